From an optimization exercise on the open Yosys and OpenROAD flow, aimed at small area and few clock cycles per item; shortcuts taken in it are not production practice.
At most, simulation tests tie the RTL to the original design; equivalence was not proved.
The runs stand in the order in which they began. Some may have run side by side, so a run need not build on the results above it, and the first need not be the original design.
The series may have gaps, and a smaller design here may also do less where the tests do not look.
No functional check of the RTL was part of runs 1, 11, 13 to 15, 18 and 19.
Power figures rest on the tool's default switching activity, not on a simulated workload.

File: flow/run.sh
#!/bin/bash
# synth_recipe.tcl (not shown) runs the flow's synth.tcl, then flattens the netlist and writes it again
# the make line also repeats each setting of config.mk as NAME=value (left out here)
make -C /OpenROAD-flow-scripts/flow DESIGN_CONFIG=/design/flow/config.mk WORK_HOME=/design/flow/orfs CLKGATE_MAP_FILE= SYNTH_SCRIPT=/design/flow/synth_recipe.tcl finish
File: flow/config.mk
export PLATFORM = sky130hd
export DESIGN_NAME = fft_bram_pingpong_ctrl
export DESIGN_NICKNAME = fft_bram_pingpong_ctrl
export VERILOG_FILES = /design/flow/design.v
export SDC_FILE = /design/flow/constraint.sdc
export NUM_CORES = 4
export LEC_CHECK = 0
export CAP_MARGIN = 20
export CORE_MARGIN = 2
export CORE_UTILIZATION = 40
export SLEW_MARGIN = 20
File: flow/constraint.sdc
create_clock -name core_clock -period 5.0 [get_ports {clk}]
set_input_delay 1.0000 -clock core_clock [delete_from_list [all_inputs] [get_ports {clk}]]
set_output_delay 1.0000 -clock core_clock [all_outputs]
set_load 0.01 [all_outputs]
File: flow/design.v
package fft_bram_pkg;
    typedef enum logic [1:0] {
        IDLE      = 2'd0,
        WRITE     = 2'd1,
        WAIT_BANK = 2'd2
    } state_t;
    localparam int DEF_NUM_CH      = 8;
    localparam int DEF_SAMPLE_W    = 24;
    localparam int DEF_OUT_W       = 32;
    localparam int DEF_FRAME_BEATS = 64;
    function automatic int clog2(input int v);
        int r;
        r = 1;
        for (int i = 1; i < 31; i++) begin
            if ((32'sd1 << i) < v) r = i + 1;
        end
        clog2 = r;
    endfunction
    function automatic logic [63:0] sign_ext(input logic [63:0] sample, input int sw, input int ow);
        logic [63:0] shl;
        logic [63:0] ext;
        shl = sample << (64 - sw);
        ext = $signed(shl) >>> (64 - sw);
        sign_ext = ext & ((64'd1 << ow) - 64'd1);
    endfunction
endpackage
module fft_beat_skid #(
    parameter int BEAT_W = 384
) (
    input  logic              clk,
    input  logic              rst,
    input  logic [BEAT_W-1:0] din,
    input  logic              push,
    input  logic              pop,
    input  logic              wait_bank,
    output logic              ready,
    output logic              hold_full,
    output logic [BEAT_W-1:0] hold_data
);
    logic ready_en;
    always_ff @(posedge clk or posedge rst) begin
        if (rst) begin
            ready_en  <= 1'b0;
            hold_full <= 1'b0;
            hold_data <= '0;
        end else begin
            ready_en <= 1'b1;
            if (push) begin
                hold_full <= 1'b1;
                hold_data <= din;
            end else if (pop) begin
                hold_full <= 1'b0;
            end
        end
    end
    assign ready = ready_en && !hold_full && !wait_bank;
endmodule
module fft_bram_pingpong_ctrl #(
    parameter int NUM_CH      = fft_bram_pkg::DEF_NUM_CH,
    parameter int SAMPLE_W    = fft_bram_pkg::DEF_SAMPLE_W,
    parameter int OUT_W       = fft_bram_pkg::DEF_OUT_W,
    parameter int FRAME_BEATS = fft_bram_pkg::DEF_FRAME_BEATS
) (
    input  logic                         clk,
    input  logic                         rst,
    input  logic [NUM_CH*2*SAMPLE_W-1:0] s_axis_tdata,
    input  logic                         s_axis_tvalid,
    input  logic                         s_axis_tlast,
    output logic                         s_axis_tready,
    input  logic                         bank_release,
    output logic [31:0]                  bram_addr,
    output logic [OUT_W-1:0]             bram_din_re,
    output logic [OUT_W-1:0]             bram_din_im,
    output logic [3:0]                   bram_we,
    output logic                         bram_en,
    output logic                         bram_rst,
    output logic                         bank_sel,
    output logic                         frame_done,
    output logic                         err_tlast
);
    localparam int SLICE_W = 2 * SAMPLE_W;
    localparam int BEAT_W  = NUM_CH * SLICE_W;
    localparam int WORDS   = FRAME_BEATS * NUM_CH;
    localparam int SLC_W   = fft_bram_pkg::clog2(NUM_CH);
    localparam int WIDX_W  = fft_bram_pkg::clog2(WORDS);
    localparam int BCNT_W  = fft_bram_pkg::clog2(FRAME_BEATS);
    localparam logic [31:0] BANK_BYTES = 32'(WORDS * 4);
    fft_bram_pkg::state_t              state, state_nx;
    logic [BEAT_W-1:0]   sh_data;
    logic [BEAT_W-1:0]   hold_data;
    logic [SLC_W-1:0]    slice_cnt;
    logic [WIDX_W-1:0]   word_idx;
    logic [BCNT_W-1:0]   beat_cnt;
    logic [1:0]          busy;
    logic                rel_ptr;
    logic                hold_full;
    logic                accept, writing, last_slice, last_word;
    logic                rel_ok, other_free, resume;
    logic                direct, pop, push;
    logic [SLICE_W-1:0]  cur;
    fft_beat_skid #(.BEAT_W(BEAT_W)) u_skid (
        .clk       (clk),
        .rst       (rst),
        .din       (s_axis_tdata),
        .push      (push),
        .pop       (pop),
        .wait_bank (state == fft_bram_pkg::WAIT_BANK),
        .ready     (s_axis_tready),
        .hold_full (hold_full),
        .hold_data (hold_data)
    );
    assign accept     = s_axis_tvalid && s_axis_tready;
    assign writing    = (state == fft_bram_pkg::WRITE);
    assign last_slice = writing && (slice_cnt == SLC_W'(NUM_CH - 1));
    assign last_word  = writing && (word_idx == WIDX_W'(WORDS - 1));
    assign rel_ok     = bank_release && busy[rel_ptr];
    assign other_free = !busy[!bank_sel] || (rel_ok && (rel_ptr == !bank_sel));
    assign resume     = (state == fft_bram_pkg::WAIT_BANK) && rel_ok;
    assign push       = accept && !direct;
    always_comb begin
        state_nx = state;
        direct   = 1'b0;
        pop      = 1'b0;
        case (state)
            fft_bram_pkg::IDLE: begin
                if (accept) begin
                    direct   = 1'b1;
                    state_nx = fft_bram_pkg::WRITE;
                end
            end
            fft_bram_pkg::WRITE: begin
                if (last_slice) begin
                    if (last_word && !other_free) state_nx = fft_bram_pkg::WAIT_BANK;
                    else if (hold_full)           pop = 1'b1;
                    else if (accept)              direct = 1'b1;
                    else                          state_nx = fft_bram_pkg::IDLE;
                end
            end
            fft_bram_pkg::WAIT_BANK: begin
                if (rel_ok) begin
                    pop      = hold_full;
                    state_nx = hold_full ? fft_bram_pkg::WRITE : fft_bram_pkg::IDLE;
                end
            end
            default: state_nx = fft_bram_pkg::IDLE;
        endcase
    end
    always_ff @(posedge clk or posedge rst) begin
        if (rst) state <= fft_bram_pkg::IDLE;
        else     state <= state_nx;
    end
    always_ff @(posedge clk or posedge rst) begin
        if (rst) begin
            sh_data    <= '0;
            slice_cnt  <= '0;
            word_idx   <= '0;
            beat_cnt   <= '0;
            bank_sel   <= 1'b0;
            busy       <= 2'b00;
            rel_ptr    <= 1'b0;
            frame_done <= 1'b0;
            err_tlast  <= 1'b0;
        end else begin
            if (direct || pop) begin
                sh_data   <= pop ? hold_data : s_axis_tdata;
                slice_cnt <= '0;
            end else if (writing) begin
                sh_data   <= sh_data >> SLICE_W;
                slice_cnt <= last_slice ? '0 : slice_cnt + 1'b1;
            end
            if (writing) word_idx <= last_word ? '0 : word_idx + 1'b1;
            if ((last_word && other_free) || resume) bank_sel <= !bank_sel;
            if (rel_ok) begin
                busy[rel_ptr] <= 1'b0;
                rel_ptr       <= !rel_ptr;
            end
            if (last_word) busy[bank_sel] <= 1'b1;
            frame_done <= last_word;
            err_tlast  <= accept && (s_axis_tlast != (beat_cnt == BCNT_W'(FRAME_BEATS - 1)));
            if (accept) beat_cnt <= (beat_cnt == BCNT_W'(FRAME_BEATS - 1)) ? '0 : beat_cnt + 1'b1;
        end
    end
    assign cur         = sh_data[SLICE_W-1:0];
    assign bram_en     = writing;
    assign bram_we     = writing ? 4'hF : 4'h0;
    assign bram_addr   = (bank_sel ? BANK_BYTES : 32'd0) + 32'({word_idx, 2'b00});
    assign bram_din_re = writing ? OUT_W'(fft_bram_pkg::sign_ext(64'(cur[SAMPLE_W-1:0]), SAMPLE_W, OUT_W)) : '0;
    assign bram_din_im = writing ? OUT_W'(fft_bram_pkg::sign_ext(64'(cur[SLICE_W-1:SAMPLE_W]), SAMPLE_W, OUT_W)) : '0;
    assign bram_rst    = rst;
endmodule
==> results of run 1 <==
## power groups by stage
stage	Clock, mW	Combinational [mW]	Sequential, mW
after floorplan	0	5.97	10.2
after global placement	0	7.87	10.8
after detailed placement	0	8.06	10.8
after CTS	6.92	8.10	10.7
after global routing	7.19	8.88	11.1
final	6.76	8.04	10.7
## tightest hold or removal path: stages, from the launching register on
cell     delay [ns]
dfrtp_1        0.34
nand2_1        0.04
o21ai_0        0.06
## sequential cells by signal, indices dropped and copies added (netlist names)
name / flops
sh_data: 384
u_skid.hold_data: 384
word_idx: 9
beat_cnt: 6
slice_cnt: 3
busy: 2
state: 2
bank_sel: 1
err_tlast: 1
frame_done: 1
rel_ptr: 1
u_skid.hold_full: 1
u_skid.ready_en: 1
## cells in the final DEF (no fill, tap or decap), drive strengths merged, types with 2 or more instances in the layout
cell type / count
o22ai: 210
o21ai: 219
a221oi: 96
buf: 99
and3: 3
nor2: 239
or3: 2
nor3: 3
bufinv: 8
conb: 23
nand4: 3
and2: 49
clkbuf: 126
ha: 9
xnor2: 3
nand3: 5
a21oi: 133
inv: 11
nand2: 489
mux2i: 215
clkdlybuf4s50: 472
diode: 14
xor2: 4
clkinv: 17
dfrtp: 796
o2bb2ai: 2
a22o: 3
nor2b: 3
a222oi: 80
mux2: 405
o31ai: 2
## kinds of logic after synthesis
logic type / Yosys count
buffers and inverters: 332
multiplexers: 620
flip-flops: 796
XOR/XNOR: 7
AO/OA/AOI/OAI: 753
adder cells (fa/ha/maj): 9
AND/OR/NAND/NOR: 800
other: 2
## Yosys cell counts, types with 2 or more instances
cell type	number	area [sq um]
a221oi_1	82	718
nand2_1	489	1840
buf_6	10	113
nand4_1	3	18.8
nor2_1	239	897
a22o_1	3	26.3
a21oi_1	133	666
dfrtp_1	796	19900
a222oi_1	80	801
conb_1	2	7.51
o21ai_0	217	1090
nor2b_1	3	18.8
o21ai_2	2	17.5
inv_1	7	26.3
and3_1	3	18.8
buf_2	118	591
xor2_1	4	35.0
a221oi_2	14	210
mux2i_1	215	2150
o2bb2ai_1	2	17.5
clkbuf_1	138	518
nor3_1	2	10.0
ha_1	9	113
nand3_1	5	25.0
o22ai_1	209	1310
buf_4	47	353
buf_1	11	41.3
mux2_2	405	4560
xnor2_1	3	26.3
or3_1	2	12.5
and2_1	49	307
## final cells by class
class / instances / share of cell area (%)
sequential: 796 / 43.6
multi-input combinational: 2212 / 33.3
timing repair buffer: 571 / 13.2
clock buffer: 126 / 5.72
tap: 1176 / 3.22
clock inverter: 30 / 0.881
antenna: 14 / 0.0766
inverter: 7 / 0.0657
## routing by layer
| metal | global-route usage (%) | routed length, um | vias up |
|---|---|---|---|
| li1 | - | - | 12679 |
| met3 | 5.15 | 7720 | 164 |
| met4 | 6.06 | 2060 | 50 |
| met5 | 0 | 347 | - |
| met1 | 34.5 | 52000 | 13836 |
| met2 | 33.2 | 47600 | 819 |
## stage by stage
stage	power (mW)	area [sq um]	util [%]
floorplan	16.2	36700	-
global placement	18.6	42700	47.2
detailed placement	18.9	42700	47.2
CTS	25.7	45700	50.5
global route	27.1	45700	50.5
finish	25.5	45700	50.5
## how the worst min path moves through the flow
stage | from | end | slack (ns) | depth (start not counted)
final | u_skid.hold_data[283]$_DFFE_PP0P_ | sh_data[283]$_DFFE_PP0P_ | 0.45 | 2
after global routing | u_skid.hold_data[221]$_DFFE_PP0P_ | sh_data[221]$_DFFE_PP0P_ | 0.49 | 2
after CTS | u_skid.hold_data[283]$_DFFE_PP0P_ | sh_data[283]$_DFFE_PP0P_ | 0.46 | 2
after detailed placement | u_skid.hold_data[59]$_DFFE_PP0P_ | sh_data[59]$_DFFE_PP0P_ | 0.46 | 2
after global placement | u_skid.hold_data[7]$_DFFE_PP0P_ | sh_data[7]$_DFFE_PP0P_ | 0.45 | 2
after floorplan | u_skid.hold_data[0]$_DFFE_PP0P_ | sh_data[0]$_DFFE_PP0P_ | 0.44 | 2
==> impl_metrics.py, run 1 <==
metrics = {
    "critical_path": {
        "endpoint": "bram_din_im[19]",
        "cp_slowest_cell": "ha_4",
        "crit_path_end_kind": "output pin",
        "r2r-end": "u_skid.hold_data[170]$_DFFE_PP0P_",
        "crit_buf_inv": 4,
        "crit_arrival_ns": 3.14,
        "reg2reg_from": "word_idx[0]$_DFFE_PP0N_",
        "critical_path_class": "reg2out",
        "cp_top_family": "buffers and inverters",
        "reg2reg_slack_ns": 1.65,
        "cp_num_cells": 6,
        "cp_max_fo": 35,
        "crit_path_max_incr_delay_ns": 0.58,
        "crit_path_start_kind": "flop",
        "cp-startpoint": "state[1]$_DFFE_PP0P_",
        "crit_required_ns": 4.00,
        "crit_top_cell": "buf_4",
        "path_cells": "inv_1 -> ha_4 -> buf_4 -> buf_4 -> and2_1 -> clkdlybuf4s50_1",
        "r2r_cells": 10,
    },
    "timing": {
        "setup_violations": 0,
        "period_minus_slack_ns": 4.14,
        "worst_slack_ns": 0.863,
        "worst_pin_slew_ns": 1.05,
        "setup_tns_ns": 0,
        "fmax_mhz": 242,
        "hold_viol": 0,
        "fin_crit_sh_pct": 82.7,
        "relSlewSlack_pct": 30.0,
        "rsz0062_at_grt": "no",
        "clock_skew_ns": 0.0267,
        "slew_viol_final": 0,
        "whs_ns": 0.454,
    },
    "clock_tree": {
        "clock-root-buffer": "clkbuf_16",
        "cts.clk_slew.worst_paths_ns": 0.06,
        "insertion_delay_ns": 0.65,
        "cts_tree": "done",
        "htreeDepth": 3,
        "cts_buffers": 88,
        "clk_path_buf_depth": 3,
        "cts_num_sinks": 796,
        "ctsHoldBuffers": 0,
        "cts_setup_buffers": 0,
        "cts_resized": 0,
    },
    "logic_synthesis": {
        "yosysWarnings": 2,
        "ys.flop_type": "dfrtp_1",
        "synth_comb_area_leader": "multiplexers",
        "synthesis.area_sq_um": 36600,
        "synthMuxAreaShare_pct": 18.3,
        "synth_compound_area_share_pct": 13.6,
        "synth.distinct_cells": 48,
        "synth_edf_count": 0,
        "synth_xor_xnor_area_share_pct": 0.167,
        "netlist_instances": 3319,
        "async_flop_share_pct": 100,
        "synth_fa_ha_area_share_pct": 0.308,
        "syn_area_per_cell_sq_um": 11.0,
        "yosys.area_share.simple_pct": 8.71,
        "ys_seq_elements": 796,
        "synth_seq_area_share_pct": 54.4,
    },
    "final_layout": {
        "drive_gt1_share_pct": 18.1,
        "fillers": 8123,
        "stdcell_count": 4932,
        "area_delta_synth_final_pct": 24.8,
        "multi_input_area_sq_um": 15200,
        "nets": 4074,
        "register_area_sq_um": 19900,
    },
    "placed_design": {
        "place_ws_ns": 1.21,
        "dp_hpwl_um": 72300,
        "dp.cells": 4762,
        "port-buffer-count": 472,
        "routabilityCongestion": 0.811,
    },
    "power": {
        "pwr-share-seq_pct": 42.1,
        "p_sw_mw": 8.09,
        "p_clk_share_pct": 26.5,
        "swShare_pct": 31.7,
        "vdd_ir_drop_max_uv": 501,
        "power_leakage_nw": 20.9,
        "power_frac_comb_pct": 31.5,
        "power.internal_mw": 17.5,
        "powerDensity_nw_per_um2": 559,
    },
    "grt": {
        "grt_pass1_vias": 26835,
        "grt_start_max_net_pins": 151,
        "antenna_found_initial": 40,
        "grt_use_total_pct": 22.9,
        "overflow": 0,
        "grt_pass1_wl_um": 168000,
    },
    "route": {
        "vias": 27548,
        "first_pass_iters": 9,
        "ant_nets": 0,
        "vias_per_cell": 5.59,
        "drc_errors": 0,
        "wl_per_cell_um": 22.2,
        "wl_um": 110000,
        "drt_iter0_markers": 2702,
    },
    "floorplanning": {
        "core_sq_um": 90400,
        "die_y_um": 307,
        "ios": 495,
        "dieArea_sq_um": 94000,
        "start_util_pct": 40.5,
        "die_x_um": 307,
        "rows": 110,
    },
    "flow_run": {
        "drv_cap": 0,
    },
    "status": {
        "status": "timing/DRC/antenna clean",
    },
    "worst_hold_path": {
        "hold_path.class": "reg2reg",
    },
}
==> run 2, diff against run 1 <==
==> flow/design.v (replaced) <==
package fft_bram_pkg;
    typedef enum logic [1:0] {
        IDLE      = 2'd0,
        WRITE     = 2'd1,
        WAIT_BANK = 2'd2
    } state_t;
    localparam int DEF_NUM_CH      = 8;
    localparam int DEF_SAMPLE_W    = 24;
    localparam int DEF_OUT_W       = 32;
    localparam int DEF_FRAME_BEATS = 64;
    function automatic int clog2(input int v);
        int r;
        r = 1;
        for (int i = 1; i < 31; i++) begin
            if ((32'sd1 << i) < v) r = i + 1;
        end
        clog2 = r;
    endfunction
    function automatic logic [63:0] sign_ext(input logic [63:0] sample, input int sw, input int ow);
        logic [63:0] shl;
        logic [63:0] ext;
        shl = sample << (64 - sw);
        ext = $signed(shl) >>> (64 - sw);
        sign_ext = ext & ((64'd1 << ow) - 64'd1);
    endfunction
endpackage
module fft_beat_skid #(
    parameter int NUM_CH  = 8,
    parameter int SLICE_W = 48
) (
    input  logic                      clk,
    input  logic [NUM_CH*SLICE_W-1:0] din,
    input  logic                      push,
    output logic [SLICE_W-1:0]        head
);
    logic [SLICE_W-1:0] sh [NUM_CH];
    always_ff @(posedge clk) begin
        sh[NUM_CH-1] <= ~(din[(NUM_CH-1)*SLICE_W +: SLICE_W] & {SLICE_W{push}});
        for (int k = 0; k < NUM_CH - 1; k++) begin
            if ((NUM_CH - 1 - k) % 2 == 0)
                sh[k] <= ~((din[k*SLICE_W +: SLICE_W] & {SLICE_W{push}}) | sh[k+1]);
            else
                sh[k] <= ~((din[k*SLICE_W +: SLICE_W] | {SLICE_W{!push}}) & sh[k+1]);
        end
    end
    assign head = sh[0];
endmodule
module fft_bram_pingpong_ctrl #(
    parameter int NUM_CH      = fft_bram_pkg::DEF_NUM_CH,
    parameter int SAMPLE_W    = fft_bram_pkg::DEF_SAMPLE_W,
    parameter int OUT_W       = fft_bram_pkg::DEF_OUT_W,
    parameter int FRAME_BEATS = fft_bram_pkg::DEF_FRAME_BEATS
) (
    input  logic                         clk,
    input  logic                         rst,
    input  logic [NUM_CH*2*SAMPLE_W-1:0] s_axis_tdata,
    input  logic                         s_axis_tvalid,
    input  logic                         s_axis_tlast,
    output logic                         s_axis_tready,
    input  logic                         bank_release,
    output logic [31:0]                  bram_addr,
    output logic [OUT_W-1:0]             bram_din_re,
    output logic [OUT_W-1:0]             bram_din_im,
    output logic [3:0]                   bram_we,
    output logic                         bram_en,
    output logic                         bram_rst,
    output logic                         bank_sel,
    output logic                         frame_done,
    output logic                         err_tlast
);
    localparam int SLICE_W = 2 * SAMPLE_W;
    localparam int WORDS   = FRAME_BEATS * NUM_CH;
    localparam int SLC_W   = fft_bram_pkg::clog2(NUM_CH);
    localparam int WIDX_W  = fft_bram_pkg::clog2(WORDS);
    localparam int BIDX_W  = WIDX_W - SLC_W;
    logic [WIDX_W:0]     wcnt;
    logic                writing;
    logic [1:0]          owed;        
    logic                last_slice, last_word, new_frame, rel, bank_ok, accept, beat_last;
    logic [BIDX_W-1:0]   bidx;
    logic [SLICE_W-1:0]  cur, head;
    logic [SLC_W-1:0]    flush;       
    logic                flushed;
    fft_beat_skid #(.NUM_CH(NUM_CH), .SLICE_W(SLICE_W)) u_skid (
        .clk  (clk),
        .din  (s_axis_tdata),
        .push (accept),
        .head (head)
    );
    assign bidx       = wcnt[WIDX_W-1:SLC_W];
    assign last_slice = writing && (wcnt[SLC_W-1:0] == SLC_W'(NUM_CH - 1));
    assign last_word  = last_slice && (bidx == BIDX_W'(FRAME_BEATS - 1));
    assign new_frame  = writing ? (bidx == BIDX_W'(FRAME_BEATS - 1)) : (bidx == '0);
    assign rel        = bank_release && (owed != 2'd0);
    assign bank_ok    = !new_frame ||
                        (last_word ? (owed == 2'd0 || (owed == 2'd1 && rel))
                                   : (owed != 2'd2 || rel));
    assign flushed    = (flush == SLC_W'(NUM_CH - 1));
    assign s_axis_tready = !rst && flushed && (!writing || last_slice) && bank_ok;
    assign accept     = s_axis_tvalid && s_axis_tready;
    assign beat_last  = writing ? (bidx == BIDX_W'(FRAME_BEATS - 2)) : (bidx == BIDX_W'(FRAME_BEATS - 1));
    always_ff @(posedge clk or posedge rst) begin
        if (rst) begin
            wcnt       <= '0;
            flush      <= '0;
            writing    <= 1'b0;
            owed       <= 2'd0;
            frame_done <= 1'b0;
            err_tlast  <= 1'b0;
        end else begin
            if (writing) wcnt <= wcnt + 1'b1;
            if (!flushed) flush <= flush + 1'b1;
            writing    <= accept || (writing && !last_slice);
            owed       <= owed + {1'b0, last_word} - {1'b0, rel};
            frame_done <= last_word;
            err_tlast  <= accept && (s_axis_tlast != beat_last);
        end
    end
    assign bram_en     = writing;
    assign bram_we     = {4{writing}};
    assign bram_addr   = 32'({wcnt, 2'b00});
    assign bank_sel    = wcnt[WIDX_W];
    assign cur         = wcnt[0] ? head : ~head;
    assign bram_din_re = OUT_W'($signed(cur[SAMPLE_W-1:0]));
    assign bram_din_im = OUT_W'($signed(cur[SLICE_W-1:SAMPLE_W]));
    assign bram_rst    = rst;
endmodule
==> run 2 against run 1 <==
Still clean. Register-to-register slack better by 0.44 ns. Synthesized area down 68%. First-iteration DRC count down 86%. Synthesized cell count down 70%.
==> impl_metrics.py, run 2 <==
metrics = {
    "route": {
        "wl_per_cell_um": 17.6,
        "drt_iter0_markers": 373,
        "drc_errors": 0,
        "wl_um": 32700,
        "vias": 8352,
        "first_pass_iters": 4,
        "ant_nets": 0,
        "vias_per_cell": 4.49,
    },
    "placed_design": {
        "dp_hpwl_um": 24200,
        "dp.cells": 1776,
        "routabilityCongestion": 0.827,
        "placed_area_sq_um": 16300,
        "place_ws_ns": 1.31,
        "port-buffer-count": 472,
    },
    "floorplanning": {
        "start_util_pct": 40.5,
        "dieArea_sq_um": 30300,
        "die_x_um": 174,
        "core_sq_um": 28600,
        "die_y_um": 174,
        "ios": 495,
        "rows": 62,
    },
    "logic_synthesis": {
        "synth_edf_count": 0,
        "synth.distinct_cells": 29,
        "netlist_instances": 982,
        "synth.top_cell.area_share_pct": 66.4,
        "ys_seq_elements": 402,
        "synth_seq_area_share_pct": 70.3,
        "ys.flop_type": "dfxtp_1",
        "yosysWarnings": 3,
        "ys_top_cells_by_area": "dfxtp_1 66%, o21ai_1 6.9%, a21oi_1 6.2%, xnor2_1 4.2%, dfrtp_1 3.9%",
        "yosysTopAreaCell": "dfxtp_1",
        "synthesis.area_sq_um": 11600,
        "syn_area_per_cell_sq_um": 11.8,
        "yosys-top-cells-count": "384 x dfxtp_1, 160 x o21ai_1, 144 x a21oi_1",
        "yosysMostFrequentCell": "dfxtp_1",
        "async_flop_share_pct": 4.48,
    },
    "critical_path": {
        "critical_path_class": "reg2out",
        "reg2reg_from": "wcnt[0]$_DFFE_PP0P_",
        "r2r-end": "u_skid.sh[3][14]$_DFF_P_",
        "endpoint": "s_axis_tready",
        "cp-startpoint": "wcnt[0]$_DFFE_PP0P_",
        "r2r_cells": 7,
        "reg2reg_slack_ns": 2.09,
        "cp_max_fo": 25,
        "crit_required_ns": 4.00,
        "crit_arrival_ns": 2.72,
        "crit_path_end_kind": "output pin",
        "crit_path_start_kind": "flop",
    },
    "timing": {
        "hold_viol": 0,
        "rsz0062_at_grt": "no",
        "whs_ns": 0.372,
        "clock_skew_ns": 0.0164,
        "setup_tns_ns": 0,
        "worst_slack_ns": 1.28,
        "worst_pin_slew_ns": 0.711,
        "slew_viol_final": 0,
        "fmax_mhz": 269,
        "relSlewSlack_pct": 52.6,
        "setup_violations": 0,
        "period_minus_slack_ns": 3.72,
        "fin_crit_sh_pct": 74.4,
    },
    "final_layout": {
        "final_common_cell": "clkdlybuf4s50_1",
        "mostFrequentLayoutCells": "472 x clkdlybuf4s50_1, 384 x dfxtp_1, 160 x o21ai_1",
        "nets": 1831,
        "stdcell_count": 1859,
        "largest-register": "u_skid.sh",
        "largest_reg_flops": 384,
        "fillers": 2338,
        "drive_gt1_share_pct": 5.39,
        "fin_util_pct": 61.4,
        "area_delta_synth_final_pct": 51.8,
        "multi_input_area_sq_um": 2770,
        "reg_top3": "u_skid.sh x384, wcnt x10, flush x3",
        "finish.instance_area_sq_um": 17600,
        "register_area_sq_um": 8140,
    },
    "grt": {
        "grt_use_total_pct": 21.0,
        "grt_start_max_net_pins": 100,
        "grt_pass1_wl_um": 48600,
        "antenna_found_initial": 9,
        "overflow": 0,
        "grt_pass1_vias": 8314,
    },
    "power": {
        "p_clk_share_pct": 26.9,
        "p_sw_mw": 2.95,
        "power.total_mw": 10.8,
        "power_leakage_nw": 6.80,
        "pwr-share-seq_pct": 44.3,
        "swShare_pct": 27.2,
        "power_frac_comb_pct": 28.8,
        "powerDensity_nw_per_um2": 617,
        "power.internal_mw": 7.89,
        "vdd_ir_drop_max_uv": 274,
    },
    "clock_tree": {
        "clk_path_buf_depth": 3,
        "cts_buffers": 42,
        "cts_setup_buffers": 0,
        "cts_tree": "done",
        "cts.clk_slew.worst_paths_ns": 0.06,
        "ctsHoldBuffers": 0,
        "insertion_delay_ns": 0.52,
        "cts_resized": 0,
        "htreeDepth": 2,
        "clock-root-buffer": "clkbuf_16",
        "cts_num_sinks": 402,
    },
    "flow_run": {
        "drv_cap": 0,
    },
    "worst_hold_path": {
        "hold_path.class": "reg2reg",
        "worstHoldStart": "u_skid.sh[4][33]$_DFF_P_",
    },
    "status": {
        "status": "timing/DRC/antenna clean",
    },
}
run 2: layer usage:
metal	vias to the layer above	global-route usage [%]	wire, um
met1	3810	23.7	12800
li1	4189	-	-
met5	-	0	27
met3	56	6.63	2450
met4	4	7.39	840
met2	293	37.4	16600
run 2: power by group through the flow:
| stage | combinational (mW) | sequential (mW) | clock, mW |
|---|---|---|---|
| after floorplan | 1.74 | 4.70 | 0 |
| after global placement | 3.14 | 4.85 | 0 |
| after detailed placement | 3.17 | 4.87 | 0 |
| after CTS | 3.18 | 4.81 | 2.99 |
| after global routing | 3.39 | 4.92 | 3.13 |
| final | 3.12 | 4.80 | 2.92 |
run 2: kinds of logic (layout without fill, tap and decap cells):
group                    count (synthesis)  after routing  synth area share, %
XOR/XNOR                                61             61                 4.61
buffers and inverters                   97            561                 6.53
flip-flops                             402            402                 70.3
AO/OA/AOI/OAI                          339            339                 14.7
multiplexers                             4              4                0.389
AND/OR/NAND/NOR                         72             72                 2.80
other                                    1             30               0.0324
adder cells (fa/ha/maj)                  6              6                0.648
run 2: worst min-delay path by stage:
stage	slack, ns	cells after the start	end
detailed placement	0.36	1	u_skid.sh[6][12]$_DFF_P_
floorplan	0.35	1	u_skid.sh[0][39]$_DFF_P_
global route	0.38	1	u_skid.sh[3][32]$_DFF_P_
finish	0.37	1	u_skid.sh[3][33]$_DFF_P_
CTS	0.38	1	u_skid.sh[3][8]$_DFF_P_
global placement	0.36	1	u_skid.sh[6][18]$_DFF_P_
run 2: cell type report:
class	instances	share of cell area, %
timing repair buffer	483	27.6
antenna	8	0.114
clock buffer	62	6.87
tap	384	2.73
inverter	3	0.0640
clock inverter	13	0.569
sequential	402	46.3
multi-input combinational	504	15.7
run 2: worst max-delay path, stage by stage, from the launching register on:
cell and delay [ns]:
dfrtp_4 0.65, ha_1 0.33, ha_1 0.20, nand2b_1 0.15, and3_1 0.23, and3_1 0.18, clkdlybuf4s50_1 0.47
Testbench counts for the RTL of run 2, summed over its fixed seeds: cycles 34,029, beats 4,096.
==> run 3, diff against run 2 <==
==> flow/flow/run.sh (new file) <==
#!/bin/bash
# Standard layout, with the smallest buffer on every input and output port.
set -euo pipefail
bash standard.sh "BUFFER_PORTS_ARGS=-buffer_cell sky130_fd_sc_hd__buf_1" finish > standard.log 2>&1
==> flow/standard.sh (new file) <==
#!/bin/bash
# synth_recipe.tcl (not shown) runs the flow's synth.tcl, then flattens the netlist and writes it again
# the make line also repeats each setting of config.mk as NAME=value (left out here)
make -C /OpenROAD-flow-scripts/flow DESIGN_CONFIG=/design/flow/config.mk WORK_HOME=/design/flow/orfs CLKGATE_MAP_FILE= SYNTH_SCRIPT=/design/flow/synth_recipe.tcl "${@:-finish}"
removed: flow/run.sh
==> run 3 against run 2 <==
Still clean. Via count down 1.3%. Clock power increased by 4%. Clock skew fell by 0.0052 ns. Synthesized area unchanged. Synthesized cell count did not move. Total power is 7.8% lower. Critical path depth unchanged. Utilization fell by 10 points. Final cell count down 0.97%. Sequential share of layout area is 9.4 points higher. Largest cell class unchanged. Largest power group unchanged.
==> impl_metrics.py, run 3 <==
metrics = {
    "logic_synthesis": {
        "yosysTopAreaCell": "dfxtp_1",
        "synth.distinct_cells": 29,
        "ys_top_cells_by_area": "dfxtp_1 66%, o21ai_1 6.9%, a21oi_1 6.2%, xnor2_1 4.2%, dfrtp_1 3.9%",
        "syn_area_per_cell_sq_um": 11.8,
        "ys.flop_type": "dfxtp_1",
        "yosysWarnings": 3,
        "synthesis.area_sq_um": 11600,
        "synth.top_cell.area_share_pct": 66.4,
        "netlist_instances": 982,
        "ys_seq_elements": 402,
        "async_flop_share_pct": 4.48,
        "yosysMostFrequentCell": "dfxtp_1",
        "synth_seq_area_share_pct": 70.3,
        "synth_edf_count": 0,
        "yosys-top-cells-count": "384 x dfxtp_1, 160 x o21ai_1, 144 x a21oi_1",
    },
    "final_layout": {
        "nets": 1824,
        "mostFrequentLayoutCells": "472 x buf_1, 384 x dfxtp_1, 160 x o21ai_1",
        "finish.instance_area_sq_um": 14600,
        "drive_gt1_share_pct": 5.22,
        "antenna_cells": 0,
        "stdcell_count": 1841,
        "register_area_sq_um": 8140,
        "largest-register": "u_skid.sh",
        "largest_reg_flops": 384,
        "fillers": 2702,
        "final_common_cell": "buf_1",
        "reg_top3": "u_skid.sh x384, wcnt x10, flush x3",
        "fin_util_pct": 51.1,
        "area_delta_synth_final_pct": 26.2,
        "multi_input_area_sq_um": 2770,
    },
    "route": {
        "first_pass_iters": 4,
        "vias_per_cell": 4.48,
        "wl_per_cell_um": 15.6,
        "drc_errors": 0,
        "top_layer": "met4",
        "drt_iter0_markers": 417,
        "wl_met3_um": 2240,
        "ant_nets": 0,
        "wl_met2_um": 14100,
        "wl_um": 28800,
        "vias": 8242,
        "wl_met1_um": 11600,
    },
    "timing": {
        "fin_crit_sh_pct": 68.0,
        "fmax_mhz": 294,
        "hold_viol": 0,
        "setup_violations": 0,
        "slew_viol_final": 0,
        "period_minus_slack_ns": 3.40,
        "worst_pin_slew_ns": 0.710,
        "relSlewSlack_pct": 52.6,
        "rsz0062_at_grt": "no",
        "clock_skew_ns": 0.0112,
        "setup_tns_ns": 0,
    },
    "clock_tree": {
        "clock-root-buffer": "clkbuf_16",
        "cts_tree": "done",
        "cts_setup_buffers": 0,
        "cts_buffers": 41,
        "cts.clk_slew.worst_paths_ns": 0.06,
        "cts_resized": 0,
        "cts_num_sinks": 402,
        "htreeDepth": 2,
        "ctsHoldBuffers": 0,
        "clk_path_buf_depth": 3,
        "insertion_delay_ns": 0.51,
    },
    "power": {
        "vdd_ir_drop_max_uv": 313,
        "power_leakage_nw": 5.49,
        "power.total_mw": 10.0,
        "powerDensity_nw_per_um2": 684,
    },
    "critical_path": {
        "crit_path_end_kind": "output pin",
        "crit_arrival_ns": 2.40,
        "critical_path_class": "reg2out",
        "crit_path_start_kind": "flop",
        "cp_max_fo": 24,
        "crit_required_ns": 4.00,
    },
    "grt": {
        "grt_pass1_wl_um": 43500,
        "grt_use_total_pct": 18.4,
        "antenna_found_initial": 0,
        "grt_start_max_net_pins": 103,
        "grt_pass1_vias": 8034,
        "overflow": 0,
    },
    "floorplanning": {
        "die_x_um": 174,
        "start_util_pct": 40.5,
        "die_y_um": 174,
        "rows": 62,
        "ios": 495,
        "dieArea_sq_um": 30300,
        "core_sq_um": 28600,
    },
    "flow_run": {
        "drv_cap": 0,
    },
    "placed_design": {
        "placed_area_sq_um": 13300,
        "routabilityCongestion": 0.850,
        "dp.cells": 1770,
        "dp_hpwl_um": 20800,
        "port-buffer-count": 472,
    },
    "status": {
        "status": "timing/DRC/antenna clean",
    },
    "worst_hold_path": {
        "hold_path.class": "reg2reg",
    },
}
[run 3: changes by cell type in the layout (fill, tap and decap cells not counted)]
| cell | before | now |
|---|---|---|
| buf_1 | 0 | 472 |
| clkdlybuf4s50_1 | 472 | 0 |
| diode_2 | 8 | 0 |
| clkbuf_1 | 13 | 6 |
| buf_4 | 7 | 1 |
| bufinv_16 | 1 | 4 |
| clkbuf_8 | 6 | 9 |
| clkinv_2 | 9 | 6 |
| clkinvlp_4 | 1 | 4 |
| clkbuf_16 | 43 | 41 |
| inv_6 | 1 | 0 |
[run 3: path summary, 6_finish.rpt]
kind	from	endpoint	slack (ns)	depth (start not counted)
setup / recovery	wcnt[0]$_DFFE_PP0P_	s_axis_tready	1.60	6
hold / removal	u_skid.sh[3][32]$_DFF_P_	u_skid.sh[2][32]$_DFF_P_	0.37	1
setup reg to reg	wcnt[0]$_DFFE_PP0P_	u_skid.sh[0][18]$_DFF_P_	2.40	7
hold reg to reg	u_skid.sh[3][32]$_DFF_P_	u_skid.sh[2][32]$_DFF_P_	0.37	1
max in group asynchronous	rst	wcnt[0]$_DFFE_PP0P_	3.89	2
min in group asynchronous	rst	wcnt[8]$_DFFE_PP0P_	0.59	2
[run 3: layer usage]
layer	global-route usage (%)	vias to the layer above
met5	0	-
met3	5.73	65
met4	6.48	0
met2	32.0	321
met1	21.3	3703
li1	-	4153
[run 3: per-stage QoR]
step	hold WS (ns)	setup WS, ns
finish	0.372	1.60
global route	0.381	1.45
CTS	0.375	1.55
detailed placement	0.361	1.74
global placement	0.357	1.75
floorplan	0.354	2.13
[run 3: kinds of logic after synthesis]
| logic type | Yosys count | share of synthesized area [%] |
|---|---|---|
| fa+ha+maj | 6 | 0.648 |
| xor+xnor | 61 | 4.61 |
| flops | 402 | 70.3 |
| mux | 4 | 0.389 |
| simple gates | 72 | 2.80 |
| buf+inv | 97 | 6.53 |
| other cells | 1 | 0.0324 |
| compound gates | 339 | 14.7 |
[run 3: cell type report]
cell class              instances  share of cell area, %
flip-flops and latches        402                   55.7
multi-input cells             504                   18.9
repair buffers                477                   12.7
clock buffers                  56                   8.02
well taps                     384                   3.29
clock inverters                15                   1.29
inverters                       3                 0.0770
[run 3: worst max-delay path, cell delays in order, from the launching register on]
cell	delay, ns
dfrtp_4	0.67
ha_1	0.33
ha_1	0.21
nand2b_1	0.15
and3_1	0.22
and3_1	0.18
buf_1	0.13
[run 3: power by group]
part / internal (mW) / switching [mW]
registers: 4.36 / 0.438
logic: 0.898 / 1.27
clock network: 1.84 / 1.19
==> run 4, diff against run 3 <==
--- a/flow/config.mk
+++ b/flow/config.mk
@@ -8,4 +8,6 @@
 export CAP_MARGIN = 20
 export CORE_MARGIN = 2
 export CORE_UTILIZATION = 40
+export CTS_BUF_LIST = sky130_fd_sc_hd__clkbuf_4
+export CTS_CLUSTER_SIZE = 20
 export SLEW_MARGIN = 20
==> run 4 against run 3 <==
Sequential cell count unchanged. Sequential share of layout area increased by 0.83 points. Register-to-register slack got worse by 0.03 ns. Total power decreased by 5.7%. Sequential power about the same. Clock-buffer cell count increased by 87.
==> impl_metrics.py, run 4 <==
metrics = {
    "final_layout": {
        "mostFrequentLayoutCells": "472 x buf_1, 384 x dfxtp_1, 160 x o21ai_1",
        "fillers": 2815,
        "reg_top3": "u_skid.sh x384, wcnt x10, flush x3",
        "largest_reg_flops": 384,
        "final_common_cell": "buf_1",
        "fin_util_pct": 50.3,
        "largest-register": "u_skid.sh",
        "drive_gt1_share_pct": 10.4,
        "nets": 1882,
        "area_delta_synth_final_pct": 24.4,
    },
    "critical_path": {
        "critical_path_class": "reg2out",
        "crit_path_end_kind": "output pin",
        "cp_max_fo": 24,
        "crit_arrival_ns": 2.57,
        "crit_required_ns": 4.00,
        "crit_path_start_kind": "flop",
    },
    "grt": {
        "grtUsageMet3_pct": 7.37,
        "met2_usage_pct": 31.9,
        "antenna_found_initial": 1,
        "busiest_layer": "met2",
        "grt_use_total_pct": 18.6,
        "grt_pass1_wl_um": 44000,
        "overflow": 0,
        "grt_use_met1_pct": 20.7,
        "grt_start_max_net_pins": 103,
        "grt_pass1_vias": 8447,
    },
    "timing": {
        "fmax_mhz": 280,
        "setup_tns_ns": 0,
        "hold_viol": 0,
        "period_minus_slack_ns": 3.57,
        "setup_violations": 0,
        "clock_skew_ns": 0.0537,
        "slew_viol_final": 0,
        "rsz0062_at_grt": "no",
        "relSlewSlack_pct": 51.0,
        "fin_crit_sh_pct": 71.5,
        "worst_pin_slew_ns": 0.735,
    },
    "flow_run": {
        "drv_cap": 0,
    },
    "clock_tree": {
        "cts.clk_slew.worst_paths_ns": 0.07,
        "htreeDepth": 3,
        "insertion_delay_ns": 0.69,
        "cts_tree": "done",
        "cts_resized": 0,
        "clock-root-buffer": "clkbuf_4",
        "cts_setup_buffers": 0,
        "ctsHoldBuffers": 0,
        "cts_buffers": 99,
        "clk_path_buf_depth": 3,
        "cts_num_sinks": 402,
    },
    "status": {
        "status": "timing/DRC/antenna clean",
    },
    "logic_synthesis": {
        "yosys-top-cells-count": "384 x dfxtp_1, 160 x o21ai_1, 144 x a21oi_1",
        "netlist_instances": 982,
        "yosysTopAreaCell": "dfxtp_1",
        "synthesis.area_sq_um": 11600,
        "synth_edf_count": 0,
        "async_flop_share_pct": 4.48,
        "yosysMostFrequentCell": "dfxtp_1",
        "ys.flop_type": "dfxtp_1",
        "yosysWarnings": 3,
        "synth.top_cell.area_share_pct": 66.4,
        "synth_seq_area_share_pct": 70.3,
        "ys_top_cells_by_area": "dfxtp_1 66%, o21ai_1 6.9%, a21oi_1 6.2%, xnor2_1 4.2%, dfrtp_1 3.9%",
        "ys_seq_elements": 402,
        "synth.distinct_cells": 29,
        "syn_area_per_cell_sq_um": 11.8,
    },
    "placed_design": {
        "port-buffer-count": 472,
        "routabilityCongestion": 0.850,
        "dp_hpwl_um": 20800,
    },
    "power": {
        "vdd_ir_drop_max_uv": 287,
        "powerDensity_nw_per_um2": 654,
        "power_leakage_nw": 5.52,
    },
    "floorplanning": {
        "start_util_pct": 40.5,
        "die_y_um": 174,
        "rows": 62,
        "ios": 495,
        "core_sq_um": 28600,
        "die_x_um": 174,
        "dieArea_sq_um": 30300,
    },
    "route": {
        "vias_per_cell": 4.44,
        "wl_um": 28800,
        "wl_per_cell_um": 15.0,
        "vias": 8558,
        "drt_iter0_markers": 389,
        "ant_nets": 0,
        "drc_errors": 0,
        "first_pass_iters": 4,
    },
    "worst_hold_path": {
        "hold_path.class": "reg2reg",
    },
}
==> run 4: final timing paths <==
check	from	endpoint	slack, ns	cells after the start
max	wcnt[0]$_DFFE_PP0P_	s_axis_tready	1.43	6
min in group asynchronous	rst	wcnt[8]$_DFFE_PP0P_	0.42	2
min reg2reg	u_skid.sh[3][27]$_DFF_P_	u_skid.sh[2][27]$_DFF_P_	0.33	1
min	u_skid.sh[3][27]$_DFF_P_	u_skid.sh[2][27]$_DFF_P_	0.33	1
max in group asynchronous	rst	wcnt[0]$_DFFE_PP0P_	4.03	2
max reg2reg	wcnt[0]$_DFFE_PP0P_	u_skid.sh[0][18]$_DFF_P_	2.37	7
==> run 4: final cells by class <==
cell class / instances / area (sq um) / share of cell area, %
Multi-Input combinational cell: 504 / 2770 / 19.2
Timing Repair Buffer: 477 / 1860 / 12.9
Clock buffer: 143 / 1070 / 7.45
Clock inverter: 13 / 71.3 / 0.495
Antenna cell: 1 / 2.50 / 0.0174
Tap cell: 384 / 480 / 3.34
Sequential cell: 402 / 8140 / 56.5
Inverter: 3 / 11.3 / 0.0782
==> run 4: report_power, final <==
part           switching (mW)  internal (mW)
Sequential              0.437           4.36
Clock                    1.17           1.30
Combinational            1.27          0.898
==> run 4: cell families after synthesis <==
logic type	count (synthesis)	share of synthesized area, %
other	1	0.0324
adder cells (fa/ha/maj)	6	0.648
AND/OR/NAND/NOR	72	2.80
flip-flops	402	70.3
buffers and inverters	97	6.53
multiplexers	4	0.389
XOR/XNOR	61	4.61
AO/OA/AOI/OAI	339	14.7
==> run 4: layer usage <==
layer	vias to the layer above	share of wire, %
met5	-	0
met4	0	2.6
met3	50	8.5
met2	359	49
met1	3820	40
li1	4329	-
==> run 4: metrics by stage <==
stage	hold WS (ns)	total power [mW]	instances	area [sq um]	setup slack [ns]
2_1_floorplan	0.354	6.44	1003	11700	2.13
4_1_cts	0.334	9.58	1926	14400	1.33
3_3_place_gp	0.357	7.03	1770	13300	1.75
6_report	0.332	9.43	1927	14400	1.43
5_1_grt	0.337	10.1	1927	14400	1.21
3_5_place_dp	0.361	7.08	1770	13300	1.74
==> run 4: critical path, cell delays in order (launching register included) <==
cell      delay [ns]
dfrtp_4         0.67
ha_1            0.33
ha_1            0.21
nand2b_1        0.15
and3_1          0.22
and3_1          0.18
buf_1           0.13
==> run 5, diff against run 4 <==
--- a/flow/config.mk
+++ b/flow/config.mk
@@ -8,6 +8,7 @@
 export CAP_MARGIN = 20
 export CORE_MARGIN = 2
 export CORE_UTILIZATION = 40
-export CTS_BUF_LIST = sky130_fd_sc_hd__clkbuf_4
-export CTS_CLUSTER_SIZE = 20
+export CTS_BUF_LIST = sky130_fd_sc_hd__clkbuf_8
+export CTS_CLUSTER_DIAMETER = 60
+export CTS_CLUSTER_SIZE = 30
 export SLEW_MARGIN = 20
==> run 5 against run 4 <==
Clock skew shrank 0.032 ns. Clock-buffer cell count decreased by 112. Utilization fell by 2.0 points.
==> impl_metrics.py, run 5 <==
metrics = {
    "status": {
        "status": "timing/DRC/antenna clean",
    },
    "logic_synthesis": {
        "ys_top_cells_by_area": "dfxtp_1 66%, o21ai_1 6.9%, a21oi_1 6.2%, xnor2_1 4.2%, dfrtp_1 3.9%",
        "synth_seq_area_share_pct": 70.3,
        "yosysTopAreaCell": "dfxtp_1",
        "ys_seq_elements": 402,
        "synth.top_cell.area_share_pct": 66.4,
        "yosysWarnings": 3,
        "yosysMostFrequentCell": "dfxtp_1",
        "synth_compound_area_share_pct": 14.7,
        "synthMuxAreaShare_pct": 0.389,
        "synth_xor_xnor_area_share_pct": 4.61,
        "ys.flop_type": "dfxtp_1",
        "synthesis.area_sq_um": 11600,
        "syn_area_per_cell_sq_um": 11.8,
        "async_flop_share_pct": 4.48,
        "yosys-top-cells-count": "384 x dfxtp_1, 160 x o21ai_1, 144 x a21oi_1",
        "synth.distinct_cells": 29,
        "synth_fa_ha_area_share_pct": 0.648,
        "synth_edf_count": 0,
        "yosys.area_share.simple_pct": 2.80,
        "netlist_instances": 982,
        "synth_comb_area_leader": "compound AO/OA/AOI/OAI gates",
    },
    "placed_design": {
        "dp.cells": 1770,
        "routabilityCongestion": 0.850,
        "dp_hpwl_um": 20800,
        "port-buffer-count": 472,
        "place_ws_ns": 1.74,
    },
    "critical_path": {
        "crit_buf_inv": 1,
        "cp_max_fo": 24,
        "cp-startpoint": "wcnt[0]$_DFFE_PP0P_",
        "reg2reg_slack_ns": 2.33,
        "reg2reg_from": "wcnt[0]$_DFFE_PP0P_",
        "cp_top_family": "flip-flops",
        "cp_slowest_cell": "dfrtp_4",
        "crit_path_start_kind": "flop",
        "critical_path_class": "reg2out",
        "r2r-end": "u_skid.sh[0][18]$_DFF_P_",
        "crit_path_end_kind": "output pin",
        "crit_arrival_ns": 2.49,
        "crit_required_ns": 4.00,
        "crit_path_max_incr_delay_ns": 0.69,
        "path_cells": "ha_1 -> ha_1 -> nand2b_1 -> and3_1 -> and3_1 -> buf_1",
        "r2r_cells": 7,
    },
    "route": {
        "wl_per_cell_um": 15.5,
        "drc_errors": 0,
        "wl_um": 28300,
        "vias": 8115,
        "ant_nets": 0,
        "vias_per_cell": 4.46,
        "first_pass_iters": 4,
        "drt_iter0_markers": 463,
    },
    "final_layout": {
        "area_delta_synth_final_pct": 19.5,
        "largest-register": "u_skid.sh",
        "stdcell_count": 1819,
        "antenna_cells": 0,
        "largest_reg_flops": 384,
        "nets": 1812,
        "register_area_sq_um": 8140,
        "reg_top3": "u_skid.sh x384, wcnt x10, flush x3",
        "mostFrequentLayoutCells": "472 x buf_1, 384 x dfxtp_1, 160 x o21ai_1",
        "final_common_cell": "buf_1",
        "drive_gt1_share_pct": 4.04,
        "fillers": 2804,
        "multi_input_area_sq_um": 2770,
    },
    "grt": {
        "grt_use_total_pct": 17.9,
        "grt_pass1_wl_um": 42500,
        "overflow": 0,
        "grt_pass1_vias": 7807,
        "grt_use_met1_pct": 21.5,
        "met2_usage_pct": 31.1,
        "busiest_layer": "met2",
        "grt_start_max_net_pins": 103,
        "grtUsageMet3_pct": 4.92,
        "antenna_found_initial": 0,
    },
    "floorplanning": {
        "die_y_um": 174,
        "ios": 495,
        "core_sq_um": 28600,
        "dieArea_sq_um": 30300,
        "die_x_um": 174,
        "start_util_pct": 40.5,
        "rows": 62,
    },
    "clock_tree": {
        "ctsHoldBuffers": 0,
        "htreeDepth": 1,
        "cts_resized": 0,
        "insertion_delay_ns": 0.58,
        "cts_num_sinks": 402,
        "cts.clk_slew.worst_paths_ns": 0.11,
        "clk_path_buf_depth": 3,
        "cts_tree": "done",
        "clock-root-buffer": "clkbuf_8",
        "cts_setup_buffers": 0,
        "cts_buffers": 29,
    },
    "timing": {
        "whs_ns": 0.366,
        "hold_viol": 0,
        "setup_violations": 0,
        "setup_tns_ns": 0,
        "relSlewSlack_pct": 53.6,
        "fmax_mhz": 287,
        "worst_pin_slew_ns": 0.696,
        "fin_crit_sh_pct": 69.8,
        "rsz0062_at_grt": "no",
        "clock_skew_ns": 0.0219,
        "period_minus_slack_ns": 3.49,
        "worst_slack_ns": 1.51,
        "slew_viol_final": 0,
    },
    "worst_hold_path": {
        "worstHoldStart": "u_skid.sh[2][33]$_DFF_P_",
        "hold_path.class": "reg2reg",
        "hold-path-endpoint": "u_skid.sh[1][33]$_DFF_P_",
        "whs_path_depth": 1,
    },
    "flow_run": {
        "drv_cap": 0,
    },
    "power": {
        "vdd_ir_drop_max_uv": 260,
        "power.total_mw": 8.63,
        "powerDensity_nw_per_um2": 623,
        "power_leakage_nw": 5.14,
    },
}
[run 5: cell counts after synthesis]
No cell type changed its count.
[run 5: cell families (layout without fill, tap and decap cells)]
kind of cell | count (synthesis) | count (layout)
AOI/OAI and AO/OA | 339 | 339
xor gates and xnor gates | 61 | 61
adders and majority gates | 6 | 6
buffers and inverters | 97 | 529
DFF | 402 | 402
muxes | 4 | 4
other | 1 | 22
and+or+nand+nor | 72 | 72
[run 5: cell type report]
type                    count  share of cell area, %
clock buffers              31                   3.08
clock inverters            18                   1.12
inverters                   3                 0.0814
multi-input cells         504                   20.0
flip-flops and latches    402                   58.8
well taps                 384                   3.47
repair buffers            477                   13.4
[run 5: power by group]
part,switching [mW],internal (mW)
clock,1.06,0.620
sequential,0.433,4.35
combinational,1.27,0.898
total,2.76,5.87
[run 5: per-stage QoR]
stage,instance area (sq um),utilization (%)
2_1_floorplan,11700,-
3_3_place_gp,13300,46.3
3_5_place_dp,13300,46.3
4_1_cts,13800,48.4
5_1_grt,13800,48.4
6_report,13800,48.4
[run 5: per-layer routing]
metal / wire, um / share of wire, % / vias up
li1: - / - / 4126
met1: 11600 / 41 / 3631
met2: 13800 / 49 / 313
met3: 2120 / 7.5 / 45
met4: 755 / 2.7 / 0
met5: 0 / 0 / -
[run 5: how the worst max path moves through the flow]
stage | depth (start not counted) | endpoint | slack (ns)
4_1_cts | 6 | s_axis_tready | 1.43
3_3_place_gp | 5 | s_axis_tready | 1.75
3_5_place_dp | 5 | s_axis_tready | 1.74
2_1_floorplan | 3 | s_axis_tready | 2.13
5_1_grt | 3 | bram_din_re[29] | 1.32
6_report | 6 | s_axis_tready | 1.51
==> run 6, diff against run 5 <==
--- a/flow/config.mk
+++ b/flow/config.mk
@@ -8,7 +8,5 @@
 export CAP_MARGIN = 20
 export CORE_MARGIN = 2
 export CORE_UTILIZATION = 40
-export CTS_BUF_LIST = sky130_fd_sc_hd__clkbuf_8
-export CTS_CLUSTER_DIAMETER = 60
-export CTS_CLUSTER_SIZE = 30
+export CTS_BUF_LIST = sky130_fd_sc_hd__clkbuf_2 sky130_fd_sc_hd__clkbuf_4
 export SLEW_MARGIN = 20
==> run 6 against run 5 <==
Non-clock buffer count unchanged. Critical path depth unchanged. Still clean. Final cell count increased by 5.9%. Clock power increased by 46%. Highest routed layer unchanged. Clock skew increased by 0.032 ns. Critical path type unchanged. Wire length increased by 2.1%. Cell area increased by 4.1%. Sequential power about the same. Total power increased by 9.3%.
==> impl_metrics.py, run 6 <==
metrics = {
    "route": {
        "ant_nets": 0,
        "vias_per_cell": 4.44,
        "vias": 8564,
        "wl_um": 28900,
        "drt_iter0_markers": 383,
        "drc_errors": 0,
        "first_pass_iters": 4,
        "wl_per_cell_um": 15.0,
    },
    "power": {
        "power.internal_mw": 6.56,
        "vdd_ir_drop_max_uv": 273,
        "powerDensity_nw_per_um2": 654,
        "pwr-share-seq_pct": 50.9,
        "power_frac_comb_pct": 23.0,
        "p_clk_share_pct": 26.1,
        "p_sw_mw": 2.87,
        "power_leakage_nw": 5.52,
        "swShare_pct": 30.5,
        "power.total_mw": 9.43,
    },
    "logic_synthesis": {
        "synth_comb_area_leader": "compound AO/OA/AOI/OAI gates",
        "synth_xor_xnor_area_share_pct": 4.61,
        "yosysTopAreaCell": "dfxtp_1",
        "async_flop_share_pct": 4.48,
        "ys.flop_type": "dfxtp_1",
        "synth_seq_area_share_pct": 70.3,
        "yosys-top-cells-count": "384 x dfxtp_1, 160 x o21ai_1, 144 x a21oi_1",
        "synth_compound_area_share_pct": 14.7,
        "synth.top_cell.area_share_pct": 66.4,
        "synth_edf_count": 0,
        "syn_area_per_cell_sq_um": 11.8,
        "synthesis.area_sq_um": 11600,
        "synth_fa_ha_area_share_pct": 0.648,
        "synthMuxAreaShare_pct": 0.389,
        "yosys.area_share.simple_pct": 2.80,
        "ys_top_cells_by_area": "dfxtp_1 66%, o21ai_1 6.9%, a21oi_1 6.2%, xnor2_1 4.2%, dfrtp_1 3.9%",
        "synth.distinct_cells": 29,
        "yosysWarnings": 3,
        "yosysMostFrequentCell": "dfxtp_1",
        "netlist_instances": 982,
        "ys_seq_elements": 402,
    },
    "floorplanning": {
        "die_y_um": 174,
        "core_sq_um": 28600,
        "rows": 62,
        "die_x_um": 174,
        "start_util_pct": 40.5,
        "ios": 495,
        "dieArea_sq_um": 30300,
    },
    "critical_path": {
        "r2r-end": "u_skid.sh[0][18]$_DFF_P_",
        "cp_slowest_cell": "dfrtp_4",
        "reg2reg_slack_ns": 2.36,
        "critical_path_class": "reg2out",
        "crit_required_ns": 4.00,
        "crit_path_start_kind": "flop",
        "r2r_cells": 7,
        "cp-startpoint": "wcnt[0]$_DFFE_PP0P_",
        "crit_arrival_ns": 2.58,
        "endpoint": "s_axis_tready",
        "crit_path_end_kind": "output pin",
        "crit_path_max_incr_delay_ns": 0.67,
        "reg2reg_from": "wcnt[0]$_DFFE_PP0P_",
        "cp_max_fo": 24,
        "path_cells": "ha_1 -> ha_1 -> nand2b_1 -> and3_1 -> and3_1 -> buf_1",
    },
    "clock_tree": {
        "clock-root-buffer": "clkbuf_4",
        "insertion_delay_ns": 0.69,
        "cts_num_sinks": 402,
        "htreeDepth": 3,
        "cts.clk_slew.worst_paths_ns": 0.07,
        "cts_setup_buffers": 0,
        "ctsHoldBuffers": 0,
        "cts_tree": "done",
        "cts_resized": 0,
        "cts_buffers": 99,
        "clk_path_buf_depth": 3,
    },
    "placed_design": {
        "port-buffer-count": 472,
        "dp_hpwl_um": 20800,
        "placed_area_sq_um": 13300,
        "dp.cells": 1770,
        "routabilityCongestion": 0.850,
    },
    "grt": {
        "overflow": 0,
        "grt_start_max_net_pins": 103,
        "grt_pass1_vias": 8449,
        "grt_pass1_wl_um": 44000,
        "antenna_found_initial": 1,
        "grt_use_total_pct": 18.6,
    },
    "final_layout": {
        "area_delta_synth_final_pct": 24.4,
        "nets": 1882,
        "final_common_cell": "buf_1",
        "drive_gt1_share_pct": 10.4,
        "fin_util_pct": 50.3,
        "stdcell_count": 1927,
        "mostFrequentLayoutCells": "472 x buf_1, 384 x dfxtp_1, 160 x o21ai_1",
        "reg_top3": "u_skid.sh x384, wcnt x10, flush x3",
        "largest-register": "u_skid.sh",
        "finish.instance_area_sq_um": 14400,
        "largest_reg_flops": 384,
    },
    "timing": {
        "setup_violations": 0,
        "rsz0062_at_grt": "no",
        "relSlewSlack_pct": 51.1,
        "fin_crit_sh_pct": 71.5,
        "period_minus_slack_ns": 3.58,
        "slew_viol_final": 0,
        "setup_tns_ns": 0,
        "fmax_mhz": 280,
        "clock_skew_ns": 0.0537,
        "hold_viol": 0,
        "worst_pin_slew_ns": 0.733,
    },
    "status": {
        "status": "timing/DRC/antenna clean",
    },
    "flow_run": {
        "drv_cap": 0,
    },
    "worst_hold_path": {
        "hold_path.class": "reg2reg",
    },
}
==> run 6: cell counts after synthesis <==
Identical to the previous run, type by type.
==> run 6: power by group through the flow <==
stage	clock network, mW	logic [mW]	registers [mW]
after CTS	2.56	2.21	4.81
after global placement	0	2.18	4.84
final	2.46	2.17	4.80
after detailed placement	0	2.21	4.88
after global routing	2.74	2.43	4.91
after floorplan	0	1.74	4.70
==> run 6: worst min path at each step <==
stage | slack [ns] | depth (start not counted) | startpoint | end
after floorplan | 0.35 | 1 | u_skid.sh[1][39]$_DFF_P_ | u_skid.sh[0][39]$_DFF_P_
after global placement | 0.36 | 1 | u_skid.sh[1][44]$_DFF_P_ | u_skid.sh[0][44]$_DFF_P_
after detailed placement | 0.36 | 1 | u_skid.sh[5][47]$_DFF_P_ | u_skid.sh[4][47]$_DFF_P_
after CTS | 0.34 | 2 | rst | wcnt[8]$_DFFE_PP0P_
after global routing | 0.34 | 1 | u_skid.sh[5][0]$_DFF_P_ | u_skid.sh[4][0]$_DFF_P_
final | 0.33 | 1 | u_skid.sh[3][27]$_DFF_P_ | u_skid.sh[2][27]$_DFF_P_
==> run 6: logic make-up after synthesis <==
| kind of cell | after synthesis |
|---|---|
| flops | 402 |
| compound gates | 339 |
| buf+inv | 97 |
| simple gates | 72 |
| xor+xnor | 61 |
| fa+ha+maj | 6 |
| mux | 4 |
| other cells | 1 |
==> run 6: cell type report <==
type	instances	area [sq um]
Fill cell	2812	14200
Sequential cell	402	8140
Multi-Input combinational cell	504	2770
Timing Repair Buffer	477	1860
Clock buffer	143	1070
Tap cell	384	480
Clock inverter	13	71.3
Inverter	3	11.3
Antenna cell	1	2.50
==> run 6: worst max-delay path: cells and delay by family (launching register included) <==
family	cells	cell delay, ns
buffers and inverters	1	0.13
AND/OR/NAND/NOR	3	0.55
adder cells (fa/ha/maj)	2	0.54
flip-flops	1	0.67
==> run 6: per-stage QoR <==
stage,worst slack (ns),hold slack [ns]
2_1_floorplan,2.13,0.354
3_3_place_gp,1.75,0.357
3_5_place_dp,1.74,0.361
4_1_cts,1.33,0.335
5_1_grt,1.21,0.338
6_report,1.42,0.332
==> run 6: routing by layer <==
metal / wire length, um / track usage [%] / part of all wire [%] / up-vias
met1: 11500 / 20.7 / 40 / 3818
met3: 2460 / 7.41 / 8.5 / 53
li1: - / - / - / 4326
met2: 14200 / 31.9 / 49 / 367
met4: 746 / 7.42 / 2.6 / 0
met5: 0 / 0 / 0 / -
==> run 7, diff against run 6 <==
--- a/flow/config.mk
+++ b/flow/config.mk
@@ -7,6 +7,9 @@
 export LEC_CHECK = 0
 export CAP_MARGIN = 20
 export CORE_MARGIN = 2
-export CORE_UTILIZATION = 40
-export CTS_BUF_LIST = sky130_fd_sc_hd__clkbuf_2 sky130_fd_sc_hd__clkbuf_4
+export CORE_UTILIZATION = 70
+export CTS_BUF_LIST = sky130_fd_sc_hd__clkbuf_16
+export CTS_CLUSTER_DIAMETER = 50
+export CTS_CLUSTER_SIZE = 30
+export PLACE_DENSITY = 0.8
 export SLEW_MARGIN = 20
==> run 7 against run 6 <==
The run now fails in I/O pin placement. Synthesized area unchanged. Synthesized cell count is the same.
==> impl_metrics.py, run 7 <==
metrics = {
    "status": {
        "status": "aborted with a tool error",
        "lastStage": "I/O pin placement",
        "error": "[ERROR PPL-0024] Number of IO pins (495) exceeds maximum number of available positions (472). Increase the die perimeter from 530.50um to 673.20um.",
    },
    "logic_synthesis": {
        "synth.top_cell.area_share_pct": 66.4,
        "yosysTopAreaCell": "dfxtp_1",
        "synth_edf_count": 0,
        "synthesis.area_sq_um": 11600,
        "yosysWarnings": 3,
        "yosys-top-cells-count": "384 x dfxtp_1, 160 x o21ai_1, 144 x a21oi_1",
        "ys_seq_elements": 402,
        "ys_top_cells_by_area": "dfxtp_1 66%, o21ai_1 6.9%, a21oi_1 6.2%, xnor2_1 4.2%, dfrtp_1 3.9%",
        "ys.flop_type": "dfxtp_1",
        "async_flop_share_pct": 4.48,
        "yosysMostFrequentCell": "dfxtp_1",
        "synth.distinct_cells": 29,
        "netlist_instances": 982,
        "synth_seq_area_share_pct": 70.3,
        "syn_area_per_cell_sq_um": 11.8,
    },
    "floorplanning": {
        "die_x_um": 133,
        "die_y_um": 133,
        "start_util_pct": 70.8,
        "rows": 47,
    },
}
-- run 7: cell counts after synthesis --
Identical to the previous run, type by type.
-- run 7: cell families after synthesis --
kind of cell / synth area share [%]
compound gates: 14.7
xor+xnor: 4.61
fa+ha+maj: 0.648
buf+inv: 6.53
flops: 70.3
mux: 0.389
other cells: 0.0324
simple gates: 2.80
==> run 8, diff against run 7 <==
--- a/flow/config.mk
+++ b/flow/config.mk
@@ -8,8 +8,8 @@
 export CAP_MARGIN = 20
 export CORE_MARGIN = 2
 export CORE_UTILIZATION = 70
-export CTS_BUF_LIST = sky130_fd_sc_hd__clkbuf_16
+export CTS_BUF_LIST = sky130_fd_sc_hd__clkbuf_8
 export CTS_CLUSTER_DIAMETER = 50
-export CTS_CLUSTER_SIZE = 30
+export CTS_CLUSTER_SIZE = 25
 export PLACE_DENSITY = 0.8
 export SLEW_MARGIN = 20
==> run 8 against run 7 <==
The run again fails in I/O pin placement. Synthesized area unchanged. Synthesized cell count unchanged.
==> impl_metrics.py, run 8 <==
metrics = {
    "floorplanning": {
        "die_x_um": 133,
        "rows": 47,
        "start_util_pct": 70.8,
        "die_y_um": 133,
    },
    "logic_synthesis": {
        "netlist_instances": 982,
        "ys_seq_elements": 402,
        "syn_area_per_cell_sq_um": 11.8,
        "ys_top_cells_by_area": "dfxtp_1 66%, o21ai_1 6.9%, a21oi_1 6.2%, xnor2_1 4.2%, dfrtp_1 3.9%",
        "synth.top_cell.area_share_pct": 66.4,
        "yosys-top-cells-count": "384 x dfxtp_1, 160 x o21ai_1, 144 x a21oi_1",
        "synthesis.area_sq_um": 11600,
        "ys.flop_type": "dfxtp_1",
        "yosysMostFrequentCell": "dfxtp_1",
        "async_flop_share_pct": 4.48,
        "synth_seq_area_share_pct": 70.3,
        "synth.distinct_cells": 29,
        "synth_edf_count": 0,
        "yosysTopAreaCell": "dfxtp_1",
        "yosysWarnings": 3,
    },
    "status": {
        "error": "[ERROR PPL-0024] Number of IO pins (495) exceeds maximum number of available positions (472). Increase the die perimeter from 530.50um to 673.20um.",
        "status": "aborted with a tool error",
        "lastStage": "I/O pin placement",
    },
}
-- run 8: cell counts after synthesis --
Identical to the previous run, type by type.
-- run 8: cell families after synthesis --
| logic type | Yosys count | synth area share, % |
|---|---|---|
| and+or+nand+nor | 72 | 2.80 |
| xor gates and xnor gates | 61 | 4.61 |
| DFF | 402 | 70.3 |
| buffers and inverters | 97 | 6.53 |
| muxes | 4 | 0.389 |
| AOI/OAI and AO/OA | 339 | 14.7 |
| adders and majority gates | 6 | 0.648 |
| other | 1 | 0.0324 |
==> run 9, diff against run 8 <==
--- a/flow/config.mk
+++ b/flow/config.mk
@@ -7,9 +7,9 @@
 export LEC_CHECK = 0
 export CAP_MARGIN = 20
 export CORE_MARGIN = 2
-export CORE_UTILIZATION = 70
+export CORE_UTILIZATION = 40
 export CTS_BUF_LIST = sky130_fd_sc_hd__clkbuf_8
-export CTS_CLUSTER_DIAMETER = 50
-export CTS_CLUSTER_SIZE = 25
-export PLACE_DENSITY = 0.8
+export CTS_CLUSTER_DIAMETER = 40
+export CTS_CLUSTER_SIZE = 30
+export PLACE_DENSITY = 0.75
 export SLEW_MARGIN = 20
==> run 9 against run 8 <==
Synthesized cell count unchanged. Synthesized area stayed put. Now clean on timing, DRC and antenna.
==> impl_metrics.py, run 9 <==
metrics = {
    "timing": {
        "worst_pin_slew_ns": 0.726,
        "slew_viol_final": 0,
        "relSlewSlack_pct": 51.6,
        "hold_viol": 0,
        "clock_skew_ns": 0.0269,
        "period_minus_slack_ns": 3.52,
        "setup_violations": 0,
        "fmax_mhz": 284,
        "setup_tns_ns": 0,
        "rsz0062_at_grt": "no",
        "fin_crit_sh_pct": 70.4,
    },
    "grt": {
        "grt_pass1_wl_um": 44200,
        "grt_use_met1_pct": 23.1,
        "antenna_found_initial": 1,
        "grt_pass1_vias": 8392,
        "overflow": 0,
        "grt_start_max_net_pins": 106,
        "met2_usage_pct": 31.6,
        "grt_use_total_pct": 18.6,
        "grtUsageMet3_pct": 4.81,
        "busiest_layer": "met2",
    },
    "logic_synthesis": {
        "synth_seq_area_share_pct": 70.3,
        "synth.distinct_cells": 29,
        "ys_seq_elements": 402,
        "netlist_instances": 982,
        "ys.flop_type": "dfxtp_1",
        "yosysTopAreaCell": "dfxtp_1",
        "synthesis.area_sq_um": 11600,
        "yosysWarnings": 3,
        "synth.top_cell.area_share_pct": 66.4,
        "synth_edf_count": 0,
        "syn_area_per_cell_sq_um": 11.8,
        "yosysMostFrequentCell": "dfxtp_1",
        "ys_top_cells_by_area": "dfxtp_1 66%, o21ai_1 6.9%, a21oi_1 6.2%, xnor2_1 4.2%, dfrtp_1 3.9%",
        "async_flop_share_pct": 4.48,
        "yosys-top-cells-count": "384 x dfxtp_1, 160 x o21ai_1, 144 x a21oi_1",
    },
    "floorplanning": {
        "ios": 495,
        "rows": 62,
        "die_x_um": 174,
        "die_y_um": 174,
        "core_sq_um": 28600,
        "start_util_pct": 40.5,
        "dieArea_sq_um": 30300,
    },
    "final_layout": {
        "fillers": 2597,
        "largest-register": "u_skid.sh",
        "largest_reg_flops": 384,
        "stdcell_count": 1849,
        "antenna_cells": 0,
        "final_common_cell": "buf_1",
        "nets": 1828,
        "drive_gt1_share_pct": 6.14,
        "register_area_sq_um": 8140,
        "area_delta_synth_final_pct": 23.9,
        "reg_top3": "u_skid.sh x384, wcnt x10, flush x3",
        "multi_input_area_sq_um": 2770,
        "mostFrequentLayoutCells": "472 x buf_1, 384 x dfxtp_1, 160 x o21ai_1",
        "finish.instance_area_sq_um": 14300,
    },
    "critical_path": {
        "cp_max_fo": 32,
        "crit_path_end_kind": "output pin",
        "critical_path_class": "reg2out",
        "crit_required_ns": 4.00,
        "crit_arrival_ns": 2.52,
        "crit_path_start_kind": "flop",
    },
    "placed_design": {
        "routabilityCongestion": 0.909,
        "placed_area_sq_um": 13300,
        "dp.cells": 1773,
        "dp_hpwl_um": 22300,
        "port-buffer-count": 472,
    },
    "route": {
        "first_pass_iters": 7,
        "drt_iter0_markers": 478,
        "wl_um": 29700,
        "ant_nets": 0,
        "vias_per_cell": 4.59,
        "vias": 8495,
        "drc_errors": 0,
        "wl_per_cell_um": 16.1,
    },
    "clock_tree": {
        "cts.clk_slew.worst_paths_ns": 0.11,
        "cts_setup_buffers": 0,
        "cts_tree": "done",
        "htreeDepth": 2,
        "cts_resized": 0,
        "clock-root-buffer": "clkbuf_8",
        "cts_num_sinks": 402,
        "clk_path_buf_depth": 3,
        "insertion_delay_ns": 0.56,
        "cts_buffers": 42,
        "ctsHoldBuffers": 0,
    },
    "status": {
        "status": "timing/DRC/antenna clean",
    },
    "power": {
        "power_leakage_nw": 5.37,
        "vdd_ir_drop_max_uv": 290,
        "powerDensity_nw_per_um2": 665,
    },
    "worst_hold_path": {
        "hold_path.class": "reg2reg",
    },
    "flow_run": {
        "drv_cap": 0,
    },
}
## run 9: cell counts after synthesis
Identical to the previous run, type by type.
## run 9: critical path, stage by stage (launching register included)
cell     delay, ns
dfrtp_2       0.76
buf_4         0.57
xnor2_1       0.36
buf_1         0.21
## run 9: per-layer routing
metal,part of all wire [%],vias to the layer above
met5,0.044,-
met4,2.7,2
met2,48,324
li1,-,4168
met1,42,3943
met3,7.1,58
## run 9: path summary, 6_finish.rpt
| kind | slack (ns) | start | to | depth (start not counted) |
|---|---|---|---|---|
| min in group asynchronous | 0.51 | rst | owed[0]$_DFF_PP0_ | 2 |
| max | 1.48 | wcnt[0]$_DFFE_PP0P_ | bram_din_re[26] | 3 |
| min reg2reg | 0.36 | u_skid.sh[4][33]$_DFF_P_ | u_skid.sh[3][33]$_DFF_P_ | 1 |
| min | 0.36 | u_skid.sh[4][33]$_DFF_P_ | u_skid.sh[3][33]$_DFF_P_ | 1 |
| max reg2reg | 2.01 | wcnt[0]$_DFFE_PP0P_ | u_skid.sh[5][1]$_DFF_P_ | 7 |
| max in group asynchronous | 4.02 | rst | wcnt[0]$_DFFE_PP0P_ | 2 |
## run 9: cells by family (layout without fill, tap and decap cells)
family | after synthesis | in the layout | synth area share, %
muxes | 4 | 4 | 0.389
and+or+nand+nor | 72 | 72 | 2.80
DFF | 402 | 402 | 70.3
xor gates and xnor gates | 61 | 61 | 4.61
AOI/OAI and AO/OA | 339 | 339 | 14.7
buffers and inverters | 97 | 559 | 6.53
other | 1 | 22 | 0.0324
adders and majority gates | 6 | 6 | 0.648
## run 9: final cells by class
cell class / count / area share (%)
flip-flops and latches: 402 / 56.7
clock inverters: 31 / 3.13
well taps: 384 / 3.35
repair buffers: 480 / 13.1
clock buffers: 45 / 4.32
multi-input cells: 504 / 19.3
inverters: 3 / 0.0785
## run 9: power breakdown
part	internal (mW)	switching, mW	leakage [nW]	total [mW]
Combinational	0.902	1.28	1.44	2.18
Sequential	4.36	0.498	3.41	4.85
Clock	1.21	1.29	0.519	2.50
Total	6.46	3.07	5.37	9.54
## run 9: through the flow
step / hold WS, ns / power (mW) / util (%) / worst slack, ns
floorplan: 0.354 / 6.44 / - / 2.13
global placement: 0.356 / 7.05 / 46.4 / 1.75
global route: 0.359 / 10.1 / 50.1 / 1.29
detailed placement: 0.362 / 7.14 / 46.4 / 1.68
finish: 0.356 / 9.54 / 50.1 / 1.48
CTS: 0.358 / 9.63 / 50.1 / 1.40
==> run 10, diff against run 9 <==
--- a/flow/config.mk
+++ b/flow/config.mk
@@ -8,8 +8,7 @@
 export CAP_MARGIN = 20
 export CORE_MARGIN = 2
 export CORE_UTILIZATION = 40
-export CTS_BUF_LIST = sky130_fd_sc_hd__clkbuf_8
+export CTS_BUF_LIST = sky130_fd_sc_hd__clkbuf_16
 export CTS_CLUSTER_DIAMETER = 40
-export CTS_CLUSTER_SIZE = 30
-export PLACE_DENSITY = 0.75
+export CTS_CLUSTER_SIZE = 25
 export SLEW_MARGIN = 20
==> run 10 against run 9 <==
Critical endpoint is now s_axis_tready. Clock power up 34%. Setup slack better by 0.10 ns. Sequential cell count unchanged. Register-to-register slack improved by 0.36 ns. Largest cell class unchanged.
==> impl_metrics.py, run 10 <==
metrics = {
    "grt": {
        "grt_pass1_vias": 8028,
        "grt_use_total_pct": 18.3,
        "overflow": 0,
        "antenna_found_initial": 0,
        "grt_start_max_net_pins": 103,
        "grt_pass1_wl_um": 43500,
    },
    "route": {
        "vias_per_cell": 4.47,
        "drc_errors": 0,
        "wl_um": 28800,
        "first_pass_iters": 4,
        "drt_iter0_markers": 407,
        "wl_per_cell_um": 15.6,
        "vias": 8270,
        "ant_nets": 0,
    },
    "power": {
        "pwr-share-seq_pct": 46.5,
        "p_clk_share_pct": 32.4,
        "power_frac_comb_pct": 21.1,
        "p_sw_mw": 3.06,
        "power_leakage_nw": 5.58,
        "power.internal_mw": 7.27,
        "vdd_ir_drop_max_uv": 431,
        "swShare_pct": 29.6,
        "powerDensity_nw_per_um2": 697,
    },
    "final_layout": {
        "area_delta_synth_final_pct": 27.8,
        "fillers": 2680,
        "antenna_cells": 0,
        "largest_reg_flops": 384,
        "fin_util_pct": 51.7,
        "mostFrequentLayoutCells": "472 x buf_1, 384 x dfxtp_1, 160 x o21ai_1",
        "drive_gt1_share_pct": 5.94,
        "nets": 1826,
        "final_common_cell": "buf_1",
        "largest-register": "u_skid.sh",
        "reg_top3": "u_skid.sh x384, wcnt x10, flush x3",
    },
    "critical_path": {
        "crit_path_start_kind": "flop",
        "cp_slowest_cell": "dfrtp_4",
        "path_cells": "ha_1 -> ha_1 -> nand2b_1 -> and3_1 -> and3_1 -> buf_1",
        "crit_required_ns": 4.00,
        "crit_path_max_incr_delay_ns": 0.67,
        "cp_top_family": "flip-flops",
        "cp_max_fo": 24,
        "crit_buf_inv": 1,
        "crit_arrival_ns": 2.42,
        "critical_path_class": "reg2out",
        "crit_path_end_kind": "output pin",
    },
    "timing": {
        "rsz0062_at_grt": "no",
        "worst_pin_slew_ns": 0.705,
        "setup_tns_ns": 0,
        "setup_violations": 0,
        "fin_crit_sh_pct": 68.4,
        "period_minus_slack_ns": 3.42,
        "clock_skew_ns": 0.0138,
        "relSlewSlack_pct": 52.9,
        "hold_viol": 0,
        "slew_viol_final": 0,
        "fmax_mhz": 292,
    },
    "clock_tree": {
        "ctsHoldBuffers": 0,
        "cts_tree": "done",
        "clk_path_buf_depth": 3,
        "cts_num_sinks": 402,
        "clock-root-buffer": "clkbuf_16",
        "cts_buffers": 43,
        "cts_setup_buffers": 0,
        "insertion_delay_ns": 0.53,
        "htreeDepth": 2,
        "cts.clk_slew.worst_paths_ns": 0.06,
        "cts_resized": 0,
    },
    "logic_synthesis": {
        "async_flop_share_pct": 4.48,
        "syn_area_per_cell_sq_um": 11.8,
        "yosysMostFrequentCell": "dfxtp_1",
        "yosysWarnings": 3,
        "ys_top_cells_by_area": "dfxtp_1 66%, o21ai_1 6.9%, a21oi_1 6.2%, xnor2_1 4.2%, dfrtp_1 3.9%",
        "synthesis.area_sq_um": 11600,
        "ys.flop_type": "dfxtp_1",
        "synth_seq_area_share_pct": 70.3,
        "synth_edf_count": 0,
        "synth.distinct_cells": 29,
        "ys_seq_elements": 402,
        "netlist_instances": 982,
        "synth.top_cell.area_share_pct": 66.4,
        "yosysTopAreaCell": "dfxtp_1",
        "yosys-top-cells-count": "384 x dfxtp_1, 160 x o21ai_1, 144 x a21oi_1",
    },
    "floorplanning": {
        "die_x_um": 174,
        "start_util_pct": 40.5,
        "core_sq_um": 28600,
        "ios": 495,
        "dieArea_sq_um": 30300,
        "rows": 62,
        "die_y_um": 174,
    },
    "status": {
        "status": "timing/DRC/antenna clean",
    },
    "placed_design": {
        "routabilityCongestion": 0.850,
        "dp_hpwl_um": 20800,
        "port-buffer-count": 472,
    },
    "flow_run": {
        "drv_cap": 0,
    },
    "worst_hold_path": {
        "hold_path.class": "reg2reg",
    },
}
-- run 10: cells by family after synthesis --
group | count (synthesis) | synth area share, %
flip-flops | 402 | 70.3
AO/OA/AOI/OAI | 339 | 14.7
buffers and inverters | 97 | 6.53
AND/OR/NAND/NOR | 72 | 2.80
XOR/XNOR | 61 | 4.61
adder cells (fa/ha/maj) | 6 | 0.648
multiplexers | 4 | 0.389
other | 1 | 0.0324
-- run 10: cell type report --
type                    instances  area, sq um  area share [%]
clock buffers                  47         1180            7.94
clock inverters                32          369            2.49
inverters                       3         11.3          0.0761
multi-input cells             504         2770            18.7
flip-flops and latches        402         8140            55.0
well taps                     384          480            3.25
repair buffers                477         1860            12.6
-- run 10: worst reg2reg max path, stage by stage (launching register included) --
cell,delay (ns)
dfrtp_4,0.67
ha_1,0.34
ha_1,0.21
nand2b_1,0.16
and3_1,0.22
nand4_1,0.22
buf_12,0.37
o21ai_1,0.30
-- run 10: path summary, 6_finish.rpt --
path | slack, ns | startpoint | cells past startpoint | end
setup / recovery | 1.58 | wcnt[0]$_DFFE_PP0P_ | 6 | s_axis_tready
hold / removal | 0.37 | u_skid.sh[5][0]$_DFF_P_ | 1 | u_skid.sh[4][0]$_DFF_P_
setup reg to reg | 2.37 | wcnt[0]$_DFFE_PP0P_ | 7 | u_skid.sh[0][18]$_DFF_P_
hold reg to reg | 0.37 | u_skid.sh[5][0]$_DFF_P_ | 1 | u_skid.sh[4][0]$_DFF_P_
max in group asynchronous | 3.90 | rst | 2 | wcnt[0]$_DFFE_PP0P_
min in group asynchronous | 0.58 | rst | 2 | wcnt[8]$_DFFE_PP0P_
-- run 10: per-layer routing --
layer	vias up	wire length [um]	GRT usage (%)
met5	-	0	0
met4	0	932	6.93
met3	57	2170	5.62
met2	314	14100	31.6
met1	3723	11700	21.4
li1	4176	-	-
-- run 10: power by group through the flow --
stage / Sequential [mW] / Combinational, mW / Clock, mW
after floorplan: 4.70 / 1.74 / 0
after global placement: 4.84 / 2.18 / 0
after detailed placement: 4.88 / 2.21 / 0
after CTS: 4.81 / 2.22 / 3.42
after global routing: 4.91 / 2.43 / 3.55
final: 4.80 / 2.17 / 3.34
-- run 10: metrics by stage --
stage | std cells | power [mW] | hold slack [ns] | setup slack [ns] | cell area, sq um
finish | 1849 | 10.3 | 0.372 | 1.58 | 14800
global route | 1849 | 10.9 | 0.379 | 1.43 | 14800
CTS | 1849 | 10.4 | 0.373 | 1.53 | 14800
detailed placement | 1770 | 7.08 | 0.361 | 1.74 | 13300
global placement | 1770 | 7.03 | 0.357 | 1.75 | 13300
floorplan | 1003 | 6.44 | 0.354 | 2.13 | 11700
==> run 11, diff against run 10 <==
--- a/flow/design.v
+++ b/flow/design.v
@@ -79,8 +79,7 @@
     logic                last_slice, last_word, new_frame, rel, bank_ok, accept, beat_last;
     logic [BIDX_W-1:0]   bidx;
     logic [SLICE_W-1:0]  cur, head;
-    logic [SLC_W-1:0]    flush;       
-    logic                flushed;
+    logic                flushing;    
     fft_beat_skid #(.NUM_CH(NUM_CH), .SLICE_W(SLICE_W)) u_skid (
         .clk  (clk),
         .din  (s_axis_tdata),
@@ -95,21 +94,20 @@
     assign bank_ok    = !new_frame ||
                         (last_word ? (owed == 2'd0 || (owed == 2'd1 && rel))
                                    : (owed != 2'd2 || rel));
-    assign flushed    = (flush == SLC_W'(NUM_CH - 1));
-    assign s_axis_tready = !rst && flushed && (!writing || last_slice) && bank_ok;
+    assign s_axis_tready = !rst && !flushing && (!writing || last_slice) && bank_ok;
     assign accept     = s_axis_tvalid && s_axis_tready;
     assign beat_last  = writing ? (bidx == BIDX_W'(FRAME_BEATS - 2)) : (bidx == BIDX_W'(FRAME_BEATS - 1));
     always_ff @(posedge clk or posedge rst) begin
         if (rst) begin
-            wcnt       <= '0;
-            flush      <= '0;
+            wcnt       <= -(WIDX_W+1)'(NUM_CH - 1);
+            flushing   <= 1'b1;
             writing    <= 1'b0;
             owed       <= 2'd0;
             frame_done <= 1'b0;
             err_tlast  <= 1'b0;
         end else begin
-            if (writing) wcnt <= wcnt + 1'b1;
-            if (!flushed) flush <= flush + 1'b1;
+            if (writing || flushing) wcnt <= wcnt + 1'b1;
+            if (wcnt[SLC_W-1:0] == SLC_W'(NUM_CH - 1)) flushing <= 1'b0;
             writing    <= accept || (writing && !last_slice);
             owed       <= owed + {1'b0, last_word} - {1'b0, rel};
             frame_done <= last_word;
==> flow/flow/run.sh (replaced) <==
#!/bin/bash
# Standard layout with two changes: every logic cell from synthesis is swapped for the
# smallest cell of its function before placement (repair sizes up what timing needs),
# and every input and output port gets the smallest buffer.
set -euo pipefail
RES=orfs/results/$FLOW_PLATFORM/fft_bram_pingpong_ctrl/base
bash standard.sh floorplan > standard_floorplan.log 2>&1
IN_ODB=$RES/2_floorplan.odb IN_SDC=$RES/2_floorplan.sdc \
  LIB_FILES=$FLOW_HOME/platforms/$FLOW_PLATFORM/lib/sky130_fd_sc_hd__tt_025C_1v80.lib \
  PLATFORM_DIR=$FLOW_HOME/platforms/$FLOW_PLATFORM \
  openroad -no_init -exit flow/downsize.tcl > downsize.log 2>&1
bash standard.sh "BUFFER_PORTS_ARGS=-buffer_cell sky130_fd_sc_hd__buf_1" finish > standard.log 2>&1
==> flow/flow/downsize.tcl (new file) <==
# Swap every logic cell of the synthesized netlist for the smallest cell of the same
# function (same name but drive strength); placement and CTS repair fix any timing.
foreach lib $::env(LIB_FILES) { read_liberty $lib }
read_db $::env(IN_ODB)
read_sdc $::env(IN_SDC)
source $::env(PLATFORM_DIR)/setRC.tcl
set n 0
foreach inst [get_cells *] {
  set m [get_property $inst ref_name]
  if {![regexp {^(sky130_fd_sc_hd__[a-z0-9]+)_([0-9]+)$} $m -> base drv]} { continue }
  if {[regexp {tapvpwrvgnd|conb|fill|decap|diode} $base]} { continue }
  set best ""
  set best_area 1e9
  foreach lc [get_lib_cells ${base}_*] {
    set ln [get_name $lc]
    if {![regexp "^${base}_(\[0-9\]+)\$" $ln -> d]} { continue }
    set a [get_property $lc area]
    if {$a < $best_area} { set best $ln; set best_area $a }
  }
  if {$best ne "" && $best ne $m} {
    replace_cell $inst $best
    incr n
  }
}
puts "downsize: swapped $n cells"
write_db $::env(IN_ODB)
--- a/flow/config.mk
+++ b/flow/config.mk
@@ -8,7 +8,4 @@
 export CAP_MARGIN = 20
 export CORE_MARGIN = 2
 export CORE_UTILIZATION = 40
-export CTS_BUF_LIST = sky130_fd_sc_hd__clkbuf_16
-export CTS_CLUSTER_DIAMETER = 40
-export CTS_CLUSTER_SIZE = 25
 export SLEW_MARGIN = 20
==> run 11 against run 10 <==
Still clean on timing, DRC and antenna. Global-route usage shrank 1.2 points. Clock-buffer cell count grew 16. Maximum frequency shrank 6.3%. Synthesized cell count shrank 0.31%. Total power shrank 3.9%. Hold slack lost 0.0029 ns. Non-clock buffer count shrank 1. Critical path depth is the same. Die area grew 3.5%. Final cell count is the same. Wire length shrank 0.13%. Largest cell class unchanged. Largest power group unchanged. Highest routed layer unchanged.
==> impl_metrics.py, run 11 <==
metrics = {
    "grt": {
        "antenna_found_initial": 0,
        "grt_pass1_vias": 8026,
        "grt_start_max_net_pins": 193,
        "grt_pass1_wl_um": 42100,
        "grt_use_total_pct": 17.1,
        "overflow": 0,
    },
    "logic_synthesis": {
        "async_flop_share_pct": 4.00,
        "yosysWarnings": 3,
        "netlist_instances": 979,
        "ys_top_cells_by_area": "dfxtp_1 64%, a21oi_2 10%, o21ai_1 6.7%, xnor2_1 4.1%, buf_4 3.8%",
        "synthesis.area_sq_um": 12000,
        "yosysMostFrequentCell": "dfxtp_1",
        "synth_seq_area_share_pct": 67.5,
        "synth.top_cell.area_share_pct": 64.1,
        "ys.flop_type": "dfxtp_1",
        "ys_seq_elements": 400,
        "yosysTopAreaCell": "dfxtp_1",
        "yosys-top-cells-count": "384 x dfxtp_1, 160 x o21ai_1, 140 x a21oi_2",
        "synth_edf_count": 0,
        "synth.distinct_cells": 33,
        "syn_area_per_cell_sq_um": 12.3,
    },
    "clock_tree": {
        "cts_num_sinks": 400,
        "clock-root-buffer": "clkbuf_16",
        "ctsHoldBuffers": 0,
        "cts_setup_buffers": 0,
        "htreeDepth": 2,
        "cts.clk_slew.worst_paths_ns": 0.06,
        "cts_tree": "done",
        "clk_path_buf_depth": 3,
        "insertion_delay_ns": 0.52,
        "cts_resized": 0,
        "cts_buffers": 41,
    },
    "timing": {
        "fmax_mhz": 274,
        "worst_pin_slew_ns": 0.872,
        "slew_viol_final": 0,
        "fin_crit_sh_pct": 73.0,
        "clock_skew_ns": 0.0119,
        "setup_violations": 0,
        "period_minus_slack_ns": 3.65,
        "hold_viol": 0,
        "setup_tns_ns": 0,
        "rsz0062_at_grt": "no",
        "relSlewSlack_pct": 41.9,
    },
    "final_layout": {
        "final_common_cell": "buf_1",
        "largest-register": "u_skid.sh",
        "drive_gt1_share_pct": 5.01,
        "mostFrequentLayoutCells": "472 x buf_1, 384 x dfxtp_1, 192 x o21ai_0",
        "reg_top3": "u_skid.sh x384, wcnt x10, owed x2",
        "stdcell_count": 1849,
        "largest_reg_flops": 384,
        "nets": 1820,
        "area_delta_synth_final_pct": 21.3,
    },
    "route": {
        "wl_um": 28800,
        "drt_iter0_markers": 336,
        "wl_met2_um": 14200,
        "vias_per_cell": 4.43,
        "first_pass_iters": 4,
        "ant_nets": 0,
        "wl_met1_um": 11600,
        "vias": 8193,
        "wl_per_cell_um": 15.6,
        "wl_met3_um": 2220,
        "top_layer": "met4",
        "drc_errors": 0,
    },
    "status": {
        "status": "timing/DRC/antenna clean",
    },
    "critical_path": {
        "reg2reg_slack_ns": 1.98,
        "r2r_cells": 7,
        "reg2reg_from": "wcnt[0]$_DFFE_PP1P_",
        "crit_path_start_kind": "flop",
        "r2r-end": "u_skid.sh[0][37]$_DFF_P_",
        "crit_path_end_kind": "output pin",
        "crit_required_ns": 4.00,
        "cp_max_fo": 24,
        "crit_arrival_ns": 2.65,
        "critical_path_class": "reg2out",
        "cp-startpoint": "wcnt[0]$_DFFE_PP1P_",
    },
    "placed_design": {
        "routabilityCongestion": 0.801,
        "port-buffer-count": 472,
        "dp.cells": 1774,
        "dp_hpwl_um": 20800,
    },
    "flow_run": {
        "drv_cap": 0,
    },
    "worst_hold_path": {
        "hold-path-endpoint": "u_skid.sh[6][42]$_DFF_P_",
        "hold_path.class": "reg2reg",
        "worstHoldStart": "u_skid.sh[7][42]$_DFF_P_",
        "whs_path_depth": 1,
    },
    "floorplanning": {
        "start_util_pct": 40.6,
        "die_y_um": 177,
        "ios": 495,
        "core_sq_um": 29600,
        "die_x_um": 177,
        "rows": 63,
        "dieArea_sq_um": 31400,
    },
    "power": {
        "vdd_ir_drop_max_uv": 322,
        "power_leakage_nw": 5.47,
        "powerDensity_nw_per_um2": 681,
    },
}
-- run 11: worst max path at each step --
stage / endpoint / depth (start not counted)
finish: s_axis_tready / 6
global route: s_axis_tready / 6
CTS: s_axis_tready / 6
detailed placement: s_axis_tready / 6
global placement: s_axis_tready / 6
floorplan: bram_din_re[24] / 4
-- run 11: metal layers --
layer / up-vias / GRT usage [%]
met5: - / 0
met4: 0 / 5.92
met3: 46 / 5.24
met2: 285 / 29.5
met1: 3723 / 20.1
li1: 4139 / -
-- run 11: layout make-up --
| cell class | count | area (sq um) |
|---|---|---|
| Tap cell | 390 | 488 |
| Fill cell | 2818 | 15000 |
| Multi-Input combinational cell | 505 | 2740 |
| Sequential cell | 400 | 8100 |
| Timing Repair Buffer | 476 | 1840 |
| Clock inverter | 11 | 97.6 |
| Antenna cell | 1 | 2.50 |
| Clock buffer | 63 | 1280 |
| Inverter | 3 | 11.3 |
-- run 11: power by group --
group	switching (mW)	internal [mW]
Combinational	1.24	0.860
Clock	1.19	1.82
Sequential	0.444	4.36
Total	2.88	7.04
-- run 11: through the flow --
| step | hold slack, ns | cell area (sq um) | setup slack (ns) | util [%] | power, mW |
|---|---|---|---|---|---|
| after floorplan | 0.354 | 12100 | 2.45 | - | 6.64 |
| after global placement | 0.355 | 13200 | 1.93 | 44.6 | 6.94 |
| after detailed placement | 0.361 | 13200 | 1.86 | 44.6 | 7.02 |
| after CTS | 0.374 | 14600 | 1.31 | 49.2 | 10.0 |
| after global routing | 0.382 | 14600 | 1.15 | 49.2 | 10.5 |
| final | 0.370 | 14600 | 1.35 | 49.2 | 9.92 |
-- run 11: critical path, stage by stage, from the launching register on --
cell and delay, ns:
dfstp_4 0.83, ha_1 0.28, ha_1 0.22, nand2b_1 0.13, nor3b_1 0.29, and3_1 0.22, buf_1 0.16
-- run 11: cells by family (layout without fill, tap and decap cells) --
logic type	Yosys count	in the layout	share of synthesized area (%)
DFF	400	400	67.5
AOI/OAI and AO/OA	340	340	18.7
buffers and inverters	95	553	5.95
and+or+nand+nor	77	77	2.90
xor gates and xnor gates	60	60	4.38
adders and majority gates	4	4	0.417
muxes	2	2	0.188
other	1	23	0.0313
==> run 12, diff against run 11 <==
--- a/flow/design.v
+++ b/flow/design.v
@@ -79,7 +79,8 @@
     logic                last_slice, last_word, new_frame, rel, bank_ok, accept, beat_last;
     logic [BIDX_W-1:0]   bidx;
     logic [SLICE_W-1:0]  cur, head;
-    logic                flushing;    
+    logic [SLC_W-1:0]    flush;       
+    logic                flushed;
     fft_beat_skid #(.NUM_CH(NUM_CH), .SLICE_W(SLICE_W)) u_skid (
         .clk  (clk),
         .din  (s_axis_tdata),
@@ -94,20 +95,21 @@
     assign bank_ok    = !new_frame ||
                         (last_word ? (owed == 2'd0 || (owed == 2'd1 && rel))
                                    : (owed != 2'd2 || rel));
-    assign s_axis_tready = !rst && !flushing && (!writing || last_slice) && bank_ok;
+    assign flushed    = (flush == SLC_W'(NUM_CH - 1));
+    assign s_axis_tready = !rst && flushed && (!writing || last_slice) && bank_ok;
     assign accept     = s_axis_tvalid && s_axis_tready;
     assign beat_last  = writing ? (bidx == BIDX_W'(FRAME_BEATS - 2)) : (bidx == BIDX_W'(FRAME_BEATS - 1));
     always_ff @(posedge clk or posedge rst) begin
         if (rst) begin
-            wcnt       <= -(WIDX_W+1)'(NUM_CH - 1);
-            flushing   <= 1'b1;
+            wcnt       <= '0;
+            flush      <= '0;
             writing    <= 1'b0;
             owed       <= 2'd0;
             frame_done <= 1'b0;
             err_tlast  <= 1'b0;
         end else begin
-            if (writing || flushing) wcnt <= wcnt + 1'b1;
-            if (wcnt[SLC_W-1:0] == SLC_W'(NUM_CH - 1)) flushing <= 1'b0;
+            if (writing) wcnt <= wcnt + 1'b1;
+            if (!flushed) flush <= flush + 1'b1;
             writing    <= accept || (writing && !last_slice);
             owed       <= owed + {1'b0, last_word} - {1'b0, rel};
             frame_done <= last_word;
==> flow/flow/run.sh (replaced) <==
#!/bin/bash
# Standard layout, with the smallest buffer on every input and output port.
set -euo pipefail
bash standard.sh "BUFFER_PORTS_ARGS=-buffer_cell sky130_fd_sc_hd__buf_1" finish > standard.log 2>&1
--- a/flow/config.mk
+++ b/flow/config.mk
@@ -8,4 +8,7 @@
 export CAP_MARGIN = 20
 export CORE_MARGIN = 2
 export CORE_UTILIZATION = 40
+export CTS_BUF_LIST = sky130_fd_sc_hd__clkbuf_8
+export CTS_CLUSTER_DIAMETER = 60
+export CTS_CLUSTER_SIZE = 20
 export SLEW_MARGIN = 20
removed: flow/flow/downsize.tcl
==> run 12 against run 11 <==
Cell area shrank 4.8%. Clock skew rose by 0.024 ns. Combinational power up 3%. Synthesized cell count is 0.31% higher. Clock-buffer cell count down 32. Critical endpoint unchanged.
==> impl_metrics.py, run 12 <==
metrics = {
    "critical_path": {
        "cp_slowest_cell": "dfrtp_4",
        "crit_path_start_kind": "flop",
        "endpoint": "s_axis_tready",
        "r2r_cells": 7,
        "reg2reg_from": "wcnt[0]$_DFFE_PP0P_",
        "cp-startpoint": "wcnt[0]$_DFFE_PP0P_",
        "crit_arrival_ns": 2.51,
        "reg2reg_slack_ns": 2.34,
        "crit_path_max_incr_delay_ns": 0.68,
        "r2r-end": "u_skid.sh[0][18]$_DFF_P_",
        "crit_path_end_kind": "output pin",
        "crit_buf_inv": 1,
        "cp_num_cells": 6,
        "critical_path_class": "reg2out",
        "path_cells": "ha_1 -> ha_1 -> nand2b_1 -> and3_1 -> and3_1 -> buf_1",
        "cp_top_family": "flip-flops",
        "cp_max_fo": 24,
        "crit_required_ns": 4.00,
    },
    "grt": {
        "antenna_found_initial": 1,
        "grt_pass1_vias": 7820,
        "grt_use_total_pct": 17.9,
        "overflow": 0,
        "grt_start_max_net_pins": 103,
        "grt_pass1_wl_um": 42700,
    },
    "logic_synthesis": {
        "yosysTopAreaCell": "dfxtp_1",
        "synth.distinct_cells": 29,
        "async_flop_share_pct": 4.48,
        "ys_seq_elements": 402,
        "synth.top_cell.area_share_pct": 66.4,
        "yosysWarnings": 3,
        "synth_seq_area_share_pct": 70.3,
        "synthesis.area_sq_um": 11600,
        "netlist_instances": 982,
        "ys.flop_type": "dfxtp_1",
        "yosysMostFrequentCell": "dfxtp_1",
        "ys_top_cells_by_area": "dfxtp_1 66%, o21ai_1 6.9%, a21oi_1 6.2%, xnor2_1 4.2%, dfrtp_1 3.9%",
        "synth_edf_count": 0,
        "yosys-top-cells-count": "384 x dfxtp_1, 160 x o21ai_1, 144 x a21oi_1",
        "syn_area_per_cell_sq_um": 11.8,
    },
    "timing": {
        "relSlewSlack_pct": 51.6,
        "setup_tns_ns": 0,
        "setup_violations": 0,
        "slew_viol_final": 0,
        "clock_skew_ns": 0.0354,
        "fin_crit_sh_pct": 70.1,
        "whs_ns": 0.365,
        "period_minus_slack_ns": 3.51,
        "worst_pin_slew_ns": 0.725,
        "rsz0062_at_grt": "no",
        "hold_viol": 0,
        "fmax_mhz": 285,
    },
    "floorplanning": {
        "dieArea_sq_um": 30300,
        "start_util_pct": 40.5,
        "die_y_um": 174,
        "die_x_um": 174,
        "core_sq_um": 28600,
        "ios": 495,
        "rows": 62,
    },
    "final_layout": {
        "reg_top3": "u_skid.sh x384, wcnt x10, flush x3",
        "fillers": 2788,
        "nets": 1812,
        "final_common_cell": "buf_1",
        "drive_gt1_share_pct": 3.84,
        "mostFrequentLayoutCells": "472 x buf_1, 384 x dfxtp_1, 160 x o21ai_1",
        "largest-register": "u_skid.sh",
        "area_delta_synth_final_pct": 19.7,
        "largest_reg_flops": 384,
    },
    "route": {
        "wl_per_cell_um": 15.6,
        "drt_iter0_markers": 455,
        "ant_nets": 0,
        "first_pass_iters": 4,
        "vias": 8112,
        "wl_met2_um": 13800,
        "vias_per_cell": 4.46,
        "wl_met3_um": 2250,
        "drc_errors": 0,
        "wl_um": 28400,
        "wl_met1_um": 11600,
        "top_layer": "met4",
    },
    "clock_tree": {
        "cts_tree": "done",
        "cts_resized": 0,
        "cts_buffers": 29,
        "insertion_delay_ns": 0.60,
        "ctsHoldBuffers": 0,
        "clk_path_buf_depth": 3,
        "cts.clk_slew.worst_paths_ns": 0.11,
        "cts_setup_buffers": 0,
        "htreeDepth": 1,
        "cts_num_sinks": 402,
        "clock-root-buffer": "clkbuf_8",
    },
    "status": {
        "status": "timing/DRC/antenna clean",
    },
    "placed_design": {
        "port-buffer-count": 472,
        "dp_hpwl_um": 20800,
        "routabilityCongestion": 0.850,
    },
    "worst_hold_path": {
        "hold_path.class": "reg2reg",
    },
    "flow_run": {
        "drv_cap": 0,
    },
    "power": {
        "vdd_ir_drop_max_uv": 262,
        "powerDensity_nw_per_um2": 627,
        "power_leakage_nw": 5.16,
    },
}
run 12: area by class of cell:
type,count,area (sq um),share of cell area (%)
repair buffers,477,1860,13.4
flip-flops and latches,402,8140,58.7
multi-input cells,504,2770,20.0
inverters,3,11.3,0.0812
clock buffers,31,427,3.08
clock inverters,17,174,1.25
well taps,384,480,3.47
diodes,1,2.50,0.0181
run 12: metal layers:
layer  up-vias  GRT usage (%)
met4         0           5.50
li1       4116              -
met2       296           31.2
met1      3651           21.4
met5         -              0
met3        49           5.14
run 12: kinds of logic after synthesis:
| family | synth area share, % |
|---|---|
| AOI/OAI and AO/OA | 14.7 |
| xor gates and xnor gates | 4.61 |
| adders and majority gates | 0.648 |
| buffers and inverters | 6.53 |
| DFF | 70.3 |
| muxes | 0.389 |
| other | 0.0324 |
| and+or+nand+nor | 2.80 |
run 12: worst min-delay path by stage:
| stage | startpoint | endpoint | slack (ns) | cells past startpoint |
|---|---|---|---|---|
| 3_5_place_dp | u_skid.sh[5][47]$_DFF_P_ | u_skid.sh[4][47]$_DFF_P_ | 0.36 | 1 |
| 4_1_cts | u_skid.sh[2][33]$_DFF_P_ | u_skid.sh[1][33]$_DFF_P_ | 0.37 | 1 |
| 2_1_floorplan | u_skid.sh[1][39]$_DFF_P_ | u_skid.sh[0][39]$_DFF_P_ | 0.35 | 1 |
| 5_1_grt | u_skid.sh[4][27]$_DFF_P_ | u_skid.sh[3][27]$_DFF_P_ | 0.37 | 1 |
| 6_report | u_skid.sh[2][9]$_DFF_P_ | u_skid.sh[1][9]$_DFF_P_ | 0.37 | 1 |
| 3_3_place_gp | u_skid.sh[1][44]$_DFF_P_ | u_skid.sh[0][44]$_DFF_P_ | 0.36 | 1 |
run 12: through the flow:
stage | worst slack, ns | instance area [sq um] | power, mW | cells | utilization, %
after detailed placement | 1.74 | 13300 | 7.08 | 1770 | 46.3
after global routing | 1.30 | 13900 | 9.27 | 1818 | 48.4
after CTS | 1.43 | 13900 | 8.82 | 1818 | 48.4
after global placement | 1.75 | 13300 | 7.03 | 1770 | 46.3
final | 1.49 | 13900 | 8.70 | 1819 | 48.4
after floorplan | 2.13 | 11700 | 6.44 | 1003 | -
run 12: where the power goes:
group | switching (mW) | total [mW] | internal, mW | leakage (nW)
sequential | 0.434 | 4.79 | 4.35 | 3.41
clock | 1.04 | 1.74 | 0.708 | 0.326
combinational | 1.27 | 2.17 | 0.898 | 1.42
Testbench counts for the RTL of run 12, summed over its fixed seeds: cycles 34,029, beats 4,096.
==> run 13, diff against run 12 <==
--- a/flow/design.v
+++ b/flow/design.v
@@ -79,8 +79,7 @@
     logic                last_slice, last_word, new_frame, rel, bank_ok, accept, beat_last;
     logic [BIDX_W-1:0]   bidx;
     logic [SLICE_W-1:0]  cur, head;
-    logic [SLC_W-1:0]    flush;       
-    logic                flushed;
+    logic                flushing;    
     fft_beat_skid #(.NUM_CH(NUM_CH), .SLICE_W(SLICE_W)) u_skid (
         .clk  (clk),
         .din  (s_axis_tdata),
@@ -95,21 +94,20 @@
     assign bank_ok    = !new_frame ||
                         (last_word ? (owed == 2'd0 || (owed == 2'd1 && rel))
                                    : (owed != 2'd2 || rel));
-    assign flushed    = (flush == SLC_W'(NUM_CH - 1));
-    assign s_axis_tready = !rst && flushed && (!writing || last_slice) && bank_ok;
+    assign s_axis_tready = !rst && !flushing && (!writing || last_slice) && bank_ok;
     assign accept     = s_axis_tvalid && s_axis_tready;
     assign beat_last  = writing ? (bidx == BIDX_W'(FRAME_BEATS - 2)) : (bidx == BIDX_W'(FRAME_BEATS - 1));
     always_ff @(posedge clk or posedge rst) begin
         if (rst) begin
-            wcnt       <= '0;
-            flush      <= '0;
+            wcnt       <= -(WIDX_W+1)'(NUM_CH - 1);
+            flushing   <= 1'b1;
             writing    <= 1'b0;
             owed       <= 2'd0;
             frame_done <= 1'b0;
             err_tlast  <= 1'b0;
         end else begin
-            if (writing) wcnt <= wcnt + 1'b1;
-            if (!flushed) flush <= flush + 1'b1;
+            if (writing || flushing) wcnt <= wcnt + 1'b1;
+            if (wcnt[SLC_W-1:0] == SLC_W'(NUM_CH - 1)) flushing <= 1'b0;
             writing    <= accept || (writing && !last_slice);
             owed       <= owed + {1'b0, last_word} - {1'b0, rel};
             frame_done <= last_word;
==> flow/flow/run.sh (replaced) <==
#!/bin/bash
# Standard layout with three changes: every logic cell from synthesis is swapped for the
# smallest cell of its function before placement (repair sizes up what timing needs),
# every input and output port gets the smallest buffer, and clock tree synthesis uses
# clkbuf_8 leaves over larger sink clusters, without dummy loads.
set -euo pipefail
RES=orfs/results/$FLOW_PLATFORM/fft_bram_pingpong_ctrl/base
CTS_SIZE=${CTS_SIZE:-20}
bash standard.sh floorplan > standard_floorplan.log 2>&1
IN_ODB=$RES/2_floorplan.odb IN_SDC=$RES/2_floorplan.sdc \
  LIB_FILES=$FLOW_HOME/platforms/$FLOW_PLATFORM/lib/sky130_fd_sc_hd__tt_025C_1v80.lib \
  PLATFORM_DIR=$FLOW_HOME/platforms/$FLOW_PLATFORM \
  openroad -no_init -exit flow/downsize.tcl > downsize.log 2>&1
bash standard.sh "BUFFER_PORTS_ARGS=-buffer_cell sky130_fd_sc_hd__buf_1" \
  "CTS_ARGS=-sink_clustering_enable -repair_clock_nets -buf_list sky130_fd_sc_hd__clkbuf_8 -sink_clustering_size $CTS_SIZE -sink_clustering_max_diameter 60 -dont_use_dummy_load" \
  finish > standard.log 2>&1
==> flow/flow/downsize.tcl (new file) <==
# Swap every logic cell of the synthesized netlist for the smallest cell of the same
# function (same name but drive strength); placement and CTS repair fix any timing.
foreach lib $::env(LIB_FILES) { read_liberty $lib }
read_db $::env(IN_ODB)
read_sdc $::env(IN_SDC)
source $::env(PLATFORM_DIR)/setRC.tcl
set n 0
foreach inst [get_cells *] {
  set m [get_property $inst ref_name]
  if {![regexp {^(sky130_fd_sc_hd__[a-z0-9]+)_([0-9]+)$} $m -> base drv]} { continue }
  if {[regexp {tapvpwrvgnd|conb|fill|decap|diode} $base]} { continue }
  set best ""
  set best_area 1e9
  foreach lc [get_lib_cells ${base}_*] {
    set ln [get_name $lc]
    if {![regexp "^${base}_(\[0-9\]+)\$" $ln -> d]} { continue }
    set a [get_property $lc area]
    if {$a < $best_area} { set best $ln; set best_area $a }
  }
  if {$best ne "" && $best ne $m} {
    replace_cell $inst $best
    incr n
  }
}
puts "downsize: swapped $n cells"
write_db $::env(IN_ODB)
--- a/flow/config.mk
+++ b/flow/config.mk
@@ -8,7 +8,4 @@
 export CAP_MARGIN = 20
 export CORE_MARGIN = 2
 export CORE_UTILIZATION = 40
-export CTS_BUF_LIST = sky130_fd_sc_hd__clkbuf_8
-export CTS_CLUSTER_DIAMETER = 60
-export CTS_CLUSTER_SIZE = 20
 export SLEW_MARGIN = 20
==> run 13 against run 12 <==
Critical endpoint unchanged. Register-to-register slack worse by 0.21 ns. Cell area is 2.3% lower. Combinational power is 3% lower. Final cell count is 0.99% lower. Non-clock buffer count is 1 lower. Utilization is 2.6 points lower. Critical path type unchanged. Clock-buffer cell count is 4 lower. Setup slack worse by 0.21 ns. Hold slack worse by 0.019 ns. Sequential cell count is 2 lower. Still clean.
==> impl_metrics.py, run 13 <==
metrics = {
    "critical_path": {
        "reg2reg_from": "wcnt[0]$_DFFE_PP1P_",
        "critical_path_class": "reg2out",
        "reg2reg_slack_ns": 2.13,
        "crit_path_end_kind": "output pin",
        "path_cells": "ha_1 -> ha_1 -> nand2b_1 -> nor3b_1 -> and3_1 -> buf_1",
        "crit_path_start_kind": "flop",
        "crit_buf_inv": 1,
        "cp_max_fo": 24,
        "cp_slowest_cell": "dfstp_4",
        "cp_top_family": "flip-flops",
        "r2r-end": "u_skid.sh[3][34]$_DFF_P_",
        "r2r_cells": 7,
        "crit_top_cell": "ha_1",
        "crit_required_ns": 4.00,
        "crit_path_max_incr_delay_ns": 0.85,
        "crit_arrival_ns": 2.72,
    },
    "logic_synthesis": {
        "ys_top_cells_by_area": "dfxtp_1 64%, a21oi_2 10%, o21ai_1 6.7%, xnor2_1 4.1%, buf_4 3.8%",
        "async_flop_share_pct": 4.00,
        "yosysTopAreaCell": "dfxtp_1",
        "yosysMostFrequentCell": "dfxtp_1",
        "syn_area_per_cell_sq_um": 12.3,
        "netlist_instances": 979,
        "ys.flop_type": "dfxtp_1",
        "synth.top_cell.area_share_pct": 64.1,
        "synth.distinct_cells": 33,
        "synth_edf_count": 0,
        "yosys-top-cells-count": "384 x dfxtp_1, 160 x o21ai_1, 140 x a21oi_2",
        "yosysWarnings": 3,
        "synth_seq_area_share_pct": 67.5,
        "synthesis.area_sq_um": 12000,
        "ys_seq_elements": 400,
    },
    "worst_hold_path": {
        "hold_path.class": "reg2reg",
        "hold-path-endpoint": "u_skid.sh[1][36]$_DFF_P_",
        "worstHoldStart": "u_skid.sh[2][36]$_DFF_P_",
        "whs_path_depth": 1,
    },
    "route": {
        "ant_nets": 0,
        "first_pass_iters": 4,
        "wl_per_cell_um": 15.7,
        "drt_iter0_markers": 330,
        "vias_per_cell": 4.47,
        "drc_errors": 0,
        "vias": 8048,
        "wl_um": 28300,
    },
    "clock_tree": {
        "cts_tree": "done",
        "clk_path_buf_depth": 3,
        "clock-root-buffer": "clkbuf_8",
        "cts_resized": 0,
        "cts_num_sinks": 400,
        "cts_setup_buffers": 0,
        "insertion_delay_ns": 0.60,
        "cts.clk_slew.worst_paths_ns": 0.11,
        "ctsHoldBuffers": 0,
        "cts_buffers": 27,
        "htreeDepth": 1,
    },
    "timing": {
        "hold_viol": 0,
        "relSlewSlack_pct": 48.5,
        "worst_slack_ns": 1.28,
        "worst_pin_slew_ns": 0.773,
        "setup_tns_ns": 0,
        "fin_crit_sh_pct": 74.3,
        "rsz0062_at_grt": "no",
        "period_minus_slack_ns": 3.72,
        "setup_violations": 0,
        "slew_viol_final": 0,
        "fmax_mhz": 269,
        "clock_skew_ns": 0.0437,
        "whs_ns": 0.346,
    },
    "floorplanning": {
        "die_y_um": 177,
        "dieArea_sq_um": 31400,
        "rows": 63,
        "die_x_um": 177,
        "start_util_pct": 40.6,
        "core_sq_um": 29600,
        "ios": 495,
    },
    "final_layout": {
        "fillers": 2886,
        "nets": 1806,
        "stdcell_count": 1801,
        "mostFrequentLayoutCells": "472 x buf_1, 384 x dfxtp_1, 192 x o21ai_0",
        "final_common_cell": "buf_1",
        "largest-register": "u_skid.sh",
        "area_delta_synth_final_pct": 12.9,
        "reg_top3": "u_skid.sh x384, wcnt x10, owed x2",
        "largest_reg_flops": 384,
        "antenna_cells": 0,
        "drive_gt1_share_pct": 2.34,
    },
    "flow_run": {
        "drv_cap": 0,
    },
    "placed_design": {
        "dp_hpwl_um": 20800,
        "dp.cells": 1774,
        "port-buffer-count": 472,
        "routabilityCongestion": 0.801,
        "place_ws_ns": 1.86,
    },
    "grt": {
        "met2_usage_pct": 28.7,
        "grt_use_total_pct": 16.6,
        "grt_pass1_vias": 7707,
        "grt_use_met1_pct": 20.4,
        "grt_start_max_net_pins": 193,
        "overflow": 0,
        "busiest_layer": "met2",
        "grtUsageMet3_pct": 4.19,
        "grt_pass1_wl_um": 41100,
        "antenna_found_initial": 0,
    },
    "power": {
        "power_leakage_nw": 4.98,
        "powerDensity_nw_per_um2": 612,
        "vdd_ir_drop_max_uv": 255,
    },
    "status": {
        "status": "timing/DRC/antenna clean",
    },
}
## run 13: cell count changes in the layout (fill, tap and decap cells not counted), sizes merged, moves of 3 or more
cell / before / now
clkbuf: 31 / 27
clkinv: 5 / 0
dfrtp: 18 / 12
dfstp: 0 / 4
nor2: 3 / 6
inv: 13 / 3
## run 13: cell type report
class,count,area (sq um),share of cell area [%]
flip-flops and latches,400,8100,59.8
multi-input cells,505,2740,20.2
repair buffers,476,1840,13.6
well taps,390,488,3.60
clock buffers,27,372,2.74
inverters,3,11.3,0.0831
## run 13: per-layer routing
metal / vias to the layer above / part of all wire, %
met1: 3659 / 41
met5: - / 0
met2: 277 / 49
li1: 4067 / -
met3: 45 / 7.3
met4: 0 / 2.9
## run 13: worst max path at each step
stage | slack, ns | end | startpoint | cells past startpoint
after floorplan | 2.45 | bram_din_re[24] | wcnt[0]$_DFFE_PP1P_ | 4
after global placement | 1.93 | s_axis_tready | wcnt[0]$_DFFE_PP1P_ | 6
after detailed placement | 1.86 | s_axis_tready | wcnt[0]$_DFFE_PP1P_ | 6
after CTS | 1.21 | s_axis_tready | wcnt[0]$_DFFE_PP1P_ | 6
after global routing | 1.05 | s_axis_tready | wcnt[0]$_DFFE_PP1P_ | 6
final | 1.28 | s_axis_tready | wcnt[0]$_DFFE_PP1P_ | 6
## run 13: metrics by stage
step	utilization, %	area, sq um	total power, mW
floorplan	-	12100	6.64
global placement	44.6	13200	6.94
detailed placement	44.6	13200	7.02
CTS	45.8	13500	8.40
global route	45.8	13500	8.84
finish	45.8	13500	8.28
## run 13: report_power, final
part           internal (mW)  switching (mW)  total (mW)  leakage (nW)
clock network          0.484           0.917        1.40         0.194
registers               4.35           0.438        4.78          3.39
logic                  0.860            1.24        2.10          1.40
total                   5.69            2.59        8.28          4.98
## run 13: cells by family (layout without fill, tap and decap cells)
family,Yosys count,count (layout),synth area share [%]
flops,400,400,67.5
compound gates,340,340,18.7
buf+inv,95,506,5.95
simple gates,77,77,2.90
xor+xnor,60,60,4.38
fa+ha+maj,4,4,0.417
mux,2,2,0.188
other cells,1,22,0.0313
==> run 14, diff against run 13 <==
--- a/flow/flow/run.sh
+++ b/flow/flow/run.sh
@@ -5,7 +5,7 @@
 # clkbuf_8 leaves over larger sink clusters, without dummy loads.
 set -euo pipefail
 RES=orfs/results/$FLOW_PLATFORM/fft_bram_pingpong_ctrl/base
-CTS_SIZE=${CTS_SIZE:-20}
+CTS_SIZE=${CTS_SIZE:-15}
 bash standard.sh floorplan > standard_floorplan.log 2>&1
 IN_ODB=$RES/2_floorplan.odb IN_SDC=$RES/2_floorplan.sdc \
   LIB_FILES=$FLOW_HOME/platforms/$FLOW_PLATFORM/lib/sky130_fd_sc_hd__tt_025C_1v80.lib \
==> run 14 against run 13 <==
First-iteration DRC count grew 5.2%. Setup slack gained 0.070 ns. Utilization grew 0.33 points. Cell area grew 0.71%. Via count grew 0.60%. Clock power grew 11%. Critical path depth is the same. Clock-buffer cell count grew 7. Critical path type unchanged. Largest cell class unchanged. Largest power group unchanged.
==> impl_metrics.py, run 14 <==
metrics = {
    "flow_run": {
        "drv_cap": 0,
    },
    "final_layout": {
        "final_common_cell": "buf_1",
        "area_delta_synth_final_pct": 13.7,
        "fillers": 2891,
        "mostFrequentLayoutCells": "472 x buf_1, 384 x dfxtp_1, 192 x o21ai_0",
        "drive_gt1_share_pct": 2.82,
        "largest-register": "u_skid.sh",
        "fin_util_pct": 46.2,
        "finish.instance_area_sq_um": 13600,
        "largest_reg_flops": 384,
        "nets": 1813,
        "stdcell_count": 1808,
        "multi_input_area_sq_um": 2740,
        "antenna_cells": 0,
        "register_area_sq_um": 8100,
        "reg_top3": "u_skid.sh x384, wcnt x10, owed x2",
    },
    "floorplanning": {
        "rows": 63,
        "ios": 495,
        "core_sq_um": 29600,
        "start_util_pct": 40.6,
        "dieArea_sq_um": 31400,
        "die_x_um": 177,
        "die_y_um": 177,
    },
    "logic_synthesis": {
        "synth_fa_ha_area_share_pct": 0.417,
        "synthMuxAreaShare_pct": 0.188,
        "netlist_instances": 979,
        "synth_seq_area_share_pct": 67.5,
        "synth.distinct_cells": 33,
        "synth_edf_count": 0,
        "synth.top_cell.area_share_pct": 64.1,
        "yosys-top-cells-count": "384 x dfxtp_1, 160 x o21ai_1, 140 x a21oi_2",
        "async_flop_share_pct": 4.00,
        "ys_seq_elements": 400,
        "synth_comb_area_leader": "compound AO/OA/AOI/OAI gates",
        "synth_xor_xnor_area_share_pct": 4.38,
        "syn_area_per_cell_sq_um": 12.3,
        "synthesis.area_sq_um": 12000,
        "yosysWarnings": 3,
        "ys_top_cells_by_area": "dfxtp_1 64%, a21oi_2 10%, o21ai_1 6.7%, xnor2_1 4.1%, buf_4 3.8%",
        "yosys.area_share.simple_pct": 2.90,
        "ys.flop_type": "dfxtp_1",
        "synth_compound_area_share_pct": 18.7,
        "yosysMostFrequentCell": "dfxtp_1",
        "yosysTopAreaCell": "dfxtp_1",
    },
    "power": {
        "power_leakage_nw": 5.03,
        "powerDensity_nw_per_um2": 619,
        "power.total_mw": 8.45,
        "vdd_ir_drop_max_uv": 256,
    },
    "grt": {
        "grt_use_total_pct": 16.9,
        "overflow": 0,
        "grt_pass1_wl_um": 41300,
        "grt_start_max_net_pins": 193,
        "grt_pass1_vias": 7827,
        "antenna_found_initial": 0,
    },
    "timing": {
        "setup_tns_ns": 0,
        "worst_pin_slew_ns": 0.788,
        "fin_crit_sh_pct": 72.9,
        "hold_viol": 0,
        "rsz0062_at_grt": "no",
        "period_minus_slack_ns": 3.64,
        "clock_skew_ns": 0.0331,
        "fmax_mhz": 274,
        "slew_viol_final": 0,
        "whs_ns": 0.343,
        "relSlewSlack_pct": 47.5,
        "worst_slack_ns": 1.36,
        "setup_violations": 0,
    },
    "clock_tree": {
        "ctsHoldBuffers": 0,
        "cts_setup_buffers": 0,
        "clk_path_buf_depth": 3,
        "cts_resized": 0,
        "cts.clk_slew.worst_paths_ns": 0.08,
        "insertion_delay_ns": 0.53,
        "htreeDepth": 2,
        "cts_num_sinks": 400,
        "cts_tree": "done",
        "cts_buffers": 34,
        "clock-root-buffer": "clkbuf_8",
    },
    "placed_design": {
        "port-buffer-count": 472,
        "dp.cells": 1774,
        "placed_area_sq_um": 13200,
        "dp_hpwl_um": 20800,
        "place_ws_ns": 1.86,
        "routabilityCongestion": 0.801,
    },
    "route": {
        "vias_per_cell": 4.48,
        "vias": 8096,
        "wl_per_cell_um": 15.7,
        "drt_iter0_markers": 347,
        "ant_nets": 0,
        "wl_um": 28500,
        "drc_errors": 0,
        "first_pass_iters": 4,
    },
    "worst_hold_path": {
        "hold_path.class": "reg2reg",
        "worstHoldStart": "u_skid.sh[7][42]$_DFF_P_",
        "hold-path-endpoint": "u_skid.sh[6][42]$_DFF_P_",
        "whs_path_depth": 1,
    },
    "critical_path": {
        "critical_path_class": "reg2out",
        "reg2reg_slack_ns": 2.15,
        "r2r-end": "u_skid.sh[2][21]$_DFF_P_",
        "reg2reg_from": "wcnt[0]$_DFFE_PP1P_",
        "cp_max_fo": 24,
        "crit_arrival_ns": 2.64,
        "crit_path_end_kind": "output pin",
        "crit_path_start_kind": "flop",
        "r2r_cells": 7,
        "crit_required_ns": 4.00,
    },
    "status": {
        "status": "timing/DRC/antenna clean",
    },
}
run 14: cell types whose count changed in the layout (fill, tap and decap cells not counted), sizes merged:
cell | previous run | this run
clkbuf | 27 | 34
run 14: kinds of logic (layout without fill, tap and decap cells):
logic type | Yosys count | count (layout)
AOI/OAI and AO/OA | 340 | 340
DFF | 400 | 400
xor gates and xnor gates | 60 | 60
buffers and inverters | 95 | 513
muxes | 2 | 2
adders and majority gates | 4 | 4
other | 1 | 22
and+or+nand+nor | 77 | 77
run 14: report_power, final:
| part | total [mW] | switching, mW | leakage, nW | internal [mW] |
|---|---|---|---|---|
| Combinational | 2.10 | 1.24 | 1.40 | 0.860 |
| Clock | 1.56 | 0.947 | 0.244 | 0.612 |
| Sequential | 4.79 | 0.438 | 3.39 | 4.35 |
| Total | 8.45 | 2.62 | 5.03 | 5.82 |
run 14: worst max-delay path by stage:
stage,from,depth (start not counted),end,slack [ns]
2_1_floorplan,wcnt[0]$_DFFE_PP1P_,4,bram_din_re[24],2.45
3_3_place_gp,wcnt[0]$_DFFE_PP1P_,6,s_axis_tready,1.93
3_5_place_dp,wcnt[0]$_DFFE_PP1P_,6,s_axis_tready,1.86
4_1_cts,wcnt[0]$_DFFE_PP1P_,6,s_axis_tready,1.30
5_1_grt,wcnt[0]$_DFFE_PP1P_,6,s_axis_tready,1.15
6_report,wcnt[0]$_DFFE_PP1P_,6,s_axis_tready,1.36
run 14: area by class of cell:
type,instances,area share [%]
Clock buffer,34,3.43
Timing Repair Buffer,476,13.5
Sequential cell,400,59.4
Tap cell,390,3.58
Multi-Input combinational cell,505,20.1
Inverter,3,0.0825
run 14: worst max-delay path: stages (launching register included):
cell and delay (ns):
dfstp_4 0.84, ha_1 0.28, ha_1 0.22, nand2b_1 0.13
nor3b_1 0.29, and3_1 0.23, buf_1 0.16
run 14: routing by layer:
layer / global-route usage, % / up-vias / part of all wire (%) / routed length (um)
met1: 20.2 / 3687 / 41 / 11500
met5: 0 / - / 0 / 0
met3: 4.77 / 53 / 7.9 / 2260
li1: - / 4083 / - / -
met2: 29.0 / 273 / 49 / 13900
met4: 5.44 / 0 / 2.7 / 774
==> run 15, diff against run 14 <==
==> flow/flow/run.sh (replaced) <==
#!/bin/bash
# Standard layout with three changes: every logic cell from synthesis is swapped for the
# smallest cell of its function before placement (repair sizes up what timing needs),
# every input and output port gets the smallest buffer, and clock tree synthesis uses
# clkbuf_8 leaves over larger sink clusters, without dummy loads.
set -euo pipefail
RES=orfs/results/$FLOW_PLATFORM/fft_bram_pingpong_ctrl/base
CTS_SIZE=${CTS_SIZE:-20}
bash standard.sh floorplan > standard_floorplan.log 2>&1
IN_ODB=$RES/2_floorplan.odb IN_SDC=$RES/2_floorplan.sdc \
  LIB_FILES=$FLOW_HOME/platforms/$FLOW_PLATFORM/lib/sky130_fd_sc_hd__tt_025C_1v80.lib \
  PLATFORM_DIR=$FLOW_HOME/platforms/$FLOW_PLATFORM \
  openroad -no_init -exit flow/downsize.tcl > downsize.log 2>&1
bash standard.sh "BUFFER_PORTS_ARGS=-buffer_cell sky130_fd_sc_hd__buf_1" \
  "CTS_ARGS=-sink_clustering_enable -repair_clock_nets -buf_list sky130_fd_sc_hd__clkbuf_16 -sink_clustering_size $CTS_SIZE -sink_clustering_max_diameter 60 -dont_use_dummy_load" \
  finish > standard.log 2>&1
==> run 15 against run 14 <==
Register-to-register slack got worse by 0.06 ns. Global-route usage shrank 0.16 points. Sequential share of layout area shrank 0.90 points. Still clean on timing, DRC and antenna. Setup slack worse by 0.037 ns. Clock power is 24% higher. Hold slack improved by 0.012 ns. Maximum frequency down 1.0%. Final cell count decreased by 0.33%. Largest cell class unchanged. Clock-buffer cell count decreased by 7.
==> impl_metrics.py, run 15 <==
metrics = {
    "critical_path": {
        "critical_path_class": "reg2out",
        "r2r_cells": 7,
        "path_cells": "ha_1 -> ha_1 -> nand2b_1 -> nor3b_1 -> and3_1 -> buf_1",
        "cp_slowest_cell": "dfstp_4",
        "reg2reg_slack_ns": 2.09,
        "cp_top_family": "flip-flops",
        "crit_path_start_kind": "flop",
        "crit_path_end_kind": "output pin",
        "reg2reg_from": "wcnt[0]$_DFFE_PP1P_",
        "crit_buf_inv": 1,
        "r2r-end": "u_skid.sh[0][28]$_DFF_P_",
        "crit_path_max_incr_delay_ns": 0.84,
        "crit_top_cell": "ha_1",
        "crit_arrival_ns": 2.68,
        "crit_required_ns": 4.00,
        "cp_max_fo": 24,
    },
    "final_layout": {
        "fillers": 2870,
        "reg_top3": "u_skid.sh x384, wcnt x10, owed x2",
        "register_area_sq_um": 8100,
        "mostFrequentLayoutCells": "472 x buf_1, 384 x dfxtp_1, 192 x o21ai_0",
        "area_delta_synth_final_pct": 15.5,
        "nets": 1806,
        "largest_reg_flops": 384,
        "final_common_cell": "buf_1",
        "drive_gt1_share_pct": 2.34,
        "multi_input_area_sq_um": 2740,
        "largest-register": "u_skid.sh",
    },
    "grt": {
        "grt_start_max_net_pins": 193,
        "grt_use_met1_pct": 20.4,
        "met2_usage_pct": 28.9,
        "antenna_found_initial": 0,
        "busiest_layer": "met2",
        "overflow": 0,
        "grt_use_total_pct": 16.7,
        "grt_pass1_wl_um": 41200,
        "grt_pass1_vias": 7745,
        "grtUsageMet3_pct": 4.30,
    },
    "logic_synthesis": {
        "yosysMostFrequentCell": "dfxtp_1",
        "synth_seq_area_share_pct": 67.5,
        "synth.distinct_cells": 33,
        "synth.top_cell.area_share_pct": 64.1,
        "ys.flop_type": "dfxtp_1",
        "netlist_instances": 979,
        "async_flop_share_pct": 4.00,
        "yosysWarnings": 3,
        "yosysTopAreaCell": "dfxtp_1",
        "synthesis.area_sq_um": 12000,
        "ys_seq_elements": 400,
        "synth_edf_count": 0,
        "ys_top_cells_by_area": "dfxtp_1 64%, a21oi_2 10%, o21ai_1 6.7%, xnor2_1 4.1%, buf_4 3.8%",
        "yosys-top-cells-count": "384 x dfxtp_1, 160 x o21ai_1, 140 x a21oi_2",
        "syn_area_per_cell_sq_um": 12.3,
    },
    "power": {
        "vdd_ir_drop_max_uv": 295,
        "powerDensity_nw_per_um2": 637,
        "power.total_mw": 8.82,
        "power_leakage_nw": 5.12,
    },
    "placed_design": {
        "routabilityCongestion": 0.801,
        "port-buffer-count": 472,
        "dp_hpwl_um": 20800,
    },
    "timing": {
        "relSlewSlack_pct": 45.4,
        "slew_viol_final": 0,
        "fin_crit_sh_pct": 73.6,
        "rsz0062_at_grt": "no",
        "clock_skew_ns": 0.0275,
        "setup_violations": 0,
        "worst_pin_slew_ns": 0.819,
        "period_minus_slack_ns": 3.68,
        "hold_viol": 0,
        "fmax_mhz": 272,
        "setup_tns_ns": 0,
    },
    "floorplanning": {
        "core_sq_um": 29600,
        "dieArea_sq_um": 31400,
        "die_y_um": 177,
        "start_util_pct": 40.6,
        "die_x_um": 177,
        "rows": 63,
        "ios": 495,
    },
    "clock_tree": {
        "ctsHoldBuffers": 0,
        "cts_num_sinks": 400,
        "cts_resized": 0,
        "clock-root-buffer": "clkbuf_16",
        "cts_tree": "done",
        "cts_buffers": 27,
        "htreeDepth": 1,
        "clk_path_buf_depth": 3,
        "cts_setup_buffers": 0,
        "cts.clk_slew.worst_paths_ns": 0.08,
        "insertion_delay_ns": 0.55,
    },
    "route": {
        "drc_errors": 0,
        "ant_nets": 0,
        "drt_iter0_markers": 359,
        "wl_per_cell_um": 15.8,
        "vias": 8095,
        "first_pass_iters": 4,
        "wl_um": 28500,
        "vias_per_cell": 4.49,
    },
    "worst_hold_path": {
        "hold-path-endpoint": "u_skid.sh[1][36]$_DFF_P_",
        "whs_path_depth": 1,
        "worstHoldStart": "u_skid.sh[2][36]$_DFF_P_",
        "hold_path.class": "reg2reg",
    },
    "status": {
        "status": "timing/DRC/antenna clean",
    },
    "flow_run": {
        "drv_cap": 0,
    },
}
run 15: logic make-up (layout without fill, tap and decap cells):
family | after synthesis | count (layout) | synth area share [%]
DFF | 400 | 400 | 67.5
AOI/OAI and AO/OA | 340 | 340 | 18.7
buffers and inverters | 95 | 506 | 5.95
and+or+nand+nor | 77 | 77 | 2.90
xor gates and xnor gates | 60 | 60 | 4.38
adders and majority gates | 4 | 4 | 0.417
muxes | 2 | 2 | 0.188
other | 1 | 23 | 0.0313
run 15: through the flow:
step | cells | area, sq um | setup slack, ns | utilization [%] | hold slack [ns]
final | 1802 | 13900 | 1.32 | 46.9 | 0.354
after global routing | 1801 | 13800 | 1.12 | 46.9 | 0.367
after CTS | 1801 | 13800 | 1.28 | 46.9 | 0.359
after detailed placement | 1774 | 13200 | 1.86 | 44.6 | 0.361
after global placement | 1774 | 13200 | 1.93 | 44.6 | 0.355
after floorplan | 1000 | 12100 | 2.45 | - | 0.354
run 15: how the worst max path moves through the flow:
stage	from	to	slack (ns)	cells after the start
after CTS	wcnt[0]$_DFFE_PP1P_	s_axis_tready	1.28	6
after detailed placement	wcnt[0]$_DFFE_PP1P_	s_axis_tready	1.86	6
final	wcnt[0]$_DFFE_PP1P_	s_axis_tready	1.32	6
after global placement	wcnt[0]$_DFFE_PP1P_	s_axis_tready	1.93	6
after global routing	wcnt[0]$_DFFE_PP1P_	s_axis_tready	1.12	6
after floorplan	wcnt[0]$_DFFE_PP1P_	bram_din_re[24]	2.45	4
run 15: final cells by class:
class                           count  share of cell area (%)
Antenna cell                        1                  0.0181
Sequential cell                   400                    58.5
Tap cell                          390                    3.52
Timing Repair Buffer              476                    13.3
Clock buffer                       27                    4.88
Multi-Input combinational cell    505                    19.8
Inverter                            3                  0.0813
run 15: layer usage:
metal	part of all wire, %	up-vias	routed length [um]
met2	49	274	14000
met4	2.6	0	742
li1	-	4074	-
met1	41	3702	11600
met3	7.5	45	2140
met5	0	-	0
run 15: report_power, final:
part	total [mW]	internal, mW	switching (mW)
Sequential	4.79	4.35	0.439
Clock	1.93	0.951	0.981
Combinational	2.10	0.860	1.24
run 15: worst reg2reg max path: cells and delay by family, from the launching register on:
kind                     cells  cell delay [ns]
AO/OA/AOI/OAI                1             0.50
flip-flops                   1             0.84
buffers and inverters        1             0.31
adder cells (fa/ha/maj)      2             0.51
AND/OR/NAND/NOR              3             0.65
==> run 16, diff against run 15 <==
--- a/flow/design.v
+++ b/flow/design.v
@@ -73,6 +73,7 @@
     localparam int SLC_W   = fft_bram_pkg::clog2(NUM_CH);
     localparam int WIDX_W  = fft_bram_pkg::clog2(WORDS);
     localparam int BIDX_W  = WIDX_W - SLC_W;
+    localparam int WCNT_INIT = (1 << (WIDX_W + 1)) - (NUM_CH - 1);
     logic [WIDX_W:0]     wcnt;
     logic                writing;
     logic [1:0]          owed;        
@@ -86,6 +87,7 @@
         .push (accept),
         .head (head)
     );
+    assign flushing   = (owed == 2'd3);
     assign bidx       = wcnt[WIDX_W-1:SLC_W];
     assign last_slice = writing && (wcnt[SLC_W-1:0] == SLC_W'(NUM_CH - 1));
     assign last_word  = last_slice && (bidx == BIDX_W'(FRAME_BEATS - 1));
@@ -99,17 +101,16 @@
     assign beat_last  = writing ? (bidx == BIDX_W'(FRAME_BEATS - 2)) : (bidx == BIDX_W'(FRAME_BEATS - 1));
     always_ff @(posedge clk or posedge rst) begin
         if (rst) begin
-            wcnt       <= -(WIDX_W+1)'(NUM_CH - 1);
-            flushing   <= 1'b1;
+            wcnt       <= (WIDX_W+1)'(WCNT_INIT);
             writing    <= 1'b0;
-            owed       <= 2'd0;
+            owed       <= 2'd3;
             frame_done <= 1'b0;
             err_tlast  <= 1'b0;
         end else begin
             if (writing || flushing) wcnt <= wcnt + 1'b1;
-            if (wcnt[SLC_W-1:0] == SLC_W'(NUM_CH - 1)) flushing <= 1'b0;
             writing    <= accept || (writing && !last_slice);
-            owed       <= owed + {1'b0, last_word} - {1'b0, rel};
+            if (flushing) owed <= (wcnt[SLC_W-1:0] == SLC_W'(NUM_CH - 1)) ? 2'd0 : 2'd3;
+            else          owed <= owed + {1'b0, last_word} - {1'b0, rel};
             frame_done <= last_word;
             err_tlast  <= accept && (s_axis_tlast != beat_last);
         end
==> flow/flow/run.sh (replaced) <==
#!/bin/bash
# Standard layout with three changes: every logic cell from synthesis is swapped for the
# smallest cell of its function before placement (repair sizes up what timing needs),
# every input and output port gets the smallest buffer, and clock tree synthesis uses
# clkbuf_8 leaves over larger sink clusters, without dummy loads.
set -euo pipefail
RES=orfs/results/$FLOW_PLATFORM/fft_bram_pingpong_ctrl/base
CTS_SIZE=${CTS_SIZE:-15}
bash standard.sh floorplan > standard_floorplan.log 2>&1
IN_ODB=$RES/2_floorplan.odb IN_SDC=$RES/2_floorplan.sdc \
  LIB_FILES=$FLOW_HOME/platforms/$FLOW_PLATFORM/lib/sky130_fd_sc_hd__tt_025C_1v80.lib \
  PLATFORM_DIR=$FLOW_HOME/platforms/$FLOW_PLATFORM \
  openroad -no_init -exit flow/downsize.tcl > downsize.log 2>&1
bash standard.sh "BUFFER_PORTS_ARGS=-buffer_cell sky130_fd_sc_hd__buf_1" \
  "CTS_ARGS=-sink_clustering_enable -repair_clock_nets -buf_list sky130_fd_sc_hd__clkbuf_8 -sink_clustering_size $CTS_SIZE -sink_clustering_max_diameter 60 -dont_use_dummy_load" \
  finish > standard.log 2>&1
==> run 16 against run 15 <==
Die area grew 0.32%. Setup slack gained 0.17 ns. Hold slack lost 0.025 ns. First-iteration DRC count grew 19%. Synthesized area grew 0.32%. Synthesized cell count grew 1.2%. Final cell count grew 1.1%. Sequential cell count shrank 1. Total power grew 4.1%. Highest routed layer unchanged. Sequential power grew 4.8%. Wire length grew 2.3%. Maximum frequency grew 4.9%.
==> impl_metrics.py, run 16 <==
metrics = {
    "floorplanning": {
        "die_x_um": 177,
        "start_util_pct": 40.6,
        "rows": 63,
        "ios": 495,
        "core_sq_um": 29600,
        "dieArea_sq_um": 31500,
        "die_y_um": 177,
    },
    "power": {
        "vdd_ir_drop_max_uv": 285,
        "power.internal_mw": 6.22,
        "power_frac_comb_pct": 28.3,
        "power.total_mw": 9.19,
        "p_sw_mw": 2.97,
        "p_clk_share_pct": 17.0,
        "powerDensity_nw_per_um2": 669,
        "power_leakage_nw": 5.05,
        "swShare_pct": 32.3,
        "pwr-share-seq_pct": 54.6,
    },
    "critical_path": {
        "crit_path_start_kind": "flop",
        "critical_path_class": "reg2out",
        "crit_path_max_incr_delay_ns": 0.61,
        "cp_num_cells": 7,
        "cp_max_fo": 6,
        "crit_arrival_ns": 2.51,
        "crit_buf_inv": 1,
        "cp_slowest_cell": "dfstp_4",
        "r2r-end": "u_skid.sh[3][33]$_DFF_P_",
        "crit_required_ns": 4.00,
        "reg2reg_slack_ns": 1.86,
        "crit_path_end_kind": "output pin",
        "reg2reg_from": "wcnt[0]$_DFFE_PP1P_",
        "path_cells": "ha_1 -> ha_1 -> nand2b_1 -> o31ai_1 -> nor3_1 -> or2_0 -> buf_1",
        "cp_top_family": "simple AND/OR/NAND/NOR gates",
        "crit_top_cell": "ha_1",
        "r2r_cells": 8,
    },
    "timing": {
        "period_minus_slack_ns": 3.51,
        "setup_tns_ns": 0,
        "clock_skew_ns": 0.0545,
        "fin_crit_sh_pct": 70.2,
        "worst_slack_ns": 1.49,
        "rsz0062_at_grt": "no",
        "setup_violations": 0,
        "slew_viol_final": 0,
        "fmax_mhz": 285,
        "relSlewSlack_pct": 39.5,
        "hold_viol": 0,
        "worst_pin_slew_ns": 0.908,
    },
    "worst_hold_path": {
        "worstHoldStart": "u_skid.sh[6][37]$_DFF_P_",
        "hold-path-endpoint": "u_skid.sh[5][37]$_DFF_P_",
        "hold_path.class": "reg2reg",
        "whs_path_depth": 1,
    },
    "route": {
        "vias_per_cell": 4.55,
        "wl_um": 29200,
        "drt_iter0_markers": 428,
        "drc_errors": 0,
        "wl_per_cell_um": 16.0,
        "ant_nets": 0,
        "vias": 8282,
        "first_pass_iters": 4,
    },
    "placed_design": {
        "routabilityCongestion": 0.801,
        "dp.cells": 1786,
        "place_ws_ns": 1.74,
        "dp_hpwl_um": 21800,
        "port-buffer-count": 472,
    },
    "logic_synthesis": {
        "netlist_instances": 991,
        "ys.flop_type": "dfxtp_1",
        "synth_comb_area_leader": "compound AO/OA/AOI/OAI gates",
        "yosys.area_share.simple_pct": 2.65,
        "synth_xor_xnor_area_share_pct": 4.29,
        "synthMuxAreaShare_pct": 0.281,
        "synth_edf_count": 0,
        "syn_area_per_cell_sq_um": 12.1,
        "yosys-top-cells-count": "384 x dfxtp_1, 193 x o21ai_0, 140 x a21oi_2",
        "synth_compound_area_share_pct": 19.3,
        "yosysWarnings": 3,
        "synth_seq_area_share_pct": 67.1,
        "yosysTopAreaCell": "dfxtp_1",
        "ys_top_cells_by_area": "dfxtp_1 64%, a21oi_2 10%, o21ai_0 8.0%, xnor2_1 4.0%, buf_4 2.7%",
        "async_flop_share_pct": 3.76,
        "ys_seq_elements": 399,
        "synth.top_cell.area_share_pct": 63.9,
        "synth_fa_ha_area_share_pct": 0.312,
        "synthesis.area_sq_um": 12000,
        "yosysMostFrequentCell": "dfxtp_1",
        "synth.distinct_cells": 38,
    },
    "final_layout": {
        "area_delta_synth_final_pct": 14.1,
        "register_area_sq_um": 8080,
        "reg_top3": "u_skid.sh x384, wcnt x10, owed x2",
        "multi_input_area_sq_um": 2790,
        "antenna_cells": 0,
        "largest_reg_flops": 384,
        "mostFrequentLayoutCells": "472 x buf_1, 384 x dfxtp_1, 193 x o21ai_0",
        "nets": 1825,
        "largest-register": "u_skid.sh",
        "stdcell_count": 1821,
        "fillers": 2929,
        "drive_gt1_share_pct": 3.21,
        "final_common_cell": "buf_1",
    },
    "status": {
        "status": "timing/DRC/antenna clean",
    },
    "clock_tree": {
        "htreeDepth": 2,
        "cts.clk_slew.worst_paths_ns": 0.09,
        "clock-root-buffer": "clkbuf_8",
        "cts_setup_buffers": 0,
        "cts_buffers": 35,
        "ctsHoldBuffers": 0,
        "clk_path_buf_depth": 3,
        "cts_tree": "done",
        "insertion_delay_ns": 0.53,
        "cts_resized": 0,
        "cts_num_sinks": 399,
    },
    "grt": {
        "overflow": 0,
        "grt_pass1_vias": 8089,
        "grt_pass1_wl_um": 42500,
        "grt_start_max_net_pins": 92,
        "antenna_found_initial": 0,
        "grt_use_total_pct": 17.3,
    },
    "flow_run": {
        "drv_cap": 0,
    },
}
==> run 16: changes by cell type in the layout (fill, tap and decap cells not counted), moves of 3 or more <==
| cell | previous run | this run |
|---|---|---|
| dfrtp_1 | 12 | 5 |
| buf_4 | 1 | 4 |
| nand2_1 | 51 | 56 |
| clkbuf_8 | 0 | 35 |
| o31ai_1 | 0 | 3 |
| clkbuf_16 | 27 | 0 |
| dfstp_1 | 3 | 9 |
| o2111ai_1 | 3 | 0 |
==> run 16: stage by stage <==
stage	utilization, %	instance area (sq um)	hold WS [ns]
2_1_floorplan	-	12100	0.354
3_3_place_gp	44.7	13300	0.356
3_5_place_dp	44.7	13300	0.361
4_1_cts	46.3	13700	0.329
5_1_grt	46.3	13700	0.336
6_report	46.3	13700	0.330
==> run 16: per-layer routing <==
layer | share of wire (%) | track usage [%]
met4 | 3.4 | 6.63
met1 | 40 | 20.6
met3 | 8.3 | 5.10
met5 | 0 | 0
met2 | 48 | 29.5
==> run 16: cells by family after synthesis <==
| group | count (synthesis) |
|---|---|
| other | 1 |
| adder cells (fa/ha/maj) | 3 |
| XOR/XNOR | 59 |
| AO/OA/AOI/OAI | 351 |
| buffers and inverters | 99 |
| flip-flops | 399 |
| AND/OR/NAND/NOR | 76 |
| multiplexers | 3 |
==> run 16: worst max-delay path by stage <==
stage | start | to | slack (ns)
global route | wcnt[0]$_DFFE_PP1P_ | s_axis_tready | 1.28
finish | wcnt[0]$_DFFE_PP1P_ | s_axis_tready | 1.49
global placement | rst | u_skid.sh[5][21]$_DFF_P_ | 1.83
CTS | wcnt[0]$_DFFE_PP1P_ | s_axis_tready | 1.43
floorplan | wcnt[0]$_DFFE_PP1P_ | bram_din_re[24] | 2.23
detailed placement | rst | u_skid.sh[1][13]$_DFF_P_ | 1.74
==> run 16: cell type report <==
class,instances,area share [%]
flip-flops and latches,399,58.8
repair buffers,480,13.7
multi-input cells,514,20.3
well taps,390,3.55
clock buffers,35,3.51
inverters,3,0.0820
==> run 16: power by group through the flow <==
stage	clock network [mW]	registers (mW)	logic [mW]
6_report	1.56	5.02	2.60
5_1_grt	1.77	5.15	2.96
4_1_cts	1.64	5.03	2.66
3_5_place_dp	0	5.10	2.66
3_3_place_gp	0	5.07	2.59
2_1_floorplan	0	5.02	2.26
Testbench counts for the RTL of run 16, summed over its fixed seeds: cycles 34,029, beats 4,096.
==> run 17, diff against run 16 <==
--- a/flow/flow/run.sh
+++ b/flow/flow/run.sh
@@ -5,7 +5,7 @@
 # clkbuf_8 leaves over larger sink clusters, without dummy loads.
 set -euo pipefail
 RES=orfs/results/$FLOW_PLATFORM/fft_bram_pingpong_ctrl/base
-CTS_SIZE=${CTS_SIZE:-15}
+CTS_SIZE=${CTS_SIZE:-20}
 bash standard.sh floorplan > standard_floorplan.log 2>&1
 IN_ODB=$RES/2_floorplan.odb IN_SDC=$RES/2_floorplan.sdc \
   LIB_FILES=$FLOW_HOME/platforms/$FLOW_PLATFORM/lib/sky130_fd_sc_hd__tt_025C_1v80.lib \
==> run 17 against run 16 <==
Still clean. Setup slack worse by 0.039 ns. Critical path depth unchanged. Final cell count shrank 0.33%. Utilization fell by 0.28 points. Hold slack lost 0.0020 ns. Via count is 0.54% lower. Clock skew up 0.034 ns. First-iteration DRC count decreased by 4.0%. Critical path type unchanged. Critical endpoint unchanged. Largest cell class unchanged.
==> impl_metrics.py, run 17 <==
metrics = {
    "status": {
        "status": "timing/DRC/antenna clean",
    },
    "placed_design": {
        "dp_hpwl_um": 21800,
        "port-buffer-count": 472,
        "dp.cells": 1786,
        "routabilityCongestion": 0.801,
    },
    "final_layout": {
        "largest_reg_flops": 384,
        "fillers": 2930,
        "stdcell_count": 1815,
        "area_delta_synth_final_pct": 13.4,
        "register_area_sq_um": 8080,
        "reg_top3": "u_skid.sh x384, wcnt x10, owed x2",
        "largest-register": "u_skid.sh",
        "multi_input_area_sq_um": 2790,
        "final_common_cell": "buf_1",
        "nets": 1819,
        "mostFrequentLayoutCells": "472 x buf_1, 384 x dfxtp_1, 193 x o21ai_0",
        "antenna_cells": 0,
        "drive_gt1_share_pct": 2.81,
    },
    "logic_synthesis": {
        "ys.flop_type": "dfxtp_1",
        "synth.top_cell.area_share_pct": 63.9,
        "yosys-top-cells-count": "384 x dfxtp_1, 193 x o21ai_0, 140 x a21oi_2",
        "async_flop_share_pct": 3.76,
        "ys_seq_elements": 399,
        "yosysTopAreaCell": "dfxtp_1",
        "syn_area_per_cell_sq_um": 12.1,
        "synth_edf_count": 0,
        "synthesis.area_sq_um": 12000,
        "netlist_instances": 991,
        "yosysMostFrequentCell": "dfxtp_1",
        "synth.distinct_cells": 38,
        "yosysWarnings": 3,
        "ys_top_cells_by_area": "dfxtp_1 64%, a21oi_2 10%, o21ai_0 8.0%, xnor2_1 4.0%, buf_4 2.7%",
        "synth_seq_area_share_pct": 67.1,
    },
    "floorplanning": {
        "die_y_um": 177,
        "start_util_pct": 40.6,
        "dieArea_sq_um": 31500,
        "core_sq_um": 29600,
        "die_x_um": 177,
        "ios": 495,
        "rows": 63,
    },
    "worst_hold_path": {
        "hold_path.class": "reg2reg",
        "whs_path_depth": 1,
    },
    "power": {
        "power.internal_mw": 6.10,
        "p_sw_mw": 2.95,
        "pwr-share-seq_pct": 55.4,
        "vdd_ir_drop_max_uv": 275,
        "power_frac_comb_pct": 28.8,
        "power.total_mw": 9.05,
        "power_leakage_nw": 5.01,
        "swShare_pct": 32.6,
        "powerDensity_nw_per_um2": 663,
        "p_clk_share_pct": 15.8,
    },
    "timing": {
        "hold_viol": 0,
        "setup_tns_ns": 0,
        "fmax_mhz": 282,
        "slew_viol_final": 0,
        "fin_crit_sh_pct": 71.0,
        "period_minus_slack_ns": 3.55,
        "worst_pin_slew_ns": 0.911,
        "relSlewSlack_pct": 39.3,
        "rsz0062_at_grt": "no",
        "setup_violations": 0,
        "clock_skew_ns": 0.0882,
    },
    "critical_path": {
        "critical_path_class": "reg2out",
        "crit_path_start_kind": "flop",
        "crit_arrival_ns": 2.55,
        "crit_path_end_kind": "output pin",
        "cp_max_fo": 6,
        "r2r_cells": 8,
        "crit_required_ns": 4.00,
    },
    "clock_tree": {
        "htreeDepth": 1,
        "cts_setup_buffers": 0,
        "insertion_delay_ns": 0.60,
        "cts_resized": 0,
        "cts_buffers": 29,
        "ctsHoldBuffers": 0,
        "clock-root-buffer": "clkbuf_8",
        "cts_tree": "done",
        "clk_path_buf_depth": 3,
        "cts.clk_slew.worst_paths_ns": 0.07,
        "cts_num_sinks": 399,
    },
    "route": {
        "drt_iter0_markers": 411,
        "ant_nets": 0,
        "wl_per_cell_um": 16.0,
        "vias_per_cell": 4.54,
        "vias": 8237,
        "first_pass_iters": 5,
        "wl_um": 29000,
        "drc_errors": 0,
    },
    "grt": {
        "grt_pass1_vias": 7968,
        "grt_start_max_net_pins": 92,
        "antenna_found_initial": 0,
        "overflow": 0,
        "grt_pass1_wl_um": 42200,
        "grt_use_total_pct": 17.1,
    },
    "flow_run": {
        "drv_cap": 0,
    },
}
run 17: worst paths after layout:
kind	start	endpoint	slack, ns
max	wcnt[0]$_DFFE_PP1P_	s_axis_tready	1.45
min	u_skid.sh[7][37]$_DFF_P_	u_skid.sh[6][37]$_DFF_P_	0.33
max reg2reg	wcnt[0]$_DFFE_PP1P_	u_skid.sh[5][36]$_DFF_P_	1.89
min reg2reg	u_skid.sh[7][37]$_DFF_P_	u_skid.sh[6][37]$_DFF_P_	0.33
max in group asynchronous	rst	writing$_DFF_PP0_	4.02
min in group asynchronous	rst	wcnt[2]$_DFFE_PP0P_	0.55
run 17: cells by family (layout without fill, tap and decap cells):
logic type / Yosys count / after routing / synth area share, %
xor+xnor: 59 / 59 / 4.29
flops: 399 / 399 / 67.1
compound gates: 351 / 351 / 19.3
other cells: 1 / 22 / 0.0312
mux: 3 / 3 / 0.281
simple gates: 76 / 76 / 2.65
buf+inv: 99 / 512 / 6.06
fa+ha+maj: 3 / 3 / 0.312
run 17: critical path: stages (launching register included):
cell and delay [ns]:
dfstp_4 0.61, ha_1 0.16, ha_1 0.25, nand2b_1 0.16, o31ai_1 0.08, nor3_1 0.46, or2_0 0.18, buf_1 0.15
run 17: per-layer routing:
metal / global-route usage, % / wire length [um] / part of all wire [%]
met5: 0 / 0 / 0
met4: 5.67 / 863 / 3.0
met3: 4.63 / 2370 / 8.2
met2: 29.4 / 14000 / 48
met1: 20.7 / 11800 / 41
run 17: layout make-up:
type / count / share of cell area, %
multi-input combinational: 514 / 20.5
inverter: 3 / 0.0825
clock buffer: 29 / 2.92
timing repair buffer: 480 / 13.8
sequential: 399 / 59.2
tap: 390 / 3.57
run 17: power groups by stage:
stage,Combinational (mW),Sequential (mW),Clock [mW]
global route,2.96,5.15,1.61
CTS,2.66,5.03,1.49
finish,2.60,5.02,1.43
detailed placement,2.66,5.10,0
global placement,2.59,5.07,0
floorplan,2.26,5.02,0
run 17: per-stage QoR:
| stage | worst slack, ns | area (sq um) | utilization [%] | hold WS (ns) |
|---|---|---|---|---|
| after detailed placement | 1.74 | 13300 | 44.7 | 0.361 |
| after CTS | 1.39 | 13700 | 46.1 | 0.328 |
| final | 1.45 | 13700 | 46.1 | 0.328 |
| after floorplan | 2.23 | 12100 | - | 0.354 |
| after global routing | 1.24 | 13700 | 46.1 | 0.341 |
| after global placement | 1.83 | 13300 | 44.7 | 0.356 |
==> run 18, diff against run 17 <==
--- a/flow/design.v
+++ b/flow/design.v
@@ -96,7 +96,7 @@
     assign bank_ok    = !new_frame ||
                         (last_word ? (owed == 2'd0 || (owed == 2'd1 && rel))
                                    : (owed != 2'd2 || rel));
-    assign s_axis_tready = !rst && !flushing && (!writing || last_slice) && bank_ok;
+    assign s_axis_tready = !flushing && (!writing || last_slice) && bank_ok;
     assign accept     = s_axis_tvalid && s_axis_tready;
     assign beat_last  = writing ? (bidx == BIDX_W'(FRAME_BEATS - 2)) : (bidx == BIDX_W'(FRAME_BEATS - 1));
     always_ff @(posedge clk or posedge rst) begin
--- a/flow/flow/run.sh
+++ b/flow/flow/run.sh
@@ -12,5 +12,5 @@
   PLATFORM_DIR=$FLOW_HOME/platforms/$FLOW_PLATFORM \
   openroad -no_init -exit flow/downsize.tcl > downsize.log 2>&1
 bash standard.sh "BUFFER_PORTS_ARGS=-buffer_cell sky130_fd_sc_hd__buf_1" \
-  "CTS_ARGS=-sink_clustering_enable -repair_clock_nets -buf_list sky130_fd_sc_hd__clkbuf_8 -sink_clustering_size $CTS_SIZE -sink_clustering_max_diameter 60 -dont_use_dummy_load" \
+  "CTS_ARGS=-sink_clustering_enable -repair_clock_nets -buf_list sky130_fd_sc_hd__clkbuf_16 -sink_clustering_size 30 -sink_clustering_max_diameter 50 -dont_use_dummy_load" \
   finish > standard.log 2>&1
==> run 18 against run 17 <==
Synthesized cell count is 4.8% higher. Combinational power is 4% higher. Wire length is 19% higher. Sequential share of layout area is 5.0 points lower. Setup slack worse by 0.45 ns. Cell area is 9.2% higher. Critical path depth is 1 lower. Global-route usage is 3.4 points higher. Critical endpoint unchanged. Sequential power is 2% higher. First-iteration DRC count is 11% higher. Total power is 11% higher. Register-to-register slack worse by 0.05 ns.
==> impl_metrics.py, run 18 <==
metrics = {
    "route": {
        "wl_met2_um": 16400,
        "wl_um": 34600,
        "first_pass_iters": 6,
        "vias": 9272,
        "top_layer": "met4",
        "drc_errors": 0,
        "ant_nets": 0,
        "drt_iter0_markers": 458,
        "wl_per_cell_um": 18.8,
        "wl_met1_um": 14700,
        "wl_met3_um": 2440,
        "vias_per_cell": 5.04,
    },
    "power": {
        "p_sw_mw": 3.16,
        "powerDensity_nw_per_um2": 674,
        "p_clk_share_pct": 22.1,
        "power.total_mw": 10.1,
        "power.internal_mw": 6.89,
        "swShare_pct": 31.4,
        "power_leakage_nw": 5.33,
        "power_frac_comb_pct": 27.0,
        "pwr-share-seq_pct": 51.0,
        "vdd_ir_drop_max_uv": 283,
    },
    "logic_synthesis": {
        "netlist_instances": 1039,
        "synth_comb_area_leader": "compound AO/OA/AOI/OAI gates",
        "yosys-top-cells-count": "384 x dfxtp_1, 192 x o31ai_1, 144 x a31oi_1",
        "yosysWarnings": 3,
        "ys_top_cells_by_area": "dfxtp_1 62%, o31ai_1 12%, a31oi_1 7.2%, xnor2_1 3.9%, buf_4 3.2%",
        "yosysTopAreaCell": "dfxtp_1",
        "yosysMostFrequentCell": "dfxtp_1",
        "synthesis.area_sq_um": 12400,
        "yosys.area_share.simple_pct": 3.67,
        "synth_fa_ha_area_share_pct": 0.302,
        "syn_area_per_cell_sq_um": 12.0,
        "synth.distinct_cells": 37,
        "ys_seq_elements": 399,
        "synthMuxAreaShare_pct": 0.0804,
        "synth_seq_area_share_pct": 64.9,
        "synth_edf_count": 0,
        "synth.top_cell.area_share_pct": 61.8,
        "synth_xor_xnor_area_share_pct": 4.15,
        "async_flop_share_pct": 3.76,
        "synth_compound_area_share_pct": 19.5,
        "ys.flop_type": "dfxtp_1",
    },
    "clock_tree": {
        "cts_tree": "done",
        "clk_path_buf_depth": 3,
        "htreeDepth": 2,
        "cts_buffers": 34,
        "cts_resized": 0,
        "cts.clk_slew.worst_paths_ns": 0.07,
        "clock-root-buffer": "clkbuf_16",
        "cts_num_sinks": 399,
        "cts_setup_buffers": 0,
        "ctsHoldBuffers": 0,
        "insertion_delay_ns": 0.52,
    },
    "critical_path": {
        "crit_path_end_kind": "output pin",
        "crit_path_start_kind": "input pin",
        "crit_required_ns": 4.00,
        "crit_top_cell": "buf_1",
        "critical_path_class": "in2out",
        "crit_path_max_incr_delay_ns": 0.67,
        "cp_slowest_cell": "nor4_1",
        "cp_max_fo": 28,
        "crit_arrival_ns": 3.00,
        "path_cells": "buf_1 -> or4_1 -> nor4_1 -> o21ai_4 -> and3_1 -> buf_1",
    },
    "timing": {
        "fmax_mhz": 250,
        "slew_viol_final": 0,
        "relSlewSlack_pct": 32.5,
        "hold_viol": 0,
        "rsz0062_at_grt": "no",
        "setup_tns_ns": 0,
        "worst_pin_slew_ns": 1.01,
        "setup_violations": 0,
        "fin_crit_sh_pct": 80.1,
        "period_minus_slack_ns": 4.00,
        "clock_skew_ns": 0.0497,
    },
    "placed_design": {
        "routabilityCongestion": 0.858,
        "placed_area_sq_um": 14100,
        "dp_hpwl_um": 24900,
        "port-buffer-count": 472,
    },
    "final_layout": {
        "largest-register": "u_skid.sh",
        "nets": 1836,
        "largest_reg_flops": 384,
        "reg_top3": "u_skid.sh x384, wcnt x10, owed x2",
        "fillers": 2902,
        "register_area_sq_um": 8080,
        "multi_input_area_sq_um": 3540,
        "mostFrequentLayoutCells": "472 x buf_1, 384 x dfxtp_1, 192 x o31ai_1",
        "final_common_cell": "buf_1",
        "drive_gt1_share_pct": 3.74,
        "finish.instance_area_sq_um": 14900,
        "area_delta_synth_final_pct": 19.8,
    },
    "grt": {
        "antenna_found_initial": 0,
        "grt_use_total_pct": 20.5,
        "grt_start_max_net_pins": 88,
        "grt_pass1_vias": 9312,
        "overflow": 0,
        "grt_pass1_wl_um": 52600,
    },
    "floorplanning": {
        "start_util_pct": 40.7,
        "rows": 64,
        "dieArea_sq_um": 32500,
        "ios": 495,
        "die_x_um": 180,
        "core_sq_um": 30600,
        "die_y_um": 180,
    },
    "flow_run": {
        "drv_cap": 0,
    },
    "worst_hold_path": {
        "hold_path.class": "reg2reg",
    },
    "status": {
        "status": "timing/DRC/antenna clean",
    },
}
-- run 18: cell types whose count changed after synthesis, moves of 11 or more --
cell,previous run,this run
nand3_1,2,54
o21ai_0,193,3
a31oi_1,1,144
nand2_1,56,11
clkbuf_1,7,40
buf_6,5,24
a21oi_2,140,0
o31ai_1,3,192
buf_2,25,10
buf_8,11,0
-- run 18: path summary, 6_finish.rpt --
path	slack [ns]	depth (start not counted)	from	endpoint
setup reg to reg	1.84	5	writing$_DFF_PP0_	u_skid.sh[2][30]$_DFF_P_
max in group asynchronous	4.03	2	rst	wcnt[1]$_DFFE_PP0P_
hold / removal	0.36	1	u_skid.sh[5][39]$_DFF_P_	u_skid.sh[4][39]$_DFF_P_
setup / recovery	1.0	6	bank_release	s_axis_tready
hold reg to reg	0.36	1	u_skid.sh[5][39]$_DFF_P_	u_skid.sh[4][39]$_DFF_P_
min in group asynchronous	0.56	2	rst	frame_done$_DFF_PP0_
-- run 18: worst max-delay path: cells and delay by family --
kind            cells  cell delay (ns)
simple gates        3             1.38
buf+inv             2             0.26
compound gates      1             0.37
-- run 18: kinds of logic after synthesis --
| kind of cell | Yosys count |
|---|---|
| AO/OA/AOI/OAI | 349 |
| XOR/XNOR | 59 |
| adder cells (fa/ha/maj) | 3 |
| buffers and inverters | 141 |
| flip-flops | 399 |
| multiplexers | 1 |
| other | 1 |
| AND/OR/NAND/NOR | 86 |
-- run 18: layer usage --
layer  up-vias  GRT usage [%]
met4         0           7.48
met1      4259           26.4
li1       4576              -
met5         -              0
met2       369           33.5
met3        68           5.13
-- run 18: power groups by stage --
stage | Clock, mW | Combinational [mW] | Sequential (mW)
after detailed placement | 0 | 2.75 | 5.18
after global routing | 2.42 | 3.04 | 5.24
after global placement | 0 | 2.70 | 5.16
after CTS | 2.28 | 2.75 | 5.12
after floorplan | 0 | 2.10 | 4.95
final | 2.22 | 2.71 | 5.12
-- run 18: cell type report --
class	count	area share [%]
timing repair buffer	487	13.0
clock buffer	34	5.71
sequential	399	54.1
antenna	2	0.0336
inverter	2	0.0503
tap	396	3.32
multi-input combinational	520	23.8
-- run 18: per-stage QoR --
stage	utilization, %	worst slack (ns)	cells	hold WS, ns
finish	48.8	0.996	1840	0.357
global placement	46.0	1.05	1804	0.355
global route	48.7	0.862	1838	0.365
detailed placement	46.0	1.05	1804	0.359
CTS	48.7	1.01	1838	0.354
floorplan	-	1.84	1060	0.353
==> run 19, diff against run 18 <==
--- a/flow/flow/run.sh
+++ b/flow/flow/run.sh
@@ -12,5 +12,5 @@
   PLATFORM_DIR=$FLOW_HOME/platforms/$FLOW_PLATFORM \
   openroad -no_init -exit flow/downsize.tcl > downsize.log 2>&1
 bash standard.sh "BUFFER_PORTS_ARGS=-buffer_cell sky130_fd_sc_hd__buf_1" \
-  "CTS_ARGS=-sink_clustering_enable -repair_clock_nets -buf_list sky130_fd_sc_hd__clkbuf_16 -sink_clustering_size 30 -sink_clustering_max_diameter 50 -dont_use_dummy_load" \
+  "CTS_ARGS=-sink_clustering_enable -repair_clock_nets -buf_list sky130_fd_sc_hd__clkbuf_8 -sink_clustering_size $CTS_SIZE -sink_clustering_max_diameter 60 -dont_use_dummy_load" \
   finish > standard.log 2>&1
==> run 19 against run 18 <==
Still clean on timing, DRC and antenna. Non-clock buffer count stayed put. Wire length hardly changed. Sequential share of layout area is 1.7 points higher. Clock power is 36% lower. Synthesized cell count stayed put. First-iteration DRC count is 16% higher. Critical endpoint unchanged. Largest cell class unchanged.
==> impl_metrics.py, run 19 <==
metrics = {
    "status": {
        "status": "timing/DRC/antenna clean",
    },
    "placed_design": {
        "port-buffer-count": 472,
        "dp_hpwl_um": 24900,
        "routabilityCongestion": 0.858,
        "place_ws_ns": 1.05,
    },
    "logic_synthesis": {
        "ys_top_cells_by_area": "dfxtp_1 62%, o31ai_1 12%, a31oi_1 7.2%, xnor2_1 3.9%, buf_4 3.2%",
        "yosysTopAreaCell": "dfxtp_1",
        "syn_area_per_cell_sq_um": 12.0,
        "synth.top_cell.area_share_pct": 61.8,
        "yosys-top-cells-count": "384 x dfxtp_1, 192 x o31ai_1, 144 x a31oi_1",
        "synth_seq_area_share_pct": 64.9,
        "yosysWarnings": 3,
        "yosysMostFrequentCell": "dfxtp_1",
        "async_flop_share_pct": 3.76,
        "ys.flop_type": "dfxtp_1",
        "netlist_instances": 1039,
        "ys_seq_elements": 399,
        "synth_edf_count": 0,
        "synth.distinct_cells": 37,
        "synthesis.area_sq_um": 12400,
    },
    "clock_tree": {
        "cts_resized": 0,
        "clk_path_buf_depth": 3,
        "cts_buffers": 28,
        "clock-root-buffer": "clkbuf_8",
        "cts_tree": "done",
        "cts_num_sinks": 399,
        "ctsHoldBuffers": 0,
        "cts.clk_slew.worst_paths_ns": 0.11,
        "insertion_delay_ns": 0.60,
        "cts_setup_buffers": 0,
        "htreeDepth": 1,
    },
    "power": {
        "powerDensity_nw_per_um2": 641,
        "power_leakage_nw": 5.11,
        "swShare_pct": 33.1,
        "vdd_ir_drop_max_uv": 255,
        "power_frac_comb_pct": 29.3,
        "power.internal_mw": 6.19,
        "p_clk_share_pct": 15.5,
        "pwr-share-seq_pct": 55.2,
        "p_sw_mw": 3.07,
    },
    "timing": {
        "relSlewSlack_pct": 32.6,
        "worst_pin_slew_ns": 1.01,
        "worst_slack_ns": 0.889,
        "fmax_mhz": 243,
        "hold_viol": 0,
        "fin_crit_sh_pct": 82.2,
        "setup_tns_ns": 0,
        "rsz0062_at_grt": "no",
        "clock_skew_ns": 0.0413,
        "slew_viol_final": 0,
        "period_minus_slack_ns": 4.11,
        "whs_ns": 0.363,
        "setup_violations": 0,
    },
    "final_layout": {
        "area_delta_synth_final_pct": 16.1,
        "largest-register": "u_skid.sh",
        "fillers": 2948,
        "final_common_cell": "buf_1",
        "reg_top3": "u_skid.sh x384, wcnt x10, owed x2",
        "largest_reg_flops": 384,
        "mostFrequentLayoutCells": "472 x buf_1, 384 x dfxtp_1, 192 x o31ai_1",
        "drive_gt1_share_pct": 3.34,
        "fin_util_pct": 47.2,
        "nets": 1830,
    },
    "critical_path": {
        "crit_path_max_incr_delay_ns": 0.66,
        "cp_top_family": "simple AND/OR/NAND/NOR gates",
        "cp_max_fo": 28,
        "crit_buf_inv": 1,
        "critical_path_class": "reg2out",
        "crit_path_end_kind": "output pin",
        "crit_required_ns": 4.00,
        "path_cells": "or4_1 -> nor4_1 -> o21ai_4 -> and3_1 -> buf_1",
        "crit_arrival_ns": 3.11,
        "crit_path_start_kind": "flop",
        "cp_slowest_cell": "nor4_1",
    },
    "floorplanning": {
        "rows": 64,
        "die_y_um": 180,
        "die_x_um": 180,
        "ios": 495,
        "start_util_pct": 40.7,
        "core_sq_um": 30600,
        "dieArea_sq_um": 32500,
    },
    "route": {
        "vias_per_cell": 5.01,
        "wl_per_cell_um": 18.9,
        "wl_um": 34600,
        "ant_nets": 0,
        "first_pass_iters": 5,
        "vias": 9185,
        "drc_errors": 0,
        "drt_iter0_markers": 530,
    },
    "grt": {
        "grt_use_total_pct": 20.4,
        "antenna_found_initial": 0,
        "grt_pass1_vias": 9229,
        "grt_pass1_wl_um": 52600,
        "overflow": 0,
        "grt_start_max_net_pins": 88,
    },
    "worst_hold_path": {
        "hold_path.class": "reg2reg",
    },
    "flow_run": {
        "drv_cap": 0,
    },
}
[run 19: logic make-up (layout without fill, tap and decap cells)]
group                    after synthesis  count (layout)  share of synthesized area, %
XOR/XNOR                              59              59                          4.15
other                                  1              24                        0.0301
buffers and inverters                141             517                          7.40
AO/OA/AOI/OAI                        349             349                          19.5
multiplexers                           1               1                        0.0804
AND/OR/NAND/NOR                       86              86                          3.67
flip-flops                           399             399                          64.9
adder cells (fa/ha/maj)                3               3                         0.302
[run 19: worst paths after layout]
path	startpoint	endpoint	slack, ns	depth (start not counted)
hold reg to reg	u_skid.sh[3][21]$_DFF_P_	u_skid.sh[2][21]$_DFF_P_	0.36	1
hold / removal	u_skid.sh[3][21]$_DFF_P_	u_skid.sh[2][21]$_DFF_P_	0.36	1
setup reg to reg	writing$_DFF_PP0_	u_skid.sh[4][26]$_DFF_P_	1.84	5
max in group asynchronous	rst	wcnt[1]$_DFFE_PP0P_	4.14	2
min in group asynchronous	rst	wcnt[2]$_DFFE_PP0P_	0.44	2
setup / recovery	writing$_DFF_PP0_	s_axis_tready	0.89	5
[run 19: power groups by stage]
stage	logic (mW)	registers (mW)	clock network (mW)
6_report	2.71	5.11	1.43
5_1_grt	3.04	5.23	1.62
4_1_cts	2.75	5.11	1.49
3_5_place_dp	2.75	5.18	0
3_3_place_gp	2.70	5.16	0
2_1_floorplan	2.10	4.95	0
[run 19: layout make-up]
type	instances	area [sq um]	share of cell area [%]
Tap cell	396	495	3.43
Sequential cell	399	8080	55.9
Clock buffer	28	385	2.67
Multi-Input combinational cell	520	3540	24.5
Timing Repair Buffer	487	1930	13.4
Inverter	2	7.51	0.0520
Antenna cell	2	5.00	0.0346
[run 19: stage by stage]
| step | total power [mW] | instances | cell area (sq um) |
|---|---|---|---|
| 2_1_floorplan | 7.05 | 1060 | 12500 |
| 3_3_place_gp | 7.86 | 1804 | 14100 |
| 3_5_place_dp | 7.93 | 1804 | 14100 |
| 4_1_cts | 9.35 | 1832 | 14400 |
| 5_1_grt | 9.90 | 1832 | 14400 |
| 6_report | 9.25 | 1834 | 14400 |
[run 19: layer usage]
metal	vias up	GRT usage, %	routed length, um	part of all wire (%)
met5	-	0	0	0
met4	0	7.32	1100	3.2
met3	67	4.61	2440	7.0
met2	358	33.3	16200	47
met1	4211	26.7	14800	43
li1	4549	-	-	-

re-timing with driven ports:
In the flow no input, the clock included, has a driving cell. The finished layouts below were timed again as built, in two steps.
Step 1 assumes that a clkbuf_16 drives the clock port and a buf_2 every other input.
Step 2 moves the port delays by t, midway between the first and last clock arrival at a register: inputs arrive t later, outputs are due t later. That takes back most of the time a late clock gives input paths.
a / b / c = ideal ports / drivers / drivers and shift; a / b = the first two.
run | t (ns) | setup WS [ns] | clock arrival spread, ns
run 1 | 0.699 | 0.863 / 0.801 / 1.179 | 0.032 / 0.032
run 2 | 0.563 | 1.278 / 1.229 / 1.307 | 0.019 / 0.018
run 3 | 0.553 | 1.602 / 1.554 / 1.751 | 0.014 / 0.014
run 4 | 0.707 | 1.427 / 1.384 / 1.733 | 0.055 / 0.056
run 5 | 0.617 | 1.511 / 1.466 / 1.765 | 0.026 / 0.026
run 6 | 0.706 | 1.423 / 1.379 / 1.733 | 0.056 / 0.055
run 9 | 0.591 | 1.478 / 1.434 / 1.719 | 0.032 / 0.032
run 10 | 0.565 | 1.581 / 1.533 / 1.754 | 0.020 / 0.020
run 11 | 0.560 | 1.351 / 1.304 / 1.864 | 0.016 / 0.016
run 12 | 0.625 | 1.494 / 1.450 / 1.738 | 0.039 / 0.039
run 13 | 0.607 | 1.285 / 1.243 / 1.849 | 0.073 / 0.073
run 14 | 0.543 | 1.355 / 1.312 / 1.856 | 0.049 / 0.049
run 15 | 0.573 | 1.318 / 1.270 / 1.843 | 0.047 / 0.048
run 16 | 0.545 | 1.488 / 1.443 / 1.728 | 0.054 / 0.054
run 17 | 0.598 | 1.449 / 1.407 / 1.738 | 0.088 / 0.088
run 18 | 0.543 | 0.996 / 0.954 / 0.965 | 0.050 / 0.050
run 19 | 0.623 | 0.889 / 0.845 / 0.978 | 0.053 / 0.053
After both steps setup and hold are still met in every run listed. The setup slack of run 18, which loses most, moves by -0.042 ns with the drivers and by -0.031 ns with both steps.
